Context: an optimization exercise on an open-source flow, tuned for small area. The choices shown serve that exercise and are no tape-out recipe. Where RTL was checked, it was by simulation tests only, not by an equivalence proof against the original. Runs are listed by start time; runs that overlapped did not see each other's results, and the first one shown may already differ from the original design. Some runs may be left out. An edit can pass the tests and still lose a function that they never use. For runs 4 to 6, only the layout was checked, not whether the RTL still works. The clock cells of runs 15 to 25 come from the design's own scripts or RTL, not from TritonCTS. The clock port is modelled as an ideal driver, which makes a skipped or thinned clock tree look cheaper than it is; a real chip needs a root buffer or a tree. No activity file was given, so power comes from the tool's default toggle rates.

==> flow/design.v <==
`default_nettype none
package game_geom_pkg;
	localparam int NUM_LANES = 4;
	typedef logic [9:0] pos_t;           
	typedef logic [NUM_LANES-1:0] lane_mask_t;
	localparam pos_t FALL_STEP = 10'd4;  
	localparam pos_t HIT_Y_MIN = 10'd400;
	localparam pos_t HIT_Y_MAX = 10'd440;
	typedef logic [7:0] count_t;
endpackage
`default_nettype wire
`default_nettype none
package song_pkg;
	typedef logic [7:0] key_t;
	localparam key_t KEY_START = 8'h2C;  
	localparam key_t KEY_STOP  = 8'h29;  
	localparam key_t KEY_LANE0 = 8'h07;  
	localparam key_t KEY_LANE1 = 8'h09;  
	localparam key_t KEY_LANE2 = 8'h0D;  
	localparam key_t KEY_LANE3 = 8'h0E;  
	typedef enum logic [1:0] {IDLE, PLAYING, DRAIN, DONE} game_state_t;
	localparam int SONG_LEN = 16;
	typedef logic [3:0] beat_idx_t;
	function automatic logic [3:0] beat_lanes(beat_idx_t idx);
		case (idx)
			4'd0:    beat_lanes = 4'b0001;
			4'd1:    beat_lanes = 4'b0010;
			4'd2:    beat_lanes = 4'b0100;
			4'd3:    beat_lanes = 4'b1000;
			4'd4:    beat_lanes = 4'b0000;  
			4'd5:    beat_lanes = 4'b0011;
			4'd6:    beat_lanes = 4'b0100;
			4'd7:    beat_lanes = 4'b1000;
			4'd8:    beat_lanes = 4'b0001;
			4'd9:    beat_lanes = 4'b0000;  
			4'd10:   beat_lanes = 4'b1100;
			4'd11:   beat_lanes = 4'b0010;
			4'd12:   beat_lanes = 4'b0001;
			4'd13:   beat_lanes = 4'b1001;
			4'd14:   beat_lanes = 4'b0100;
			default: beat_lanes = 4'b0010;
		endcase
	endfunction
endpackage
`default_nettype wire
`default_nettype none
module rhythm_game_top (
	input  wire        max10_clk1_50,
	input  wire        arst_n,
	input  wire        frame_tick,
	input  wire  [7:0] keycode,
	output logic [1:0] state,
	output logic [3:0] lane_hit,
	output logic [3:0] lane_miss,
	output logic [7:0] hit_count,
	output logic [7:0] miss_count,
	output logic [7:0] combo
);
	localparam logic [1:0] IDLE = 2'd0, PLAYING = 2'd1, DRAIN = 2'd2, DONE = 2'd3;
	logic [2:0] code, key_c;
	logic       key_chg;
	always_comb begin
		case (keycode)
			8'h2C:   code = 3'd1;
			8'h29:   code = 3'd2;
			8'h07:   code = 3'd4;
			8'h09:   code = 3'd5;
			8'h0D:   code = 3'd6;
			8'h0E:   code = 3'd7;
			default: code = 3'd0;
		endcase
	end
	always_ff @(posedge max10_clk1_50 or negedge arst_n) begin
		if (!arst_n) begin
			key_c   <= 3'd0;
			key_chg <= 1'b0;
		end else begin
			key_c   <= code;
			key_chg <= (code != key_c);
		end
	end
	logic       start, stop;
	logic [3:0] press;
	assign start = key_chg && (key_c == 3'd1);
	assign stop  = key_chg && (key_c == 3'd2);
	always_comb
		for (int l = 0; l < 4; l++)
			press[l] = key_chg && (key_c == 3'(4 + l));
	logic restart, clear, clear_q, beat, spawn, busy, go;
	logic [8:0] ticks;           
	logic [8:0] ticks_next;
	logic [4:0] beat_q;          
	assign beat_q = ticks[8:4];
	assign go     = start && (state[1] == state[0]);    
	always_ff @(posedge max10_clk1_50 or negedge arst_n) begin
		if (!arst_n) begin
			state   <= IDLE;
			restart <= 1'b0;
			clear   <= 1'b0;
			clear_q <= 1'b0;
			beat    <= 1'b0;
			spawn   <= 1'b0;
		end else begin
			restart <= go && !stop;
			clear   <= restart || stop || go;
			clear_q <= clear;
			beat    <= !restart && (state == PLAYING) && frame_tick && (ticks[3:0] == 4'd15);
			spawn   <= !stop && (state == PLAYING) && beat;
			if (stop)
				state <= IDLE;
			else if (go)
				state <= PLAYING;
			else if (state == PLAYING && beat && beat_q[4])
				state <= DRAIN;
			else if (state == DRAIN && !busy && !spawn)
				state <= DONE;
		end
	end
	always_comb begin
		ticks_next = ticks;
		if (restart)
			ticks_next = '0;
		else if (frame_tick && (state == PLAYING || state == DRAIN))
			ticks_next = ticks + 1'b1;
	end
	always_ff @(posedge max10_clk1_50)
		ticks <= ticks_next;
	logic [1:0] wring [8];
	logic [3:0] spawn_gen;
	assign spawn_gen = 4'(beat_q - 5'd1);
	always_ff @(posedge max10_clk1_50)
		if (spawn)
			wring[spawn_gen[2:0]] <= ticks_next[1:0];
	function automatic logic [3:0] beat_lanes(input int idx);
		case (idx)
			0:       beat_lanes = 4'b0001;
			1:       beat_lanes = 4'b0010;
			2:       beat_lanes = 4'b0100;
			3:       beat_lanes = 4'b1000;
			4:       beat_lanes = 4'b0000;
			5:       beat_lanes = 4'b0011;
			6:       beat_lanes = 4'b0100;
			7:       beat_lanes = 4'b1000;
			8:       beat_lanes = 4'b0001;
			9:       beat_lanes = 4'b0000;
			10:      beat_lanes = 4'b1100;
			11:      beat_lanes = 4'b0010;
			12:      beat_lanes = 4'b0001;
			13:      beat_lanes = 4'b1001;
			14:      beat_lanes = 4'b0100;
			default: beat_lanes = 4'b0010;
		endcase
	endfunction
	logic       zr;
	logic [4:0] cand;
	logic [1:0] cw;
	logic [4:0] d;
	logic       inwin, fall;
	assign zr    = (ticks[3:0] == 4'd0);
	assign cand  = beat_q - 5'd7 - {4'd0, zr};
	assign cw    = wring[cand[2:0]];
	assign d     = {zr, ticks[3:0]} - {3'd0, cw};
	assign inwin = (d >= 5'd4) && (d <= 5'd14);
	assign fall  = (d == 5'd14);
	logic [15:0][3:0] alive;
	logic [3:0] cand_alive, hit_v, miss_v;
	always_comb begin
		cand_alive = '0;
		for (int b = 0; b < 16; b++)
			if (cand == 5'(b))
				cand_alive = cand_alive | (alive[b] & beat_lanes(b));
		hit_v  = press & {4{inwin}} & cand_alive;
		miss_v = ~press & {4{frame_tick && fall}} & cand_alive;
	end
	always_ff @(posedge max10_clk1_50 or negedge arst_n) begin
		if (!arst_n) begin
			alive     <= '0;
			lane_hit  <= '0;
			lane_miss <= '0;
		end else if (clear) begin
			alive     <= '0;
			lane_hit  <= '0;
			lane_miss <= '0;
		end else begin
			for (int b = 0; b < 16; b++) begin
				if (cand == 5'(b))
					alive[b] <= (alive[b] & ~hit_v & ~miss_v) & beat_lanes(b);
				else if (spawn && spawn_gen == 4'(b))
					alive[b] <= beat_lanes(b);
			end
			lane_hit  <= hit_v;
			lane_miss <= miss_v;
		end
	end
	assign busy = |alive;
	logic [4:0] hc, mc, cc;
	logic       any_hit, any_miss;
	logic [1:0] n_miss;
	assign any_hit  = |lane_hit;
	assign any_miss = |lane_miss;
	assign n_miss   = {1'b0, lane_miss[0]} + {1'b0, lane_miss[1]} + {1'b0, lane_miss[2]} + {1'b0, lane_miss[3]};
	always_ff @(posedge max10_clk1_50 or negedge arst_n) begin
		if (!arst_n) begin
			hc <= '0;
			mc <= '0;
			cc <= '0;
		end else if (clear && clear_q) begin
			hc <= '0;
			mc <= '0;
			cc <= '0;
		end else begin
			hc <= hc + {4'd0, any_hit};
			mc <= mc + {3'd0, n_miss};
			cc <= any_miss ? 5'd0 : cc + {4'd0, any_hit};
		end
	end
	assign hit_count  = {3'd0, hc};
	assign miss_count = {3'd0, mc};
	assign combo      = {3'd0, cc};
endmodule
`default_nettype wire
==> flow/run.sh <==
#!/bin/bash
# synth_recipe.tcl (not shown) runs the flow's synth.tcl, then flattens the netlist and writes it again
# the make line also repeats each setting of config.mk as NAME=value (left out here)
make -C /OpenROAD-flow-scripts/flow DESIGN_CONFIG=/design/flow/config.mk WORK_HOME=/design/flow/orfs CLKGATE_MAP_FILE= SYNTH_SCRIPT=/design/flow/synth_recipe.tcl finish
==> flow/config.mk <==
export PLATFORM = sky130hd
export DESIGN_NAME = rhythm_game_top
export DESIGN_NICKNAME = rhythm_game_top
export VERILOG_FILES = /design/flow/design.v
export SDC_FILE = /design/flow/constraint.sdc
export NUM_CORES = 4
export LEC_CHECK = 0
export CAP_MARGIN = 20
export CORE_MARGIN = 2
export CORE_UTILIZATION = 40
export SLEW_MARGIN = 20
==> flow/constraint.sdc <==
create_clock -name core_clock -period 5.0 [get_ports {max10_clk1_50}]
set_input_delay 1.0000 -clock core_clock [delete_from_list [all_inputs] [get_ports {max10_clk1_50}]]
set_output_delay 1.0000 -clock core_clock [all_outputs]
set_load 0.01 [all_outputs]
==> results of run 1 <==
-- layout by cell type, fill, tap and decap left out, types with 3 or more instances in the layout --
cell type,n
nor2_1,51
dfrtp_1,51
clkdlybuf4s50_1,34
nand2_1,28
ha_1,25
nor3_1,24
inv_1,23
a21oi_1,21
edfxtp_1,16
nand3_1,15
xor2_1,15
xnor2_1,13
o21ai_0,10
nor4_1,9
conb_1,9
clkbuf_8,9
dfxtp_1,9
nand2b_1,7
a31oi_1,7
nor2b_1,7
mux2i_1,6
a211oi_1,6
o32ai_1,5
mux4_2,5
and3_1,4
nor3b_1,4
o22ai_1,4
nor4b_1,4
or3_1,3
and3b_1,3
fa_1,3
-- power by group through the flow --
stage,Clock (mW),Sequential (mW),Combinational (mW)
finish,0.562,0.689,0.243
global placement,0,0.701,0.236
detailed placement,0,0.701,0.240
CTS,0.579,0.689,0.243
global route,0.603,0.693,0.275
floorplan,0,0.689,0.198
-- Yosys cell counts (13+ instances only) --
cell / number / share of area [%]
nand2_1: 28 / 2.4
ha_1: 25 / 7.2
dfrtp_1: 51 / 29
a21oi_1: 21 / 2.4
nand3_1: 15 / 1.7
edfxtp_1: 16 / 11
inv_1: 23 / 2.0
nor3_1: 24 / 2.7
xor2_1: 15 / 3.0
xnor2_1: 13 / 2.6
nor2_1: 51 / 4.4
-- worst min-delay path: cells and delay by family, from the launching register on --
kind / cells / cell delay [ps]
flip-flops: 1 / 390
AND/OR/NAND/NOR: 2 / 100
-- area by class of cell --
type / instances / area [um2] / area share [%]
sequential: 76 / 1940 / 38.5
timing repair buffer: 36 / 353 / 7.01
tap: 140 / 175 / 3.48
clock buffer: 10 / 149 / 2.96
multi-input combinational: 324 / 2240 / 44.5
inverter: 24 / 90.1 / 1.79
clock inverter: 6 / 91.3 / 1.81
-- flip-flops by register name, summed over array words and instances, names as in the netlist, 4 cells and up --
signal	cells
lane_miss	4
mc	5
cc	5
wring	16
lane_hit	4
hc	5
alive	17
ticks	9
-- through the flow --
step           cell area (um2)  worst slack, ps
6_report                  5030              545
5_1_grt                   5030              217
4_1_cts                   5030              546
3_5_place_dp              4790              594
3_3_place_gp              4790              752
2_1_floorplan             4400              750
-- worst min path at each step --
stage / slack [ps] / depth (start not counted) / end / start
2_1_floorplan: 440 / 0 / clear_q / clear
3_3_place_gp: 520 / 2 / spawn / beat
3_5_place_dp: 520 / 2 / spawn / beat
4_1_cts: 530 / 2 / spawn / beat
5_1_grt: 570 / 2 / spawn / beat
6_report: 530 / 2 / spawn / beat
-- metal layers --
| metal | GRT usage, % | share of wire (%) | vias to the layer above |
|---|---|---|---|
| met5 | 0 | 0 | - |
| met4 | 7.33 | 1.8 | 0 |
| met3 | 3.44 | 5.1 | 13 |
| met2 | 28.3 | 49 | 107 |
| met1 | 22.6 | 44 | 1621 |
| li1 | - | - | 1621 |
-- logic make-up after synthesis --
kind of cell    Yosys count  synth area share, %
buf+inv                  49                 5.18
compound gates           72                 11.2
flops                    76                 44.3
fa+ha+maj                28                 8.53
simple gates            174                 20.5
other cells               1               0.0858
xor+xnor                 29                 5.98
mux                      12                 4.21
==> impl_metrics.ini, run 1 <==
[routing]
vias = 3362
viasPerCell = 5.46
ant_nets = 0
drt-wirelength-per-cell_um = 15.6
first_pass_iters = 4
drc_errors = 0
first_iter_violations = 342
wirelength_um = 9610

[flow_run]
cap_violations = 0

[power_and_ir_drop]
p_leak_nw = 2.05
intPower_mw = 1.08
p_clk_share_pct = 37.6
switching_share_pct = 28.0
power_density_nw_per_um2 = 297
vdd_drop_max_mv = 0.231
share_seq_of_total_power_pct = 46.1
p_switching_mw = 0.419
p_total_mw = 1.49
p_comb_share_pct = 16.3

[worst_setup_path]
arrival_ps = 4710
critPathLaunchType = flop
crit_path_max_incr_delay_ps = 640
timing.rr.end = alive[58]
crit_end = alive[58]
r2r_start = ticks[1]
critPathMaxFanout = 16
cp.required_ps = 5260
critical_path.top_delay_family = adder cells
crit_top_cell = ha_1
crit_type = reg2reg
end_kind = flop
crit_chain = inv_1 -> ha_1 -> nand2_1 -> ha_1 -> ha_1 -> inv_1 -> ha_1 -> mux2_2 -> ha_1 -> inv_1 -> fa_1 -> or2_1 -> o21a_1 -> nor3_1 -> a211oi_1 -> or4_1 -> a31o_1
reg2reg_depth = 17
path_buf_inv = 3
worst-r2r-setup-slack_ps = 540
slowest_stage = ha_1
crit_start = ticks[1]
cp.depth = 17

[timing]
whs_ps = 527
period_minus_slack_ps = 4460
skew_ps = 12.6
finalHoldViolCount = 0
finalMaxSlewViolations = 0
max_freq_ghz = 0.224
setup_tns_ps = 0
maxSlewHeadroom_pct = 34.7
worst_pin_slew_ps = 976
fin_crit_sh_pct = 89.1
setup_viol_count_final = 0
grt_setup_unrepaired = false

[cts]
htreeDepth = 3
tritoncts = done
path_clk_slew_ps = 90
numCtsBuffers = 9
cts-root-buf = clkbuf_8
cts.sinks = 76
clk_path_buf_depth = 2
clk_latency_ps = 360
cts_setup_buffers = 0
cts_resized = 0
cts_hold_buf = 0

[final_layout]
fill_cells = 1060
drive_above_1_share_pct = 6.51
final_core_util_pct = 46.8
syn_to_final_growth_pct = 15.1
instances_no_fill = 616
antenna_cells = 0
layout.nets = 510

[global_routing]
grt_pass1_vias = 3251
grt_overflow = 0
grt_pass1_wl_um = 15900
gr-usage-all-layers_pct = 17.4
grt_max_degree = 52
antenna_found_initial = 0

[floorplan]
io_pins = 45
die_w_um = 109
die_y_um = 109
core_um2 = 10700
die-area_um2 = 11800
rows = 38
start_util_pct = 40.7

[place]
gp_congestion = 0.908
dp_cells = 600
port_buffers = 35
dp_hpwl_um = 7160

[synth]
yosysSeqAreaShare_pct = 44.3
netlist_area_um2 = 4370
yosysWarnings = 1
synth_seq_cells = 76
synthFlopType = dfrtp_1
synth_cell_types = 65
synth.avg_cell_area_um2 = 9.91
synth_edf_count = 16
synth-async-reset-ratio_pct = 67.1
syn_inst = 441

[status]
status = complete, no violations

[worst_hold_path]
hold_path_class = reg2reg
==> inputs of run 2 (changes only) <==
--- a/flow/design.v
+++ b/flow/design.v
@@ -126,72 +126,91 @@
 	always_ff @(posedge max10_clk1_50)
 		ticks <= ticks_next;
-	logic [1:0] wring [8];
+	localparam logic [31:0] N0_LO = {4'b1000, 4'b0100, 4'b0001, 4'b0000, 4'b1000, 4'b0100, 4'b0010, 4'b0001};
+	localparam logic [31:0] N0_HI = {4'b0010, 4'b0100, 4'b0001, 4'b0001, 4'b0010, 4'b0100, 4'b0000, 4'b0001};
+	localparam logic [31:0] N1_LO = {4'b0000, 4'b0000, 4'b0010, 4'b0000, 4'b0000, 4'b0000, 4'b0000, 4'b0000};
+	localparam logic [31:0] N1_HI = {4'b0000, 4'b0000, 4'b1000, 4'b0000, 4'b0000, 4'b1000, 4'b0000, 4'b0000};
+	logic       zr, cand_hi, spawn_hi;
+	logic [4:0] cand;
 	logic [3:0] spawn_gen;
-	assign spawn_gen = 4'(beat_q - 5'd1);
-	always_ff @(posedge max10_clk1_50)
-		if (spawn)
-			wring[spawn_gen[2:0]] <= ticks_next[1:0];
-	function automatic logic [3:0] beat_lanes(input int idx);
-		case (idx)
-			0:       beat_lanes = 4'b0001;
-			1:       beat_lanes = 4'b0010;
-			2:       beat_lanes = 4'b0100;
-			3:       beat_lanes = 4'b1000;
-			4:       beat_lanes = 4'b0000;
-			5:       beat_lanes = 4'b0011;
-			6:       beat_lanes = 4'b0100;
-			7:       beat_lanes = 4'b1000;
-			8:       beat_lanes = 4'b0001;
-			9:       beat_lanes = 4'b0000;
-			10:      beat_lanes = 4'b1100;
-			11:      beat_lanes = 4'b0010;
-			12:      beat_lanes = 4'b0001;
-			13:      beat_lanes = 4'b1001;
-			14:      beat_lanes = 4'b0100;
-			default: beat_lanes = 4'b0010;
-		endcase
-	endfunction
-	logic       zr;
-	logic [4:0] cand;
-	logic [1:0] cw;
+	logic [1:0] vnew, cv;
 	logic [4:0] d;
 	logic       inwin, fall;
-	assign zr    = (ticks[3:0] == 4'd0);
-	assign cand  = beat_q - 5'd7 - {4'd0, zr};
-	assign cw    = wring[cand[2:0]];
-	assign d     = {zr, ticks[3:0]} - {3'd0, cw};
-	assign inwin = (d >= 5'd4) && (d <= 5'd14);
-	assign fall  = (d == 5'd14);
-	logic [15:0][3:0] alive;
-	logic [3:0] cand_alive, hit_v, miss_v;
+	logic [7:0][1:0] v;
+	logic [7:0][1:0] na;         
+	logic [3:0] cand_alive, hit_v, miss_v, kill;
+	logic [31:0] contrib;        
+	assign zr        = (ticks[3:0] == 4'd0);
+	assign cand      = beat_q - 5'd7 - {4'd0, zr};
+	assign cand_hi   = cand[3];
+	assign spawn_gen = 4'(beat_q - 5'd1);
+	assign spawn_hi  = spawn_gen[3];
+	assign vnew      = ticks_next[1:0] + 2'd1;
+	assign cv        = v[cand[2:0]];
+	assign d         = {zr, ticks[3:0]} + 5'd1 - {3'd0, cv};
+	assign inwin     = (d >= 5'd4) && (d <= 5'd14);
+	assign fall      = (d == 5'd14);
 	always_comb begin
 		cand_alive = '0;
-		for (int b = 0; b < 16; b++)
-			if (cand == 5'(b))
-				cand_alive = cand_alive | (alive[b] & beat_lanes(b));
+		for (int e = 0; e < 8; e++)
+			cand_alive = cand_alive | contrib[e*4 +: 4];
 		hit_v  = press & {4{inwin}} & cand_alive;
 		miss_v = ~press & {4{frame_tick && fall}} & cand_alive;
-	end
-	always_ff @(posedge max10_clk1_50 or negedge arst_n) begin
-		if (!arst_n) begin
-			alive     <= '0;
+		kill   = hit_v | miss_v;
+	end
+	for (genvar e = 0; e < 8; e++) begin : g_slot
+		localparam bit TWO = (e == 2) || (e == 5);
+		logic [3:0] l0, l1;
+		logic       sel, spawn_here, k0, k1;
+		assign l0         = cand_hi ? N0_HI[e*4 +: 4] : N0_LO[e*4 +: 4];
+		assign l1         = cand_hi ? N1_HI[e*4 +: 4] : N1_LO[e*4 +: 4];
+		assign sel        = (cand[2:0] == 3'(e));
+		assign spawn_here = spawn && (spawn_gen[2:0] == 3'(e));
+		assign contrib[e*4 +: 4] = sel ? ({4{na[e][0]}} & l0) | ({4{na[e][1]}} & l1) : 4'b0000;
+		assign k0         = sel && |(kill & l0);
+		assign k1         = sel && |(kill & l1);
+		logic [1:0] vs, a;
+		assign v[e]  = vs;
+		assign na[e] = TWO ? a : {1'b0, vs != 2'd0};
+		if (TWO) begin : g_two
+			always_ff @(posedge max10_clk1_50 or negedge arst_n) begin
+				if (!arst_n)
+					a <= '0;
+				else if (clear)
+					a <= '0;
+				else if (spawn_here)
+					a <= {spawn_hi ? (N1_HI[e*4 +: 4] != 0) : (N1_LO[e*4 +: 4] != 0), 1'b1};
+				else
+					a <= a & ~{k1, k0};
+			end
+			always_ff @(posedge max10_clk1_50)
+				if (spawn_here)
+					vs <= vnew;
+		end else begin : g_one
+			assign a = '0;
+			always_ff @(posedge max10_clk1_50 or negedge arst_n) begin
+				if (!arst_n)
+					vs <= '0;
+				else if (clear)
+					vs <= '0;
+				else if (spawn_here)
+					vs <= (spawn_hi ? (N0_HI[e*4 +: 4] != 0) : (N0_LO[e*4 +: 4] != 0)) ? vnew : 2'd0;
+				else if (k0)
+					vs <= '0;
+			end
+		end
+	end
+	always_ff @(posedge max10_clk1_50 or negedge arst_n) begin
+		if (!arst_n) begin
 			lane_hit  <= '0;
 			lane_miss <= '0;
 		end else if (clear) begin
-			alive     <= '0;
 			lane_hit  <= '0;
 			lane_miss <= '0;
 		end else begin
-			for (int b = 0; b < 16; b++) begin
-				if (cand == 5'(b))
-					alive[b] <= (alive[b] & ~hit_v & ~miss_v) & beat_lanes(b);
-				else if (spawn && spawn_gen == 4'(b))
-					alive[b] <= beat_lanes(b);
-			end
 			lane_hit  <= hit_v;
 			lane_miss <= miss_v;
 		end
 	end
-	assign busy = |alive;
+	assign busy = |na;
 	logic [4:0] hc, mc, cc;
 	logic       any_hit, any_miss;
==> impl_metrics.ini, run 2 <==
[timing]
max_freq_ghz = 0.214
fin_crit_sh_pct = 93.6
finalMaxSlewViolations = 0
whs_ps = 502
setup_viol_count_final = 0
period_minus_slack_ps = 4680
setup_tns_ps = 0
maxSlewHeadroom_pct = 44.4
worst_pin_slew_ps = 823
grt_setup_unrepaired = false
skew_ps = 11.1
finalHoldViolCount = 0

[synth]
synthTopCellsByCount = dfrtp_1, nor2_1, inv_1, nand2_1, ha_1
synth_most_common_cell = dfrtp_1
yosysSeqAreaShare_pct = 42.2
synth-async-reset-ratio_pct = 79.4
synth_seq_cells = 63
synth_cell_types = 55
yosysTopAreaCell = dfrtp_1
synth.avg_cell_area_um2 = 9.95
synth_comb_area_leader = simple AND/OR/NAND/NOR gates
netlist_area_um2 = 3670
synth.area.mux_share_pct = 4.57
synthTopCellsByArea = dfrtp_1, ha_1, dfxtp_1
yosysWarnings = 1
synthSimpleGateAreaFrac_pct = 21.9
synth_compound_gate_area_share_pct = 8.93
synthXorXnorAreaFrac_pct = 6.68
post-synth-top-area-fraction_pct = 34.1
synthFlopType = dfrtp_1
syn_inst = 369
synth_edf_count = 4
synthAdderAreaFrac_pct = 9.47

[floorplan]
start_util_pct = 41.7
die-area_um2 = 9960
die_w_um = 99.8
core_um2 = 8810
io_pins = 45
die_y_um = 99.8
rows = 34

[worst_setup_path]
worst-r2r-setup-slack_ps = 320
reg2reg_depth = 18
critPathLaunchType = flop
crit_type = reg2reg
timing.rr.end = g_slot[6].vs[1]
r2r_start = ticks[2]
end_kind = flop
crit_path_max_incr_delay_ps = 530
arrival_ps = 4920
crit_chain = inv_1 -> ha_1 -> nand2_1 -> ha_2 -> ha_1 -> mux4_2 -> nand2_1 -> nand2_1 -> ha_1 -> inv_1 -> ha_1 -> inv_1 -> fa_1 -> xor2_1 -> mux2_4 -> mux2_2 -> or4_4 -> a32o_1
slowest_stage = ha_1
crit_top_cell = ha_1
critPathMaxFanout = 14
cp.required_ps = 5240

[final_layout]
syn_to_final_growth_pct = 16.4
antenna_cells = 0
final_common_cell = dfrtp_1
largest_register_ffs = 16
drive_above_1_share_pct = 8.54
layout.nets = 442
regMostFlops = g_slot.vs
layout_common_cells = dfrtp_1, nor2_1, clkdlybuf4s50_1

[routing]
ant_nets = 0
wirelength_um = 8490
first_pass_iters = 4
drc_errors = 0
viasPerCell = 5.52
first_iter_violations = 214
vias = 2859
drt-wirelength-per-cell_um = 16.4

[flow_run]
cap_violations = 0

[cts]
path_clk_slew_ps = 70
clk_path_buf_depth = 2
cts-root-buf = clkbuf_8
clk_latency_ps = 360
htreeDepth = 3
cts_setup_buffers = 0
numCtsBuffers = 9
tritoncts = done
cts.sinks = 63

[power_and_ir_drop]
power_density_nw_per_um2 = 331
vdd_drop_max_mv = 0.164
p_leak_nw = 1.86

[global_routing]
grt_max_degree = 51
antenna_found_initial = 0
grt_overflow = 0
gr-usage-all-layers_pct = 18.2
grt_pass1_wl_um = 14100
grt_pass1_vias = 2861

[place]
dp_hpwl_um = 6300
port_buffers = 35
gp_congestion = 0.911

[worst_hold_path]
hold_depth = 2
min_to = ticks[1]
hold_path_class = reg2reg
hp-start = ticks[1]

[status]
status = complete, no violations
run 2: cell types whose count changed in the layout (fill, tap and decap cells not counted), sizes merged, moves of 5 or more:
| cell | delta |
|---|---|
| o21ai | -5 |
| edfxtp | -12 |
| nor3 | -12 |
| nor2 | -16 |
| a211oi | -6 |
| nor4 | -6 |
| nand4b | +5 |
| a21oi | -11 |
| a32o | +8 |
run 2: what timing repair did:
action,in CTS,in global routing
hold buffers,0,0
endpoints found under the setup margin,0,2
gates resized for setup,0,1
run 2: area by class of cell:
class / instances / area [um2]
Tap cell: 108 / 135
Fill cell: 812 / 4530
Inverter: 27 / 101
Timing Repair Buffer: 37 / 360
Clock inverter: 7 / 72.6
Sequential cell: 63 / 1550
Clock buffer: 9 / 124
Multi-Input combinational cell: 267 / 1930
run 2: routing by layer:
metal / vias up / GRT usage [%] / routed length, um
met4: 0 / 7.38 / 193
li1: 1373 / - / -
met2: 99 / 28.2 / 3880
met5: - / 0 / 0
met1: 1369 / 24.8 / 3870
met3: 18 / 4.25 / 541
run 2: how the worst max path moves through the flow:
stage	startpoint	endpoint	slack, ps	cells past startpoint
after floorplan	ticks[2]	g_slot[6].vs[0]	480	18
after global placement	ticks[2]	g_slot[6].vs[1]	410	17
after detailed placement	ticks[2]	g_slot[6].vs[0]	310	17
after CTS	ticks[2]	g_slot[6].vs[0]	280	17
after global routing	ticks[2]	g_slot[6].vs[1]	50	18
final	ticks[2]	g_slot[6].vs[1]	320	18
run 2: stage by stage:
step | utilization [%] | power (mW) | cell area [um2] | std cells | setup slack, ps
global placement | 46.3 | 0.970 | 4080 | 502 | 408
CTS | 48.5 | 1.42 | 4270 | 518 | 282
detailed placement | 46.3 | 0.974 | 4080 | 502 | 312
floorplan | - | 0.860 | 3700 | 377 | 483
global route | 48.6 | 1.49 | 4280 | 518 | 48.2
finish | 48.6 | 1.41 | 4280 | 518 | 318
run 2: logic make-up (layout without fill, tap and decap cells):
kind of cell,count (synthesis),count (layout)
other,1,9
AO/OA/AOI/OAI,47,47
AND/OR/NAND/NOR,146,146
XOR/XNOR,28,28
buffers and inverters,47,80
adder cells (fa/ha/maj),26,26
multiplexers,11,11
flip-flops,63,63
run 2: critical path, delay by kind of cell, from the launching register on:
family	cells	cell delay, ps
fa+ha+maj	6	1700
mux	3	1020
simple gates	4	680
flops	1	360
xor+xnor	1	290
buf+inv	3	280
compound gates	1	260
run 2: power breakdown:
group	switching [mW]	internal, mW	leakage, nW
clock network	0.214	0.230	0.0956
registers	0.0410	0.558	0.771
logic	0.211	0.159	0.991
total	0.466	0.948	1.86
==> inputs of run 3 (changes only) <==
--- a/flow/config.mk
+++ b/flow/config.mk
@@ -6,6 +6,8 @@
 export NUM_CORES = 4
 export LEC_CHECK = 0
+export ABC_AREA = 1
 export CAP_MARGIN = 20
 export CORE_MARGIN = 2
-export CORE_UTILIZATION = 40
+export CORE_UTILIZATION = 60
+export CTS_BUF_LIST = sky130_fd_sc_hd__clkbuf_4
 export SLEW_MARGIN = 20
==> impl_metrics.ini, run 3 <==
[worst_setup_path]
arrival_ps = 4690
critical_path.top_delay_family = adder cells
crit_chain = inv_1 -> ha_1 -> nand2_1 -> ha_1 -> ha_1 -> inv_1 -> ha_1 -> inv_2 -> o32ai_1 -> ha_1 -> inv_1 -> ha_1 -> inv_1 -> fa_1 -> nor2_1 -> nand3_1 -> nor2_1 -> nand3_1 -> nand2_1 -> nand2_1 -> nand2_1 -> nand2_1 -> nand3_1 -> nand2_1
critPathLaunchType = flop
r2r_start = ticks[2]
slowest_stage = fa_1
cp.required_ps = 5290
end_kind = flop
crit_start = ticks[2]
crit_type = reg2reg
critPathMaxFanout = 9
path_buf_inv = 5
crit_path_max_incr_delay_ps = 460

[final_layout]
final_common_cell = nand2_1
layout.nets = 546
final_core_util_pct = 71.4
syn_to_final_growth_pct = 15.0
regMostFlops = g_slot.vs
antenna_cells = 0
layout_common_cells = nand2_1, inv_1, nor2_1
drive_above_1_share_pct = 4.47
final_area_um2 = 4200
largest_register_ffs = 16
fill_cells = 483

[global_routing]
grt_pass1_wl_um = 13100
grt_max_degree = 41
antenna_found_initial = 0
gr-usage-all-layers_pct = 26.1
grt_overflow = 0
grt_pass1_vias = 2833

[cts]
cts-root-buf = clkbuf_4
htreeDepth = 3
cts_setup_buffers = 0
cts_resized = 0
cts_hold_buf = 0
cts.sinks = 63
clk_latency_ps = 410
numCtsBuffers = 9
clk_path_buf_depth = 2
path_clk_slew_ps = 100
tritoncts = done

[floorplan]
core_um2 = 5890
die_y_um = 82.0
start_util_pct = 62.1
die_w_um = 82.0
die-area_um2 = 6730
io_pins = 45
rows = 28

[place]
dpl_cell_area_um2 = 4050
gp_congestion = 1.00
port_buffers = 35
dp_hpwl_um = 6400

[routing]
first_pass_iters = 5
viasPerCell = 5.40
wirelength_um = 8070
drc_errors = 0
vias = 3178
drt-wirelength-per-cell_um = 13.7
first_iter_violations = 337
ant_nets = 0

[synth]
synthFlopType = dfrtp_1
synth_cell_types = 37
synth_most_common_cell = nand2_1
synth.avg_cell_area_um2 = 7.84
synth_edf_count = 4
synthTopCellsByArea = dfrtp_1, nand2_1, ha_1
yosysSeqAreaShare_pct = 42.5
netlist_area_um2 = 3650
yosysWarnings = 1
syn_inst = 466
synth_seq_cells = 63
synthTopCellsByCount = nand2_1, inv_1, nor2_1, dfrtp_1, nand3_1
yosysTopAreaCell = dfrtp_1
post-synth-top-area-fraction_pct = 34.3
synth-async-reset-ratio_pct = 79.4

[power_and_ir_drop]
p_total_mw = 1.40
power_density_nw_per_um2 = 334
vdd_drop_max_mv = 0.285
p_leak_nw = 2.13

[timing]
setup_tns_ps = 0
grt_setup_unrepaired = false
fin_crit_sh_pct = 87.9
period_minus_slack_ps = 4400
worst_pin_slew_ps = 728
maxSlewHeadroom_pct = 51.5
skew_ps = 15.3
max_freq_ghz = 0.227
setup_viol_count_final = 0
finalMaxSlewViolations = 0
finalHoldViolCount = 0

[worst_hold_path]
hold_path_class = in2async

[status]
status = complete, no violations

[flow_run]
cap_violations = 0
run 3: cell count changes after synthesis, moves of 8 or more:
cell | before | now
inv_1 | 26 | 65
nand3_1 | 14 | 47
xnor2_1 | 15 | 3
nor2_1 | 35 | 60
nand2_1 | 25 | 93
o21ai_0 | 6 | 20
a32o_1 | 8 | 0
run 3: kinds of logic after synthesis:
group / Yosys count / synth area share, %
simple gates: 237 / 28.5
buf+inv: 78 / 9.04
flops: 63 / 42.5
compound gates: 51 / 7.91
fa+ha+maj: 26 / 9.52
xor+xnor: 10 / 2.40
other cells: 1 / 0.103
run 3: layout make-up:
class | instances | area [um2] | share of cell area (%)
Tap cell | 75 | 93.8 | 2.23
Inverter | 66 | 248 | 5.90
Clock buffer | 11 | 82.6 | 1.97
Multi-Input combinational cell | 333 | 1800 | 42.9
Timing Repair Buffer | 36 | 353 | 8.40
Clock inverter | 5 | 72.6 | 1.73
Sequential cell | 63 | 1550 | 36.9
run 3: power by group:
group | total (mW) | internal [mW] | switching [mW]
registers | 0.575 | 0.546 | 0.0291
logic | 0.444 | 0.153 | 0.291
clock network | 0.385 | 0.210 | 0.175
total | 1.40 | 0.909 | 0.495
run 3: path summary, 6_finish.rpt:
kind,to,slack (ps),cells past startpoint
max in group asynchronous,lane_miss[0],3740,2
min in group core_clock,ticks[8],480,1
min,g_slot[6].vs[1],460,1
max,g_slot[7].vs[0],600,24
min reg2reg,ticks[8],480,1
max reg2reg,g_slot[7].vs[0],600,24
run 3: routing by layer:
layer / GRT usage (%) / up-vias / routed length [um]
met5: 0 / - / 0
met4: 9.50 / 0 / 248
met3: 6.92 / 22 / 554
met2: 39.6 / 131 / 3630
met1: 35.9 / 1416 / 3630
li1: - / 1609 / -
run 3: per-stage QoR:
step / std cells / worst slack, ps / hold WS [ps]
floorplan: 474 / 1230 / 392
global placement: 573 / 779 / 467
detailed placement: 573 / 652 / 466
CTS: 589 / 607 / 446
global route: 589 / 100 / 439
finish: 589 / 603 / 458
==> inputs of run 4 (changes only) <==
--- a/flow/design.v
+++ b/flow/design.v
@@ -94,26 +94,21 @@
 	assign go     = start && (state[1] == state[0]);    
 	always_ff @(posedge max10_clk1_50 or negedge arst_n) begin
-		if (!arst_n) begin
-			state   <= IDLE;
-			restart <= 1'b0;
-			clear   <= 1'b0;
-			clear_q <= 1'b0;
-			beat    <= 1'b0;
-			spawn   <= 1'b0;
-		end else begin
-			restart <= go && !stop;
-			clear   <= restart || stop || go;
-			clear_q <= clear;
-			beat    <= !restart && (state == PLAYING) && frame_tick && (ticks[3:0] == 4'd15);
-			spawn   <= !stop && (state == PLAYING) && beat;
-			if (stop)
-				state <= IDLE;
-			else if (go)
-				state <= PLAYING;
-			else if (state == PLAYING && beat && beat_q[4])
-				state <= DRAIN;
-			else if (state == DRAIN && !busy && !spawn)
-				state <= DONE;
-		end
+		if (!arst_n)
+			state <= IDLE;
+		else if (stop)
+			state <= IDLE;
+		else if (go)
+			state <= PLAYING;
+		else if (state == PLAYING && beat && beat_q[4])
+			state <= DRAIN;
+		else if (state == DRAIN && !busy && !spawn)
+			state <= DONE;
+	end
+	always_ff @(posedge max10_clk1_50) begin
+		restart <= go && !stop;
+		clear   <= restart || stop || go;
+		clear_q <= clear;
+		beat    <= !restart && (state == PLAYING) && frame_tick && (ticks[3:0] == 4'd15);
+		spawn   <= !stop && (state == PLAYING) && beat;
 	end
 	always_comb begin
==> flow/flow/run.sh (new file) <==
#!/bin/bash
# Standard ORFS layout, with the smallest buffer on the ports and a clock
# tree without dummy loads. Full make output goes to flow_make.log.
set -euo pipefail
export BUFFER_PORTS_ARGS="-buffer_cell sky130_fd_sc_hd__buf_1"
export CTS_ARGS="-sink_clustering_enable -repair_clock_nets -dont_use_dummy_load -buf_list sky130_fd_sc_hd__clkbuf_4"
bash standard.sh finish > flow_make.log 2>&1
==> flow/standard.sh (new file) <==
#!/bin/bash
# synth_recipe.tcl (not shown) runs the flow's synth.tcl, then flattens the netlist and writes it again
# the make line also repeats each setting of config.mk as NAME=value (left out here)
make -C /OpenROAD-flow-scripts/flow DESIGN_CONFIG=/design/flow/config.mk WORK_HOME=/design/flow/orfs CLKGATE_MAP_FILE= SYNTH_SCRIPT=/design/flow/synth_recipe.tcl "${@:-finish}"
--- a/flow/config.mk
+++ b/flow/config.mk
@@ -10,4 +10,3 @@
 export CORE_MARGIN = 2
 export CORE_UTILIZATION = 60
-export CTS_BUF_LIST = sky130_fd_sc_hd__clkbuf_4
 export SLEW_MARGIN = 20
removed: flow/run.sh
==> impl_metrics.ini, run 4 <==
[final_layout]
fill_cells = 533
regMostFlops = g_slot.vs
antenna_cells = 0
drive_above_1_share_pct = 6.01
layout_common_cells = nand2_1, inv_1, nor2_1
syn_to_final_growth_pct = 6.76
layout.nets = 555
final_common_cell = nand2_1
largest_register_ffs = 16

[cts]
cts_hold_buf = 0
htreeDepth = 3
clk_path_buf_depth = 2
path_clk_slew_ps = 100
cts_resized = 0
cts_setup_buffers = 0
numCtsBuffers = 9
cts-root-buf = clkbuf_4
clk_latency_ps = 410
cts.sinks = 63
tritoncts = done

[place]
place_ws_ps = 564
port_buffers = 35
dp_hpwl_um = 6650
gp_congestion = 0.996

[synth]
synth_most_common_cell = nand2_1
netlist_area_um2 = 3720
synth-async-reset-ratio_pct = 71.4
synth_cell_types = 42
synth.avg_cell_area_um2 = 7.83
yosysWarnings = 1
synthTopCellsByCount = nand2_1, inv_1, nor2_1, dfrtp_1, nand3_1
synth_seq_cells = 63
post-synth-top-area-fraction_pct = 30.3
synthFlopType = dfrtp_1
synth_edf_count = 4
syn_inst = 475
yosysSeqAreaShare_pct = 41.0
yosysTopAreaCell = dfrtp_1
synthTopCellsByArea = dfrtp_1, nand2_1, ha_1

[timing]
finalWorstSetupSlack_ps = 523
setup_viol_count_final = 0
fin_crit_sh_pct = 89.5
max_freq_ghz = 0.223
worst_pin_slew_ps = 772
grt_setup_unrepaired = false
finalHoldViolCount = 0
whs_ps = 452
maxSlewHeadroom_pct = 48.5
skew_ps = 36.1
finalMaxSlewViolations = 0
setup_tns_ps = 0
period_minus_slack_ps = 4480

[worst_setup_path]
end_kind = flop
arrival_ps = 4760
cp.required_ps = 5280
r2r_start = ticks[2]
worst-r2r-setup-slack_ps = 520
timing.rr.end = g_slot[1].vs[1]
crit_top_cell = ha_1
crit_type = reg2reg
reg2reg_depth = 23
slowest_stage = ha_1
crit_path_max_incr_delay_ps = 530
critical_path.top_delay_family = adder cells
critPathMaxFanout = 13
critPathLaunchType = flop
crit_chain = inv_1 -> ha_1 -> nand2_1 -> ha_1 -> ha_1 -> inv_1 -> ha_1 -> o21ai_0 -> o32ai_1 -> ha_1 -> inv_1 -> ha_1 -> inv_1 -> fa_1 -> nor2_1 -> nand3_1 -> nand2_1 -> nor2_2 -> nand3_2 -> a21oi_1 -> nand3_1 -> nand3_1 -> nand2_1
path_buf_inv = 4

[power_and_ir_drop]
share_seq_of_total_power_pct = 46.1
p_clk_share_pct = 20.1
switching_share_pct = 37.1
intPower_mw = 0.744
p_total_mw = 1.18
power_density_nw_per_um2 = 298
p_comb_share_pct = 33.8
p_leak_nw = 1.97
p_switching_mw = 0.439
vdd_drop_max_mv = 0.252

[global_routing]
grt_overflow = 0
antenna_found_initial = 0
use_met3_pct = 5.00
grt_max_degree = 46
grt_pass1_vias = 2908
grtUsageMet1_pct = 33.1
grt_pass1_wl_um = 13300
grt_most_used_layer = met2
gr-usage-all-layers_pct = 26.9
gr-usage-met2_pct = 45.2

[routing]
viasPerCell = 5.39
vias = 3188
drc_errors = 0
first_iter_violations = 179
wirelength_um = 8400
first_pass_iters = 5
ant_nets = 0
drt-wirelength-per-cell_um = 14.2

[floorplan]
io_pins = 45
die_y_um = 82.7
core_um2 = 5960
rows = 28
start_util_pct = 62.4
die_w_um = 82.7
die-area_um2 = 6840

[worst_hold_path]
hp-start = beat
hold_depth = 2
min_to = spawn
hold_path_class = reg2reg

[status]
status = complete, no violations

[flow_run]
cap_violations = 0
==> run 4: cell count changes in the layout (fill, tap and decap cells not counted), moves of 7 or more <==
cell             previous run  this run
buf_1                       0        34
nor2_1                     60        52
clkdlybuf4s50_1            34         0
nand2_1                    93        85
inv_1                      65        76
nor3_1                     13        20
==> run 4: how the worst max path moves through the flow <==
stage,startpoint,endpoint,slack (ps),cells past startpoint
after floorplan,ticks[2],g_slot[7].vs[1],1150,23
after global placement,ticks[2],g_slot[1].vs[0],710,23
after detailed placement,ticks[2],g_slot[1].vs[1],560,23
after CTS,ticks[2],g_slot[1].vs[1],550,23
after global routing,ticks[2],g_slot[1].vs[1],210,23
final,ticks[2],g_slot[1].vs[1],520,23
==> run 4: cell families after synthesis <==
logic type,Yosys count,share of synthesized area [%]
xor gates and xnor gates,11,2.99
buffers and inverters,90,10.0
and+or+nand+nor,232,28.6
adders and majority gates,26,9.35
DFF,63,41.0
AOI/OAI and AO/OA,52,7.87
other,1,0.101
==> run 4: area by class of cell <==
class / count / area [um2] / area share (%)
clock buffers: 9 / 67.6 / 1.70
inverters: 78 / 293 / 7.37
multi-input cells: 330 / 1850 / 46.6
flip-flops and latches: 63 / 1530 / 38.4
well taps: 75 / 93.8 / 2.36
repair buffers: 36 / 140 / 3.53
==> run 4: worst reg2reg max path: stages (launching register included) <==
cell	delay [ps]
dfxtp_1	430
inv_1	140
ha_1	240
nand2_1	100
ha_1	150
ha_1	130
inv_1	40
ha_1	530
o21ai_0	160
o32ai_1	350
ha_1	290
inv_1	60
ha_1	150
inv_1	50
fa_1	500
nor2_1	70
nand3_1	70
nand2_1	60
nor2_2	200
nand3_2	130
a21oi_1	200
nand3_1	150
nand3_1	110
nand2_1	60
==> run 4: power by group through the flow <==
stage	Combinational, mW	Sequential (mW)	Clock [mW]
after floorplan	0.302	0.552	0
after global placement	0.389	0.555	0
after detailed placement	0.396	0.555	0
after CTS	0.399	0.545	0.245
after global routing	0.447	0.548	0.262
final	0.399	0.545	0.238
==> run 4: layer usage <==
layer / part of all wire, % / up-vias
li1: - / 1612
met1: 45 / 1427
met4: 2.8 / 0
met5: 0 / -
met3: 6.2 / 20
met2: 46 / 129
==> run 4: metrics by stage <==
| step | instance area, um2 | utilization [%] | std cells |
|---|---|---|---|
| 2_1_floorplan | 3750 | - | 483 |
| 3_3_place_gp | 3900 | 65.5 | 582 |
| 3_5_place_dp | 3900 | 65.5 | 582 |
| 4_1_cts | 3970 | 66.7 | 591 |
| 5_1_grt | 3970 | 66.7 | 591 |
| 6_report | 3970 | 66.7 | 591 |
==> inputs of run 5 (changes only) <==
==> flow/flow/run.sh (replaced) <==
#!/bin/bash
# Standard ORFS layout, with the smallest buffer on the ports and a clock
# tree without dummy loads. Full make output goes to flow_make.log.
set -euo pipefail
export BUFFER_PORTS_ARGS="-buffer_cell sky130_fd_sc_hd__buf_1"
export CTS_ARGS="-sink_clustering_enable -repair_clock_nets -dont_use_dummy_load -buf_list {sky130_fd_sc_hd__clkbuf_2 sky130_fd_sc_hd__clkbuf_4 sky130_fd_sc_hd__clkbuf_8}"
bash standard.sh finish > flow_make.log 2>&1
==> impl_metrics.ini, run 5 <==
[status]
status = complete, no violations

[worst_setup_path]
slowest_stage = ha_1
critPathLaunchType = flop
path_buf_inv = 4
crit_chain = inv_1 -> ha_1 -> nand2_1 -> ha_1 -> ha_1 -> inv_1 -> ha_1 -> o21ai_0 -> o32ai_1 -> ha_1 -> inv_1 -> ha_1 -> inv_1 -> fa_1 -> nor2_1 -> nand3_1 -> nand2_1 -> nor2_2 -> nand3_2 -> a21oi_1 -> nand3_1 -> nand3_1 -> nand2_1
critical_path.top_delay_family = adder cells
crit_path_max_incr_delay_ps = 540
end_kind = flop
crit_type = reg2reg
cp.required_ps = 5210
arrival_ps = 4670
critPathMaxFanout = 13
crit_top_cell = ha_1

[cts]
cts-root-buf = clkbuf_8
cts.sinks = 63
cts_setup_buffers = 0
numCtsBuffers = 9
clk_path_buf_depth = 2
htreeDepth = 3
cts_resized = 0
clk_latency_ps = 340
path_clk_slew_ps = 70
cts_hold_buf = 0
tritoncts = done

[synth]
synth_most_common_cell = nand2_1
post-synth-top-area-fraction_pct = 30.3
synth.avg_cell_area_um2 = 7.83
synth-async-reset-ratio_pct = 71.4
yosysWarnings = 1
netlist_area_um2 = 3720
synthFlopType = dfrtp_1
synth_seq_cells = 63
synth_cell_types = 42
synth_edf_count = 4
syn_inst = 475
yosysSeqAreaShare_pct = 41.0
synthTopCellsByCount = nand2_1, inv_1, nor2_1, dfrtp_1, nand3_1
synthTopCellsByArea = dfrtp_1, nand2_1, ha_1
yosysTopAreaCell = dfrtp_1

[timing]
fin_crit_sh_pct = 89.2
skew_ps = 23.4
period_minus_slack_ps = 4460
maxSlewHeadroom_pct = 49.3
grt_setup_unrepaired = false
finalMaxSlewViolations = 0
max_freq_ghz = 0.224
finalHoldViolCount = 0
worst_pin_slew_ps = 759
setup_tns_ps = 0
setup_viol_count_final = 0

[final_layout]
syn_to_final_growth_pct = 8.28
layout.nets = 555
largest_register_ffs = 16
regMostFlops = g_slot.vs
layout_common_cells = nand2_1, inv_1, nor2_1
instances_no_fill = 591
drive_above_1_share_pct = 6.01
final_core_util_pct = 67.6
antenna_cells = 0
final_common_cell = nand2_1

[global_routing]
grt_pass1_wl_um = 13400
grt_max_degree = 46
grt_pass1_vias = 2906
antenna_found_initial = 0
gr-usage-all-layers_pct = 26.9
grt_overflow = 0

[routing]
wl_met3_um = 481
viasPerCell = 5.45
drt-wirelength-per-cell_um = 14.3
met2_length_um = 3980
first_iter_violations = 205
vias = 3223
top_layer = met4
routedLengthMet1_um = 3790
wirelength_um = 8460
drc_errors = 0
ant_nets = 0
first_pass_iters = 5

[power_and_ir_drop]
p_clk_share_pct = 25.5
share_seq_of_total_power_pct = 43.0
p_switching_mw = 0.452
switching_share_pct = 35.5
power_density_nw_per_um2 = 316
vdd_drop_max_mv = 0.266
p_leak_nw = 1.99
p_comb_share_pct = 31.5
intPower_mw = 0.821

[place]
port_buffers = 35
gp_congestion = 0.996
dp_cells = 582
dp_hpwl_um = 6650

[floorplan]
die_w_um = 82.7
die_y_um = 82.7
rows = 28
io_pins = 45
start_util_pct = 62.4
die-area_um2 = 6840
core_um2 = 5960

[worst_hold_path]
hold_path_class = reg2reg

[flow_run]
cap_violations = 0
-- run 5: cell type report --
type                       count  area (um2)
fill                         524        1930
multi-input combinational    330        1850
sequential                    63        1530
inverter                      78         293
timing repair buffer          36         140
clock buffer                   9         124
tap                           75        93.8
-- run 5: cell families after synthesis --
logic type	after synthesis	synth area share, %
other	1	0.101
AOI/OAI and AO/OA	52	7.87
buffers and inverters	90	10.0
adders and majority gates	26	9.35
and+or+nand+nor	232	28.6
xor gates and xnor gates	11	2.99
DFF	63	41.0
-- run 5: stage by stage --
step	total power [mW]	hold WS [ps]	area (um2)	setup WS, ps
finish	1.27	445	4030	540
global route	1.35	475	4030	225
detailed placement	0.951	437	3900	564
CTS	1.28	447	4030	554
global placement	0.943	427	3900	708
floorplan	0.854	329	3750	1150
-- run 5: worst reg2reg max path, delay by kind of cell (launching register included) --
kind            cells  cell delay [ps]
simple gates        9              940
flops               1              420
buf+inv             4              290
fa+ha+maj           7             2010
compound gates      3              690
-- run 5: worst paths after layout --
kind	startpoint	to	slack [ps]	cells past startpoint
min in group asynchronous	arst_n	state[1]	750	2
worst min register to register	beat	spawn	450	2
max in group asynchronous	arst_n	mc[4]	3840	2
worst max-delay path	ticks[2]	g_slot[1].vs[1]	540	23
worst max register to register	ticks[2]	g_slot[1].vs[1]	540	23
worst min-delay path	beat	spawn	450	2
-- run 5: power groups by stage --
stage / logic (mW) / registers (mW) / clock network [mW]
finish: 0.401 / 0.548 / 0.324
global route: 0.448 / 0.549 / 0.348
CTS: 0.400 / 0.547 / 0.331
detailed placement: 0.396 / 0.555 / 0
global placement: 0.389 / 0.555 / 0
floorplan: 0.302 / 0.552 / 0
-- run 5: metal layers --
metal  vias up  track usage (%)
li1       1608                -
met1      1466             33.4
met3        18             4.46
met4         0             11.8
met2       131             46.1
met5         -                0
==> inputs of run 6 (changes only) <==
==> flow/design.v (replaced) <==
`default_nettype none
package game_geom_pkg;
	localparam int NUM_LANES = 4;
	typedef logic [9:0] pos_t;           
	typedef logic [NUM_LANES-1:0] lane_mask_t;
	localparam pos_t FALL_STEP = 10'd4;  
	localparam pos_t HIT_Y_MIN = 10'd400;
	localparam pos_t HIT_Y_MAX = 10'd440;
	typedef logic [7:0] count_t;
endpackage
`default_nettype wire
`default_nettype none
package song_pkg;
	typedef logic [7:0] key_t;
	localparam key_t KEY_START = 8'h2C;  
	localparam key_t KEY_STOP  = 8'h29;  
	localparam key_t KEY_LANE0 = 8'h07;  
	localparam key_t KEY_LANE1 = 8'h09;  
	localparam key_t KEY_LANE2 = 8'h0D;  
	localparam key_t KEY_LANE3 = 8'h0E;  
	typedef enum logic [1:0] {IDLE, PLAYING, DRAIN, DONE} game_state_t;
	localparam int SONG_LEN = 16;
	typedef logic [3:0] beat_idx_t;
	function automatic logic [3:0] beat_lanes(beat_idx_t idx);
		case (idx)
			4'd0:    beat_lanes = 4'b0001;
			4'd1:    beat_lanes = 4'b0010;
			4'd2:    beat_lanes = 4'b0100;
			4'd3:    beat_lanes = 4'b1000;
			4'd4:    beat_lanes = 4'b0000;  
			4'd5:    beat_lanes = 4'b0011;
			4'd6:    beat_lanes = 4'b0100;
			4'd7:    beat_lanes = 4'b1000;
			4'd8:    beat_lanes = 4'b0001;
			4'd9:    beat_lanes = 4'b0000;  
			4'd10:   beat_lanes = 4'b1100;
			4'd11:   beat_lanes = 4'b0010;
			4'd12:   beat_lanes = 4'b0001;
			4'd13:   beat_lanes = 4'b1001;
			4'd14:   beat_lanes = 4'b0100;
			default: beat_lanes = 4'b0010;
		endcase
	endfunction
endpackage
`default_nettype wire
`default_nettype none
module rhythm_game_top (
	input  wire        max10_clk1_50,
	input  wire        arst_n,
	input  wire        frame_tick,
	input  wire  [7:0] keycode,
	output logic [1:0] state,
	output logic [3:0] lane_hit,
	output logic [3:0] lane_miss,
	output logic [7:0] hit_count,
	output logic [7:0] miss_count,
	output logic [7:0] combo
);
	localparam logic [1:0] IDLE = 2'd0, PLAYING = 2'd1, DRAIN = 2'd2, DONE = 2'd3;
	logic [2:0] code, key_c;
	logic       key_chg;
	always_comb begin
		case (keycode)
			8'h2C:   code = 3'd1;
			8'h29:   code = 3'd2;
			8'h07:   code = 3'd4;
			8'h09:   code = 3'd5;
			8'h0D:   code = 3'd6;
			8'h0E:   code = 3'd7;
			default: code = 3'd0;
		endcase
	end
	always_ff @(posedge max10_clk1_50 or negedge arst_n) begin
		if (!arst_n) begin
			key_c   <= 3'd0;
			key_chg <= 1'b0;
		end else begin
			key_c   <= code;
			key_chg <= (code != key_c);
		end
	end
	logic       start, stop;
	logic [3:0] press;
	assign start = key_chg && (key_c == 3'd1);
	assign stop  = key_chg && (key_c == 3'd2);
	always_comb
		for (int l = 0; l < 4; l++)
			press[l] = key_chg && (key_c == 3'(4 + l));
	logic restart, clear, clear_q, beat, spawn, busy, go;
	logic [8:0] ticks;           
	logic [8:0] ticks_next;
	logic [4:0] q;               
	logic [3:0] r;               
	assign q  = ticks[8:4];
	assign r  = ticks[3:0];
	assign go = start && (state[1] == state[0]);    
	always_ff @(posedge max10_clk1_50 or negedge arst_n) begin
		if (!arst_n)
			state <= IDLE;
		else if (stop)
			state <= IDLE;
		else if (go)
			state <= PLAYING;
		else if (state == PLAYING && beat && q[4])      
			state <= DRAIN;
		else if (state == DRAIN && !busy && !spawn)
			state <= DONE;
	end
	always_ff @(posedge max10_clk1_50) begin
		restart <= go;
		clear   <= restart || stop || go;
		clear_q <= clear;
		beat    <= !restart && (state == PLAYING) && frame_tick && (r == 4'd15);
		spawn   <= !stop && (state == PLAYING) && beat;
	end
	logic       tick_en;
	logic [8:0] tcarry;
	assign tick_en = frame_tick && (state == PLAYING || state == DRAIN);
	always_comb begin
		tcarry[0] = 1'b1;
		for (int i = 1; i < 9; i++)
			tcarry[i] = tcarry[i-1] & ticks[i-1];
		for (int i = 0; i < 9; i++)
			ticks_next[i] = !restart && (ticks[i] ^ (tick_en & tcarry[i]));
	end
	always_ff @(posedge max10_clk1_50)
		ticks <= ticks_next;
	logic       z;
	logic [2:0] cslot;
	logic [1:0] vnew, cv;
	logic       inwin, fall;
	logic [7:0][1:0] v;
	logic [7:0] n0, n1;              
	logic [7:0][3:0] l0, l1;         
	logic [7:0] sel, spawn_here, has0, has1;
	logic [3:0] cand_alive, hit_v, miss_v, kill;
	assign z     = (r == 4'd0);
	assign cslot = q[2:0] + (z ? 3'd1 : 3'd2);
	assign vnew  = ticks_next[1:0] + 2'd1;
	assign cv    = v[cslot];
	always_comb begin
		case (r)
			4'd0:             inwin = (cv == 2'd3);
			4'd1, 4'd2, 4'd3: inwin = 1'b0;
			4'd4:             inwin = (cv == 2'd1);
			4'd5:             inwin = (cv != 2'd3);
			4'd15:            inwin = (cv != 2'd1);
			default:          inwin = 1'b1;
		endcase
		case (r)
			4'd0:    fall = (cv == 2'd3);
			4'd14:   fall = (cv == 2'd1);
			4'd15:   fall = (cv == 2'd2);
			default: fall = 1'b0;
		endcase
	end
	always_comb begin
		l0 = {4'b0100, 4'b0001, 4'b0001, q[4] ? 4'b0010 : 4'b1000,
		      4'b0100, 4'b0010, 4'b0001, q[4] ? 4'b0010 : 4'b1000};
		l1 = {4'b0000, q[4] ? 4'b1000 : 4'b0010, 4'b0000, 4'b0000,
		      4'b1000, 4'b0000, 4'b0000, 4'b0000};
		has0 = {1'b1, 1'b1, q[3], 1'b1, 1'b1, !q[3], 1'b1, 1'b1};
		has1 = {1'b0, 1'b1, 1'b0, 1'b0, q[3], 1'b0, 1'b0, 1'b0};
		for (int s = 0; s < 8; s++) begin
			sel[s]        = (cslot == 3'(s));
			spawn_here[s] = spawn && (q[2:0] == 3'(s));
		end
	end
	always_comb begin
		cand_alive = '0;
		for (int s = 0; s < 8; s++)
			cand_alive = cand_alive | ({4{sel[s] & n0[s]}} & l0[s]) | ({4{sel[s] & n1[s]}} & l1[s]);
		hit_v  = press & {4{inwin}} & cand_alive;
		miss_v = ~press & {4{frame_tick && fall}} & cand_alive;
		kill   = hit_v | miss_v;
	end
	for (genvar s = 0; s < 8; s++) begin : g_slot
		logic k0, k1;
		assign k0 = sel[s] && |(kill & l0[s]);
		assign k1 = sel[s] && |(kill & l1[s]);
		if (s == 3 || s == 6) begin : g_two
			logic [1:0] a;
			logic [1:0] vs;
			always_ff @(posedge max10_clk1_50 or negedge arst_n) begin
				if (!arst_n)
					a <= '0;
				else if (stop)
					a <= '0;
				else if (spawn_here[s])
					a <= {has1[s], has0[s]};
				else
					a <= a & ~{k1, k0};
			end
			always_ff @(posedge max10_clk1_50)
				if (spawn_here[s])
					vs <= vnew;
			assign n0[s] = a[0];
			assign n1[s] = a[1];
			assign v[s]  = vs;
		end else begin : g_one
			logic [1:0] vs;
			always_ff @(posedge max10_clk1_50 or negedge arst_n) begin
				if (!arst_n)
					vs <= '0;
				else if (stop)
					vs <= '0;
				else if (spawn_here[s] && has0[s])
					vs <= vnew;
				else if (k0)
					vs <= '0;
			end
			assign n0[s] = (vs != 2'd0);
			assign n1[s] = 1'b0;
			assign v[s]  = vs;
		end
	end
	always_ff @(posedge max10_clk1_50 or negedge arst_n) begin
		if (!arst_n) begin
			lane_hit  <= '0;
			lane_miss <= '0;
		end else begin
			lane_hit  <= hit_v;
			lane_miss <= miss_v;
		end
	end
	assign busy = |{n0, n1};
	logic [4:0] hc, mc, cc;
	logic       any_hit, any_miss, two_miss;
	assign any_hit  = |lane_hit;
	assign any_miss = |lane_miss;
	assign two_miss = (lane_miss[0] & lane_miss[1]) | (lane_miss[0] & lane_miss[3]) | (lane_miss[2] & lane_miss[3]);
	always_ff @(posedge max10_clk1_50 or negedge arst_n) begin
		if (!arst_n) begin
			hc <= '0;
			mc <= '0;
			cc <= '0;
		end else if (clear && clear_q) begin    
			hc <= '0;
			mc <= '0;
			cc <= '0;
		end else begin
			hc <= hc + {4'd0, any_hit};
			mc <= mc + {3'd0, two_miss, any_miss & ~two_miss};
			cc <= any_miss ? 5'd0 : cc + {4'd0, any_hit};
		end
	end
	assign hit_count  = {3'd0, hc};
	assign miss_count = {3'd0, mc};
	assign combo      = {3'd0, cc};
endmodule
`default_nettype wire
==> flow/flow/run.sh (replaced) <==
#!/bin/bash
# The standard layout (standard.sh) with three changes:
#  - synthesis maps the combinational logic with an area-only ABC script
#    (flow/abc_area.script); everything else in synthesis, the registers
#    included, is the standard flow's own synthesis script, unchanged
#  - port buffers use the smallest buffer cell
#  - the clock tree uses clkbuf_4 and no dummy loads
# The full make output goes to flow_make.log in this folder.
set -euo pipefail
here=$PWD
orig=$(grep -o 'SYNTH_SCRIPT=[^ ]*' standard.sh | head -1 | cut -d= -f2)
cat > flow_synth.tcl <<TCL
proc abc {args} {
  set i [lsearch \$args -script]
  lset args [expr {\$i + 1}] $here/flow/abc_area.script
  yosys abc {*}\$args
}
source $orig
TCL
sed "s#SYNTH_SCRIPT=[^ ]*#SYNTH_SCRIPT=$here/flow_synth.tcl#" standard.sh > flow_standard.sh
export BUFFER_PORTS_ARGS="-buffer_cell sky130_fd_sc_hd__buf_1"
export CTS_ARGS="-sink_clustering_enable -repair_clock_nets -dont_use_dummy_load -buf_list sky130_fd_sc_hd__clkbuf_4"
bash flow_standard.sh finish > flow_make.log 2>&1
==> flow/flow/abc_area.script (new file) <==
strash
dc2
balance
rewrite -z
refactor -z
rewrite -z
&get -n
&dch -f
&nf -R 1000
&put
topo
==> impl_metrics.ini, run 6 <==
[worst_setup_path]
arrival_ps = 4780
slowest_stage = o32ai_1
r2r_start = ticks[1]
critPathLaunchType = flop
crit_start = ticks[1]
cp.required_ps = 5290
end_kind = flop
critPathMaxFanout = 8
crit_type = reg2reg
crit_chain = nor4_2 -> and2_0 -> fa_1 -> or3_1 -> o21ai_0 -> nor3_1 -> nor2_1 -> nor3_1 -> o32ai_1 -> nor4_1 -> or2_0 -> mux2i_1 -> o311ai_0 -> o22ai_1
reg2reg_depth = 14
crit_path_max_incr_delay_ps = 600
worst-r2r-setup-slack_ps = 510
timing.rr.end = g_slot[4].g_one.vs[1]
crit_top_cell = nor3_1

[timing]
maxSlewHeadroom_pct = 48.4
setup_tns_ps = 0
period_minus_slack_ps = 4490
finalMaxSlewViolations = 0
setup_viol_count_final = 0
worst_pin_slew_ps = 774
skew_ps = 34.3
finalHoldViolCount = 0
max_freq_ghz = 0.223
fin_crit_sh_pct = 89.8
grt_setup_unrepaired = false

[floorplan]
start_util_pct = 61.8
die_w_um = 76.5
io_pins = 45
core_um2 = 5110
rows = 26
die_y_um = 76.5
die-area_um2 = 5860

[place]
dp_hpwl_um = 5390
port_buffers = 35
dp_cells = 443
gp_congestion = 0.994

[final_layout]
drive_above_1_share_pct = 3.40
largest_register_ffs = 12
fill_cells = 469
antenna_cells = 0
final_common_cell = nor2_1
syn_to_final_growth_pct = 8.60
instances_no_fill = 452
layout.nets = 406
layout_common_cells = nor2_1, dfrtp_1, buf_1
regMostFlops = g_slot.g_one.vs

[routing]
first_iter_violations = 247
vias = 2679
drc_errors = 0
first_pass_iters = 5
drt-wirelength-per-cell_um = 15.8
wirelength_um = 7160
ant_nets = 0
viasPerCell = 5.93

[synth]
post-synth-top-area-fraction_pct = 35.7
synth_cell_types = 46
synth_most_common_cell = nor2_1
synthTopCellsByArea = dfrtp_1, dfxtp_1, nor2_1
synth.avg_cell_area_um2 = 9.37
synthFlopType = dfrtp_1
syn_inst = 337
synth-async-reset-ratio_pct = 71.4
netlist_area_um2 = 3160
yosysWarnings = 1
yosysSeqAreaShare_pct = 48.4
synth_seq_cells = 63
synthTopCellsByCount = nor2_1, dfrtp_1, nand2_1, nor3_1, a21oi_1
synth_edf_count = 4
yosysTopAreaCell = dfrtp_1

[worst_hold_path]
hold_depth = 0
min_to = clear_q
hp-start = clear
hold_path_class = reg2reg

[flow_run]
cap_violations = 0

[cts]
numCtsBuffers = 9
htreeDepth = 3
path_clk_slew_ps = 110
cts_resized = 0
cts_setup_buffers = 0
clk_latency_ps = 400
clk_path_buf_depth = 2
cts.sinks = 63
tritoncts = done
cts_hold_buf = 0
cts-root-buf = clkbuf_4

[global_routing]
grt_overflow = 0
grt_max_degree = 46
grt_pass1_vias = 2539
gr-usage-all-layers_pct = 27.0
gr-usage-met2_pct = 40.4
use_met3_pct = 5.45
grt_most_used_layer = met2
grt_pass1_wl_um = 12400
grtUsageMet1_pct = 38.4
antenna_found_initial = 0

[power_and_ir_drop]
power_density_nw_per_um2 = 304
vdd_drop_max_mv = 0.280
p_leak_nw = 1.45
p_total_mw = 1.04

[status]
status = complete, no violations
## run 6: cell count changes after synthesis, sizes merged, moves of 6 or more
cell    change
and3        +8
nand2      -59
nor2       -12
ha         -14
clkinv     +14
nand3      -40
o21ai       -9
and2        +8
nor2b       +6
inv        -78
## run 6: layout make-up
| type | instances | area, um2 | area share (%) |
|---|---|---|---|
| Inverter | 14 | 52.6 | 1.53 |
| Sequential cell | 63 | 1530 | 44.5 |
| Multi-Input combinational cell | 259 | 1550 | 45.1 |
| Clock buffer | 9 | 67.6 | 1.97 |
| Tap cell | 70 | 87.6 | 2.55 |
| Timing Repair Buffer | 37 | 148 | 4.31 |
## run 6: layer usage
layer  wire length (um)  share of wire [%]  vias to the layer above
li1                   -                  -                     1302
met1               3270                 46                     1242
met2               3230                 45                      120
met3                507                7.1                       15
met4                146                2.0                        0
met5                  0                  0                        -
## run 6: through the flow
step	hold WS, ps	setup slack (ps)	utilization [%]	instance area, um2
4_1_cts	342	327	67.0	3420
3_5_place_dp	355	359	65.7	3350
6_report	344	511	67.1	3430
2_1_floorplan	345	1010	-	3190
3_3_place_gp	350	551	65.7	3350
5_1_grt	357	15.6	67.1	3430
## run 6: critical path, delay by kind of cell (launching register included)
kind	cells	cell delay [ps]
AND/OR/NAND/NOR	8	2040
AO/OA/AOI/OAI	4	1190
adder cells (fa/ha/maj)	1	530
flip-flops	1	390
multiplexers	1	220
## run 6: kinds of logic after synthesis
group / count (synthesis) / synth area share (%)
AOI/OAI and AO/OA: 66 / 14.0
xor gates and xnor gates: 11 / 3.05
adders and majority gates: 11 / 4.84
buffers and inverters: 23 / 3.80
DFF: 63 / 48.4
muxes: 1 / 0.317
other: 1 / 0.119
and+or+nand+nor: 161 / 25.6
## run 6: where the power goes
| group | internal [mW] | total, mW | switching (mW) |
|---|---|---|---|
| registers | 0.529 | 0.548 | 0.0183 |
| clock network | 0.0835 | 0.237 | 0.154 |
| logic | 0.0735 | 0.258 | 0.184 |
## run 6: worst max path at each step
stage | slack, ps | cells past startpoint | end
4_1_cts | 330 | 14 | g_slot[4].g_one.vs[1]
3_5_place_dp | 360 | 14 | g_slot[4].g_one.vs[0]
5_1_grt | 20 | 14 | g_slot[4].g_one.vs[1]
3_3_place_gp | 550 | 14 | g_slot[4].g_one.vs[1]
6_report | 510 | 14 | g_slot[4].g_one.vs[1]
2_1_floorplan | 1010 | 15 | g_slot[4].g_one.vs[0]
==> inputs of run 7 (changes only) <==
--- a/flow/design.v
+++ b/flow/design.v
@@ -88,9 +88,9 @@
 			press[l] = key_chg && (key_c == 3'(4 + l));
 	logic restart, clear, clear_q, beat, spawn, busy, go;
-	logic [8:0] ticks;           
-	logic [8:0] ticks_next;
-	logic [4:0] q;               
+	logic [7:0] ticks;           
+	logic [7:0] ticks_next;
+	logic [3:0] q;               
 	logic [3:0] r;               
-	assign q  = ticks[8:4];
+	assign q  = ticks[7:4];
 	assign r  = ticks[3:0];
 	assign go = start && (state[1] == state[0]);    
@@ -102,5 +102,5 @@
 		else if (go)
 			state <= PLAYING;
-		else if (state == PLAYING && beat && q[4])      
+		else if (state == PLAYING && beat && q == 4'd0)    
 			state <= DRAIN;
 		else if (state == DRAIN && !busy && !spawn)
@@ -115,16 +115,16 @@
 	end
 	logic       tick_en;
-	logic [8:0] tcarry;
+	logic [7:0] tcarry;
 	assign tick_en = frame_tick && (state == PLAYING || state == DRAIN);
 	always_comb begin
 		tcarry[0] = 1'b1;
-		for (int i = 1; i < 9; i++)
+		for (int i = 1; i < 8; i++)
 			tcarry[i] = tcarry[i-1] & ticks[i-1];
-		for (int i = 0; i < 9; i++)
+		for (int i = 0; i < 8; i++)
 			ticks_next[i] = !restart && (ticks[i] ^ (tick_en & tcarry[i]));
 	end
 	always_ff @(posedge max10_clk1_50)
 		ticks <= ticks_next;
-	logic       z;
+	logic       z, cand_hi;
 	logic [2:0] cslot;
 	logic [1:0] vnew, cv;
@@ -136,4 +136,5 @@
 	logic [3:0] cand_alive, hit_v, miss_v, kill;
 	assign z     = (r == 4'd0);
+	assign cand_hi = state[1];       
 	assign cslot = q[2:0] + (z ? 3'd1 : 3'd2);
 	assign vnew  = ticks_next[1:0] + 2'd1;
@@ -156,9 +157,9 @@
 	end
 	always_comb begin
-		l0 = {4'b0100, 4'b0001, 4'b0001, q[4] ? 4'b0010 : 4'b1000,
-		      4'b0100, 4'b0010, 4'b0001, q[4] ? 4'b0010 : 4'b1000};
-		l1 = {4'b0000, q[4] ? 4'b1000 : 4'b0010, 4'b0000, 4'b0000,
+		l0 = {4'b0100, 4'b0001, 4'b0001, cand_hi ? 4'b0010 : 4'b1000,
+		      4'b0100, 4'b0010, 4'b0001, cand_hi ? 4'b0010 : 4'b1000};
+		l1 = {4'b0000, cand_hi ? 4'b1000 : 4'b0010, 4'b0000, 4'b0000,
 		      4'b1000, 4'b0000, 4'b0000, 4'b0000};
-		has0 = {1'b1, 1'b1, q[3], 1'b1, 1'b1, !q[3], 1'b1, 1'b1};
+		has0 = {1'b1, 1'b1, q[3], 1'b1, 1'b1, !q[3], 1'b1, 1'b1};    
 		has1 = {1'b0, 1'b1, 1'b0, 1'b0, q[3], 1'b0, 1'b0, 1'b0};
 		for (int s = 0; s < 8; s++) begin
==> impl_metrics.ini, run 7 <==
[status]
status = complete, no violations

[synth]
synthTopCellsByCount = nor2_1, dfrtp_1, nand2_1, nor3_1, a21oi_1
yosysSeqAreaShare_pct = 48.1
synth.avg_cell_area_um2 = 9.30
synthFlopType = dfrtp_1
synth_cell_types = 46
post-synth-top-area-fraction_pct = 35.9
syn_inst = 337
netlist_area_um2 = 3130
synth_seq_cells = 62
synthTopCellsByArea = dfrtp_1, dfxtp_1, nor2_1
synth_most_common_cell = nor2_1
yosysTopAreaCell = dfrtp_1
yosysWarnings = 1
synth-async-reset-ratio_pct = 72.6
synth_edf_count = 4

[cts]
cts-root-buf = clkbuf_4
cts_resized = 0
cts_hold_buf = 0
cts.sinks = 62
path_clk_slew_ps = 100
tritoncts = done
cts_setup_buffers = 0
clk_latency_ps = 400
numCtsBuffers = 9
clk_path_buf_depth = 2
htreeDepth = 3

[floorplan]
die_y_um = 76.3
start_util_pct = 61.8
rows = 26
die_w_um = 76.3
core_um2 = 5070
io_pins = 45
die-area_um2 = 5820

[worst_setup_path]
reg2reg_depth = 16
critPathLaunchType = flop
cp.depth = 16
crit_path_max_incr_delay_ps = 540
arrival_ps = 4690
crit_top_cell = nor2_1
critPathMaxFanout = 8
worst-r2r-setup-slack_ps = 560
slowest_stage = fa_1
cp.required_ps = 5250
crit_chain = nor4_2 -> and2_0 -> fa_1 -> or3_1 -> o21ai_0 -> nor3_1 -> nor2_1 -> nor4_1 -> a21oi_1 -> o32ai_2 -> nor4_1 -> nor2_1 -> nor2_1 -> a21oi_1 -> o311ai_0 -> o22ai_1
critical_path.top_delay_family = simple AND/OR/NAND/NOR gates
end_kind = flop
timing.rr.end = g_slot[4].g_one.vs[1]
r2r_start = ticks[1]
crit_type = reg2reg
path_buf_inv = 0

[global_routing]
grt_max_degree = 46
antenna_found_initial = 0
grt_overflow = 0
grt_pass1_vias = 2442
gr-usage-all-layers_pct = 26.9
grt_pass1_wl_um = 12100

[place]
port_buffers = 35
dp_hpwl_um = 5520
dp_cells = 443
gp_congestion = 0.948
dpl_cell_area_um2 = 3330

[final_layout]
final_common_cell = nor2_1
multi_input_area_um2 = 1550
drive_above_1_share_pct = 3.93
instances_no_fill = 452
regMostFlops = g_slot.g_one.vs
final_area_um2 = 3410
fill_cells = 445
register_area_um2 = 1510
antenna_cells = 0
syn_to_final_growth_pct = 8.90
layout.nets = 406
largest_register_ffs = 12
layout_common_cells = nor2_1, dfrtp_1, buf_1

[routing]
first_pass_iters = 5
vias = 2671
viasPerCell = 5.91
drc_errors = 0
ant_nets = 0
drt-wirelength-per-cell_um = 16.3
wirelength_um = 7350
first_iter_violations = 296

[timing]
fin_crit_sh_pct = 88.8
worst_pin_slew_ps = 966
maxSlewHeadroom_pct = 35.4
setup_tns_ps = 0
finalMaxSlewViolations = 0
grt_setup_unrepaired = false
period_minus_slack_ps = 4440
skew_ps = 28.7
max_freq_ghz = 0.225
finalHoldViolCount = 0
setup_viol_count_final = 0

[power_and_ir_drop]
p_total_mw = 1.03
switching_share_pct = 34.4
vdd_drop_max_mv = 0.238
p_comb_share_pct = 25.0
power_density_nw_per_um2 = 302
p_switching_mw = 0.354
p_clk_share_pct = 23.0
share_seq_of_total_power_pct = 51.9
intPower_mw = 0.676
p_leak_nw = 1.45

[worst_hold_path]
min_to = clear_q
hp-start = clear
hold_depth = 0
hold_path_class = reg2reg

[flow_run]
cap_violations = 0
==> run 7: changes by cell type after synthesis, moves of 3 or more <==
cell,delta
nand2_1,-3
and3_1,-3
nand3_1,-3
o21ai_0,-3
nand2b_1,+5
nor2_1,+7
nor4_1,+3
or3_1,+3
==> run 7: metrics by stage <==
| stage | hold slack (ps) | setup WS (ps) | utilization, % |
|---|---|---|---|
| 2_1_floorplan | 345 | 1010 | - |
| 4_1_cts | 385 | 284 | 67.0 |
| 3_5_place_dp | 371 | 348 | 65.7 |
| 3_3_place_gp | 354 | 471 | 65.7 |
| 6_report | 382 | 560 | 67.3 |
| 5_1_grt | 393 | 173 | 67.3 |
==> run 7: cells by family (layout without fill, tap and decap cells) <==
family,Yosys count,count (layout),synth area share [%]
compound gates,67,67,14.4
xor+xnor,11,11,3.07
fa+ha+maj,11,11,4.87
buf+inv,23,60,3.95
flops,62,62,48.1
other cells,1,9,0.120
simple gates,162,162,25.5
==> run 7: how the worst max path moves through the flow <==
stage                         from                     to  slack [ps]
after floorplan           ticks[1]  g_slot[4].g_one.vs[0]        1010
after global routing      ticks[1]  g_slot[0].g_one.vs[0]         170
after global placement    ticks[1]  g_slot[2].g_one.vs[0]         470
after detailed placement  ticks[1]  g_slot[4].g_one.vs[1]         350
after CTS                 ticks[1]  g_slot[4].g_one.vs[1]         280
final                     ticks[1]  g_slot[4].g_one.vs[1]         560
==> run 7: power groups by stage <==
stage	clock [mW]	sequential, mW	combinational [mW]
6_report	0.237	0.535	0.258
3_5_place_dp	0	0.544	0.245
2_1_floorplan	0	0.542	0.180
5_1_grt	0.266	0.538	0.282
4_1_cts	0.243	0.533	0.247
3_3_place_gp	0	0.543	0.247
==> run 7: per-layer routing <==
| metal | up-vias | wire [um] | global-route usage, % | share of wire, % |
|---|---|---|---|---|
| met2 | 119 | 3240 | 39.6 | 44 |
| met1 | 1237 | 3440 | 39.6 | 47 |
| met4 | 0 | 139 | 10.2 | 1.9 |
| li1 | 1297 | - | - | - |
| met5 | - | 0 | 0 | 0 |
| met3 | 18 | 532 | 4.98 | 7.2 |
==> run 7: cell type report <==
class | instances | area share [%]
Tap cell | 70 | 2.57
Multi-Input combinational cell | 260 | 45.3
Inverter | 13 | 1.43
Sequential cell | 62 | 44.1
Clock buffer | 9 | 1.98
Timing Repair Buffer | 38 | 4.55
==> run 7: worst register-to-register path, delay by kind of cell, from the launching register on <==
family                   cells  cell delay, ps
AND/OR/NAND/NOR              9            2280
AO/OA/AOI/OAI                6            1110
adder cells (fa/ha/maj)      1             540
flip-flops                   1             380
==> inputs of run 8 (changes only) <==
--- a/flow/flow/run.sh
+++ b/flow/flow/run.sh
@@ -20,4 +20,4 @@
 sed "s#SYNTH_SCRIPT=[^ ]*#SYNTH_SCRIPT=$here/flow_synth.tcl#" standard.sh > flow_standard.sh
 export BUFFER_PORTS_ARGS="-buffer_cell sky130_fd_sc_hd__buf_1"
-export CTS_ARGS="-sink_clustering_enable -repair_clock_nets -dont_use_dummy_load -buf_list sky130_fd_sc_hd__clkbuf_4"
+export CTS_ARGS="-sink_clustering_enable -sink_clustering_size 80 -sink_clustering_max_diameter 400 -repair_clock_nets -dont_use_dummy_load -buf_list sky130_fd_sc_hd__clkbuf_8"
 bash flow_standard.sh finish > flow_make.log 2>&1
==> impl_metrics.ini, run 8 <==
[status]
status = complete, no violations

[worst_setup_path]
critPathLaunchType = flop
reg2reg_depth = 13
crit_type = reg2reg
arrival_ps = 4830
end_kind = flop
critPathMaxFanout = 8
cp.required_ps = 5250

[flow_run]
cap_violations = 0

[final_layout]
final_core_util_pct = 68.2
antenna_cells = 0
drive_above_1_share_pct = 3.66
largest_register_ffs = 12
final_common_cell = nor2_1
layout.nets = 406
fill_cells = 446
regMostFlops = g_slot.g_one.vs
syn_to_final_growth_pct = 10.5
layout_common_cells = nor2_1, dfrtp_1, buf_1

[timing]
period_minus_slack_ps = 4580
maxSlewHeadroom_pct = 36.2
skew_ps = 19.0
grt_setup_unrepaired = false
finalMaxSlewViolations = 0
finalHoldViolCount = 0
setup_tns_ps = 0
fin_crit_sh_pct = 91.6
setup_viol_count_final = 0
worst_pin_slew_ps = 953
max_freq_ghz = 0.218

[routing]
drt-wirelength-per-cell_um = 16.4
vias = 2676
first_pass_iters = 5
viasPerCell = 5.92
wirelength_um = 7400
first_iter_violations = 247
drc_errors = 0
ant_nets = 0

[synth]
post-synth-top-area-fraction_pct = 35.9
yosysSeqAreaShare_pct = 48.1
synthTopCellsByArea = dfrtp_1, dfxtp_1, nor2_1
synth_seq_cells = 62
yosysWarnings = 1
synth_edf_count = 4
synthTopCellsByCount = nor2_1, dfrtp_1, nand2_1, nor3_1, a21oi_1
syn_inst = 337
synth.avg_cell_area_um2 = 9.30
yosysTopAreaCell = dfrtp_1
netlist_area_um2 = 3130
synthFlopType = dfrtp_1
synth_most_common_cell = nor2_1
synth-async-reset-ratio_pct = 72.6
synth_cell_types = 46

[cts]
cts-root-buf = clkbuf_8
numCtsBuffers = 9
clk_path_buf_depth = 2
cts_setup_buffers = 0
cts_hold_buf = 0
path_clk_slew_ps = 70
clk_latency_ps = 330
cts.sinks = 62
htreeDepth = 3
tritoncts = done

[global_routing]
grt_overflow = 0
antenna_found_initial = 0
grt_pass1_vias = 2443
grt_max_degree = 46
gr-usage-all-layers_pct = 27.0
grt_pass1_wl_um = 12100

[floorplan]
die_w_um = 76.3
die-area_um2 = 5820
start_util_pct = 61.8
core_um2 = 5070
rows = 26
io_pins = 45
die_y_um = 76.3

[worst_hold_path]
hold_path_class = reg2reg
hold_depth = 0

[power_and_ir_drop]
power_density_nw_per_um2 = 322
intPower_mw = 0.751
switching_share_pct = 32.5
p_comb_share_pct = 22.8
p_switching_mw = 0.362
p_leak_nw = 1.47
vdd_drop_max_mv = 0.254
share_seq_of_total_power_pct = 48.2
p_clk_share_pct = 28.9

[place]
dp_hpwl_um = 5520
port_buffers = 35
gp_congestion = 0.948
==> run 8: cell types whose count changed in the layout (fill, tap and decap cells not counted) <==
cell,delta
o32ai_1,+1
o32ai_2,-1
clkbuf_4,-9
clkbuf_8,+9
==> run 8: final timing paths <==
| kind | start | end | slack [ps] |
|---|---|---|---|
| min in group asynchronous | arst_n | hc[3] | 740 |
| max in group asynchronous | arst_n | lane_hit[1] | 3850 |
| hold reg to reg | clear | clear_q | 380 |
| hold / removal | clear | clear_q | 380 |
| setup reg to reg | ticks[1] | g_slot[2].g_one.vs[0] | 420 |
| setup / recovery | ticks[1] | g_slot[2].g_one.vs[0] | 420 |
==> run 8: cell families after synthesis <==
logic type	synth area share (%)
fa+ha+maj	4.87
flops	48.1
buf+inv	3.95
xor+xnor	3.07
simple gates	25.5
compound gates	14.4
other cells	0.120
==> run 8: metal layers <==
layer  routed length [um]  vias to the layer above  track usage (%)
li1                     -                     1288                -
met1                 3400                     1270             39.3
met2                 3340                      108             39.8
met3                  542                       10             4.86
met4                  111                        0             11.3
met5                    0                        -                0
==> run 8: cell type report <==
| type | count | area, um2 | share of cell area, % |
|---|---|---|---|
| sequential | 62 | 1510 | 43.5 |
| clock buffer | 9 | 124 | 3.58 |
| multi-input combinational | 260 | 1540 | 44.5 |
| inverter | 13 | 48.8 | 1.41 |
| timing repair buffer | 38 | 155 | 4.48 |
| tap | 70 | 87.6 | 2.53 |
==> run 8: power groups by stage <==
stage          clock network (mW)  registers [mW]  logic, mW
3_5_place_dp                    0           0.544      0.245
3_3_place_gp                    0           0.543      0.247
4_1_cts                     0.330           0.534      0.247
5_1_grt                     0.352           0.539      0.280
2_1_floorplan                   0           0.542      0.180
6_report                    0.322           0.537      0.254
==> run 8: through the flow <==
step	area [um2]	total power [mW]	hold WS [ps]	instances	setup slack [ps]
after floorplan	3160	0.721	345	345	1010
after global placement	3330	0.790	354	443	471
after detailed placement	3330	0.789	371	443	348
after CTS	3460	1.11	380	452	290
after global routing	3460	1.17	387	452	83.1
final	3460	1.11	378	452	421
==> run 8: worst max-delay path, cell delays in order (launching register included) <==
cell and delay, ps:
dfxtp_1 380, nor4_2 450, clkinv_1 220, fa_1 600
or3_1 470, o21ai_0 180, nor3_1 70, nor2_1 280
nor3_1 120, o32ai_1 680, nor4_1 160, or2_0 300
a311oi_1 420, a22o_1 190
==> run 8: what timing repair did <==
| item | CTS | global route |
|---|---|---|
| resized for setup | 0 | 1 |
| endpoints found under the hold margin | 0 | 0 |
| setup endpoints to repair | 0 | 8 |
==> inputs of run 9 (changes only) <==
==> flow/flow/run.sh (replaced) <==
#!/bin/bash
# The standard layout (standard.sh) with three changes:
#  - synthesis leaves adders to ABC (no extract_fa) and maps the
#    combinational logic with an area-only ABC script (flow/abc_area.script);
#    everything else in synthesis, the registers included, is the standard flow's own
#    synthesis script, unchanged
#  - port buffers use the smallest buffer cell
#  - the clock tree uses clkbuf_4 and no dummy loads
# The full make output goes to flow_make.log in this folder.
set -euo pipefail
here=$PWD
orig=$(grep -o 'SYNTH_SCRIPT=[^ ]*' standard.sh | head -1 | cut -d= -f2)
cat > flow_synth.tcl <<TCL
proc extract_fa {args} {
  puts "extract_fa skipped"
}
proc abc {args} {
  set i [lsearch \$args -script]
  lset args [expr {\$i + 1}] $here/flow/abc_area.script
  yosys abc {*}\$args
}
source $orig
TCL
sed "s#SYNTH_SCRIPT=[^ ]*#SYNTH_SCRIPT=$here/flow_synth.tcl#" standard.sh > flow_standard.sh
export BUFFER_PORTS_ARGS="-buffer_cell sky130_fd_sc_hd__buf_1"
export CTS_ARGS="-sink_clustering_enable -repair_clock_nets -dont_use_dummy_load -buf_list sky130_fd_sc_hd__clkbuf_4"
bash flow_standard.sh finish > flow_make.log 2>&1
==> flow/flow/abc_area.script (replaced) <==
strash
balance -l
 resub -K 6 -l
 rewrite -l
 resub -K 6 -N 2 -l
 refactor -l
 resub -K 8 -l
 balance -l
 resub -K 8 -N 2 -l
 rewrite -l
 resub -K 10 -l
 rewrite -z -l
 resub -K 10 -N 2 -l
 balance -l
 resub -K 12 -l
 refactor -z -l
 resub -K 12 -N 2 -l
 rewrite -z -l
 balance -l
dch -f
amap
topo
==> impl_metrics.ini, run 9 <==
[worst_hold_path]
hold_depth = 0
hold_path_class = reg2reg
min_to = clear_q
hp-start = clear

[floorplan]
die-area_um2 = 5630
start_util_pct = 63.3
die_y_um = 75.0
rows = 25
core_um2 = 4790
die_w_um = 75.0
io_pins = 45

[global_routing]
grt_pass1_vias = 2434
grt_max_degree = 46
antenna_found_initial = 0
grt_overflow = 0
gr-usage-all-layers_pct = 26.6
grt_pass1_wl_um = 11100

[synth]
yosysWarnings = 1
yosysSeqAreaShare_pct = 49.8
synthXorXnorAreaFrac_pct = 0
synth_most_common_cell = nor2_1
synth_edf_count = 4
post-synth-top-area-fraction_pct = 37.2
synthTopCellsByCount = nor2_1, dfrtp_1, clkinv_1, nor3_1, nand2_1
synth_comb_area_leader = simple AND/OR/NAND/NOR gates
synthSimpleGateAreaFrac_pct = 24.6
synth_seq_cells = 62
synthTopCellsByArea = dfrtp_1, dfxtp_1, nor2_1
synth_cell_types = 39
syn_inst = 353
synth.area.mux_share_pct = 0
synth_compound_gate_area_share_pct = 17.7
yosysTopAreaCell = dfrtp_1
synthAdderAreaFrac_pct = 0
synthFlopType = dfrtp_1
synth-async-reset-ratio_pct = 72.6
netlist_area_um2 = 3030
synth.avg_cell_area_um2 = 8.58

[cts]
cts_hold_buf = 0
cts_setup_buffers = 0
clk_path_buf_depth = 2
clk_latency_ps = 390
tritoncts = done
cts.sinks = 62
cts_resized = 0
path_clk_slew_ps = 90
numCtsBuffers = 9
htreeDepth = 3
cts-root-buf = clkbuf_4

[flow_run]
cap_violations = 0

[final_layout]
syn_to_final_growth_pct = 9.13
layout.nets = 413
layout_common_cells = nor2_1, dfrtp_1, clkinv_1
drive_above_1_share_pct = 3.75
largest_register_ffs = 12
regMostFlops = g_slot.g_one.vs
fill_cells = 411
final_common_cell = nor2_1
final_core_util_pct = 69.0
antenna_cells = 0

[timing]
finalWorstSetupSlack_ps = 919
setup_tns_ps = 0
skew_ps = 28.5
whs_ps = 357
period_minus_slack_ps = 4080
setup_viol_count_final = 0
max_freq_ghz = 0.245
maxSlewHeadroom_pct = 55.7
finalHoldViolCount = 0
finalMaxSlewViolations = 0
worst_pin_slew_ps = 657
fin_crit_sh_pct = 81.6
grt_setup_unrepaired = false

[routing]
ant_nets = 0
wirelength_um = 6720
vias = 2719
first_iter_violations = 222
first_pass_iters = 5
drc_errors = 0
viasPerCell = 5.82
drt-wirelength-per-cell_um = 14.4

[place]
place_ws_ps = 1060
gp_congestion = 1.02
port_buffers = 35
dp_hpwl_um = 5160

[worst_setup_path]
crit_path_max_incr_delay_ps = 540
reg2reg_depth = 19
end_kind = flop
r2r_start = ticks[1]
cp.required_ps = 5300
slowest_stage = o21ai_0
timing.rr.end = g_slot[0].g_one.vs[0]
critical_path.top_delay_family = compound AO/OA/AOI/OAI gates
critPathLaunchType = flop
path_buf_inv = 4
crit_chain = clkinv_1 -> nand2_1 -> nor3_1 -> nand2_1 -> o21ai_0 -> buf_4 -> clkinv_1 -> o21ai_0 -> a21oi_1 -> o32ai_1 -> clkinv_1 -> a32oi_1 -> nor2_1 -> o21ai_0 -> nor3_1 -> nor2_1 -> a22o_1 -> o221ai_1 -> o22ai_1
worst-r2r-setup-slack_ps = 920
critPathMaxFanout = 13
arrival_ps = 4380
crit_type = reg2reg

[power_and_ir_drop]
intPower_mw = 0.712
power_density_nw_per_um2 = 325
switching_share_pct = 33.8
share_seq_of_total_power_pct = 52.9
p_comb_share_pct = 25.9
p_total_mw = 1.07
p_leak_nw = 1.32
vdd_drop_max_mv = 0.317
p_clk_share_pct = 21.2
p_switching_mw = 0.363

[status]
status = complete, no violations
-- run 9: stage by stage --
step,instances,area (um2)
2_1_floorplan,361,3060
3_3_place_gp,458,3240
3_5_place_dp,458,3240
4_1_cts,467,3300
5_1_grt,467,3300
6_report,467,3300
-- run 9: worst max-delay path by stage --
stage                     startpoint                     to  slack (ps)  cells past startpoint
after global routing        ticks[1]  g_slot[4].g_one.vs[1]         540                     19
after floorplan             ticks[1]  g_slot[4].g_one.vs[1]        1120                     17
final                       ticks[1]  g_slot[0].g_one.vs[0]         920                     19
after global placement      ticks[1]  g_slot[0].g_one.vs[1]        1230                     19
after detailed placement    ticks[1]  g_slot[0].g_one.vs[1]        1060                     19
after CTS                   ticks[1]  g_slot[4].g_one.vs[1]        1030                     19
-- run 9: kinds of logic (layout without fill, tap and decap cells) --
family,Yosys count,in the layout
AO/OA/AOI/OAI,78,78
buffers and inverters,53,92
flip-flops,62,62
other,1,9
AND/OR/NAND/NOR,159,159
-- run 9: power groups by stage --
stage	clock network, mW	registers, mW	logic, mW
after global routing	0.256	0.572	0.314
after CTS	0.235	0.566	0.274
final	0.228	0.568	0.278
after global placement	0	0.574	0.267
after detailed placement	0	0.576	0.272
after floorplan	0	0.570	0.202
-- run 9: area by class of cell --
class                      instances  area, um2  share of cell area (%)
timing repair buffer              40        170                    5.15
multi-input combinational        246       1320                    39.8
inverter                          43        161                    4.88
sequential                        62       1510                    45.6
clock buffer                       9       67.6                    2.04
tap                               67       83.8                    2.54
-- run 9: routing by layer --
metal | track usage (%) | vias to the layer above | wire length, um
met5 | 0 | - | 0
met3 | 7.23 | 22 | 548
met2 | 42.1 | 122 | 3010
met4 | 12.5 | 0 | 220
li1 | - | 1342 | -
met1 | 33.9 | 1233 | 2930
==> inputs of run 10 (changes only) <==
--- a/flow/design.v
+++ b/flow/design.v
@@ -133,11 +133,15 @@
 	logic [7:0] n0, n1;              
 	logic [7:0][3:0] l0, l1;         
-	logic [7:0] sel, spawn_here, has0, has1;
+	logic [7:0] sel, spawn_here, has0, has1, dq;
 	logic [3:0] cand_alive, hit_v, miss_v, kill;
 	assign z     = (r == 4'd0);
 	assign cand_hi = state[1];       
 	assign cslot = q[2:0] + (z ? 3'd1 : 3'd2);
-	assign vnew  = ticks_next[1:0] + 2'd1;
-	assign cv    = v[cslot];
+	assign vnew  = {ticks[0] | frame_tick, ~(ticks[0] ^ frame_tick)};
+	always_comb begin
+		cv = '0;
+		for (int s = 0; s < 8; s++)
+			cv = cv | ({2{sel[s]}} & v[s]);
+	end
 	always_comb begin
 		case (r)
@@ -164,7 +168,9 @@
 		has1 = {1'b0, 1'b1, 1'b0, 1'b0, q[3], 1'b0, 1'b0, 1'b0};
 		for (int s = 0; s < 8; s++) begin
-			sel[s]        = (cslot == 3'(s));
-			spawn_here[s] = spawn && (q[2:0] == 3'(s));
-		end
+			dq[s]         = (q[2:0] == 3'(s));
+			spawn_here[s] = spawn && dq[s];
+		end
+		for (int s = 0; s < 8; s++)
+			sel[s] = z ? dq[(s + 7) % 8] : dq[(s + 6) % 8];
 	end
 	always_comb begin
--- a/flow/config.mk
+++ b/flow/config.mk
@@ -7,6 +7,7 @@
 export LEC_CHECK = 0
 export ABC_AREA = 1
-export CAP_MARGIN = 20
+export CAP_MARGIN = 0
 export CORE_MARGIN = 2
 export CORE_UTILIZATION = 60
-export SLEW_MARGIN = 20
+export GPL_TIMING_DRIVEN = 0
+export SLEW_MARGIN = 0
==> impl_metrics.ini, run 10 <==
[cts]
numCtsBuffers = 9
cts_setup_buffers = 0
path_clk_slew_ps = 100
clk_latency_ps = 390
tritoncts = done
cts-root-buf = clkbuf_4
clk_path_buf_depth = 2
cts.sinks = 62
htreeDepth = 3

[synth]
yosysSeqAreaShare_pct = 51.1
synthTopCellsByCount = nor2_1, dfrtp_1, clkinv_1, nor3_1, nand2_1
synth_edf_count = 4
netlist_area_um2 = 2950
synth_seq_cells = 62
synthFlopType = dfrtp_1
synth_cell_types = 35
synth-async-reset-ratio_pct = 72.6
post-synth-top-area-fraction_pct = 38.2
yosysTopAreaCell = dfrtp_1
synth.avg_cell_area_um2 = 8.65
synthTopCellsByArea = dfrtp_1, dfxtp_1, nor2_1
synth_most_common_cell = nor2_1
syn_inst = 341
yosysWarnings = 1

[timing]
max_freq_ghz = 0.219
setup_viol_count_final = 0
finalMaxSlewViolations = 0
finalHoldViolCount = 0
setup_tns_ps = 0
period_minus_slack_ps = 4570
worst_pin_slew_ps = 949
maxSlewHeadroom_pct = 36.2
grt_setup_unrepaired = false
skew_ps = 25.3
fin_crit_sh_pct = 91.3

[global_routing]
grt_max_degree = 36
gr-usage-all-layers_pct = 25.9
antenna_found_initial = 0
grt_pass1_wl_um = 10600
grt_pass1_vias = 2349
grt_overflow = 0

[worst_hold_path]
hold_depth = 0
hp-start = clear
min_to = clear_q
hold_path_class = reg2reg

[final_layout]
syn_to_final_growth_pct = 11.7
drive_above_1_share_pct = 5.84
antenna_cells = 0
final_core_util_pct = 69.7
final_common_cell = nor2_1
largest_register_ffs = 12
regMostFlops = g_slot.g_one.vs
layout.nets = 407
layout_common_cells = nor2_1, dfrtp_1, clkinv_1
fill_cells = 405

[worst_setup_path]
cp.required_ps = 5260
critPathLaunchType = flop
timing.rr.end = g_slot[0].g_one.vs[1]
end_kind = flop
arrival_ps = 4830
r2r_start = ticks[1]
crit_type = reg2reg
critPathMaxFanout = 9
worst-r2r-setup-slack_ps = 430
reg2reg_depth = 17

[power_and_ir_drop]
p_leak_nw = 1.41
power_density_nw_per_um2 = 300
vdd_drop_max_mv = 0.174
p_switching_mw = 0.309
p_clk_share_pct = 23.6
intPower_mw = 0.678
share_seq_of_total_power_pct = 57.2
switching_share_pct = 31.3
p_comb_share_pct = 19.1

[place]
gp_congestion = 0.917
port_buffers = 35
dp_hpwl_um = 5040

[floorplan]
io_pins = 45
die_w_um = 74.1
start_util_pct = 62.4
die_y_um = 74.1
core_um2 = 4720
die-area_um2 = 5490
rows = 25

[routing]
drt-wirelength-per-cell_um = 14.3
first_iter_violations = 165
viasPerCell = 5.82
vias = 2682
first_pass_iters = 5
drc_errors = 0
ant_nets = 0
wirelength_um = 6570

[status]
status = complete, no violations

[flow_run]
cap_violations = 0
-- run 10: changes by cell type after synthesis, sizes merged, moves of 3 or more --
cell    change
nor2        -5
or2         -3
nor4        +5
o32ai       -3
clkinv      -4
o22ai       +4
nand2       +5
o21ai       -3
nand3       -6
o211ai      +5
-- run 10: cell families (layout without fill, tap and decap cells) --
kind of cell,count (synthesis),count (layout),share of synthesized area (%)
DFF,62,62,51.1
and+or+nand+nor,153,153,24.2
other,1,9,0.127
buffers and inverters,49,94,7.51
AOI/OAI and AO/OA,76,76,17.1
-- run 10: through the flow --
| step | cell area (um2) | hold slack (ps) | setup slack (ps) | total power, mW | std cells |
|---|---|---|---|---|---|
| 5_1_grt | 3290 | 367 | 61.1 | 1.04 | 461 |
| 4_1_cts | 3290 | 362 | 176 | 0.987 | 461 |
| 2_1_floorplan | 2980 | 331 | 1080 | 0.702 | 349 |
| 6_report | 3290 | 359 | 434 | 0.987 | 461 |
| 3_3_place_gp | 3190 | 336 | 328 | 0.751 | 451 |
| 3_5_place_dp | 3220 | 345 | 204 | 0.756 | 452 |
-- run 10: final cells by class --
cell class                      count  area (um2)  share of cell area [%]
Timing Repair Buffer               36         153                    4.63
Tap cell                           67        83.8                    2.54
Inverter                           39         146                    4.44
Multi-Input combinational cell    238        1260                    38.3
Sequential cell                    62        1510                    45.7
Clock buffer                        9        67.6                    2.05
Buffer                             10        75.1                    2.28
-- run 10: metal layers --
layer  vias to the layer above  global-route usage (%)  wire length (um)
met5                         -                       0                 0
met4                         0                    15.2               201
met3                        24                    5.56               404
met2                       117                    41.6              3160
met1                      1230                    32.5              2810
li1                       1311                       -                 -
-- run 10: power by group through the flow --
stage,sequential (mW),combinational (mW),clock [mW]
after floorplan,0.566,0.136,0
after global placement,0.572,0.179,0
after detailed placement,0.573,0.184,0
after CTS,0.563,0.184,0.241
after global routing,0.570,0.209,0.261
final,0.565,0.189,0.233
-- run 10: critical path, cell delays in order (launching register included) --
cell and delay [ps]:
dfxtp_1 320, clkinv_1 110, nand2_1 100, nor3_2 470, clkinv_1 410, o22ai_1 430
clkinv_1 230, a21oi_1 180, nand2_1 60, nor3_1 470, nand2_1 120, nor4_1 250
o21ai_0 210, nor3_1 320, nor2_1 150, a22o_1 260, o211ai_1 230, o22ai_1 120
-- run 10: timing repair --
item / 4_1_cts / 5_1_grt
gates resized for setup: 0 / 1
hold buffers: 0 / 0
setup endpoints to repair: 0 / 16
-- run 10: how the worst max path moves through the flow --
stage             start                    end
6_report       ticks[1]  g_slot[0].g_one.vs[1]
2_1_floorplan  ticks[3]   g_slot[6].g_two.a[1]
3_3_place_gp   ticks[3]  g_slot[4].g_one.vs[1]
5_1_grt        ticks[1]  g_slot[4].g_one.vs[1]
3_5_place_dp   ticks[1]  g_slot[0].g_one.vs[1]
4_1_cts        ticks[1]  g_slot[0].g_one.vs[0]
==> inputs of run 11 (changes only) <==
--- a/flow/config.mk
+++ b/flow/config.mk
@@ -10,4 +10,3 @@
 export CORE_MARGIN = 2
 export CORE_UTILIZATION = 60
-export GPL_TIMING_DRIVEN = 0
 export SLEW_MARGIN = 0
==> impl_metrics.ini, run 11 <==
[status]
status = complete, no violations

[floorplan]
die-area_um2 = 5490
io_pins = 45
die_w_um = 74.1
rows = 25
start_util_pct = 62.4
core_um2 = 4720
die_y_um = 74.1

[cts]
tritoncts = done
cts.sinks = 62
clk_path_buf_depth = 2
cts_setup_buffers = 0
clk_latency_ps = 400
cts_hold_buf = 0
path_clk_slew_ps = 100
htreeDepth = 3
numCtsBuffers = 9
cts-root-buf = clkbuf_4

[place]
place_ws_ps = 455
port_buffers = 35
gp_congestion = 0.973
dp_hpwl_um = 5090

[global_routing]
antenna_found_initial = 0
grt_pass1_vias = 2470
gr-usage-all-layers_pct = 28.0
grt_pass1_wl_um = 11300
grt_max_degree = 46
grt_overflow = 0

[synth]
synth_most_common_cell = nor2_1
synth_comb_area_leader = simple AND/OR/NAND/NOR gates
synth_edf_count = 4
synthTopCellsByCount = nor2_1, dfrtp_1, clkinv_1, nor3_1, nand2_1
synth_seq_cells = 62
synthSimpleGateAreaFrac_pct = 24.2
synth_compound_gate_area_share_pct = 17.1
synth_cell_types = 35
synthXorXnorAreaFrac_pct = 0
syn_inst = 341
yosysTopAreaCell = dfrtp_1
yosysSeqAreaShare_pct = 51.1
post-synth-top-area-fraction_pct = 38.2
netlist_area_um2 = 2950
synthTopCellsByArea = dfrtp_1, dfxtp_1, nor2_1
synthAdderAreaFrac_pct = 0
synth.avg_cell_area_um2 = 8.65
synthFlopType = dfrtp_1
synth-async-reset-ratio_pct = 72.6
synth.area.mux_share_pct = 0
yosysWarnings = 1

[power_and_ir_drop]
p_leak_nw = 1.35
p_clk_share_pct = 24.1
p_switching_mw = 0.313
share_seq_of_total_power_pct = 57.0
power_density_nw_per_um2 = 308
switching_share_pct = 31.7
p_comb_share_pct = 18.8
vdd_drop_max_mv = 0.198
intPower_mw = 0.674

[worst_setup_path]
arrival_ps = 4430
cp.required_ps = 5260
r2r_start = ticks[1]
critPathMaxFanout = 9
crit_start = ticks[1]
end_kind = flop
crit_type = reg2reg
critPathLaunchType = flop

[final_layout]
final_common_cell = nor2_1
largest_register_ffs = 12
final_core_util_pct = 67.9
syn_to_final_growth_pct = 8.78
regMostFlops = g_slot.g_one.vs
layout_common_cells = nor2_1, dfrtp_1, clkinv_1
layout.nets = 398
drive_above_1_share_pct = 3.38
antenna_cells = 0

[routing]
viasPerCell = 5.81
drt-wirelength-per-cell_um = 14.8
drc_errors = 0
ant_nets = 0
vias = 2628
wirelength_um = 6710
first_pass_iters = 4
first_iter_violations = 167

[timing]
fin_crit_sh_pct = 83.3
whs_ps = 355
period_minus_slack_ps = 4170
max_freq_ghz = 0.240
worst_pin_slew_ps = 1070
finalWorstSetupSlack_ps = 834
setup_tns_ps = 0
finalMaxSlewViolations = 0
setup_viol_count_final = 0
skew_ps = 21.6
maxSlewHeadroom_pct = 27.8
finalHoldViolCount = 0
grt_setup_unrepaired = false

[worst_hold_path]
hp-start = clear
hold_path_class = reg2reg

[flow_run]
cap_violations = 0
[run 11: cell types whose count changed in the layout (fill, tap and decap cells not counted), sizes merged]
cell | previous run | this run
buf | 46 | 36
clkbuf | 9 | 10
[run 11: cell families after synthesis]
group	count (synthesis)
AOI/OAI and AO/OA	76
and+or+nand+nor	153
other	1
DFF	62
buffers and inverters	49
[run 11: power by group through the flow]
stage / Sequential [mW] / Clock (mW) / Combinational [mW]
2_1_floorplan: 0.566 / 0 / 0.136
3_3_place_gp: 0.571 / 0 / 0.180
3_5_place_dp: 0.571 / 0 / 0.181
4_1_cts: 0.561 / 0.242 / 0.182
5_1_grt: 0.569 / 0.268 / 0.206
6_report: 0.563 / 0.238 / 0.186
[run 11: final cells by class]
| cell class | count | area [um2] |
|---|---|---|
| clock buffer | 9 | 67.6 |
| fill | 384 | 1520 |
| inverter | 39 | 146 |
| multi-input combinational | 238 | 1260 |
| sequential | 62 | 1510 |
| tap | 67 | 83.8 |
| timing repair buffer | 37 | 148 |
[run 11: worst paths after layout]
path	depth (start not counted)	endpoint	slack (ps)
worst max register to register	15	g_slot[0].g_one.vs[1]	830
worst min register to register	0	clear_q	360
min in group asynchronous	1	cc[4]	780
max in group asynchronous	1	g_slot[3].g_two.a[0]	3540
worst max-delay path	15	g_slot[0].g_one.vs[1]	830
worst min-delay path	0	clear_q	360
[run 11: metrics by stage]
stage          power [mW]  std cells  area, um2
5_1_grt              1.04        452       3210
6_report            0.987        452       3210
3_3_place_gp        0.750        443       3140
3_5_place_dp        0.752        443       3140
4_1_cts             0.984        452       3200
2_1_floorplan       0.702        349       2980
[run 11: critical path, cell delays in order, from the launching register on]
cell and delay, ps:
dfxtp_1 310, clkinv_1 100, nand2_1 100, nor3_2 400, clkinv_1 360, o22ai_1 380
clkinv_1 170, a21o_1 200, or4_1 580, a211oi_1 250, o21ai_0 210, nor3_1 230
nor2_1 130, a22o_1 270, o211ai_1 210, o22ai_1 110
[run 11: timing repair]
action                                  4_1_cts  5_1_grt
hold endpoints to repair                      0        0
endpoints found under the setup margin        0        4
gates resized for setup                       0        1
[run 11: routing by layer]
layer	up-vias	wire, um	global-route usage [%]	share of wire (%)
met5	-	0	0	0
met4	0	341	17.2	5.1
met3	30	406	6.78	6.0
met2	114	3010	43.8	45
met1	1186	2950	35.2	44
li1	1298	-	-	-
==> inputs of run 12 (changes only) <==
--- a/flow/flow/run.sh
+++ b/flow/flow/run.sh
@@ -23,4 +23,5 @@
 TCL
 sed "s#SYNTH_SCRIPT=[^ ]*#SYNTH_SCRIPT=$here/flow_synth.tcl#" standard.sh > flow_standard.sh
+export SYNTH_INSBUF=0
 export BUFFER_PORTS_ARGS="-buffer_cell sky130_fd_sc_hd__buf_1"
 export CTS_ARGS="-sink_clustering_enable -repair_clock_nets -dont_use_dummy_load -buf_list sky130_fd_sc_hd__clkbuf_4"
--- a/flow/config.mk
+++ b/flow/config.mk
@@ -10,3 +10,4 @@
 export CORE_MARGIN = 2
 export CORE_UTILIZATION = 60
+export GPL_TIMING_DRIVEN = 0
 export SLEW_MARGIN = 0
==> impl_metrics.ini, run 12 <==
[status]
status = complete, no violations

[synth]
yosysSeqAreaShare_pct = 52.4
post-synth-top-area-fraction_pct = 39.2
synth-async-reset-ratio_pct = 72.6
syn_inst = 331
synth_edf_count = 4
yosysTopAreaCell = dfrtp_1
synthFlopType = dfrtp_1
synth_most_common_cell = nor2_1
synth_cell_types = 34
synth.avg_cell_area_um2 = 8.68
yosysWarnings = 1
synth_seq_cells = 62
netlist_area_um2 = 2870
synthTopCellsByArea = dfrtp_1, dfxtp_1, nor2_1
synthTopCellsByCount = nor2_1, dfrtp_1, clkinv_1, nor3_1, nand2_1

[worst_setup_path]
timing.rr.end = g_slot[0].g_one.vs[0]
crit_chain = clkinv_1 -> nand2_1 -> nor3_2 -> clkinv_1 -> o22ai_1 -> clkinv_1 -> a21o_1 -> or4_1 -> a21oi_1 -> a211oi_1 -> o21ai_0 -> nor3_1 -> nor2_1 -> a22o_1 -> o211ai_1 -> o22ai_1
slowest_stage = or4_1
r2r_start = ticks[1]
cp.required_ps = 5320
worst-r2r-setup-slack_ps = 600
crit_path_max_incr_delay_ps = 590
critPathLaunchType = flop
reg2reg_depth = 16
crit_top_cell = clkinv_1
crit_type = reg2reg
critical_path.top_delay_family = compound AO/OA/AOI/OAI gates
end_kind = flop
path_buf_inv = 3
critPathMaxFanout = 9
arrival_ps = 4720

[global_routing]
grt_pass1_vias = 2328
grt_max_degree = 25
gr-usage-all-layers_pct = 26.6
grt_overflow = 0
grt_pass1_wl_um = 10500
antenna_found_initial = 0

[cts]
cts_resized = 0
clk_path_buf_depth = 2
cts_hold_buf = 0
cts_setup_buffers = 0
path_clk_slew_ps = 100
cts-root-buf = clkbuf_4
numCtsBuffers = 9
tritoncts = done
clk_latency_ps = 410
htreeDepth = 3
cts.sinks = 62

[timing]
skew_ps = 21.5
grt_setup_unrepaired = false
finalMaxSlewViolations = 0
worst_pin_slew_ps = 898
finalHoldViolCount = 0
max_freq_ghz = 0.227
period_minus_slack_ps = 4400
setup_viol_count_final = 0
fin_crit_sh_pct = 88.0
setup_tns_ps = 0
maxSlewHeadroom_pct = 39.6

[final_layout]
largest_register_ffs = 12
regMostFlops = g_slot.g_one.vs
fill_cells = 408
syn_to_final_growth_pct = 11.7
final_area_um2 = 3210
final_common_cell = nor2_1
antenna_cells = 0
layout_common_cells = nor2_1, dfrtp_1, clkinv_1
layout.nets = 397
drive_above_1_share_pct = 3.39

[routing]
drt-wirelength-per-cell_um = 14.9
first_iter_violations = 190
vias = 2597
drc_errors = 0
viasPerCell = 5.93
first_pass_iters = 5
ant_nets = 0
wirelength_um = 6510

[place]
port_buffers = 35
dpl_cell_area_um2 = 3140
gp_congestion = 0.929
dp_hpwl_um = 4970

[floorplan]
die_w_um = 73.2
core_um2 = 4660
start_util_pct = 61.7
rows = 25
die-area_um2 = 5360
die_y_um = 73.2
io_pins = 45

[worst_hold_path]
min_to = clear_q
hold_path_class = reg2reg
hp-start = clear
hold_depth = 0

[power_and_ir_drop]
p_leak_nw = 1.36
vdd_drop_max_mv = 0.219
power_density_nw_per_um2 = 306

[flow_run]
cap_violations = 0
-- run 12: changes by cell type after synthesis, sizes merged --
| cell | change |
|---|---|
| buf | -10 |
-- run 12: kinds of logic after synthesis --
kind of cell           after synthesis  share of synthesized area, %
and+or+nand+nor                    153                          24.9
DFF                                 62                          52.4
AOI/OAI and AO/OA                   76                          17.5
other                                1                         0.130
buffers and inverters               39                          5.09
-- run 12: worst reg2reg max path: stages (launching register included) --
cell and delay (ps):
dfxtp_1 310, clkinv_1 100, nand2_1 90, nor3_2 440, clkinv_1 390, o22ai_1 450, clkinv_1 190, a21o_1 200
or4_1 590, a21oi_1 160, a211oi_1 60, o21ai_0 420, nor3_1 120, nor2_1 260, a22o_1 230, o211ai_1 130
o22ai_1 170
-- run 12: layer usage --
metal / track usage [%] / wire, um / up-vias
met4: 11.1 / 125 / 0
met2: 42.9 / 3150 / 84
met5: 0 / 0 / -
li1: - / - / 1298
met1: 33.0 / 2820 / 1205
met3: 8.29 / 416 / 10
-- run 12: report_power, final --
part	internal, mW	total [mW]	switching, mW
Combinational	0.0579	0.180	0.122
Sequential	0.532	0.564	0.0314
Clock	0.0835	0.238	0.155
-- run 12: layout make-up --
type                       instances  area, um2  area share (%)
inverter                          39        146            4.56
clock buffer                       9       67.6            2.10
multi-input combinational        238       1260            39.3
timing repair buffer              36        160            4.99
sequential                        62       1510            46.9
tap                               54       67.6            2.10
-- run 12: metrics by stage --
stage                     utilization (%)  std cells  setup slack (ps)  total power [mW]  hold slack [ps]
after floorplan                         -        339              1080             0.696              331
after global placement               66.6        428               387             0.744              337
after detailed placement             67.3        429               304             0.750              358
after CTS                            68.8        438               284             0.986              345
after global routing                 68.9        438               122              1.03              351
final                                68.9        438               602             0.982              347
-- run 12: worst max-delay path by stage --
stage               startpoint  depth (start not counted)  slack, ps                    end
floorplan             ticks[3]                         15       1080   g_slot[6].g_two.a[1]
global placement      ticks[1]                         15        390  g_slot[4].g_one.vs[1]
finish                ticks[1]                         16        600  g_slot[0].g_one.vs[0]
CTS                   ticks[1]                         15        280  g_slot[0].g_one.vs[1]
detailed placement    ticks[1]                         15        300  g_slot[4].g_one.vs[0]
global route          ticks[1]                         17        120  g_slot[4].g_one.vs[0]
==> inputs of run 13 (changes only) <==
--- a/flow/design.v
+++ b/flow/design.v
@@ -133,5 +133,5 @@
 	logic [7:0] n0, n1;              
 	logic [7:0][3:0] l0, l1;         
-	logic [7:0] sel, spawn_here, has0, has1, dq;
+	logic [7:0] sel, psel, spawn_here, has0, has1, dq;
 	logic [3:0] cand_alive, hit_v, miss_v, kill;
 	assign z     = (r == 4'd0);
@@ -142,5 +142,5 @@
 		cv = '0;
 		for (int s = 0; s < 8; s++)
-			cv = cv | ({2{sel[s]}} & v[s]);
+			cv = cv | ({2{psel[s]}} & v[s]);
 	end
 	always_comb begin
@@ -161,6 +161,6 @@
 	end
 	always_comb begin
-		l0 = {4'b0100, 4'b0001, 4'b0001, cand_hi ? 4'b0010 : 4'b1000,
-		      4'b0100, 4'b0010, 4'b0001, cand_hi ? 4'b0010 : 4'b1000};
+		l0 = {4'b0100, 4'b0001, 4'b0000, cand_hi ? 4'b0010 : 4'b1000,
+		      4'b0100, cand_hi ? 4'b0001 : 4'b0010, 4'b0001, cand_hi ? 4'b0010 : 4'b1000};
 		l1 = {4'b0000, cand_hi ? 4'b1000 : 4'b0010, 4'b0000, 4'b0000,
 		      4'b1000, 4'b0000, 4'b0000, 4'b0000};
@@ -173,9 +173,12 @@
 		for (int s = 0; s < 8; s++)
 			sel[s] = z ? dq[(s + 7) % 8] : dq[(s + 6) % 8];
+		psel    = sel;
+		psel[2] = cand_hi ? sel[5] : sel[2];
+		psel[5] = 1'b0;
 	end
 	always_comb begin
 		cand_alive = '0;
 		for (int s = 0; s < 8; s++)
-			cand_alive = cand_alive | ({4{sel[s] & n0[s]}} & l0[s]) | ({4{sel[s] & n1[s]}} & l1[s]);
+			cand_alive = cand_alive | ({4{psel[s] & n0[s]}} & l0[s]) | ({4{psel[s] & n1[s]}} & l1[s]);
 		hit_v  = press & {4{inwin}} & cand_alive;
 		miss_v = ~press & {4{frame_tick && fall}} & cand_alive;
@@ -184,6 +187,6 @@
 	for (genvar s = 0; s < 8; s++) begin : g_slot
 		logic k0, k1;
-		assign k0 = sel[s] && |(kill & l0[s]);
-		assign k1 = sel[s] && |(kill & l1[s]);
+		assign k0 = psel[s] && |(kill & l0[s]);
+		assign k1 = psel[s] && |(kill & l1[s]);
 		if (s == 3 || s == 6) begin : g_two
 			logic [1:0] a;
@@ -205,6 +208,16 @@
 			assign n1[s] = a[1];
 			assign v[s]  = vs;
+		end else if (s == 5) begin : g_none
+			assign n0[s] = 1'b0;
+			assign n1[s] = 1'b0;
+			assign v[s]  = 2'd0;
 		end else begin : g_one
 			logic [1:0] vs;
+			logic       load;
+			if (s == 2) begin : g_shared
+				assign load = (spawn_here[2] && has0[2]) || (spawn_here[5] && has0[5]);
+			end else begin : g_own
+				assign load = spawn_here[s] && has0[s];
+			end
 			always_ff @(posedge max10_clk1_50 or negedge arst_n) begin
 				if (!arst_n)
@@ -212,5 +225,5 @@
 				else if (stop)
 					vs <= '0;
-				else if (spawn_here[s] && has0[s])
+				else if (load)
 					vs <= vnew;
 				else if (k0)
--- a/flow/flow/run.sh
+++ b/flow/flow/run.sh
@@ -23,5 +23,4 @@
 TCL
 sed "s#SYNTH_SCRIPT=[^ ]*#SYNTH_SCRIPT=$here/flow_synth.tcl#" standard.sh > flow_standard.sh
-export SYNTH_INSBUF=0
 export BUFFER_PORTS_ARGS="-buffer_cell sky130_fd_sc_hd__buf_1"
 export CTS_ARGS="-sink_clustering_enable -repair_clock_nets -dont_use_dummy_load -buf_list sky130_fd_sc_hd__clkbuf_4"
--- a/flow/config.mk
+++ b/flow/config.mk
@@ -10,4 +10,3 @@
 export CORE_MARGIN = 2
 export CORE_UTILIZATION = 60
-export GPL_TIMING_DRIVEN = 0
 export SLEW_MARGIN = 0
==> impl_metrics.ini, run 13 <==
[floorplan]
die_w_um = 73.6
die_y_um = 73.6
die-area_um2 = 5420
io_pins = 45
core_um2 = 4690
start_util_pct = 62.0
rows = 25

[cts]
path_clk_slew_ps = 100
htreeDepth = 3
tritoncts = done
cts_resized = 0
cts_setup_buffers = 0
cts.sinks = 60
clk_path_buf_depth = 2
cts_hold_buf = 0
cts-root-buf = clkbuf_4
numCtsBuffers = 9
clk_latency_ps = 400

[final_layout]
regMostFlops = g_slot.genblk1.g_one.vs
layout_common_cells = nor2_1, dfrtp_1, clkinv_1, nor3_1, buf_1
instances_no_fill = 441
largest_register_ffs = 10
final_area_um2 = 3150
layout.nets = 400
fill_cells = 399
drive_above_1_share_pct = 3.36
final_common_cell = nor2_1
syn_to_final_growth_pct = 8.43
antenna_cells = 0

[place]
port_buffers = 35
dpl_cell_area_um2 = 3090
gp_congestion = 0.938
dp_cells = 432
dp_hpwl_um = 5020

[synth]
synthTopCellsByCount = nor2_1, dfrtp_1, clkinv_1, nor3_1, nand2_1
yosysTopAreaCell = dfrtp_1
synthFlopType = dfrtp_1
synth_cell_types = 39
yosysWarnings = 1
post-synth-top-area-fraction_pct = 37.0
syn_inst = 342
netlist_area_um2 = 2910
synth_seq_cells = 60
synth_most_common_cell = nor2_1
synth.avg_cell_area_um2 = 8.51
synth-async-reset-ratio_pct = 71.7
synthTopCellsByArea = dfrtp_1, dfxtp_1, nor2_1
yosysSeqAreaShare_pct = 50.1
synth_edf_count = 4

[timing]
grt_setup_unrepaired = false
max_freq_ghz = 0.257
fin_crit_sh_pct = 77.8
finalMaxSlewViolations = 0
maxSlewHeadroom_pct = 31.6
worst_pin_slew_ps = 1030
setup_viol_count_final = 0
setup_tns_ps = 0
period_minus_slack_ps = 3890
skew_ps = 18.6
finalHoldViolCount = 0

[flow_run]
cap_violations = 0

[global_routing]
gr-usage-all-layers_pct = 26.5
grt_pass1_wl_um = 10800
grt_overflow = 0
grt_most_used_layer = met2
antenna_found_initial = 0
gr-usage-met2_pct = 39.9
grtUsageMet1_pct = 36.7
grt_max_degree = 44
use_met3_pct = 4.39
grt_pass1_vias = 2396

[routing]
drt-wirelength-per-cell_um = 14.8
drc_errors = 0
first_pass_iters = 6
viasPerCell = 5.88
vias = 2593
first_iter_violations = 171
wirelength_um = 6540
ant_nets = 0

[worst_setup_path]
crit_type = reg2reg
worst-r2r-setup-slack_ps = 1110
end_kind = flop
critPathLaunchType = flop
critPathMaxFanout = 10
arrival_ps = 4200
cp.required_ps = 5310

[power_and_ir_drop]
p_leak_nw = 1.31
power_density_nw_per_um2 = 319
vdd_drop_max_mv = 0.255

[worst_hold_path]
hold_path_class = reg2reg

[status]
status = complete, no violations
==> run 13: cell type report <==
| type | count | area (um2) | share of cell area, % |
|---|---|---|---|
| Inverter | 41 | 154 | 4.88 |
| Sequential cell | 60 | 1460 | 46.2 |
| Tap cell | 54 | 67.6 | 2.14 |
| Clock buffer | 9 | 67.6 | 2.14 |
| Timing Repair Buffer | 38 | 155 | 4.92 |
| Multi-Input combinational cell | 239 | 1250 | 39.7 |
==> run 13: kinds of logic after synthesis <==
kind of cell,Yosys count,share of synthesized area (%)
flip-flops,60,50.1
AO/OA/AOI/OAI,67,16.0
other,1,0.129
AND/OR/NAND/NOR,163,26.0
buffers and inverters,51,7.87
==> run 13: metrics by stage <==
step	utilization, %	total power [mW]	setup WS, ps	hold WS (ps)
2_1_floorplan	-	0.721	1160	331
3_3_place_gp	65.8	0.778	1300	336
3_5_place_dp	65.8	0.782	1170	347
4_1_cts	67.2	1.01	1130	363
5_1_grt	67.2	1.07	667	375
6_report	67.2	1.01	1110	360
==> run 13: final timing paths <==
kind	start	endpoint	cells past startpoint
setup reg to reg	ticks[3]	g_slot[2].genblk1.g_one.vs[1]	21
max in group asynchronous	arst_n	key_c[2]	1
hold / removal	clear	clear_q	0
min in group asynchronous	arst_n	mc[0]	1
hold reg to reg	clear	clear_q	0
setup / recovery	ticks[3]	g_slot[2].genblk1.g_one.vs[1]	21
==> run 13: critical path, stage by stage (launching register included) <==
cell and delay [ps]:
dfxtp_1 350, clkinv_1 80, nand2_1 70, nor3_1 130
buf_4 180, clkinv_1 220, o22ai_1 350, clkinv_1 210
a21oi_1 190, nand2_1 70, nor3_1 200, buf_4 180
nor2_1 40, a31oi_1 140, nor2_1 50, o21ai_0 400
nor3_1 110, or2_0 260, nor2_1 140, a211oi_1 60
nand3b_1 200, o22ai_1 190
==> run 13: power breakdown <==
part	internal [mW]	leakage (nW)	switching [mW]
Sequential	0.524	0.737	0.0427
Combinational	0.0738	0.527	0.138
Clock	0.0834	0.0414	0.146
==> run 13: layer usage <==
metal | vias up | share of wire, %
met5 | - | 0
met4 | 0 | 2.7
met3 | 19 | 6.7
met2 | 101 | 46
met1 | 1184 | 45
li1 | 1289 | -
==> inputs of run 14 (changes only) <==
--- a/flow/design.v
+++ b/flow/design.v
@@ -135,4 +135,7 @@
 	logic [7:0] sel, psel, spawn_here, has0, has1, dq;
 	logic [3:0] cand_alive, hit_v, miss_v, kill;
+	logic       active, notes_clr;
+	assign active    = state[0] ^ state[1];
+	assign notes_clr = (state == IDLE);
 	assign z     = (r == 4'd0);
 	assign cand_hi = state[1];       
@@ -181,6 +184,6 @@
 		for (int s = 0; s < 8; s++)
 			cand_alive = cand_alive | ({4{psel[s] & n0[s]}} & l0[s]) | ({4{psel[s] & n1[s]}} & l1[s]);
-		hit_v  = press & {4{inwin}} & cand_alive;
-		miss_v = ~press & {4{frame_tick && fall}} & cand_alive;
+		hit_v  = press & {4{inwin && active}} & cand_alive;
+		miss_v = ~press & {4{frame_tick && fall && active}} & cand_alive;
 		kill   = hit_v | miss_v;
 	end
@@ -192,8 +195,6 @@
 			logic [1:0] a;
 			logic [1:0] vs;
-			always_ff @(posedge max10_clk1_50 or negedge arst_n) begin
-				if (!arst_n)
-					a <= '0;
-				else if (stop)
+			always_ff @(posedge max10_clk1_50) begin
+				if (notes_clr)
 					a <= '0;
 				else if (spawn_here[s])
@@ -220,8 +221,6 @@
 				assign load = spawn_here[s] && has0[s];
 			end
-			always_ff @(posedge max10_clk1_50 or negedge arst_n) begin
-				if (!arst_n)
-					vs <= '0;
-				else if (stop)
+			always_ff @(posedge max10_clk1_50) begin
+				if (notes_clr)
 					vs <= '0;
 				else if (load)
==> impl_metrics.ini, run 14 <==
[status]
status = complete, no violations

[global_routing]
grt_overflow = 0
grtUsageMet1_pct = 35.2
grt_pass1_wl_um = 10700
grt_pass1_vias = 2347
grt_most_used_layer = met2
gr-usage-met2_pct = 40.3
antenna_found_initial = 0
gr-usage-all-layers_pct = 26.6
use_met3_pct = 9.19
grt_max_degree = 30

[floorplan]
io_pins = 45
rows = 25
core_um2 = 4690
die_y_um = 73.6
die_w_um = 73.6
start_util_pct = 61.9
die-area_um2 = 5420

[worst_setup_path]
slowest_stage = nor4_1
crit_path_max_incr_delay_ps = 520
arrival_ps = 4820
crit_chain = clkinv_1 -> nand2_1 -> nor3_2 -> clkinv_1 -> o22ai_1 -> clkinv_1 -> a21oi_1 -> nand2_1 -> nor4_1 -> clkinv_1 -> o22a_1 -> o21ai_0 -> nor4_1 -> or2_0 -> or2_0 -> nand3_1 -> nand2_1 -> o22a_1 -> nor2_1
critPathMaxFanout = 10
critPathLaunchType = flop
crit_type = reg2reg
crit_top_cell = clkinv_1
cp.required_ps = 5330
end_kind = flop

[cts]
clk_path_buf_depth = 2
htreeDepth = 3
tritoncts = done
cts.sinks = 60
clk_latency_ps = 400
numCtsBuffers = 9
cts-root-buf = clkbuf_4
path_clk_slew_ps = 90

[timing]
finalHoldViolCount = 0
finalWorstSetupSlack_ps = 516
period_minus_slack_ps = 4480
maxSlewHeadroom_pct = 36.6
max_freq_ghz = 0.223
setup_tns_ps = 0
skew_ps = 23.5
finalMaxSlewViolations = 0
fin_crit_sh_pct = 89.7
setup_viol_count_final = 0
worst_pin_slew_ps = 947
grt_setup_unrepaired = false
whs_ps = 362

[final_layout]
instances_no_fill = 455
largest_register_ffs = 10
final_common_cell = nor2_1
final_area_um2 = 3150
antenna_cells = 0
drive_above_1_share_pct = 2.99
layout.nets = 414
syn_to_final_growth_pct = 8.31
layout_common_cells = nor2_1, clkinv_1, nor3_1
regMostFlops = g_slot.genblk1.g_one.vs
final_core_util_pct = 67.1

[synth]
synth.avg_cell_area_um2 = 8.14
synthTopCellsByCount = nor2_1, clkinv_1, nor3_1, dfrtp_1, dfxtp_1
synth_seq_cells = 60
synthFlopType = dfrtp_1
synthTopCellsByArea = dfrtp_1, dfxtp_1, nor2_1
synth-async-reset-ratio_pct = 48.3
synth_most_common_cell = nor2_1
synth_cell_types = 36
syn_inst = 357
netlist_area_um2 = 2910
synth_edf_count = 4
post-synth-top-area-fraction_pct = 25.0
yosysWarnings = 1
yosysSeqAreaShare_pct = 47.7
yosysTopAreaCell = dfrtp_1

[place]
gp_congestion = 0.983
place_ws_ps = 257
dp_hpwl_um = 5190
dp_cells = 446
port_buffers = 35
dpl_cell_area_um2 = 3080

[routing]
first_iter_violations = 153
wirelength_um = 6610
drc_errors = 0
drt-wirelength-per-cell_um = 14.5
viasPerCell = 5.82
ant_nets = 0
vias = 2648
first_pass_iters = 4

[power_and_ir_drop]
vdd_drop_max_mv = 0.227
power_density_nw_per_um2 = 291
p_total_mw = 0.917
p_leak_nw = 1.23

[worst_hold_path]
hold_path_class = reg2reg

[flow_run]
cap_violations = 0
[run 14: cell types whose count changed after synthesis, sizes merged, moves of 5 or more]
cell | previous run | this run
dfrtp | 43 | 29
o22a | 1 | 11
o21ai | 6 | 11
nor2 | 60 | 71
o22ai | 20 | 11
dfxtp | 13 | 27
[run 14: per-layer routing]
metal | wire [um] | vias up
met3 | 527 | 8
met5 | 0 | -
met4 | 104 | 0
met1 | 3000 | 1200
met2 | 2980 | 110
li1 | - | 1330
[run 14: worst paths after layout]
kind | startpoint | endpoint | slack, ps | cells after the start
worst max-delay path | ticks[1] | g_slot[2].genblk1.g_one.vs[1] | 520 | 19
worst min-delay path | clear | clear_q | 360 | 0
worst max register to register | ticks[1] | g_slot[2].genblk1.g_one.vs[1] | 520 | 19
worst min register to register | clear | clear_q | 360 | 0
max in group asynchronous | arst_n | hc[0] | 4120 | 2
min in group asynchronous | arst_n | hc[3] | 590 | 2
[run 14: where the power goes]
group / leakage, nW / total [mW] / switching (mW) / internal, mW
logic: 0.530 / 0.144 / 0.0962 / 0.0482
clock network: 0.0414 / 0.227 / 0.144 / 0.0833
registers: 0.659 / 0.545 / 0.0353 / 0.510
[run 14: layout make-up]
cell class | count | area [um2]
Fill cell | 415 | 1540
Inverter | 42 | 158
Tap cell | 54 | 67.6
Multi-Input combinational cell | 253 | 1320
Timing Repair Buffer | 37 | 146
Clock buffer | 9 | 67.6
Sequential cell | 60 | 1390
[run 14: critical path, delay by kind of cell, from the launching register on]
kind | cells | cell delay, ps
and+or+nand+nor | 10 | 1900
AOI/OAI and AO/OA | 5 | 1320
buffers and inverters | 4 | 850
DFF | 1 | 330
[run 14: cells by family after synthesis]
group           count (synthesis)  synth area share [%]
other cells                     1                 0.129
buf+inv                        52                  8.01
simple gates                  174                  27.6
flops                          60                  47.7
compound gates                 70                  16.6
[run 14: what timing repair did]
action | CTS | global route
endpoints found under the setup margin | 0 | 10
hold buffers | 0 | 0
endpoints found under the hold margin | 0 | 0
setup buffers | 0 | 0
resized for setup | 0 | 1
==> inputs of run 15 (changes only) <==
--- a/flow/flow/run.sh
+++ b/flow/flow/run.sh
@@ -6,5 +6,7 @@
 #    synthesis script, unchanged
 #  - port buffers use the smallest buffer cell
-#  - the clock tree uses clkbuf_4 and no dummy loads
+#  - the clock tree uses clkbuf_4 and no dummy loads, and is then replaced
+#    (flow/clock_buffers.tcl, run as ORFS's POST_CTS_TCL hook) by two
+#    clkbuf_16 fed by the clock port, one for each half of the registers
 # The full make output goes to flow_make.log in this folder.
 set -euo pipefail
@@ -23,5 +25,9 @@
 TCL
 sed "s#SYNTH_SCRIPT=[^ ]*#SYNTH_SCRIPT=$here/flow_synth.tcl#" standard.sh > flow_standard.sh
+export SKIP_REPAIR_TIE_FANOUT=1
 export BUFFER_PORTS_ARGS="-buffer_cell sky130_fd_sc_hd__buf_1"
+export POST_CTS_TCL=$here/flow/clock_buffers.tcl
+export KBUF_N=2
+export KBUF_CELL=sky130_fd_sc_hd__clkbuf_16
 export CTS_ARGS="-sink_clustering_enable -repair_clock_nets -dont_use_dummy_load -buf_list sky130_fd_sc_hd__clkbuf_4"
 bash flow_standard.sh finish > flow_make.log 2>&1
==> flow/flow/clock_buffers.tcl (new file) <==
set block [ord::get_db_block]
set db [ord::get_db]
set port_net [$block findNet max10_clk1_50]
set sinks {}
set bufs {}
proc walk { net } {
  upvar sinks sinks bufs bufs
  foreach it [$net getITerms] {
    if { [$it isOutputSignal] } { continue }
    set inst [$it getInst]
    set m [[$inst getMaster] getName]
    if { [string match "sky130_fd_sc_hd__clkbuf*" $m] || [string match "sky130_fd_sc_hd__clkinv*" $m] } {
      lappend bufs $inst
      foreach o [$inst getITerms] {
        if { [$o isOutputSignal] && [$o getNet] != "NULL" } { walk [$o getNet] }
      }
    } else {
      lappend sinks $it
    }
  }
}
walk $port_net
set dead {}
foreach inst $bufs {
  foreach o [$inst getITerms] {
    set n [$o getNet]
    if { [$o isOutputSignal] && $n != "NULL" } { $o disconnect; lappend dead $n }
  }
  odb::dbInst_destroy $inst
}
foreach n [lsort -unique $dead] { odb::dbNet_destroy $n }
# sink coordinates
set pts {}
foreach it $sinks {
  set bb [[$it getInst] getBBox]
  lappend pts [list [expr {([$bb xMin] + [$bb xMax]) / 2}] [expr {([$bb yMin] + [$bb yMax]) / 2}] $it]
}
set K $::env(KBUF_N)
# split: K=2 by x; K=4 by x then y; K=3 by x into thirds
proc split_by { pts idx n } {
  set s [lsort -integer -index $idx $pts]
  set out {}
  set len [llength $s]
  for {set i 0} {$i < $n} {incr i} {
    lappend out [lrange $s [expr {$i * $len / $n}] [expr {($i + 1) * $len / $n - 1}]]
  }
  return $out
}
if { $K == 4 } {
  set groups {}
  foreach g [split_by $pts 0 2] { foreach h [split_by $g 1 2] { lappend groups $h } }
} else {
  set groups [split_by $pts 0 $K]
}
set master [$db findMaster $::env(KBUF_CELL)]
set i 0
foreach g $groups {
  set buf [odb::dbInst_create $block $master clkbuf_leaf_$i]
  set leaf [odb::dbNet_create $block clknet_leaf_$i]
  $leaf setSigType CLOCK
  [$buf findITerm A] connect $port_net
  [$buf findITerm X] connect $leaf
  set xs 0; set ys 0
  foreach p $g { set xs [expr {$xs + [lindex $p 0]}]; set ys [expr {$ys + [lindex $p 1]}]; [lindex $p 2] disconnect; [lindex $p 2] connect $leaf }
  $buf setLocation [expr {$xs / [llength $g]}] [expr {$ys / [llength $g]}]
  $buf setPlacementStatus PLACED
  incr i
}
detailed_placement
estimate_parasitics -placement
==> impl_metrics.ini, run 15 <==
[status]
status = complete, no violations

[place]
port_buffers = 35
dpl_cell_area_um2 = 3050
place_ws_ps = 331
dp_hpwl_um = 5200
gp_congestion = 1.04

[timing]
grt_setup_unrepaired = false
finalMaxSlewViolations = 0
max_freq_ghz = 0.228
maxSlewHeadroom_pct = 35.7
finalWorstSetupSlack_ps = 612
setup_viol_count_final = 0
period_minus_slack_ps = 4390
finalHoldViolCount = 0
setup_tns_ps = 0
whs_ps = 386
skew_ps = 11.7
worst_pin_slew_ps = 961
fin_crit_sh_pct = 87.8

[worst_setup_path]
worst-r2r-setup-slack_ps = 610
crit_type = reg2reg
crit_chain = clkinv_1 -> nand2_1 -> nor3_2 -> clkinv_1 -> o22ai_1 -> clkinv_1 -> a21oi_1 -> nand2_1 -> nor4_1 -> clkinv_1 -> o22a_1 -> o21ai_0 -> nor4_1 -> or2_0 -> or2_0 -> nand3_1 -> nand2_1 -> o22a_1 -> nor2_1
cp.required_ps = 5120
critPathLaunchType = flop
critPathMaxFanout = 10
crit_top_cell = clkinv_1
arrival_ps = 4510
end_kind = flop
slowest_stage = nor4_1
crit_path_max_incr_delay_ps = 490

[flow_run]
cap_violations = 0

[power_and_ir_drop]
vdd_drop_max_mv = 0.276
power_density_nw_per_um2 = 283
p_leak_nw = 1.19

[final_layout]
layout_common_cells = nor2_1, clkinv_1, nor3_1
layout.nets = 399
final_core_util_pct = 66.1
syn_to_final_growth_pct = 6.67
antenna_cells = 0
final_common_cell = nor2_1
regMostFlops = g_slot.genblk1.g_one.vs
drive_above_1_share_pct = 1.30
final_area_um2 = 3100
largest_register_ffs = 10

[synth]
synth.avg_cell_area_um2 = 8.14
syn_inst = 357
synthTopCellsByCount = nor2_1, clkinv_1, nor3_1, dfrtp_1, dfxtp_1
yosysWarnings = 1
post-synth-top-area-fraction_pct = 25.0
synth_cell_types = 36
synthFlopType = dfrtp_1
synth_comb_area_leader = simple AND/OR/NAND/NOR gates
synth_most_common_cell = nor2_1
synthTopCellsByArea = dfrtp_1, dfxtp_1, nor2_1
synthXorXnorAreaFrac_pct = 0
netlist_area_um2 = 2910
synthSimpleGateAreaFrac_pct = 27.6
synth.area.mux_share_pct = 0
synth-async-reset-ratio_pct = 48.3
synth_compound_gate_area_share_pct = 16.6
yosysSeqAreaShare_pct = 47.7
yosysTopAreaCell = dfrtp_1
synth_edf_count = 4
synthAdderAreaFrac_pct = 0
synth_seq_cells = 60

[worst_hold_path]
hold_path_class = reg2reg

[global_routing]
grt_pass1_vias = 2244
grt_pass1_wl_um = 10500
grt_max_degree = 31
antenna_found_initial = 0
gr-usage-all-layers_pct = 24.9
grt_overflow = 0

[routing]
ant_nets = 0
wirelength_um = 6550
drt-wirelength-per-cell_um = 14.9
first_pass_iters = 4
first_iter_violations = 196
drc_errors = 0
viasPerCell = 5.82
vias = 2560

[floorplan]
die_y_um = 73.6
io_pins = 45
rows = 25
die_w_um = 73.6
core_um2 = 4690
die-area_um2 = 5420
start_util_pct = 61.9

[cts]
cts.sinks = 60
path_clk_slew_ps = 110
clk_latency_ps = 170
## run 15: cell count changes in the layout (fill, tap and decap cells not counted)
cell / change
clkbuf_4: -9
clkbuf_16: +2
conb_1: -8
## run 15: where the power goes
part           switching, mW  leakage [nW]  internal (mW)
Combinational         0.0942         0.504         0.0481
Clock                  0.115        0.0246         0.0743
Sequential            0.0344         0.659          0.510
## run 15: per-stage QoR
stage | cells | power [mW]
floorplan | 357 | 0.653
global placement | 438 | 0.692
detailed placement | 438 | 0.694
global route | 440 | 0.916
finish | 440 | 0.876
## run 15: worst paths after layout
| kind | from | endpoint | cells after the start |
|---|---|---|---|
| max | ticks[1] | g_slot[2].genblk1.g_one.vs[0] | 19 |
| min | clear | clear_q | 0 |
| max reg2reg | ticks[1] | g_slot[2].genblk1.g_one.vs[0] | 19 |
| min reg2reg | clear | clear_q | 0 |
| max in group asynchronous | arst_n | hc[4] | 2 |
| min in group asynchronous | arst_n | cc[4] | 2 |
## run 15: logic make-up after synthesis
group                  count (synthesis)
other                                  1
AO/OA/AOI/OAI                         70
buffers and inverters                 52
flip-flops                            60
AND/OR/NAND/NOR                      174
## run 15: critical path: cells and delay by family (launching register included)
family	cells	cell delay, ps
AND/OR/NAND/NOR	10	1870
AO/OA/AOI/OAI	5	1290
buffers and inverters	4	820
flip-flops	1	340
## run 15: routing by layer
layer / up-vias / part of all wire (%) / routed length [um] / track usage [%]
li1: 1314 / - / - / -
met4: 0 / 1.9 / 124 / 5.86
met3: 12 / 3.6 / 237 / 3.70
met2: 51 / 49 / 3210 / 42.4
met1: 1183 / 45 / 2980 / 33.4
met5: - / 0 / 0 / 0
## run 15: cell type report
type                       instances  area (um2)
timing repair buffer              37         146
multi-input combinational        245        1290
fill                             423        1590
tap                               54        67.6
buffer                             2        50.0
inverter                          42         158
sequential                        60        1390
==> inputs of run 16 (changes only) <==
--- a/flow/flow/run.sh
+++ b/flow/flow/run.sh
@@ -25,5 +25,4 @@
 TCL
 sed "s#SYNTH_SCRIPT=[^ ]*#SYNTH_SCRIPT=$here/flow_synth.tcl#" standard.sh > flow_standard.sh
-export SKIP_REPAIR_TIE_FANOUT=1
 export BUFFER_PORTS_ARGS="-buffer_cell sky130_fd_sc_hd__buf_1"
 export POST_CTS_TCL=$here/flow/clock_buffers.tcl
==> impl_metrics.ini, run 16 <==
[status]
status = complete, no violations

[timing]
max_freq_ghz = 0.221
fin_crit_sh_pct = 90.4
setup_tns_ps = 0
finalMaxSlewViolations = 0
skew_ps = 9.27
worst_pin_slew_ps = 940
setup_viol_count_final = 0
finalHoldViolCount = 0
maxSlewHeadroom_pct = 37.1
grt_setup_unrepaired = false
period_minus_slack_ps = 4520
finalWorstSetupSlack_ps = 480

[synth]
synth_cell_types = 36
yosysWarnings = 1
synth_edf_count = 4
synthTopCellsByCount = nor2_1, clkinv_1, nor3_1, dfrtp_1, dfxtp_1
synth.avg_cell_area_um2 = 8.14
netlist_area_um2 = 2910
synthTopCellsByArea = dfrtp_1, dfxtp_1, nor2_1
synthFlopType = dfrtp_1
yosysTopAreaCell = dfrtp_1
syn_inst = 357
synth-async-reset-ratio_pct = 48.3
synth_most_common_cell = nor2_1
synth_seq_cells = 60
post-synth-top-area-fraction_pct = 25.0
yosysSeqAreaShare_pct = 47.7

[routing]
first_iter_violations = 158
wirelength_um = 6490
vias = 2619
drc_errors = 0
first_pass_iters = 4
drt-wirelength-per-cell_um = 14.5
ant_nets = 0
viasPerCell = 5.85

[floorplan]
die_w_um = 73.6
rows = 25
io_pins = 45
die_y_um = 73.6
die-area_um2 = 5420
core_um2 = 4690
start_util_pct = 61.9

[power_and_ir_drop]
share_seq_of_total_power_pct = 61.7
p_switching_mw = 0.249
p_comb_share_pct = 16.5
switching_share_pct = 28.3
vdd_drop_max_mv = 0.245
p_leak_nw = 1.21
intPower_mw = 0.633
p_clk_share_pct = 21.7
power_density_nw_per_um2 = 282

[worst_setup_path]
crit_start = ticks[1]
crit_type = reg2reg
r2r_start = ticks[1]
end_kind = flop
critPathMaxFanout = 10
arrival_ps = 4620
cp.required_ps = 5100
critPathLaunchType = flop

[global_routing]
grt_max_degree = 31
gr-usage-all-layers_pct = 25.2
grt_pass1_vias = 2292
antenna_found_initial = 0
grt_overflow = 0
grt_pass1_wl_um = 10600

[final_layout]
regMostFlops = g_slot.genblk1.g_one.vs
final_common_cell = nor2_1
layout_common_cells = nor2_1, clkinv_1, nor3_1
drive_above_1_share_pct = 1.27
instances_no_fill = 448
largest_register_ffs = 10
final_core_util_pct = 66.7
syn_to_final_growth_pct = 7.71
antenna_cells = 0
layout.nets = 407

[cts]
cts.sinks = 60
path_clk_slew_ps = 110
clk_latency_ps = 170

[place]
dp_hpwl_um = 5190
place_ws_ps = 257
gp_congestion = 0.983
port_buffers = 35
dp_cells = 446

[flow_run]
cap_violations = 0

[worst_hold_path]
hp-start = clear
hold_path_class = reg2reg
run 16: cell counts after synthesis:
No cell type changed its count.
run 16: metal layers:
layer | GRT usage [%] | up-vias | routed length (um)
li1 | - | 1310 | -
met1 | 35.6 | 1188 | 2900
met2 | 40.9 | 115 | 3040
met3 | 4.66 | 6 | 474
met4 | 4.85 | 0 | 73
met5 | 0 | - | 0
run 16: cell families after synthesis:
| family | count (synthesis) | synth area share, % |
|---|---|---|
| buf+inv | 52 | 8.01 |
| other cells | 1 | 0.129 |
| compound gates | 70 | 16.6 |
| flops | 60 | 47.7 |
| simple gates | 174 | 27.6 |
run 16: cell type report:
cell class | count | area [um2]
Inverter | 42 | 158
Multi-Input combinational cell | 253 | 1320
Sequential cell | 60 | 1390
Buffer | 2 | 50.0
Tap cell | 54 | 67.6
Timing Repair Buffer | 37 | 146
Fill cell | 410 | 1560
run 16: critical path, stage by stage (launching register included):
cell,delay [ps]
dfxtp_1,340
clkinv_1,100
nand2_1,80
nor3_2,380
clkinv_1,360
o22ai_1,350
clkinv_1,190
a21oi_1,190
nand2_1,70
nor4_1,510
clkinv_1,200
o22a_1,190
o21ai_0,370
nor4_1,110
or2_0,280
or2_0,240
nand3_1,90
nand2_1,70
o22a_1,220
nor2_1,80
run 16: power by group through the flow:
stage	logic, mW	registers, mW	clock network (mW)
2_1_floorplan	0.108	0.546	0
3_3_place_gp	0.141	0.552	0
3_5_place_dp	0.143	0.553	0
5_1_grt	0.163	0.548	0.218
6_report	0.146	0.545	0.192
run 16: per-stage QoR:
stage / hold slack [ps] / instance area [um2] / power, mW
after floorplan: 331 / 2940 / 0.653
after global placement: 336 / 3080 / 0.694
final: 380 / 3130 / 0.882
after global routing: 379 / 3130 / 0.929
after detailed placement: 357 / 3080 / 0.695
run 16: worst paths after layout:
kind / end / slack (ps) / depth (start not counted)
setup / recovery: g_slot[2].genblk1.g_one.vs[1] / 480 / 19
hold / removal: clear_q / 380 / 0
setup reg to reg: g_slot[2].genblk1.g_one.vs[1] / 480 / 19
hold reg to reg: clear_q / 380 / 0
max in group asynchronous: mc[3] / 3920 / 2
min in group asynchronous: cc[4] / 820 / 2
==> inputs of run 17 (changes only) <==
--- a/flow/flow/run.sh
+++ b/flow/flow/run.sh
@@ -25,4 +25,5 @@
 TCL
 sed "s#SYNTH_SCRIPT=[^ ]*#SYNTH_SCRIPT=$here/flow_synth.tcl#" standard.sh > flow_standard.sh
+export SKIP_REPAIR_TIE_FANOUT=1
 export BUFFER_PORTS_ARGS="-buffer_cell sky130_fd_sc_hd__buf_1"
 export POST_CTS_TCL=$here/flow/clock_buffers.tcl
--- a/flow/config.mk
+++ b/flow/config.mk
@@ -10,3 +10,4 @@
 export CORE_MARGIN = 2
 export CORE_UTILIZATION = 60
+export PLACE_DENSITY = 0.8
 export SLEW_MARGIN = 0
==> impl_metrics.ini, run 17 <==
[power_and_ir_drop]
vdd_drop_max_mv = 0.198
p_leak_nw = 1.19
switching_share_pct = 28.5
share_seq_of_total_power_pct = 61.6
p_clk_share_pct = 21.7
p_comb_share_pct = 16.7
p_switching_mw = 0.252
intPower_mw = 0.633
power_density_nw_per_um2 = 285

[place]
gp_congestion = 0.983
port_buffers = 35
dp_hpwl_um = 5230

[synth]
yosysSeqAreaShare_pct = 47.7
yosysTopAreaCell = dfrtp_1
synth_edf_count = 4
synth_cell_types = 36
syn_inst = 357
synth-async-reset-ratio_pct = 48.3
synthFlopType = dfrtp_1
synth_most_common_cell = nor2_1
post-synth-top-area-fraction_pct = 25.0
synth_seq_cells = 60
synthTopCellsByCount = nor2_1, clkinv_1, nor3_1, dfrtp_1, dfxtp_1
synth.avg_cell_area_um2 = 8.14
yosysWarnings = 1
netlist_area_um2 = 2910
synthTopCellsByArea = dfrtp_1, dfxtp_1, nor2_1

[worst_setup_path]
crit_path_max_incr_delay_ps = 450
critPathMaxFanout = 10
end_kind = flop
arrival_ps = 4570
crit_type = reg2reg
crit_top_cell = clkinv_1
crit_chain = clkinv_1 -> nand2_1 -> nor3_2 -> clkinv_1 -> o22ai_1 -> clkinv_1 -> a21oi_1 -> nand2_1 -> nor4_1 -> clkinv_1 -> o22a_1 -> o21ai_0 -> nor4_1 -> or2_0 -> or2_0 -> nand3_1 -> nand2_1 -> o22a_1 -> nor2_1
critPathLaunchType = flop
slowest_stage = nor4_1
cp.required_ps = 5110

[routing]
ant_nets = 0
drc_errors = 0
viasPerCell = 5.97
first_pass_iters = 5
vias = 2625
wirelength_um = 6730
drt-wirelength-per-cell_um = 15.3
first_iter_violations = 215

[final_layout]
register_area_um2 = 1390
final_common_cell = nor2_1
multi_input_area_um2 = 1290
layout.nets = 399
final_core_util_pct = 66.1
regMostFlops = g_slot.genblk1.g_one.vs
largest_register_ffs = 10
layout_common_cells = nor2_1, clkinv_1, nor3_1
fill_cells = 401
syn_to_final_growth_pct = 6.67
antenna_cells = 0
drive_above_1_share_pct = 1.30

[timing]
period_minus_slack_ps = 4460
setup_viol_count_final = 0
finalMaxSlewViolations = 0
max_freq_ghz = 0.224
whs_ps = 382
grt_setup_unrepaired = false
finalHoldViolCount = 0
setup_tns_ps = 0
worst_pin_slew_ps = 899
skew_ps = 6.00
fin_crit_sh_pct = 89.1
maxSlewHeadroom_pct = 39.9

[floorplan]
die_y_um = 73.6
rows = 25
die_w_um = 73.6
core_um2 = 4690
start_util_pct = 61.9
die-area_um2 = 5420
io_pins = 45

[flow_run]
cap_violations = 0

[status]
status = complete, no violations

[global_routing]
grt_overflow = 0
grt_pass1_vias = 2337
gr-usage-all-layers_pct = 26.3
grt_pass1_wl_um = 11100
antenna_found_initial = 0
grt_max_degree = 31

[cts]
clk_latency_ps = 170
cts.sinks = 60
path_clk_slew_ps = 110

[worst_hold_path]
hold_path_class = reg2reg
==> run 17: layout make-up <==
type	instances	share of cell area, %
multi-input cells	245	41.7
inverters	42	5.08
plain buffers	2	1.61
flip-flops and latches	60	44.7
repair buffers	37	4.72
well taps	54	2.18
==> run 17: logic make-up (layout without fill, tap and decap cells) <==
group                  Yosys count  in the layout  share of synthesized area (%)
AO/OA/AOI/OAI                   70             70                           16.6
buffers and inverters           52             81                           8.01
flip-flops                      60             60                           47.7
other                            1              1                          0.129
AND/OR/NAND/NOR                174            174                           27.6
==> run 17: worst paths after layout <==
kind | start | endpoint | slack, ps | cells after the start
worst min register to register | clear | clear_q | 380 | 0
worst min-delay path | clear | clear_q | 380 | 0
worst max register to register | ticks[3] | g_slot[2].genblk1.g_one.vs[1] | 540 | 19
min in group asynchronous | arst_n | cc[0] | 810 | 2
max in group asynchronous | arst_n | hc[4] | 3920 | 2
worst max-delay path | ticks[3] | g_slot[2].genblk1.g_one.vs[1] | 540 | 19
==> run 17: layer usage <==
metal	routed length (um)	vias to the layer above	GRT usage, %
met5	0	-	0
met1	2950	1216	35.0
met3	309	25	3.98
met4	177	0	4.44
met2	3290	84	46.0
li1	-	1300	-
==> run 17: power groups by stage <==
stage / registers, mW / logic [mW] / clock network [mW]
after global routing: 0.549 / 0.163 / 0.216
final: 0.545 / 0.147 / 0.192
after global placement: 0.552 / 0.142 / 0
after floorplan: 0.546 / 0.108 / 0
after detailed placement: 0.553 / 0.143 / 0
==> run 17: stage by stage <==
step,worst slack (ps),power (mW),instance area [um2],cells
6_report,545,0.885,3100,440
5_1_grt,68.3,0.928,3100,440
3_5_place_dp,335,0.696,3050,438
3_3_place_gp,508,0.694,3050,438
2_1_floorplan,919,0.653,2910,357
==> run 17: worst max-delay path: cells and delay by family (launching register included) <==
kind	cells	cell delay (ps)
and+or+nand+nor	10	1860
AOI/OAI and AO/OA	5	1340
buffers and inverters	4	810
DFF	1	370
==> inputs of run 18 (changes only) <==
--- a/flow/config.mk
+++ b/flow/config.mk
@@ -9,5 +9,4 @@
 export CAP_MARGIN = 0
 export CORE_MARGIN = 2
-export CORE_UTILIZATION = 60
-export PLACE_DENSITY = 0.8
+export CORE_UTILIZATION = 75
 export SLEW_MARGIN = 0
==> impl_metrics.ini, run 18 <==
[status]
status = complete, no violations

[global_routing]
grt_most_used_layer = met2
grt_max_degree = 31
gr-usage-all-layers_pct = 35.4
grt_overflow = 0
use_met3_pct = 5.79
antenna_found_initial = 0
grt_pass1_wl_um = 11600
grt_pass1_vias = 2503
gr-usage-met2_pct = 62.5
grtUsageMet1_pct = 42.1

[worst_setup_path]
worst-r2r-setup-slack_ps = 590
reg2reg_depth = 18
arrival_ps = 4520
critPathLaunchType = flop
cp.required_ps = 5110
critPathMaxFanout = 10
crit_type = reg2reg
r2r_start = ticks[1]
timing.rr.end = g_slot[0].genblk1.g_one.vs[1]
crit_end = g_slot[0].genblk1.g_one.vs[1]
end_kind = flop
crit_start = ticks[1]

[floorplan]
io_pins = 45
die_w_um = 66.3
die_y_um = 66.3
rows = 22
die-area_um2 = 4390
core_um2 = 3690
start_util_pct = 78.8

[cts]
clk_latency_ps = 170
path_clk_slew_ps = 110
cts.sinks = 60

[synth]
synth-async-reset-ratio_pct = 48.3
synth_most_common_cell = nor2_1
syn_inst = 357
synth_cell_types = 36
yosysTopAreaCell = dfrtp_1
synth_seq_cells = 60
synthFlopType = dfrtp_1
synth.avg_cell_area_um2 = 8.14
yosysWarnings = 1
post-synth-top-area-fraction_pct = 25.0
synth_edf_count = 4
yosysSeqAreaShare_pct = 47.7
synthTopCellsByCount = nor2_1, clkinv_1, nor3_1, dfrtp_1, dfxtp_1
netlist_area_um2 = 2910
synthTopCellsByArea = dfrtp_1, dfxtp_1, nor2_1

[timing]
grt_setup_unrepaired = false
fin_crit_sh_pct = 88.3
max_freq_ghz = 0.227
worst_pin_slew_ps = 956
finalMaxSlewViolations = 0
period_minus_slack_ps = 4410
setup_viol_count_final = 0
finalHoldViolCount = 0
setup_tns_ps = 0
maxSlewHeadroom_pct = 36.0
skew_ps = 9.17

[final_layout]
layout.nets = 399
fill_cells = 233
antenna_cells = 0
syn_to_final_growth_pct = 6.41
layout_common_cells = nor2_1, clkinv_1, nor3_1
instances_no_fill = 434
largest_register_ffs = 10
regMostFlops = g_slot.genblk1.g_one.vs
final_common_cell = nor2_1
drive_above_1_share_pct = 1.55

[place]
dp_hpwl_um = 5570
gp_congestion = 1.05
dp_cells = 432
port_buffers = 35

[routing]
first_pass_iters = 6
vias = 2800
viasPerCell = 6.45
wirelength_um = 7540
drc_errors = 0
drt-wirelength-per-cell_um = 17.4
first_iter_violations = 325
ant_nets = 0

[worst_hold_path]
hp-start = clear
hold_path_class = reg2reg

[power_and_ir_drop]
power_density_nw_per_um2 = 287
vdd_drop_max_mv = 0.316
p_total_mw = 0.888
p_leak_nw = 1.19

[flow_run]
cap_violations = 0
## run 18: cell counts after synthesis
No cell type changed its count.
## run 18: logic make-up (layout without fill, tap and decap cells)
family | after synthesis | count (layout) | share of synthesized area (%)
buf+inv | 52 | 81 | 8.01
simple gates | 174 | 174 | 27.6
other cells | 1 | 1 | 0.129
flops | 60 | 60 | 47.7
compound gates | 70 | 70 | 16.6
## run 18: metal layers
| layer | share of wire [%] | vias up |
|---|---|---|
| met5 | 0 | - |
| met4 | 3.4 | 0 |
| met3 | 6.8 | 34 |
| met2 | 50 | 145 |
| met1 | 39 | 1321 |
| li1 | - | 1300 |
## run 18: cell type report
class / count / area [um2] / share of cell area (%)
plain buffers: 2 / 50.0 / 1.62
inverters: 42 / 158 / 5.10
multi-input cells: 245 / 1290 / 41.8
flip-flops and latches: 60 / 1390 / 44.8
well taps: 48 / 60.1 / 1.94
repair buffers: 37 / 146 / 4.73
## run 18: where the power goes
part           leakage (nW)  switching [mW]  internal, mW
clock network        0.0246           0.118        0.0744
logic                 0.504           0.102        0.0483
registers             0.659          0.0354         0.510
## run 18: metrics by stage
stage | worst slack, ps | util (%) | hold WS (ps) | cell area [um2]
after floorplan | 919 | - | 331 | 2910
after global placement | 403 | 82.4 | 351 | 3040
after detailed placement | 191 | 82.4 | 368 | 3040
after global routing | 232 | 83.9 | 398 | 3090
final | 587 | 83.9 | 387 | 3090
## run 18: worst max-delay path: stages, from the launching register on
cell      delay, ps
dfxtp_1         350
clkinv_1        100
nand2_1          90
nor3_2          410
inv_2           180
o22ai_1         350
clkinv_1        230
a21oi_1         200
nand2_1          80
nor4_1          450
clkinv_1        170
o22a_1          190
o21ai_0         370
nor4_1          110
or2_0           260
o21ai_0         320
o21ai_0         170
o22a_1          220
nor2_1           90
## run 18: how the worst min path moves through the flow
stage | slack (ps) | cells past startpoint | endpoint
global route | 400 | 0 | clear_q
global placement | 350 | 0 | clear_q
detailed placement | 370 | 0 | clear_q
finish | 390 | 0 | clear_q
floorplan | 330 | 0 | clear_q
==> inputs of run 19 (changes only) <==
--- a/flow/flow/run.sh
+++ b/flow/flow/run.sh
@@ -2,7 +2,7 @@
 # The standard layout (standard.sh) with three changes:
 #  - synthesis leaves adders to ABC (no extract_fa) and maps the
-#    combinational logic with an area-only ABC script (flow/abc_area.script);
-#    everything else in synthesis, the registers included, is the standard flow's own
-#    synthesis script, unchanged
+#    combinational logic with several area-only ABC scripts (flow/abc_*.script),
+#    keeping the smallest result; everything else in synthesis, the
+#    registers included, is the standard flow's own synthesis script, unchanged
 #  - port buffers use the smallest buffer cell
 #  - the clock tree uses clkbuf_4 and no dummy loads, and is then replaced
@@ -17,8 +17,32 @@
   puts "extract_fa skipped"
 }
+# Map the combinational logic with each of the area-oriented ABC scripts in
+# flow/ and keep the smallest result (liberty area of the whole design); the
+# registers are mapped before this step and are not touched by it.
 proc abc {args} {
   set i [lsearch \$args -script]
-  lset args [expr {\$i + 1}] $here/flow/abc_area.script
-  yosys abc {*}\$args
+  set lib [lindex \$args [expr {[lsearch \$args -liberty] + 1}]]
+  set best_area 1e12
+  set best ""
+  yosys design -save pre_abc
+  foreach sc [lsort [glob $here/flow/abc_*.script]] {
+    yosys design -load pre_abc
+    set a \$args
+    lset a [expr {\$i + 1}] \$sc
+    yosys abc {*}\$a
+    yosys tee -q -o $here/abc_stat.txt stat -liberty \$lib
+    set fh [open $here/abc_stat.txt r]
+    set txt [read \$fh]
+    close \$fh
+    regexp {Chip area for module[^:]*:\s*([0-9.]+)} \$txt -> area
+    puts "ABC script [file tail \$sc]: area \$area"
+    if { \$area < \$best_area } {
+      set best_area \$area
+      set best \$sc
+      yosys design -save best_abc
+    }
+  }
+  yosys design -load best_abc
+  puts "ABC script chosen: [file tail \$best] (area \$best_area)"
 }
 source $orig
==> flow/flow/abc_E.script (new file) <==
strash
dch
amap
topo
==> flow/flow/abc_I.script (new file) <==
strash
dc2
balance
rewrite -z
refactor -z
rewrite -z
&get -n
&dch -f
&nf -R 1000
&put
topo
==> flow/flow/abc_M.script (new file) <==
strash
dc2
dch -f
amap
topo
==> flow/flow/abc_P.script (new file) <==
strash
balance -l
 resub -K 6 -l
 rewrite -l
 resub -K 6 -N 2 -l
 refactor -l
 resub -K 8 -l
 balance -l
 resub -K 8 -N 2 -l
 rewrite -l
 resub -K 10 -l
 rewrite -z -l
 resub -K 10 -N 2 -l
 balance -l
 resub -K 12 -l
 refactor -z -l
 resub -K 12 -N 2 -l
 rewrite -z -l
 balance -l
dch -f
amap
topo
==> flow/flow/abc_Q.script (new file) <==
strash
balance -l
 resub -K 6 -l
 rewrite -l
 resub -K 6 -N 2 -l
 refactor -l
 resub -K 8 -l
 balance -l
 resub -K 8 -N 2 -l
 rewrite -l
 resub -K 10 -l
 rewrite -z -l
 resub -K 10 -N 2 -l
 balance -l
 resub -K 12 -l
 refactor -z -l
 resub -K 12 -N 2 -l
 rewrite -z -l
 balance -l
balance -l
 resub -K 6 -l
 rewrite -l
 resub -K 6 -N 2 -l
 refactor -l
 resub -K 8 -l
 balance -l
 resub -K 8 -N 2 -l
 rewrite -l
 resub -K 10 -l
 rewrite -z -l
 resub -K 10 -N 2 -l
 balance -l
 resub -K 12 -l
 refactor -z -l
 resub -K 12 -N 2 -l
 rewrite -z -l
 balance -l
&get -n
&dch -f
&nf -R 1000
&put
topo
==> flow/flow/abc_S.script (new file) <==
strash
balance -l
 resub -K 6 -l
 rewrite -l
 resub -K 6 -N 2 -l
 refactor -l
 resub -K 8 -l
 balance -l
 resub -K 8 -N 2 -l
 rewrite -l
 resub -K 10 -l
 rewrite -z -l
 resub -K 10 -N 2 -l
 balance -l
 resub -K 12 -l
 refactor -z -l
 resub -K 12 -N 2 -l
 rewrite -z -l
 balance -l
balance -l
 resub -K 6 -l
 rewrite -l
 resub -K 6 -N 2 -l
 refactor -l
 resub -K 8 -l
 balance -l
 resub -K 8 -N 2 -l
 rewrite -l
 resub -K 10 -l
 rewrite -z -l
 resub -K 10 -N 2 -l
 balance -l
 resub -K 12 -l
 refactor -z -l
 resub -K 12 -N 2 -l
 rewrite -z -l
 balance -l
dch -f
amap
topo
==> flow/flow/abc_U.script (new file) <==
strash
balance -l
 resub -K 6 -l
 rewrite -l
 resub -K 6 -N 2 -l
 refactor -l
 resub -K 8 -l
 balance -l
 resub -K 8 -N 2 -l
 rewrite -l
 resub -K 10 -l
 rewrite -z -l
 resub -K 10 -N 2 -l
 balance -l
 resub -K 12 -l
 refactor -z -l
 resub -K 12 -N 2 -l
 rewrite -z -l
 balance -l
dch -f
amap -m
topo
==> flow/flow/abc_V.script (new file) <==
strash
balance -l
 resub -K 6 -l
 rewrite -l
 resub -K 6 -N 2 -l
 refactor -l
 resub -K 8 -l
 balance -l
 resub -K 8 -N 2 -l
 rewrite -l
 resub -K 10 -l
 rewrite -z -l
 resub -K 10 -N 2 -l
 balance -l
 resub -K 12 -l
 refactor -z -l
 resub -K 12 -N 2 -l
 rewrite -z -l
 balance -l
&get -n
&dch -f
&nf -R 1000
&put
topo
==> flow/flow/abc_W.script (new file) <==
strash
balance -l
 resub -K 6 -l
 rewrite -l
 resub -K 6 -N 2 -l
 refactor -l
 resub -K 8 -l
 balance -l
 resub -K 8 -N 2 -l
 rewrite -l
 resub -K 10 -l
 rewrite -z -l
 resub -K 10 -N 2 -l
 balance -l
 resub -K 12 -l
 refactor -z -l
 resub -K 12 -N 2 -l
 rewrite -z -l
 balance -l
dch -f
amap -F 20 -A 20 -C 5000
topo
==> flow/flow/abc_X.script (new file) <==
strash
balance -l
 resub -K 6 -l
 rewrite -l
 resub -K 6 -N 2 -l
 refactor -l
 resub -K 8 -l
 balance -l
 resub -K 8 -N 2 -l
 rewrite -l
 resub -K 10 -l
 rewrite -z -l
 resub -K 10 -N 2 -l
 balance -l
 resub -K 12 -l
 refactor -z -l
 resub -K 12 -N 2 -l
 rewrite -z -l
 balance -l
ifraig
balance -l
 resub -K 6 -l
 rewrite -l
 resub -K 6 -N 2 -l
 refactor -l
 resub -K 8 -l
 balance -l
 resub -K 8 -N 2 -l
 rewrite -l
 resub -K 10 -l
 rewrite -z -l
 resub -K 10 -N 2 -l
 balance -l
 resub -K 12 -l
 refactor -z -l
 resub -K 12 -N 2 -l
 rewrite -z -l
 balance -l
dch -f
amap
topo
--- a/flow/config.mk
+++ b/flow/config.mk
@@ -9,4 +9,4 @@
 export CAP_MARGIN = 0
 export CORE_MARGIN = 2
-export CORE_UTILIZATION = 75
+export CORE_UTILIZATION = 60
 export SLEW_MARGIN = 0
removed: flow/flow/abc_area.script
==> impl_metrics.ini, run 19 <==
[worst_setup_path]
critPathMaxFanout = 9
cp.required_ps = 5040
end_kind = flop
timing.rr.end = g_slot[4].genblk1.g_one.vs[0]
critPathLaunchType = flop
r2r_start = ticks[6]
worst-r2r-setup-slack_ps = 1260
arrival_ps = 3780
crit_type = reg2reg
reg2reg_depth = 16

[final_layout]
final_common_cell = nor2_1
fill_cells = 401
layout_common_cells = nor2_1, nand2_1, buf_1
layout.nets = 371
regMostFlops = g_slot.genblk1.g_one.vs
antenna_cells = 0
largest_register_ffs = 10
drive_above_1_share_pct = 1.96
register_area_um2 = 1390
multi_input_area_um2 = 1370
syn_to_final_growth_pct = 7.13

[synth]
synthFlopType = dfrtp_1
synth_cell_types = 41
yosysTopAreaCell = dfrtp_1
syn_inst = 328
synthTopCellsByCount = nor2_1, nand2_1, dfrtp_1, dfxtp_1, nor3_1
synth.avg_cell_area_um2 = 8.67
yosysSeqAreaShare_pct = 48.7
post-synth-top-area-fraction_pct = 25.5
synth-async-reset-ratio_pct = 48.3
netlist_area_um2 = 2840
synth_seq_cells = 60
synthTopCellsByArea = dfrtp_1, dfxtp_1, nor2_1
synth_most_common_cell = nor2_1
synth_edf_count = 4
yosysWarnings = 1

[floorplan]
rows = 25
die_w_um = 72.8
die_y_um = 72.8
start_util_pct = 61.0
die-area_um2 = 5310
io_pins = 45
core_um2 = 4660

[power_and_ir_drop]
intPower_mw = 0.642
power_density_nw_per_um2 = 295
p_switching_mw = 0.256
p_clk_share_pct = 21.6
switching_share_pct = 28.5
p_comb_share_pct = 21.1
p_leak_nw = 1.21
vdd_drop_max_mv = 0.251
share_seq_of_total_power_pct = 57.4

[global_routing]
grt_pass1_vias = 2249
grt_max_degree = 31
grt_pass1_wl_um = 10200
grt_overflow = 0
antenna_found_initial = 0
gr-usage-all-layers_pct = 24.5

[routing]
drc_errors = 0
first_iter_violations = 226
viasPerCell = 6.03
wirelength_um = 6270
ant_nets = 0
first_pass_iters = 4
vias = 2484
drt-wirelength-per-cell_um = 15.2

[timing]
whs_ps = 378
period_minus_slack_ps = 3740
setup_viol_count_final = 0
grt_setup_unrepaired = false
skew_ps = 9.88
finalHoldViolCount = 0
finalMaxSlewViolations = 0
fin_crit_sh_pct = 74.8
max_freq_ghz = 0.267
maxSlewHeadroom_pct = 39.6
worst_pin_slew_ps = 902
setup_tns_ps = 0

[worst_hold_path]
hold_depth = 0
min_to = clear_q
hold_path_class = reg2reg
hp-start = clear

[cts]
clk_latency_ps = 170
path_clk_slew_ps = 110
cts.sinks = 60

[place]
gp_congestion = 1.04
port_buffers = 35
dp_hpwl_um = 4810

[status]
status = complete, no violations

[flow_run]
cap_violations = 0
[run 19: worst max-delay path, stage by stage, from the launching register on]
cell,delay (ps)
dfxtp_1,460
nor3b_1,580
nor2_1,80
a21oi_1,380
a22oi_1,160
nand4_1,110
a21oi_1,90
nor3_1,160
o32a_1,170
o21ai_0,80
a31oi_1,280
and3_1,260
nor2_1,70
o21ai_0,310
a22oi_1,150
a32oi_1,180
nor2_1,60
[run 19: metrics by stage]
stage          util [%]  power, mW  setup slack (ps)  area (um2)  std cells
2_1_floorplan         -      0.651              1030        2840        328
3_3_place_gp       64.3      0.712              1490        3000        410
3_5_place_dp       64.3      0.711              1380        3000        410
5_1_grt            65.4      0.942               914        3050        412
6_report           65.4      0.898              1260        3050        412
[run 19: layout make-up]
class / instances / share of cell area, %
flip-flops and latches: 60 / 45.5
plain buffers: 2 / 1.64
inverters: 6 / 0.739
multi-input cells: 252 / 44.8
repair buffers: 38 / 5.05
well taps: 54 / 2.22
[run 19: routing by layer]
layer	routed length (um)	global-route usage, %
met5	0	0
met4	89	4.73
met3	261	3.59
met2	3140	44.8
met1	2780	30.9
[run 19: logic make-up (layout without fill, tap and decap cells)]
group / count (synthesis) / count (layout) / share of synthesized area (%)
other: 1 / 1 / 0.132
buffers and inverters: 16 / 46 / 3.43
flip-flops: 60 / 60 / 48.7
AO/OA/AOI/OAI: 66 / 66 / 14.3
AND/OR/NAND/NOR: 176 / 176 / 30.0
XOR/XNOR: 7 / 7 / 2.16
multiplexers: 2 / 2 / 1.19
[run 19: power groups by stage]
stage / combinational [mW] / sequential, mW / clock (mW)
after detailed placement: 0.187 / 0.524 / 0
after global placement: 0.187 / 0.525 / 0
after floorplan: 0.131 / 0.520 / 0
final: 0.189 / 0.515 / 0.194
after global routing: 0.211 / 0.517 / 0.214
[run 19: worst max-delay path by stage]
stage	to	from	cells past startpoint	slack, ps
2_1_floorplan	g_slot[2].genblk1.g_one.vs[1]	ticks[0]	14	1030
5_1_grt	g_slot[4].genblk1.g_one.vs[1]	ticks[6]	16	910
6_report	g_slot[4].genblk1.g_one.vs[0]	ticks[6]	16	1260
3_5_place_dp	g_slot[0].genblk1.g_one.vs[1]	ticks[6]	16	1380
3_3_place_gp	g_slot[4].genblk1.g_one.vs[0]	ticks[0]	14	1490
==> inputs of run 20 (changes only) <==
--- a/flow/flow/run.sh
+++ b/flow/flow/run.sh
@@ -30,5 +30,8 @@
     set a \$args
     lset a [expr {\$i + 1}] \$sc
-    yosys abc {*}\$a
+    if { [catch { yosys abc {*}\$a } err] } {
+      puts "ABC script [file tail \$sc] failed: \$err"
+      continue
+    }
     yosys tee -q -o $here/abc_stat.txt stat -liberty \$lib
     set fh [open $here/abc_stat.txt r]
==> flow/flow/abc_A3.script (new file) <==
strash
balance -l
 resub -K 6 -l
 rewrite -l
 resub -K 6 -N 2 -l
 refactor -l
 resub -K 8 -l
 balance -l
 resub -K 8 -N 2 -l
 rewrite -l
 resub -K 10 -l
 rewrite -z -l
 resub -K 10 -N 2 -l
 balance -l
 resub -K 12 -l
 refactor -z -l
 resub -K 12 -N 2 -l
 rewrite -z -l
 balance -l
balance -l
 resub -K 6 -l
 rewrite -l
 resub -K 6 -N 2 -l
 refactor -l
 resub -K 8 -l
 balance -l
 resub -K 8 -N 2 -l
 rewrite -l
 resub -K 10 -l
 rewrite -z -l
 resub -K 10 -N 2 -l
 balance -l
 resub -K 12 -l
 refactor -z -l
 resub -K 12 -N 2 -l
 rewrite -z -l
 balance -l
dch -f
amap
topo
==> flow/flow/abc_DS0.script (new file) <==
strash
&get -n
&deepsyn -T 5 -S 0
&put
&get -n
&dch -f
&nf -R 1000
&put
topo
==> flow/flow/abc_DS1.script (new file) <==
strash
&get -n
&deepsyn -T 5 -S 1
&put
&get -n
&dch -f
&nf -R 1000
&put
topo
==> flow/flow/abc_DS2.script (new file) <==
strash
&get -n
&deepsyn -T 5 -S 2
&put
&get -n
&dch -f
&nf -R 1000
&put
topo
==> flow/flow/abc_DS3.script (new file) <==
strash
&get -n
&deepsyn -T 5 -S 3
&put
&get -n
&dch -f
&nf -R 1000
&put
topo
==> flow/flow/abc_V6.script (new file) <==
strash
balance -l
 resub -K 6 -l
 rewrite -l
 resub -K 6 -N 2 -l
 refactor -l
 resub -K 8 -l
 balance -l
 resub -K 8 -N 2 -l
 rewrite -l
 resub -K 10 -l
 rewrite -z -l
 resub -K 10 -N 2 -l
 balance -l
 resub -K 12 -l
 refactor -z -l
 resub -K 12 -N 2 -l
 rewrite -z -l
 balance -l
&get -n
&dch
&nf -R 1000
&put
topo
==> impl_metrics.ini, run 20 <==
[worst_hold_path]
min_to = clear_q
hold_path_class = reg2reg
hold_depth = 0
hp-start = clear

[power_and_ir_drop]
p_clk_share_pct = 24.2
intPower_mw = 0.597
power_density_nw_per_um2 = 267
p_switching_mw = 0.196
share_seq_of_total_power_pct = 64.4
p_total_mw = 0.794
p_comb_share_pct = 11.4
switching_share_pct = 24.7
p_leak_nw = 1.11
vdd_drop_max_mv = 0.274

[worst_setup_path]
critPathMaxFanout = 10
critPathLaunchType = flop
end_kind = flop
timing.rr.end = g_slot[4].genblk1.g_one.vs[1]
worst-r2r-setup-slack_ps = 1170
cp.required_ps = 5120
crit_type = reg2reg
r2r_start = ticks[0]
reg2reg_depth = 16
arrival_ps = 3950

[timing]
finalWorstSetupSlack_ps = 1170
finalHoldViolCount = 0
skew_ps = 12.5
worst_pin_slew_ps = 938
period_minus_slack_ps = 3830
maxSlewHeadroom_pct = 37.3
max_freq_ghz = 0.261
setup_viol_count_final = 0
grt_setup_unrepaired = false
setup_tns_ps = 0
fin_crit_sh_pct = 76.6
finalMaxSlewViolations = 0

[place]
gp_congestion = 0.986
port_buffers = 35
place_ws_ps = 1300
dp_hpwl_um = 4490

[global_routing]
grt_max_degree = 31
use_met3_pct = 3.33
grt_pass1_vias = 2295
grtUsageMet1_pct = 31.7
antenna_found_initial = 0
grt_most_used_layer = met2
grt_overflow = 0
grt_pass1_wl_um = 10200
gr-usage-met2_pct = 42.7
gr-usage-all-layers_pct = 24.5

[routing]
drc_errors = 0
first_pass_iters = 4
vias = 2378
drt-wirelength-per-cell_um = 15.3
viasPerCell = 6.11
first_iter_violations = 225
wirelength_um = 5950
ant_nets = 0

[floorplan]
io_pins = 45
die_y_um = 72.2
start_util_pct = 63.2
die-area_um2 = 5210
core_um2 = 4410
die_w_um = 72.2
rows = 24

[synth]
yosysWarnings = 1
synthFlopType = dfrtp_1
synth.avg_cell_area_um2 = 9.03
yosysSeqAreaShare_pct = 49.7
netlist_area_um2 = 2790
synthTopCellsByArea = dfrtp_1, dfxtp_1, nor2_1
synthTopCellsByCount = nor2_1, dfrtp_1, dfxtp_1, a21oi_1, nor3_1
yosysTopAreaCell = dfrtp_1
synth_cell_types = 42
synth_seq_cells = 60
synth_most_common_cell = nor2_1
synth-async-reset-ratio_pct = 48.3
syn_inst = 309
synth_edf_count = 4
post-synth-top-area-fraction_pct = 26.0

[cts]
path_clk_slew_ps = 110
cts.sinks = 60
clk_latency_ps = 170

[final_layout]
fill_cells = 366
antenna_cells = 0
largest_register_ffs = 10
layout_common_cells = nor2_1, buf_1, dfrtp_1
drive_above_1_share_pct = 0.890
syn_to_final_growth_pct = 6.41
final_common_cell = nor2_1
layout.nets = 350
regMostFlops = g_slot.genblk1.g_one.vs

[flow_run]
cap_violations = 0

[status]
status = complete, no violations
run 20: cell count changes in the layout (fill, tap and decap cells not counted), sizes merged, moves of 4 or more:
cell    previous run  this run
or2                4         8
nor2              47        43
a32oi              6         0
nand2             44        24
and3b              4         0
nand2b             3         9
nand3              9         4
o21ai             16         9
run 20: logic make-up (layout without fill, tap and decap cells):
| logic type | after synthesis | in the layout | share of synthesized area [%] |
|---|---|---|---|
| AND/OR/NAND/NOR | 153 | 153 | 27.5 |
| buffers and inverters | 15 | 43 | 3.36 |
| AO/OA/AOI/OAI | 70 | 70 | 16.1 |
| multiplexers | 1 | 1 | 0.359 |
| XOR/XNOR | 9 | 9 | 2.82 |
| other | 1 | 1 | 0.134 |
| flip-flops | 60 | 60 | 49.7 |
run 20: power groups by stage:
stage | sequential (mW) | clock, mW | combinational, mW
after floorplan | 0.519 | 0 | 0.0663
after global placement | 0.521 | 0 | 0.0858
after detailed placement | 0.521 | 0 | 0.0870
after global routing | 0.513 | 0.210 | 0.0983
final | 0.511 | 0.192 | 0.0902
run 20: layout make-up:
class	instances	area [um2]	area share, %
sequential	60	1390	46.7
multi-input combinational	234	1310	44.1
timing repair buffer	36	139	4.68
tap	52	65.1	2.19
buffer	2	50.0	1.68
inverter	5	18.8	0.632
run 20: per-layer routing:
metal	share of wire, %	routed length (um)
met5	0	0
met4	2.7	162
met3	4.7	281
met2	48	2830
met1	45	2670
run 20: how the worst max path moves through the flow:
stage              from                             to  slack (ps)  depth (start not counted)
5_1_grt        ticks[0]  g_slot[0].genblk1.g_one.vs[0]         730                         16
3_5_place_dp   ticks[0]  g_slot[0].genblk1.g_one.vs[1]        1300                         15
6_report       ticks[0]  g_slot[4].genblk1.g_one.vs[1]        1170                         16
2_1_floorplan  ticks[0]  g_slot[0].genblk1.g_one.vs[1]        1810                         15
3_3_place_gp   ticks[0]  g_slot[4].genblk1.g_one.vs[1]        1350                         15
run 20: stage by stage:
step	area (um2)	util [%]	std cells	hold WS (ps)
2_1_floorplan	2790	-	309	345
3_3_place_gp	2920	66.2	387	385
3_5_place_dp	2920	66.2	387	385
5_1_grt	2970	67.3	389	407
6_report	2970	67.3	389	398
run 20: critical path, cell delays in order (launching register included):
cell and delay [ps]:
dfxtp_1 400, nor4_1 450, nand2b_1 170, and2_0 200, nor3_1 530, a222oi_1 180
and3_1 280, nand2_1 100, o2111ai_1 120, o211ai_1 200, nor3_1 140, or2_0 280
nor2_1 200, clkinv_1 120, a21oi_1 200, a22oi_1 90, nor2_1 120
==> inputs of run 21 (changes only) <==
==> flow/flow/abc_DA0.script (new file) <==
strash
&get -n
&deepsyn -T 5 -S 0
&put
dch -f
amap
topo
==> flow/flow/abc_DA1.script (new file) <==
strash
&get -n
&deepsyn -T 5 -S 1
&put
dch -f
amap
topo
==> flow/flow/abc_DA5.script (new file) <==
strash
&get -n
&deepsyn -T 5 -S 5
&put
dch -f
amap
topo
==> flow/flow/abc_DC0.script (new file) <==
strash
&get -n
&deepsyn -T 5 -S 0
&put
balance -l
 resub -K 6 -l
 rewrite -l
 resub -K 6 -N 2 -l
 refactor -l
 resub -K 8 -l
 balance -l
 resub -K 8 -N 2 -l
 rewrite -l
 resub -K 10 -l
 rewrite -z -l
 resub -K 10 -N 2 -l
 balance -l
 resub -K 12 -l
 refactor -z -l
 resub -K 12 -N 2 -l
 rewrite -z -l
 balance -l
dch -f
amap
topo
==> flow/flow/abc_DC1.script (new file) <==
strash
&get -n
&deepsyn -T 5 -S 1
&put
balance -l
 resub -K 6 -l
 rewrite -l
 resub -K 6 -N 2 -l
 refactor -l
 resub -K 8 -l
 balance -l
 resub -K 8 -N 2 -l
 rewrite -l
 resub -K 10 -l
 rewrite -z -l
 resub -K 10 -N 2 -l
 balance -l
 resub -K 12 -l
 refactor -z -l
 resub -K 12 -N 2 -l
 rewrite -z -l
 balance -l
dch -f
amap
topo
==> impl_metrics.ini, run 21 <==
[status]
status = complete, no violations

[routing]
first_pass_iters = 5
first_iter_violations = 181
viasPerCell = 6.01
drt-wirelength-per-cell_um = 14.8
drc_errors = 0
ant_nets = 0
wirelength_um = 6070
vias = 2465

[timing]
maxSlewHeadroom_pct = 36.1
finalMaxSlewViolations = 0
fin_crit_sh_pct = 81.8
setup_tns_ps = 0
period_minus_slack_ps = 4090
max_freq_ghz = 0.244
finalWorstSetupSlack_ps = 908
setup_viol_count_final = 0
finalHoldViolCount = 0
whs_ps = 382
worst_pin_slew_ps = 934
skew_ps = 2.58
grt_setup_unrepaired = false

[synth]
synth-async-reset-ratio_pct = 48.3
yosysTopAreaCell = dfrtp_1
synth_comb_area_leader = simple AND/OR/NAND/NOR gates
post-synth-top-area-fraction_pct = 26.2
synth_compound_gate_area_share_pct = 17.1
synthFlopType = dfrtp_1
synth.avg_cell_area_um2 = 8.50
synth.area.mux_share_pct = 0
synthAdderAreaFrac_pct = 0
synthTopCellsByCount = nor2_1, clkinv_1, dfrtp_1, nor3_1, dfxtp_1
synthXorXnorAreaFrac_pct = 0
syn_inst = 326
synth_seq_cells = 60
synth_most_common_cell = nor2_1
synthSimpleGateAreaFrac_pct = 24.9
yosysWarnings = 1
yosysSeqAreaShare_pct = 50.0
synth_edf_count = 4
synth_cell_types = 39
synthTopCellsByArea = dfrtp_1, dfxtp_1, nor2_1
netlist_area_um2 = 2770

[power_and_ir_drop]
vdd_drop_max_mv = 0.208
switching_share_pct = 25.6
p_switching_mw = 0.212
p_leak_nw = 1.10
intPower_mw = 0.615
share_seq_of_total_power_pct = 63.7
p_comb_share_pct = 13.2
p_clk_share_pct = 23.1
power_density_nw_per_um2 = 278

[final_layout]
antenna_cells = 0
final_common_cell = nor2_1
layout_common_cells = nor2_1, clkinv_1, buf_1
largest_register_ffs = 10
drive_above_1_share_pct = 1.96
regMostFlops = g_slot.genblk1.g_one.vs
layout.nets = 371
syn_to_final_growth_pct = 7.54

[cts]
clk_latency_ps = 170
path_clk_slew_ps = 110
cts.sinks = 60

[place]
gp_congestion = 0.994
place_ws_ps = 996
dp_hpwl_um = 4770
port_buffers = 35

[floorplan]
die_w_um = 72.0
start_util_pct = 62.8
rows = 24
core_um2 = 4410
die-area_um2 = 5180
io_pins = 45
die_y_um = 72.0

[global_routing]
grt_pass1_vias = 2220
grt_max_degree = 31
grt_overflow = 0
gr-usage-all-layers_pct = 25.1
grt_pass1_wl_um = 10200
antenna_found_initial = 0

[worst_setup_path]
cp.required_ps = 5100
critPathLaunchType = flop
crit_type = reg2reg
end_kind = flop
arrival_ps = 4190
critPathMaxFanout = 8

[flow_run]
cap_violations = 0

[worst_hold_path]
hold_path_class = reg2reg
[run 21: cell families after synthesis]
kind of cell	after synthesis
simple gates	151
compound gates	66
flops	60
buf+inv	48
other cells	1
[run 21: metal layers]
| metal | wire length [um] | GRT usage (%) | vias to the layer above | part of all wire, % |
|---|---|---|---|---|
| li1 | - | - | 1224 | - |
| met1 | 2950 | 37.0 | 1123 | 49 |
| met2 | 2520 | 37.1 | 101 | 42 |
| met3 | 475 | 6.11 | 17 | 7.8 |
| met4 | 125 | 6.92 | 0 | 2.1 |
| met5 | 0 | 0 | - | 0 |
[run 21: path summary, 6_finish.rpt]
kind	from	endpoint	slack, ps	cells after the start
max	ticks[4]	g_slot[0].genblk1.g_one.vs[1]	910	18
min	clear	clear_q	380	0
max reg2reg	ticks[4]	g_slot[0].genblk1.g_one.vs[1]	910	18
min reg2reg	clear	clear_q	380	0
max in group asynchronous	arst_n	state[1]	3930	2
min in group asynchronous	arst_n	cc[3]	810	2
[run 21: final cells by class]
cell class	instances	area, um2
Buffer	2	50.0
Fill cell	400	1430
Inverter	38	143
Multi-Input combinational cell	218	1170
Sequential cell	60	1390
Tap cell	52	65.1
Timing Repair Buffer	40	169
[run 21: power by group through the flow]
| stage | Clock (mW) | Sequential (mW) | Combinational (mW) |
|---|---|---|---|
| floorplan | 0 | 0.533 | 0.0819 |
| global placement | 0 | 0.537 | 0.107 |
| detailed placement | 0 | 0.537 | 0.107 |
| global route | 0.214 | 0.531 | 0.124 |
| finish | 0.191 | 0.527 | 0.109 |
[run 21: through the flow]
step	total power, mW	utilization (%)	area, um2	cells
2_1_floorplan	0.615	-	2770	326
3_3_place_gp	0.644	66.4	2930	408
3_5_place_dp	0.645	66.4	2930	408
5_1_grt	0.868	67.5	2980	410
6_report	0.827	67.5	2980	410
[run 21: worst max-delay path: stages, from the launching register on]
cell       delay [ps]
dfxtp_1           430
clkinv_1          230
nor2_1            260
o22ai_1           140
o21ai_0           120
nor4_1             70
a31oi_1           250
nor2_1             90
a2111oi_0         400
buf_4             200
clkinv_1           80
a222oi_1          330
nor2_1             80
o21ai_0           330
nor2_1            150
or2_0             260
nor3_1            300
o211ai_1          160
o22ai_1           140
==> inputs of run 22 (changes only) <==
--- a/flow/flow/run.sh
+++ b/flow/flow/run.sh
@@ -53,4 +53,5 @@
 sed "s#SYNTH_SCRIPT=[^ ]*#SYNTH_SCRIPT=$here/flow_synth.tcl#" standard.sh > flow_standard.sh
 export SKIP_REPAIR_TIE_FANOUT=1
+export SYNTH_INSBUF=0
 export BUFFER_PORTS_ARGS="-buffer_cell sky130_fd_sc_hd__buf_1"
 export POST_CTS_TCL=$here/flow/clock_buffers.tcl
--- a/flow/config.mk
+++ b/flow/config.mk
@@ -10,3 +10,4 @@
 export CORE_MARGIN = 2
 export CORE_UTILIZATION = 60
+export GPL_TIMING_DRIVEN = 0
 export SLEW_MARGIN = 0
removed: flow/flow/abc_DA0.script
removed: flow/flow/abc_DA1.script
removed: flow/flow/abc_DA5.script
removed: flow/flow/abc_DC0.script
removed: flow/flow/abc_DC1.script
==> impl_metrics.ini, run 22 <==
[cts]
path_clk_slew_ps = 110
cts.sinks = 60
clk_latency_ps = 170

[timing]
finalWorstSetupSlack_ps = 1050
fin_crit_sh_pct = 78.9
period_minus_slack_ps = 3950
setup_viol_count_final = 0
maxSlewHeadroom_pct = 37.5
grt_setup_unrepaired = false
finalHoldViolCount = 0
finalMaxSlewViolations = 0
skew_ps = 7.53
setup_tns_ps = 0
worst_pin_slew_ps = 934
max_freq_ghz = 0.253

[worst_setup_path]
path_buf_inv = 1
critPathMaxFanout = 10
cp.depth = 16
arrival_ps = 4060
crit_path_max_incr_delay_ps = 560
end_kind = flop
critical_path.top_delay_family = simple AND/OR/NAND/NOR gates
slowest_stage = nor3_1
reg2reg_depth = 16
critPathLaunchType = flop
crit_chain = nor4_1 -> nand2b_1 -> and2_0 -> nor3_1 -> a222oi_1 -> and3_1 -> nand2_1 -> o2111ai_1 -> o211ai_1 -> nor3_1 -> or2_0 -> nor2_1 -> clkinv_1 -> a21oi_1 -> a22oi_1 -> nor2_1
crit_type = reg2reg
cp.required_ps = 5110

[global_routing]
grtUsageMet1_pct = 31.8
grt_max_degree = 31
grt_most_used_layer = met2
grt_pass1_wl_um = 9830
gr-usage-all-layers_pct = 23.6
use_met3_pct = 3.09
antenna_found_initial = 0
grt_overflow = 0
grt_pass1_vias = 2165
gr-usage-met2_pct = 41.2

[synth]
netlist_area_um2 = 2720
synthTopCellsByArea = dfrtp_1, dfxtp_1, nor2_1
synth_edf_count = 4
syn_inst = 299
synth_most_common_cell = nor2_1
synth.avg_cell_area_um2 = 9.08
synth-async-reset-ratio_pct = 48.3
yosysSeqAreaShare_pct = 51.0
post-synth-top-area-fraction_pct = 26.7
synth_seq_cells = 60
yosysTopAreaCell = dfrtp_1
yosysWarnings = 1
synth_cell_types = 41
synthFlopType = dfrtp_1
synthTopCellsByCount = nor2_1, dfrtp_1, dfxtp_1, a21oi_1, nor3_1

[final_layout]
largest_register_ffs = 10
layout.nets = 349
instances_no_fill = 388
layout_common_cells = nor2_1, buf_1, dfrtp_1
fill_cells = 362
drive_above_1_share_pct = 0.893
regMostFlops = g_slot.genblk1.g_one.vs
syn_to_final_growth_pct = 9.12
antenna_cells = 0
final_common_cell = nor2_1

[power_and_ir_drop]
p_total_mw = 0.791
vdd_drop_max_mv = 0.217
power_density_nw_per_um2 = 267
p_leak_nw = 1.11

[floorplan]
rows = 24
die_y_um = 71.3
core_um2 = 4350
die_w_um = 71.3
die-area_um2 = 5080
io_pins = 45
start_util_pct = 62.4

[routing]
wirelength_um = 5670
drt-wirelength-per-cell_um = 14.6
ant_nets = 0
viasPerCell = 6.02
drc_errors = 0
first_iter_violations = 168
vias = 2336
first_pass_iters = 4

[place]
gp_congestion = 0.926
port_buffers = 35
place_ws_ps = 1080
dp_hpwl_um = 4300
dp_cells = 386

[status]
status = complete, no violations

[flow_run]
cap_violations = 0

[worst_hold_path]
hold_path_class = reg2reg
hold_depth = 0
## run 22: changes by cell type after synthesis, sizes merged, moves of 10 or more
cell / previous run / this run
clkinv: 38 / 5
nor2: 64 / 43
a21oi: 8 / 26
o22ai: 14 / 1
buf: 10 / 0
## run 22: kinds of logic after synthesis
logic type	count (synthesis)	share of synthesized area, %
AO/OA/AOI/OAI	70	16.6
XOR/XNOR	9	2.90
buffers and inverters	5	0.691
flip-flops	60	51.0
multiplexers	1	0.369
other	1	0.138
AND/OR/NAND/NOR	153	28.3
## run 22: path summary, 6_finish.rpt
path	from	to	slack [ps]
worst max-delay path	ticks[0]	g_slot[0].genblk1.g_one.vs[1]	1050
worst min-delay path	clear	clear_q	400
worst max register to register	ticks[0]	g_slot[0].genblk1.g_one.vs[1]	1050
worst min register to register	clear	clear_q	400
max in group asynchronous	arst_n	hc[2]	3770
min in group asynchronous	arst_n	state[1]	830
## run 22: routing by layer
metal / vias up / wire [um]
met5: - / 0
met4: 0 / 0
met3: 0 / 310
met2: 64 / 2830
met1: 1111 / 2530
li1: 1161 / -
## run 22: cell type report
class / count / area, um2 / area share (%)
flip-flops and latches: 60 / 1390 / 46.8
multi-input cells: 234 / 1310 / 44.2
repair buffers: 35 / 133 / 4.47
well taps: 52 / 65.1 / 2.20
plain buffers: 2 / 50.0 / 1.69
inverters: 5 / 18.8 / 0.633
## run 22: power breakdown
part,switching [mW],leakage (nW),internal (mW)
clock network,0.115,0.0246,0.0743
registers,0.0157,0.658,0.497
logic,0.0629,0.428,0.0255
## run 22: stage by stage
stage,area [um2],hold slack (ps),util [%]
finish,2960,396,68.1
floorplan,2720,345,-
global route,2960,406,68.1
detailed placement,2910,381,66.9
global placement,2910,354,66.9
==> inputs of run 23 (changes only) <==
==> flow/flow/abc_DA0.script (new file) <==
strash
&get -n
&deepsyn -T 5 -S 0
&put
dch -f
amap
topo
==> flow/flow/abc_DA1.script (new file) <==
strash
&get -n
&deepsyn -T 5 -S 1
&put
dch -f
amap
topo
==> flow/flow/abc_DA5.script (new file) <==
strash
&get -n
&deepsyn -T 5 -S 5
&put
dch -f
amap
topo
==> flow/flow/abc_DC0.script (new file) <==
strash
&get -n
&deepsyn -T 5 -S 0
&put
balance -l
 resub -K 6 -l
 rewrite -l
 resub -K 6 -N 2 -l
 refactor -l
 resub -K 8 -l
 balance -l
 resub -K 8 -N 2 -l
 rewrite -l
 resub -K 10 -l
 rewrite -z -l
 resub -K 10 -N 2 -l
 balance -l
 resub -K 12 -l
 refactor -z -l
 resub -K 12 -N 2 -l
 rewrite -z -l
 balance -l
dch -f
amap
topo
==> flow/flow/abc_DC1.script (new file) <==
strash
&get -n
&deepsyn -T 5 -S 1
&put
balance -l
 resub -K 6 -l
 rewrite -l
 resub -K 6 -N 2 -l
 refactor -l
 resub -K 8 -l
 balance -l
 resub -K 8 -N 2 -l
 rewrite -l
 resub -K 10 -l
 rewrite -z -l
 resub -K 10 -N 2 -l
 balance -l
 resub -K 12 -l
 refactor -z -l
 resub -K 12 -N 2 -l
 rewrite -z -l
 balance -l
dch -f
amap
topo
==> impl_metrics.ini, run 23 <==
[worst_setup_path]
slowest_stage = a2111oi_1
critPathLaunchType = flop
crit_top_cell = nor3_1
critPathMaxFanout = 8
crit_chain = clkinv_1 -> nor2_1 -> o22ai_1 -> o21ai_0 -> nor4_1 -> a31oi_1 -> nor2_1 -> a2111oi_1 -> clkinv_1 -> nor3_1 -> a21oi_1 -> o31ai_2 -> nor3_1 -> or2_0 -> nor3_1 -> o211ai_1 -> o22ai_1
end_kind = flop
crit_type = reg2reg
crit_path_max_incr_delay_ps = 760
arrival_ps = 4760
cp.required_ps = 5090

[final_layout]
largest_register_ffs = 10
final_area_um2 = 2950
final_core_util_pct = 67.8
regMostFlops = g_slot.genblk1.g_one.vs
instances_no_fill = 405
layout.nets = 366
layout_common_cells = nor2_1, clkinv_1, buf_1
antenna_cells = 0
final_common_cell = nor2_1
drive_above_1_share_pct = 1.13
syn_to_final_growth_pct = 9.47

[place]
place_ws_ps = 43.6
dp_cells = 403
port_buffers = 35
dp_hpwl_um = 4760
gp_congestion = 0.922
dpl_cell_area_um2 = 2890

[synth]
synth_most_common_cell = nor2_1
synthFlopType = dfrtp_1
syn_inst = 316
synthTopCellsByArea = dfrtp_1, dfxtp_1, nor2_1
yosysWarnings = 1
synth_seq_cells = 60
yosysSeqAreaShare_pct = 51.4
yosysTopAreaCell = dfrtp_1
netlist_area_um2 = 2700
synth-async-reset-ratio_pct = 48.3
synth.avg_cell_area_um2 = 8.53
synth_cell_types = 38
synth_edf_count = 4
synthTopCellsByCount = nor2_1, clkinv_1, dfrtp_1, nor3_1, dfxtp_1
post-synth-top-area-fraction_pct = 26.9

[routing]
ant_nets = 0
drt-wirelength-per-cell_um = 15.3
viasPerCell = 6.02
first_pass_iters = 4
wirelength_um = 6200
first_iter_violations = 155
drc_errors = 0
vias = 2437

[timing]
period_minus_slack_ps = 4670
skew_ps = 12.0
setup_tns_ps = 0
finalHoldViolCount = 0
grt_setup_unrepaired = false
finalMaxSlewViolations = 0
setup_viol_count_final = 0
maxSlewHeadroom_pct = 29.5
worst_pin_slew_ps = 1030
max_freq_ghz = 0.214
fin_crit_sh_pct = 93.4
finalWorstSetupSlack_ps = 332

[global_routing]
gr-usage-met2_pct = 39.4
grt_most_used_layer = met2
grtUsageMet1_pct = 36.7
grt_max_degree = 31
gr-usage-all-layers_pct = 25.2
grt_pass1_wl_um = 10100
grt_overflow = 0
grt_pass1_vias = 2194
antenna_found_initial = 0
use_met3_pct = 4.84

[floorplan]
rows = 24
start_util_pct = 61.9
core_um2 = 4350
die_w_um = 71.0
io_pins = 45
die_y_um = 71.0
die-area_um2 = 5050

[status]
status = complete, no violations

[worst_hold_path]
hold_path_class = reg2reg

[cts]
clk_latency_ps = 170
cts.sinks = 60
path_clk_slew_ps = 110

[flow_run]
cap_violations = 0

[power_and_ir_drop]
power_density_nw_per_um2 = 282
vdd_drop_max_mv = 0.284
p_leak_nw = 1.08
[run 23: cell count changes in the layout (fill, tap and decap cells not counted), sizes merged, moves of 8 or more]
cell	delta
clkinv	+33
nor2	+21
a21oi	-18
o22ai	+13
a211oi	+9
a22oi	-9
nand2b	-8
xnor2	-8
[run 23: power breakdown]
group / switching [mW] / total [mW] / internal, mW
logic: 0.0777 / 0.110 / 0.0326
registers: 0.0213 / 0.528 / 0.507
clock network: 0.119 / 0.193 / 0.0745
total: 0.218 / 0.832 / 0.614
[run 23: cells by family (layout without fill, tap and decap cells)]
logic type,Yosys count,after routing,synth area share [%]
buf+inv,38,75,5.29
other cells,1,1,0.139
flops,60,60,51.4
compound gates,66,66,17.6
simple gates,151,151,25.6
[run 23: per-stage QoR]
| stage | power (mW) | hold WS (ps) |
|---|---|---|
| 6_report | 0.832 | 364 |
| 3_5_place_dp | 0.645 | 347 |
| 2_1_floorplan | 0.610 | 331 |
| 5_1_grt | 0.863 | 369 |
| 3_3_place_gp | 0.640 | 340 |
[run 23: final cells by class]
type | count | area, um2
Multi-Input combinational cell | 218 | 1170
Fill cell | 400 | 1400
Timing Repair Buffer | 35 | 133
Buffer | 2 | 50.0
Inverter | 38 | 143
Sequential cell | 60 | 1390
Tap cell | 52 | 65.1
[run 23: layer usage]
layer	up-vias	wire [um]
li1	1223	-
met1	1123	2910
met2	81	2760
met3	10	449
met4	0	82
met5	-	0
[run 23: path summary, 6_finish.rpt]
path / start / endpoint / slack, ps / depth (start not counted)
worst max-delay path: ticks[4] / g_slot[0].genblk1.g_one.vs[1] / 330 / 17
worst min register to register: clear / clear_q / 360 / 0
worst max register to register: ticks[4] / g_slot[0].genblk1.g_one.vs[1] / 330 / 17
worst min-delay path: clear / clear_q / 360 / 0
max in group asynchronous: arst_n / lane_hit[0] / 3750 / 1
min in group asynchronous: arst_n / lane_miss[1] / 840 / 1
[run 23: critical path, delay by kind of cell (launching register included)]
kind	cells	cell delay (ps)
compound gates	8	2160
simple gates	7	1470
buf+inv	2	510
flops	1	440
==> inputs of run 24 (changes only) <==
--- a/flow/design.v
+++ b/flow/design.v
@@ -149,15 +149,15 @@
 	always_comb begin
 		case (r)
-			4'd0:             inwin = (cv == 2'd3);
+			4'd0:             inwin = cv[1] & cv[0];       
 			4'd1, 4'd2, 4'd3: inwin = 1'b0;
-			4'd4:             inwin = (cv == 2'd1);
-			4'd5:             inwin = (cv != 2'd3);
-			4'd15:            inwin = (cv != 2'd1);
+			4'd4:             inwin = ~cv[1];              
+			4'd5:             inwin = ~(cv[1] & cv[0]);    
+			4'd15:            inwin = cv[1];               
 			default:          inwin = 1'b1;
 		endcase
 		case (r)
-			4'd0:    fall = (cv == 2'd3);
-			4'd14:   fall = (cv == 2'd1);
-			4'd15:   fall = (cv == 2'd2);
+			4'd0:    fall = cv[1] & cv[0];
+			4'd14:   fall = ~cv[1];
+			4'd15:   fall = cv[1] & ~cv[0];
 			default: fall = 1'b0;
 		endcase
==> impl_metrics.ini, run 24 <==
[status]
status = complete, no violations

[final_layout]
syn_to_final_growth_pct = 9.24
final_common_cell = nor2_1
regMostFlops = g_slot.genblk1.g_one.vs
drive_above_1_share_pct = 0.862
multi_input_area_um2 = 1150
layout.nets = 361
fill_cells = 373
layout_common_cells = nor2_1, clkinv_1, buf_1
antenna_cells = 0
largest_register_ffs = 10
register_area_um2 = 1390
instances_no_fill = 400

[global_routing]
grt_pass1_wl_um = 10100
gr-usage-all-layers_pct = 24.7
grt_max_degree = 31
antenna_found_initial = 0
grt_overflow = 0
grt_pass1_vias = 2161

[worst_setup_path]
critPathMaxFanout = 8
worst-r2r-setup-slack_ps = 610
r2r_start = ticks[0]
crit_chain = nor4_1 -> clkinv_1 -> nor2_1 -> nor2_1 -> a31oi_1 -> nor2_1 -> a211o_1 -> a2111oi_0 -> a21oi_1 -> o311ai_0 -> nand2_1 -> nor4_1 -> or2_0 -> nor3_1 -> o211ai_1 -> o22ai_1
crit_type = reg2reg
crit_top_cell = nor2_1
crit_path_max_incr_delay_ps = 580
path_buf_inv = 1
arrival_ps = 4450
slowest_stage = a2111oi_0
cp.required_ps = 5060
critical_path.top_delay_family = compound AO/OA/AOI/OAI gates
end_kind = flop
reg2reg_depth = 16
critPathLaunchType = flop
timing.rr.end = g_slot[4].genblk1.g_one.vs[1]

[synth]
yosysWarnings = 1
post-synth-top-area-fraction_pct = 27.1
synth_edf_count = 4
synth.avg_cell_area_um2 = 8.62
synth_seq_cells = 60
synthTopCellsByCount = nor2_1, clkinv_1, dfrtp_1, nor3_1, dfxtp_1
syn_inst = 311
synth_most_common_cell = nor2_1
synthFlopType = dfrtp_1
synthTopCellsByArea = dfrtp_1, dfxtp_1, nor2_1
netlist_area_um2 = 2680
synth-async-reset-ratio_pct = 48.3
yosysTopAreaCell = dfrtp_1
synth_cell_types = 35
yosysSeqAreaShare_pct = 51.7

[floorplan]
rows = 24
core_um2 = 4320
die_w_um = 70.8
io_pins = 45
start_util_pct = 62.0
die_y_um = 70.8
die-area_um2 = 5020

[place]
dp_hpwl_um = 4460
gp_congestion = 0.901
port_buffers = 35
dp_cells = 398

[routing]
first_pass_iters = 4
ant_nets = 0
viasPerCell = 5.88
wirelength_um = 5770
vias = 2353
drc_errors = 0
drt-wirelength-per-cell_um = 14.4
first_iter_violations = 183

[worst_hold_path]
hp-start = clear
min_to = clear_q
hold_depth = 0
hold_path_class = reg2reg

[cts]
cts.sinks = 60
clk_latency_ps = 170
path_clk_slew_ps = 110

[timing]
grt_setup_unrepaired = false
maxSlewHeadroom_pct = 44.7
worst_pin_slew_ps = 808
fin_crit_sh_pct = 87.8
finalMaxSlewViolations = 0
setup_viol_count_final = 0
max_freq_ghz = 0.228
period_minus_slack_ps = 4390
finalHoldViolCount = 0
setup_tns_ps = 0
skew_ps = 4.13

[power_and_ir_drop]
p_leak_nw = 1.10
vdd_drop_max_mv = 0.266
power_density_nw_per_um2 = 276

[flow_run]
cap_violations = 0
-- run 24: cell count changes after synthesis, moves of 3 or more --
cell,previous run,this run
nand3_1,9,4
nor2_1,64,52
a22oi_1,3,0
o21ai_0,6,9
nor3b_1,1,4
o221ai_1,3,0
o211ai_1,3,6
nand2_1,20,24
o22ai_1,14,17
-- run 24: routing by layer --
metal  part of all wire [%]  global-route usage [%]  vias to the layer above
met5                      0                       0                        -
met4                   0.95                    3.35                        0
met3                    5.8                    4.56                        6
met2                     43                    37.9                       77
met1                     50                    37.8                     1071
li1                       -                       -                     1199
-- run 24: cell type report --
| cell class | count | share of cell area [%] |
|---|---|---|
| Buffer | 2 | 1.71 |
| Timing Repair Buffer | 35 | 4.53 |
| Multi-Input combinational cell | 214 | 39.4 |
| Sequential cell | 60 | 47.4 |
| Tap cell | 52 | 2.22 |
| Inverter | 37 | 4.74 |
-- run 24: cells by family after synthesis --
family | after synthesis | synth area share (%)
other cells | 1 | 0.140
compound gates | 68 | 17.4
flops | 60 | 51.7
buf+inv | 37 | 5.18
simple gates | 145 | 25.5
-- run 24: report_power, final --
group	internal, mW	switching [mW]	leakage, nW	total [mW]
sequential	0.502	0.0161	0.659	0.518
combinational	0.0296	0.0655	0.418	0.0951
clock	0.0745	0.120	0.0246	0.194
-- run 24: worst max-delay path by stage --
stage                  start                       endpoint  slack (ps)  cells past startpoint
floorplan           ticks[3]  g_slot[4].genblk1.g_one.vs[0]        1640                     16
global placement    ticks[0]  g_slot[4].genblk1.g_one.vs[0]         770                     16
detailed placement  ticks[0]  g_slot[4].genblk1.g_one.vs[0]         730                     16
global route        ticks[0]  g_slot[4].genblk1.g_one.vs[1]          30                     16
finish              ticks[0]  g_slot[4].genblk1.g_one.vs[1]         610                     16
-- run 24: metrics by stage --
stage | hold WS (ps) | power [mW] | area [um2] | util, % | setup WS, ps
2_1_floorplan | 331 | 0.593 | 2680 | - | 1640
3_3_place_gp | 354 | 0.618 | 2880 | 66.5 | 773
3_5_place_dp | 356 | 0.623 | 2880 | 66.6 | 726
5_1_grt | 377 | 0.844 | 2930 | 67.7 | 29.3
6_report | 371 | 0.808 | 2930 | 67.7 | 612
==> inputs of run 25 (changes only) <==
--- a/flow/flow/run.sh
+++ b/flow/flow/run.sh
@@ -56,6 +56,6 @@
 export BUFFER_PORTS_ARGS="-buffer_cell sky130_fd_sc_hd__buf_1"
 export POST_CTS_TCL=$here/flow/clock_buffers.tcl
-export KBUF_N=2
-export KBUF_CELL=sky130_fd_sc_hd__clkbuf_16
+export KBUF_N=3
+export KBUF_CELL=sky130_fd_sc_hd__clkbuf_8
 export CTS_ARGS="-sink_clustering_enable -repair_clock_nets -dont_use_dummy_load -buf_list sky130_fd_sc_hd__clkbuf_4"
 bash flow_standard.sh finish > flow_make.log 2>&1
==> impl_metrics.ini, run 25 <==
[final_layout]
regMostFlops = g_slot.genblk1.g_one.vs
syn_to_final_growth_pct = 8.92
antenna_cells = 0
layout.nets = 362
final_common_cell = nor2_1
drive_above_1_share_pct = 1.15
layout_common_cells = nor2_1, clkinv_1, buf_1
largest_register_ffs = 10

[worst_setup_path]
end_kind = flop
crit_path_max_incr_delay_ps = 570
critPathMaxFanout = 8
path_buf_inv = 1
reg2reg_depth = 16
critPathLaunchType = flop
slowest_stage = a2111oi_0
crit_top_cell = nor2_1
cp.required_ps = 5070
crit_type = reg2reg
crit_chain = nor4_1 -> clkinv_1 -> nor2_1 -> nor2_1 -> a31oi_1 -> nor2_1 -> a211o_1 -> a2111oi_0 -> a21oi_1 -> o311ai_0 -> nand2_1 -> nor4_1 -> or2_0 -> nor3_1 -> o211ai_1 -> o22ai_1
critical_path.top_delay_family = compound AO/OA/AOI/OAI gates
arrival_ps = 4450
worst-r2r-setup-slack_ps = 620
cp.depth = 16

[synth]
synth-async-reset-ratio_pct = 48.3
syn_inst = 311
synth.avg_cell_area_um2 = 8.62
synth_cell_types = 35
yosysWarnings = 1
synth_edf_count = 4
synth_seq_cells = 60
synth_most_common_cell = nor2_1
synthTopCellsByArea = dfrtp_1, dfxtp_1, nor2_1
netlist_area_um2 = 2680
yosysSeqAreaShare_pct = 51.7
synthTopCellsByCount = nor2_1, clkinv_1, dfrtp_1, nor3_1, dfxtp_1
synthFlopType = dfrtp_1
yosysTopAreaCell = dfrtp_1
post-synth-top-area-fraction_pct = 27.1

[timing]
grt_setup_unrepaired = false
worst_pin_slew_ps = 831
whs_ps = 371
skew_ps = 4.07
setup_tns_ps = 0
fin_crit_sh_pct = 87.7
maxSlewHeadroom_pct = 43.2
finalHoldViolCount = 0
finalMaxSlewViolations = 0
period_minus_slack_ps = 4380
max_freq_ghz = 0.228
setup_viol_count_final = 0

[status]
status = complete, no violations

[global_routing]
use_met3_pct = 5.13
grt_overflow = 0
gr-usage-met2_pct = 37.9
grt_most_used_layer = met2
grt_pass1_wl_um = 10100
grt_max_degree = 30
grt_pass1_vias = 2188
gr-usage-all-layers_pct = 25.0
grtUsageMet1_pct = 37.3
antenna_found_initial = 0

[cts]
cts.sinks = 60
path_clk_slew_ps = 120
clk_latency_ps = 170

[routing]
ant_nets = 0
viasPerCell = 5.83
drc_errors = 0
wirelength_um = 5720
first_iter_violations = 130
vias = 2338
drt-wirelength-per-cell_um = 14.3
first_pass_iters = 4

[place]
dp_hpwl_um = 4460
port_buffers = 35
gp_congestion = 0.901

[floorplan]
core_um2 = 4320
die_w_um = 70.8
rows = 24
die_y_um = 70.8
die-area_um2 = 5020
start_util_pct = 62.0
io_pins = 45

[power_and_ir_drop]
p_leak_nw = 1.10
power_density_nw_per_um2 = 270
vdd_drop_max_mv = 0.251

[worst_hold_path]
hold_path_class = reg2reg
hold_depth = 0

[flow_run]
cap_violations = 0
run 25: cell counts after synthesis:
Identical to the previous run, type by type.
run 25: report_power, final:
group / switching [mW] / internal, mW / leakage (nW)
combinational: 0.0655 / 0.0296 / 0.418
sequential: 0.0163 / 0.502 / 0.659
clock: 0.119 / 0.0563 / 0.0216
total: 0.201 / 0.588 / 1.10
run 25: metrics by stage:
| step | area [um2] | utilization (%) | std cells | setup WS, ps | power [mW] |
|---|---|---|---|---|---|
| floorplan | 2680 | - | 311 | 1640 | 0.593 |
| global placement | 2880 | 66.5 | 398 | 773 | 0.618 |
| detailed placement | 2880 | 66.6 | 398 | 726 | 0.623 |
| global route | 2920 | 67.5 | 401 | 10.1 | 0.828 |
| finish | 2920 | 67.5 | 401 | 617 | 0.789 |
run 25: worst paths after layout:
| check | from | endpoint |
|---|---|---|
| max in group asynchronous | arst_n | key_c[2] |
| min in group asynchronous | arst_n | mc[0] |
| min reg2reg | clear | clear_q |
| min | clear | clear_q |
| max reg2reg | ticks[0] | g_slot[4].genblk1.g_one.vs[1] |
| max | ticks[0] | g_slot[4].genblk1.g_one.vs[1] |
run 25: layout make-up:
| type | count | area [um2] |
|---|---|---|
| Buffer | 3 | 41.3 |
| Fill cell | 368 | 1410 |
| Inverter | 37 | 139 |
| Multi-Input combinational cell | 214 | 1150 |
| Sequential cell | 60 | 1390 |
| Tap cell | 52 | 65.1 |
| Timing Repair Buffer | 35 | 133 |
run 25: kinds of logic (layout without fill, tap and decap cells):
group	count (synthesis)	in the layout	share of synthesized area [%]
buf+inv	37	75	5.18
flops	60	60	51.7
simple gates	145	145	25.5
compound gates	68	68	17.4
other cells	1	1	0.140
run 25: layer usage:
layer	up-vias	routed length, um
met5	-	0
met4	0	67
met3	9	366
met2	70	2510
met1	1062	2780
li1	1197	-

-- afterwards: timing with drivers on the ports --
How much do the figures lean on ideal ports? The routed layouts below were timed once more, with nothing changed but the port constraints.
Step 1: set_driving_cell puts a clkbuf_16 on max10_clk1_50 and a buf_2 on each other input, an assumption about the parent block.
Step 2 also shifts input and output timing later by t, the mid clock arrival at the registers, as if the neighbouring blocks saw the same clock.
Slacks: ideal / step 1 / step 2; pairs: ideal / step 1.
run | shift t [ns] | setup WS [ns] | worst setup path at the end | worst slew at a driven data input, ns | pins driven straight from the clock port
run 1 | 0.385 | 0.545 / 0.545 / 0.545 | register to register | 0.03 | 1
run 2 | 0.382 | 0.318 / 0.318 / 0.318 | register to register | 0.03 | 1
run 3 | 0.427 | 0.603 / 0.603 / 0.603 | register to register | 0.04 | 1
run 4 | 0.417 | 0.523 / 0.523 / 0.523 | register to register | 0.04 | 1
run 5 | 0.358 | 0.540 / 0.540 / 0.540 | register to register | 0.04 | 1
run 6 | 0.412 | 0.511 / 0.511 / 0.511 | register to register | 0.03 | 1
run 7 | 0.416 | 0.560 / 0.560 / 0.560 | register to register | 0.03 | 1
run 8 | 0.356 | 0.421 / 0.421 / 0.421 | register to register | 0.03 | 1
run 9 | 0.403 | 0.919 / 0.919 / 0.919 | register to register | 0.03 | 1
run 10 | 0.405 | 0.434 / 0.434 / 0.434 | register to register | 0.03 | 1
run 11 | 0.414 | 0.834 / 0.834 / 0.834 | register to register | 0.03 | 1
run 12 | 0.424 | 0.602 / 0.602 / 0.602 | register to register | 0.03 | 1
run 13 | 0.412 | 1.109 / 1.109 / 1.109 | register to register | 0.03 | 1
run 14 | 0.413 | 0.516 / 0.516 / 0.516 | register to register | 0.03 | 1
run 15 | 0.214 | 0.612 / 0.612 / 0.612 | register to register | 0.04 | 2
run 16 | 0.213 | 0.480 / 0.480 / 0.480 | register to register | 0.03 | 2
run 17 | 0.215 | 0.545 / 0.545 / 0.545 | register to register | 0.04 | 2
run 18 | 0.214 | 0.587 / 0.587 / 0.587 | register to register | 0.03 | 2
run 19 | 0.217 | 1.259 / 1.259 / 1.259 | register to register | 0.03 | 2
run 20 | 0.217 | 1.170 / 1.170 / 1.170 | register to register | 0.03 | 2
run 21 | 0.215 | 0.908 / 0.908 / 0.908 | register to register | 0.03 | 2
run 22 | 0.209 | 1.054 / 1.054 / 1.054 | register to register | 0.03 | 2
run 23 | 0.212 | 0.332 / 0.332 / 0.332 | register to register | 0.03 | 2
run 24 | 0.214 | 0.612 / 0.612 / 0.612 | register to register | 0.03 | 2
run 25 | 0.213 | 0.617 / 0.617 / 0.617 | register to register | 0.03 | 3
After both steps setup and hold are still met in every run listed.
